Source: an optimization exercise on an open RTL-to-GDS flow (aim: small area, a short achievable clock period and few clock cycles per item). Production flows keep margins and buffers that such runs may drop.
RTL that was checked went through simulation tests only; none was proved equivalent to the original.
Order is by start time. A run may have started before the one above it ended, and the first run may already hold edits.
The series may have gaps, and a smaller design here may also do less where the tests do not look.
For run 27, only the layout was checked, not whether the RTL still works.
No activity file was given, so power comes from the tool's default toggle rates.

===== flow/run.sh =====
#!/bin/bash
# synth_recipe.tcl (not shown) runs the flow's synth.tcl, then flattens the netlist and writes it again
# the make line also repeats each setting of config.mk as NAME=value (left out here)
make -C /OpenROAD-flow-scripts/flow DESIGN_CONFIG=/design/flow/config.mk WORK_HOME=/design/flow/orfs CLKGATE_MAP_FILE= SYNTH_SCRIPT=/design/flow/synth_recipe.tcl finish

===== flow/design.v =====
module muldiv_unit #(
    parameter int XLEN  = 64,
    parameter int CNT_W = 7
) (
    input  logic            clk,
    input  logic            reset,
    input  logic            start,
    input  logic [2:0]      funct3,
    input  logic [XLEN-1:0] op_a,
    input  logic [XLEN-1:0] op_b,
    input  logic            kill,
    output logic            busy,
    output logic            done,
    output logic [XLEN-1:0] result
);
    typedef enum logic [1:0] {IDLE, RUN, FIN, DONE} state_t;
    localparam logic [XLEN-1:0] MOST_NEG = {1'b1, {(XLEN-1){1'b0}}};
    state_t            state, state_nx;
    logic [CNT_W-1:0]  cnt;
    logic [2:0]        fn;
    logic [2*XLEN-1:0] acc;
    logic [XLEN-1:0]   opnd;
    logic              neg_q, neg_r;
    logic              accept, a_sgn, b_sgn, a_neg, b_neg, div_zero, div_ovf, special;
    logic [XLEN-1:0]   mag_a, mag_b, special_res;
    always_comb begin
        accept      = (state == IDLE) && start && !kill;
        a_sgn       = (funct3 == 3'b001) || (funct3 == 3'b010) ||
                      (funct3 == 3'b100) || (funct3 == 3'b110);
        b_sgn       = (funct3 == 3'b001) || (funct3 == 3'b100) || (funct3 == 3'b110);
        a_neg       = a_sgn && op_a[XLEN-1];
        b_neg       = b_sgn && op_b[XLEN-1];
        mag_a       = a_neg ? -op_a : op_a;
        mag_b       = b_neg ? -op_b : op_b;
        div_zero    = funct3[2] && (op_b == '0);
        div_ovf     = funct3[2] && !funct3[0] && (op_a == MOST_NEG) && (op_b == '1);
        special     = div_zero || div_ovf;
        special_res = '0;
        if (div_zero)
            special_res = funct3[1] ? op_a : '1;
        else if (!funct3[1])
            special_res = MOST_NEG;
    end
    logic [XLEN:0]     mul_sum, div_shift, div_diff;
    logic [2*XLEN-1:0] acc_step, prod_fix;
    logic [XLEN-1:0]   q_fix, r_fix, fin_res;
    always_comb begin
        mul_sum   = {1'b0, acc[2*XLEN-1:XLEN]} + {1'b0, {XLEN{acc[0]}} & opnd};
        div_shift = acc[2*XLEN-1:XLEN-1];
        div_diff  = div_shift - {1'b0, opnd};
        if (!fn[2])
            acc_step = {mul_sum, acc[XLEN-1:1]};
        else if (div_diff[XLEN])
            acc_step = {div_shift[XLEN-1:0], acc[XLEN-2:0], 1'b0};
        else
            acc_step = {div_diff[XLEN-1:0], acc[XLEN-2:0], 1'b1};
        prod_fix = neg_q ? -acc : acc;
        q_fix    = neg_q ? -acc[XLEN-1:0] : acc[XLEN-1:0];
        r_fix    = neg_r ? -acc[2*XLEN-1:XLEN] : acc[2*XLEN-1:XLEN];
        case (fn)
            3'b000:                 fin_res = prod_fix[XLEN-1:0];
            3'b001, 3'b010, 3'b011: fin_res = prod_fix[2*XLEN-1:XLEN];
            3'b100, 3'b101:         fin_res = q_fix;
            default:                fin_res = r_fix;
        endcase
    end
    always_ff @(posedge clk or negedge reset) begin
        if (!reset)
            state <= IDLE;
        else
            state <= state_nx;
    end
    always_comb begin
        state_nx = state;
        busy     = (state != IDLE);
        done     = (state == DONE);
        case (state)
            IDLE:    if (accept) state_nx = special ? DONE : RUN;
            RUN:     if (cnt == CNT_W'(XLEN-1)) state_nx = FIN;
            FIN:     state_nx = DONE;
            default: state_nx = IDLE;
        endcase
        if (kill && (state != IDLE))
            state_nx = IDLE;
    end
    always_ff @(posedge clk or negedge reset) begin
        if (!reset) begin
            cnt    <= '0;
            fn     <= '0;
            acc    <= '0;
            opnd   <= '0;
            neg_q  <= 1'b0;
            neg_r  <= 1'b0;
            result <= '0;
        end else begin
            if (accept) begin
                fn    <= funct3;
                cnt   <= '0;
                neg_q <= a_neg ^ b_neg;
                neg_r <= a_neg;
                if (funct3[2]) begin
                    acc  <= {{XLEN{1'b0}}, mag_a};
                    opnd <= mag_b;
                end else begin
                    acc  <= {{XLEN{1'b0}}, mag_b};
                    opnd <= mag_a;
                end
                if (special)
                    result <= special_res;
            end else if (state == RUN) begin
                acc <= acc_step;
                cnt <= cnt + 1'b1;
            end
            if ((state == FIN) && !kill)
                result <= fin_res;
        end
    end
endmodule

===== flow/constraint.sdc =====
create_clock -name core_clock -period 6.0 [get_ports {clk}]
set_input_delay 1.2000 -clock core_clock [delete_from_list [all_inputs] [get_ports {clk}]]
set_output_delay 1.2000 -clock core_clock [all_outputs]
set_load 0.01 [all_outputs]

===== flow/config.mk =====
export PLATFORM = sky130hd
export DESIGN_NAME = muldiv_unit
export DESIGN_NICKNAME = muldiv_unit
export VERILOG_FILES = /design/flow/design.v
export SDC_FILE = /design/flow/constraint.sdc
export NUM_CORES = 4
export LEC_CHECK = 0
export CAP_MARGIN = 20
export CORE_MARGIN = 2
export CORE_UTILIZATION = 40
export SLEW_MARGIN = 20

==> flow_metrics.tcl, run 1 <==
set metrics [dict create \
    p_clk_share_pct 10.7 \
    grt_pass1_vias 29970 \
    post_drt_wl_per_cell_um 25.43 \
    clk_latency_ns 0.58 \
    rows 100 \
    r2r_cells 15 \
    critPathBufInv 3 \
    hold_end "opnd[15]$_DFFE_PN0P_" \
    root_buffer "clkbuf_16" \
    n_fill_cell 7691 \
    crit_required_ns 6.43 \
    synthCells 4197 \
    synth_xor_area_share_pct 11.72 \
    portBuffers 200 \
    report.power.total_mw 20.38 \
    final_cell_mix "nand2_1 (534), o21ai_0 (479), nor2_1 (362)" \
    regToRegSetupSlack_ns 1.06 \
    yosysWarningCount 1 \
    cts_tree "built" \
    synth_comb_area_leader "compound AO/OA/AOI/OAI gates" \
    fmax_ghz 0.2023 \
    critPathKind "flip-flop to flip-flop" \
    dr.first_iter.drc_count 4063 \
    yosysTopAreaCell "dfrtp_1" \
    worstPathMaxFanout 30 \
    r2r_end "acc[124]$_DFFE_PN0P_" \
    htreeDepth 2 \
    drive_gt1_share_pct 4.672 \
    die_h_um 278.1 \
    clk_pin_slew_worst_paths_ns 0.06 \
    cp-startpoint "acc[0]$_DFFE_PN0P_" \
    path_common_cell "buf_4" \
    finalCriticalPeriod_ns 4.943 \
    die_w_um 278.1 \
    outcome "no timing/DRC/antenna violations" \
    synthArstFlopShare_pct 100.0 \
    overflow 0 \
    synth_top_area_share_pct 22.48 \
    ant_nets 0 \
    cts_buffers 35 \
    slew_headroom_pct 25.02 \
    grt_pass1_wl_um 195000 \
    ir_worst_vdd_mv 0.3956 \
    synthDistinctLibCells 91 \
    muxShareOfSynthArea_pct 3.114 \
    post_cts_resized 0 \
    synth_area_leaders "dfrtp_1 (22%), o21ai_0 (8.0%), nand2_1 (6.7%)" \
    worstMarginPinSlew_ns 1.109 \
    route.detailed.drc 0 \
    place_congestion 1.009 \
    yosys.area_share.simple_pct 22.16 \
    syn_to_final_growth_pct 12.96 \
    power_leakage_nw 13.24 \
    p_sw_mw 11.12 \
    routed_wl_um 132400 \
    cts_setup_buffers 0 \
    setup_viol 0 \
    whs_ns 0.4841 \
    crit_path_top_delay_cell "dfrtp_1" \
    synth_fp_nets 4472 \
    period_share_pct 82.38 \
    num_io_pins 201 \
    synth_enable_flop_cells 0 \
    hold_viol 0 \
    cpPeakStageDelay_ns 0.49 \
    fin_nets 4486 \
    worstHoldPathCells 2 \
    final_common_cell "nand2_1" \
    crit_path_cell_trace "inv_2 > buf_4 > nor2_1 > ha_1 > nand2_1 > nor4_1 > buf_4 > or3b_2 > a311o_1 > nor4bb_1 > or2_2 > nand4_1 > a311oi_1 > o31ai_1 > a32oi_1" \
    drv_slew 0 \
    synth_seq_cells 270 \
    grt_setup_unrepaired "no" \
    vias 33010 \
    startpoint_type "flip-flop" \
    grt_max_degree 110 \
    layout_setup_ws_ns 1.057 \
    grt_antenna_before_repair 3 \
    grt_use_total_pct 33.10 \
    avgViaCountPerCell 6.338 \
    p_int_mw 9.255 \
    timing.hold.worst.class "flip-flop to flip-flop" \
    synthAdderAreaFrac_pct 5.878 \
    cts_hold_buffers 0 \
    initial_core_util_pct 40.37 \
    clkSinkCount 270 \
    rr_startpoint "acc[0]$_DFFE_PN0P_" \
    dp_hpwl_um 104100 \
    core_area_mm2 0.07445 \
    avgSynthCellArea_um2 7.161 \
    maxCapViolCount 0 \
    min_from "opnd[15]$_DFFE_PN0P_" \
    pre_cts_ws_ns 0.6582 \
    fin_skew_ns 0.02863 \
    clock_path_buffers 3 \
    path_delay_family "simple AND/OR/NAND/NOR gates" \
    synth_compound_area_share_pct 29.12 \
    ys_seq_area_share_pct 22.48 \
    p_sw_share_pct 54.58 \
    combPwrFrac_pct 68.2 \
    tns_ns 0 \
    place_area_mm2 0.03281 \
    fp.dieArea_mm2 0.07734 \
    design_area_mm2 0.03395 \
    crit_arrival_ns 5.37 \
    end_kind "flip-flop" \
    synth_flop_cell "dfrtp_1" \
    synth_area_mm2 0.03005 \
    power.density_mw_per_mm2 600.2 \
    p_seq_share_pct 21.1 \
    drt-pass1-iter-count 6 \
]
-- worst register-to-register path, cell delays in order, from the launching register on --
cell	delay (ns)
dfrtp_1	0.49
inv_2	0.48
buf_4	0.42
nor2_1	0.09
ha_1	0.41
nand2_1	0.08
nor4_1	0.27
buf_4	0.21
or3b_2	0.44
a311o_1	0.41
nor4bb_1	0.20
or2_2	0.34
nand4_1	0.16
a311oi_1	0.24
o31ai_1	0.43
a32oi_1	0.12
-- routing by layer --
layer / vias up / part of all wire [%] / GRT usage, %
li1: 15260 / - / -
met1: 15900 / 43 / 45.47
met2: 1603 / 44 / 51.31
met3: 239 / 8.6 / 5.037
met4: 2 / 4.9 / 14.58
met5: - / 0.0053 / 0
-- per-stage QoR --
stage / instances / util, %
final: 5208 / 45.60
after global routing: 5207 / 45.60
after CTS: 5207 / 45.60
after detailed placement: 5143 / 44.08
after global placement: 5143 / 44.08
after floorplan: 4197 / -
-- how the worst max path moves through the flow --
stage / endpoint / slack [ns] / depth (start not counted)
after floorplan: result[52]$_DFFE_PN0P_ / 1.75 / 11
after global placement: result[6]$_DFFE_PN0P_ / 0.69 / 12
after detailed placement: result[6]$_DFFE_PN0P_ / 0.66 / 12
after CTS: acc[123]$_DFFE_PN0P_ / 1.23 / 13
after global routing: acc[120]$_DFFE_PN0P_ / 0.74 / 14
final: acc[124]$_DFFE_PN0P_ / 1.06 / 15
-- final cells by class --
type                       count  area, µm²  share of cell area, %
inverter                     132      495.5                  1.459
antenna                        1      2.502               0.007371
clock buffer                  50      993.5                  2.926
tap                          969       1212                  3.571
clock inverter                14      141.4                 0.4165
timing repair buffer         282       2645                  7.791
multi-input combinational   3490      21700                  63.90
sequential                   270       6764                  19.92
-- flip-flops by register name (all words and copies together), names as in the netlist --
signal,flops
acc,128
opnd,64
result,64
cnt,7
fn,3
state,2
neg_q,1
neg_r,1
-- Yosys cell counts, types with 34 or more instances --
cell	number
nand3_1	60
buf_1	34
o22ai_1	47
nand2_1	534
xor2_1	212
or3_1	54
a21oi_1	361
nor2_1	364
o211ai_1	128
nand4_1	90
nor4_1	40
or4_1	44
nor3_1	80
o21ai_0	480
nand2b_1	36
a21o_1	39
xnor2_1	190
clkbuf_1	256
o31ai_1	59
ha_1	138
o221ai_1	35
mux2i_1	89
a31oi_1	41
dfrtp_1	270
inv_1	128
-- power by group through the flow --
stage | combinational, mW | sequential, mW | clock, mW
after global placement | 13.5 | 4.27 | 0
after global routing | 15.2 | 4.36 | 2.26
final | 13.9 | 4.30 | 2.18
after floorplan | 9.98 | 3.39 | 0
after detailed placement | 13.6 | 4.26 | 0
after CTS | 13.6 | 4.23 | 2.19
-- cells by family (layout without fill, tap and decap cells) --
| logic type | after synthesis | count (layout) |
|---|---|---|
| buffers and inverters | 437 | 478 |
| AND/OR/NAND/NOR | 1423 | 1423 |
| multiplexers | 93 | 93 |
| XOR/XNOR | 402 | 402 |
| flip-flops | 270 | 270 |
| AO/OA/AOI/OAI | 1432 | 1432 |
| other | 0 | 1 |
| adder cells (fa/ha/maj) | 140 | 140 |
Testbench counts, summed over its fixed seeds: cycles 106,615, ops 1,600.
==> inputs of run 2 (changes only) <==
==> flow/design.v (replaced) <==
module muldiv_unit #(
    parameter int XLEN = 64
) (
    input  logic            clk,
    input  logic            reset,
    input  logic            start,
    input  logic [2:0]      funct3,
    input  logic [XLEN-1:0] op_a,
    input  logic [XLEN-1:0] op_b,
    input  logic            kill,
    output logic            busy,
    output logic            done,
    output logic [XLEN-1:0] result
);
    localparam int W = 69;   
    logic ph_norm, ph_align, ph_mul, ph_div, ph_fix, ph_done;
    logic [5:0] cnt;
    logic [2:0] fn;
    logic       a_neg, b_neg, bzero, corr;
    logic [6:0] sft;        
    logic       sft_neg;    
    logic [65:0] H;         
    logic [63:0] L;         
    logic [65:0] A;         
    logic        bm1;       
    assign busy   = ph_norm | ph_align | ph_mul | ph_div | ph_fix | ph_done;
    assign done   = ph_done;
    assign result = L;
    wire accept = !busy && start && !kill;
    wire is_div = fn[2];
    function automatic logic [6:0] lzc64(input logic [63:0] x);
        logic [31:0] z1; logic [31:0] c1;
        logic [15:0] z2; logic [1:0] c2 [16];
        logic [7:0]  z3; logic [2:0] c3 [8];
        logic [3:0]  z4; logic [3:0] c4 [4];
        logic [1:0]  z5; logic [4:0] c5 [2];
        logic        z6; logic [5:0] c6;
        for (int g = 0; g < 32; g++) begin
            z1[g] = !x[2*g+1] && !x[2*g];
            c1[g] = !x[2*g+1];
        end
        for (int g = 0; g < 16; g++) begin
            z2[g] = z1[2*g+1] && z1[2*g];
            c2[g] = z1[2*g+1] ? {1'b1, c1[2*g]} : {1'b0, c1[2*g+1]};
        end
        for (int g = 0; g < 8; g++) begin
            z3[g] = z2[2*g+1] && z2[2*g];
            c3[g] = z2[2*g+1] ? {1'b1, c2[2*g]} : {1'b0, c2[2*g+1]};
        end
        for (int g = 0; g < 4; g++) begin
            z4[g] = z3[2*g+1] && z3[2*g];
            c4[g] = z3[2*g+1] ? {1'b1, c3[2*g]} : {1'b0, c3[2*g+1]};
        end
        for (int g = 0; g < 2; g++) begin
            z5[g] = z4[2*g+1] && z4[2*g];
            c5[g] = z4[2*g+1] ? {1'b1, c4[2*g]} : {1'b0, c4[2*g+1]};
        end
        z6 = z5[1] && z5[0];
        c6 = z5[1] ? {1'b1, c5[0]} : {1'b0, c5[1]};
        lzc64 = z6 ? 7'd64 : {1'b0, c6};
    endfunction
    logic          x0_en;                   
    logic          b0_one, b0_two, b0_neg;  
    logic          b1_one, b1_two, b1_neg;  
    logic          inv_h, inv_l;            
    logic          c_one;                   
    logic [W-1:0]  X0, X1, X2, S, C, T;
    logic [W-1:0]  A_ext, H_ext;
    always_comb begin
        logic [2:0] g0, g1;
        g0 = {L[1], L[0], bm1};
        g1 = {L[3], L[2], L[1]};
        x0_en  = 1'b1;
        b0_one = 1'b0; b0_two = 1'b0; b0_neg = 1'b0;
        b1_one = 1'b0; b1_two = 1'b0; b1_neg = 1'b0;
        inv_h  = 1'b0; inv_l = 1'b0; c_one = 1'b0;
        if (ph_mul) begin
            b0_one = g0[1] ^ g0[0];
            b0_two = (g0 == 3'b011) || (g0 == 3'b100);
            b0_neg = g0[2] && !(g0[1] && g0[0]);
            b1_one = g1[1] ^ g1[0];
            b1_two = (g1 == 3'b011) || (g1 == 3'b100);
            b1_neg = g1[2] && !(g1[1] && g1[0]);
        end else if (ph_div) begin
            b0_one = 1'b1;
            b0_neg = !b_neg;
        end else if (ph_align) begin
            x0_en = !a_neg;
            inv_h = a_neg;
            c_one = a_neg;
        end else if (ph_fix) begin
            if (!is_div) begin
                b0_one = corr;
            end else if (fn[1]) begin
                x0_en = !a_neg;
                inv_h = a_neg;
                c_one = a_neg;
            end else begin
                x0_en = 1'b0;
                inv_l = 1'b1;
                c_one = 1'b1;
            end
        end
        A_ext = {{(W-66){A[65]}}, A};
        H_ext = {{(W-66){H[65]}}, H};
        X0 = x0_en ? H_ext : '0;
        X1 = (b0_one ? A_ext : '0) | (b0_two ? {A_ext[W-2:0], 1'b0} : '0);
        X1 = X1 ^ {W{b0_neg}};
        if (inv_h) X1 = X1 | ~H_ext;
        if (inv_l) X1 = X1 | {{(W-64){1'b1}}, ~L};
        X2 = (b1_one ? A_ext : '0) | (b1_two ? {A_ext[W-2:0], 1'b0} : '0);
        X2 = X2 ^ {W{b1_neg}};
        X2 = {X2[W-3:0], b1_neg, b0_neg | c_one};
        S = X0 ^ X1 ^ X2;
        C = {(X0[W-2:0] & X1[W-2:0]) | (X0[W-2:0] & X2[W-2:0]) | (X1[W-2:0] & X2[W-2:0]), b1_neg};
        T = S + C + {{(W-1){1'b0}}, b1_neg};
    end
    wire qbit = !T[W-1];
    logic [6:0] lz_a, lz_b;
    logic [7:0] s_full;
    always_comb begin
        lz_a   = lzc64(H[63:0] ^ {64{a_neg}});
        lz_b   = lzc64(A[63:0] ^ {64{b_neg}});
        s_full = {1'b0, lz_b} - {1'b0, lz_a} + {7'd0, a_neg};
    end
    wire [65:0] A_shl = A << sft[5:0];
    always_ff @(posedge clk or negedge reset) begin
        if (!reset) begin
            ph_norm  <= 1'b0;
            ph_align <= 1'b0;
            ph_mul   <= 1'b0;
            ph_div   <= 1'b0;
            ph_fix   <= 1'b0;
            ph_done  <= 1'b0;
        end else begin
            ph_norm  <= 1'b0;
            ph_align <= 1'b0;
            ph_mul   <= 1'b0;
            ph_div   <= 1'b0;
            ph_fix   <= 1'b0;
            ph_done  <= 1'b0;
            if (accept) begin
                ph_norm <= funct3[2];
                ph_mul  <= !funct3[2];
            end else if (kill && !ph_done) begin
            end else begin
                if (ph_norm) ph_align <= 1'b1;
                if (ph_align) begin
                    if (bzero || sft_neg) ph_done <= 1'b1;
                    else                  ph_div  <= 1'b1;
                end
                if (ph_mul) begin
                    if (cnt != 6'd0)  ph_mul  <= 1'b1;
                    else if (fn == 3'b000) ph_done <= 1'b1;
                    else              ph_fix  <= 1'b1;
                end
                if (ph_div) begin
                    if (cnt != 6'd0) ph_div <= 1'b1;
                    else if (fn[1] || (!fn[0] && (a_neg ^ b_neg))) ph_fix <= 1'b1;
                    else ph_done <= 1'b1;
                end
                if (ph_fix) ph_done <= 1'b1;
            end
        end
    end
    always_ff @(posedge clk) begin
        if (accept) begin
            fn    <= funct3;
            a_neg <= funct3[2] && !funct3[0] && op_a[63];
            b_neg <= funct3[2] && !funct3[0] && op_b[63];
            bzero <= (op_b == '0);
            corr  <= (funct3 == 3'b011) && op_a[63];
            bm1   <= 1'b0;
            cnt   <= 6'd15;
            if (funct3[2]) begin
                H <= {{2{!funct3[0] && op_a[63]}}, op_a};
                A <= {{2{!funct3[0] && op_b[63]}}, op_b};
                L <= '0;
            end else begin
                H <= '0;
                A <= {{2{(funct3 == 3'b001) && op_b[63]}}, op_b};
                L <= op_a;
            end
        end else begin
            if (ph_norm) begin
                sft     <= (s_full[7] || s_full[6]) ? (s_full[7] ? s_full[6:0] : 7'd63) : s_full[6:0];
                sft_neg <= s_full[7];
            end
            if (ph_align) begin
                cnt <= sft[5:0];
                A   <= A_shl;
                H   <= T[65:0];
                if (bzero)        L <= fn[1] ? H[63:0] : '1;
                else if (sft_neg) L <= fn[1] ? H[63:0] : '0;
            end
            if (ph_mul) begin
                H   <= {T[W-1], T[W-1:4]};
                L   <= {T[3:0], L[63:4]};
                bm1 <= L[3];
                cnt <= cnt - 1'b1;
            end
            if (ph_div) begin
                if (qbit) H <= T[65:0];
                L   <= {L[62:0], qbit};
                A   <= {A[65], A[65:1]};
                cnt <= cnt - 1'b1;
            end
            if (ph_fix) L <= T[63:0];
        end
    end
endmodule
==> flow_metrics.tcl, run 2 <==
set metrics [dict create \
    outcome "no timing/DRC/antenna violations" \
    n_fill_cell 7390 \
    critPathKind "flip-flop to flip-flop" \
    yosysMostFrequentCell "nand2_1" \
    route.detailed.drc 0 \
    final_cell_mix "nand2_1 (474), nor2_1 (450), a21oi_1 (445)" \
    worstHoldPathCells 2 \
    overflow 0 \
    synthCells 4146 \
    multi_input_area_mm2 0.02174 \
    r2r_cells 26 \
    synth_area_leaders "edfxtp_1 (15%), a21oi_1 (7.6%), nand2_1 (6.0%)" \
    core_area_mm2 0.07308 \
    hold_end "cnt[4]$_SDFFE_PP0P_" \
    avgViaCountPerCell 6.311 \
    synth_seq_cells 223 \
    place_congestion 1.038 \
    synth_top_area_share_pct 14.62 \
    drv_slew 0 \
    timing.hold.worst.class "flip-flop to flip-flop" \
    rr_startpoint "ph_mul$_DFF_PN0_" \
    end_kind "flip-flop" \
    ys_seq_area_share_pct 20.06 \
    clk_pin_slew_worst_paths_ns 0.06 \
    synthArstFlopShare_pct 2.691 \
    yosysTopAreaCell "edfxtp_1" \
    worstMarginPinSlew_ns 1.126 \
    crit_required_ns 6.50 \
    power.density_mw_per_mm2 441.3 \
    startpoint_type "flip-flop" \
    fin_skew_ns 0.01807 \
    htreeDepth 1 \
    worstPathMaxFanout 32 \
    largestRegisters "A x66, H x66, L x64" \
    finalCriticalPeriod_ns 5.873 \
    fin_nets 4599 \
    grt_pass1_wl_um 196700 \
    fmax_ghz 0.1703 \
    dr.first_iter.drc_count 4148 \
    slew_headroom_pct 24.14 \
    synthDistinctLibCells 79 \
    grt_antenna_before_repair 3 \
    setup_viol 0 \
    fp.dieArea_mm2 0.07615 \
    synth_xor_area_share_pct 6.128 \
    synthTopCellsByCount "nand2_1 (475), nor2_1 (458), a21oi_1 (452)" \
    ir_worst_vdd_mv 0.2109 \
    min_from "cnt[4]$_SDFFE_PP0P_" \
    portBuffers 200 \
    die_h_um 276.0 \
    ant_nets 0 \
    routed_wl_um 132800 \
    muxShareOfSynthArea_pct 5.739 \
    period_share_pct 97.88 \
    yosysWarningCount 9 \
    syn_to_final_growth_pct 19.51 \
    power_leakage_nw 13.82 \
    avgSynthCellArea_um2 7.136 \
    grt_setup_unrepaired "yes" \
    grt_max_degree 92 \
    synth_flop_cell "edfxtp_1" \
    yosys.area_share.simple_pct 21.93 \
    report.power.total_mw 15.60 \
    crit_arrival_ns 6.37 \
    cts_hold_buffers 0 \
    grt_pass1_vias 30660 \
    final_common_cell "nand2_1" \
    regArea_mm2 0.005948 \
    dp_hpwl_um 101100 \
    synth_fp_nets 4439 \
    synth_enable_flop_cells 144 \
    drive_gt1_share_pct 11.73 \
    synth_area_mm2 0.02958 \
    cts_tree "built" \
    vias 33400 \
    clk_latency_ns 0.61 \
    post_drt_wl_per_cell_um 25.10 \
    hold_viol 0 \
    cts_buffers 30 \
    grt_use_total_pct 33.79 \
    synth_comb_area_leader "compound AO/OA/AOI/OAI gates" \
    drt-pass1-iter-count 22 \
    clkSinkCount 223 \
    die_w_um 276.0 \
    clock_path_buffers 3 \
    r2r_end "H[52]$_DFF_P_" \
    synth_compound_area_share_pct 30.29 \
    root_buffer "clkbuf_16" \
    rows 99 \
    num_io_pins 201 \
    whs_ns 0.4882 \
    initial_core_util_pct 40.48 \
    maxCapViolCount 0 \
    regToRegSetupSlack_ns 0.13 \
    synthAdderAreaFrac_pct 8.433 \
]
## run 2: cell types whose count changed after synthesis, moves of 103 or more
cell / before / now
o21ai_0: 480 / 292
xor2_1: 212 / 46
edfxtp_1: 0 / 144
a22oi_1: 20 / 169
o211ai_1: 128 / 25
dfrtp_1: 270 / 6
## run 2: worst max path at each step
stage / startpoint / end / slack [ns] / cells after the start
global placement: ph_mul$_DFF_PN0_ / H[46]$_DFF_P_ / -0.05 / 24
floorplan: ph_mul$_DFF_PN0_ / L[0]$_DFFE_PP_ / 0.02 / 24
global route: ph_mul$_DFF_PN0_ / H[62]$_DFF_P_ / -0.05 / 23
finish: ph_mul$_DFF_PN0_ / H[52]$_DFF_P_ / 0.13 / 26
CTS: ph_mul$_DFF_PN0_ / H[3]$_DFF_P_ / 0.03 / 26
detailed placement: L[1]$_DFFE_PP_ / H[44]$_DFF_P_ / -0.04 / 24
## run 2: logic make-up after synthesis
family | Yosys count
AOI/OAI and AO/OA | 1439
and+or+nand+nor | 1424
buffers and inverters | 576
DFF | 223
xor gates and xnor gates | 207
adders and majority gates | 158
muxes | 119
## run 2: repair_timing
item	CTS	global route
resized for setup	3	46
pin swaps	1	4
endpoints found under the setup margin	12	77
gates cloned	1	2
setup buffers	0	8
## run 2: layout make-up
| cell class | instances | area share (%) |
|---|---|---|
| sequential | 223 | 16.82 |
| tap | 959 | 3.394 |
| inverter | 163 | 1.762 |
| multi-input combinational | 3348 | 61.50 |
| clock inverter | 6 | 0.1663 |
| clock buffer | 50 | 2.626 |
| antenna | 3 | 0.02123 |
| timing repair buffer | 540 | 13.71 |
## run 2: per-layer routing
| metal | track usage (%) | part of all wire [%] |
|---|---|---|
| met3 | 5.992 | 10 |
| met1 | 46.94 | 42 |
| met4 | 11.94 | 3.9 |
| met2 | 52.57 | 44 |
| met5 | 0 | 0.0075 |
## run 2: critical path: stages (launching register included)
cell and delay, ns:
dfrtp_4 0.50, buf_4 0.19, a311oi_2 0.27, buf_4 0.18, a21oi_4 0.03, buf_12 0.16, buf_12 0.19, buf_6 0.16
a22oi_1 0.22, xnor2_1 0.19, nor2_1 0.10, fa_1 0.50, inv_1 0.04, ha_1 0.32, nand4_1 0.21, o211ai_1 0.22
nand2_1 0.11, a21oi_1 0.07, or4b_4 0.54, o21ai_4 0.24, mux2i_4 0.34, buf_4 0.16, buf_4 0.14, nand2_1 0.16
o221ai_1 0.28, a21oi_1 0.06, a21o_1 0.15
## run 2: through the flow
step	utilization, %	area, µm²	cells	setup slack [ns]	TNS, ns
global placement	46.57	34030	5222	-0.04798	-0.1434
finish	48.38	35360	5292	0.1271	0
detailed placement	46.57	34030	5222	-0.03909	-0.07466
global route	48.37	35350	5289	-0.05382	-0.4357
floorplan	-	29580	4146	0.01753	0
CTS	47.95	35040	5279	0.03018	0
## run 2: power breakdown
| group | total (mW) | leakage [nW] | internal (mW) | switching [mW] |
|---|---|---|---|---|
| sequential | 3.10 | 2.07 | 2.13 | 0.969 |
| combinational | 10.6 | 11.3 | 4.42 | 6.22 |
| clock | 1.87 | 0.482 | 1.09 | 0.782 |
Testbench counts for the RTL of run 2, summed over its fixed seeds: cycles 26,273, ops 1,600.
==> inputs of run 3 (changes only) <==
--- a/flow/config.mk
+++ b/flow/config.mk
@@ -5,7 +5,9 @@
 export SDC_FILE = /design/flow/constraint.sdc
 export NUM_CORES = 4
 export LEC_CHECK = 0
+export ABC_CLOCK_PERIOD_IN_PS = 2500
 export CAP_MARGIN = 20
 export CORE_MARGIN = 2
 export CORE_UTILIZATION = 40
+export SETUP_SLACK_MARGIN = 3.0
 export SLEW_MARGIN = 20
==> flow_metrics.tcl, run 3 <==
set metrics [dict create \
    synthDistinctLibCells 79 \
    grt_pass1_vias 31300 \
    ys_seq_area_share_pct 20.06 \
    synth_compound_area_share_pct 30.29 \
    route.detailed.drc 0 \
    grt_pass1_wl_um 204100 \
    place_congestion 1.057 \
    dp_hpwl_um 99250 \
    clk_latency_ns 0.58 \
    p_int_mw 9.291 \
    hold_viol 0 \
    synth_flop_cell "edfxtp_1" \
    startpoint_type "flip-flop" \
    clock_path_buffers 3 \
    crit_arrival_ns 6.29 \
    power.density_mw_per_mm2 459.0 \
    tns_ns 0 \
    largestRegisters "A x66, H x66, L x64" \
    vias 35090 \
    muxShareOfSynthArea_pct 5.739 \
    synth_xor_area_share_pct 6.128 \
    htreeDepth 2 \
    synth_area_leaders "edfxtp_1 (15%), a21oi_1 (7.6%), nand2_1 (6.0%)" \
    maxCapViolCount 0 \
    yosys.area_share.simple_pct 21.93 \
    grt_use_total_pct 35.39 \
    worstPathMaxFanout 6 \
    rows 99 \
    power_leakage_nw 15.47 \
    routed_wl_um 146300 \
    fin_skew_ns 0.03479 \
    grt_max_degree 130 \
    synth_comb_area_leader "compound AO/OA/AOI/OAI gates" \
    crit_required_ns 6.51 \
    synthCells 4146 \
    overflow 0 \
    rr_startpoint "ph_div$_DFF_PN0_" \
    critPathKind "flip-flop to flip-flop" \
    die_w_um 276.0 \
    outcome "no timing/DRC/antenna violations" \
    clkSinkCount 223 \
    cts_tree "built" \
    setup_viol 0 \
    fin_util_pct 56.14 \
    finalCriticalPeriod_ns 5.781 \
    drv_slew 0 \
    ir_worst_vdd_mv 0.2283 \
    post_drt_wl_per_cell_um 27.20 \
    place_area_mm2 0.03334 \
    clk_pin_slew_worst_paths_ns 0.06 \
    final_common_cell "nand2_1" \
    core_area_mm2 0.07308 \
    p_sw_share_pct 50.67 \
    worstMarginPinSlew_ns 1.207 \
    yosysWarningCount 9 \
    period_share_pct 96.35 \
    design_area_mm2 0.04103 \
    drive_gt1_share_pct 25.49 \
    fp.dieArea_mm2 0.07615 \
    end_kind "flip-flop" \
    synth_enable_flop_cells 144 \
    regToRegSetupSlack_ns 0.22 \
    layout_setup_ws_ns 0.2189 \
    die_h_um 276.0 \
    p_seq_share_pct 16.5 \
    synth_top_area_share_pct 14.62 \
    synth_area_mm2 0.02958 \
    fmax_ghz 0.1730 \
    synthAdderAreaFrac_pct 8.433 \
    slew_headroom_pct 19.36 \
    initial_core_util_pct 40.48 \
    synthArstFlopShare_pct 2.691 \
    avgSynthCellArea_um2 7.136 \
    root_buffer "clkbuf_16" \
    cts_buffers 34 \
    worstHoldPathCells 2 \
    num_io_pins 201 \
    final_cell_mix "nand2_1 (441), nor2_1 (423), a21oi_1 (369)" \
    r2r_cells 24 \
    report.power.total_mw 18.83 \
    n_fill_cell 6724 \
    grt_antenna_before_repair 1 \
    synth_seq_cells 223 \
    cts_hold_buffers 0 \
    p_clk_share_pct 11.6 \
    avgViaCountPerCell 6.522 \
    synth_fp_nets 4439 \
    ant_nets 0 \
    combPwrFrac_pct 71.9 \
    grt_setup_unrepaired "yes" \
    yosysTopAreaCell "edfxtp_1" \
    syn_to_final_growth_pct 38.68 \
    min_from "cnt[4]$_SDFFE_PP0P_" \
    timing.hold.worst.class "flip-flop to flip-flop" \
    fin_nets 4686 \
    drt-pass1-iter-count 20 \
    portBuffers 200 \
    dr.first_iter.drc_count 4594 \
    yosysMostFrequentCell "nand2_1" \
    pre_cts_ws_ns -0.1518 \
    synthTopCellsByCount "nand2_1 (475), nor2_1 (458), a21oi_1 (452)" \
    p_sw_mw 9.542 \
    r2r_end "H[2]$_DFF_P_" \
    hold_end "cnt[4]$_SDFFE_PP0P_" \
]
run 3: cell count changes in the layout (fill, tap and decap cells not counted), sizes merged, moves of 2 or more:
cell and delta:
buf +74, bufinv +4, clkbuf -4, clkdlybuf4s50 -2, clkinv +7, clkinvlp +5
dlymetal6s2s +2, inv -2
run 3: final cells by class:
type	instances	area, µm²	share of cell area (%)
Antenna cell	3	7.507	0.01830
Clock buffer	41	908.4	2.214
Clock inverter	20	246.5	0.6008
Inverter	163	650.6	1.586
Multi-Input combinational cell	3351	25560	62.29
Sequential cell	223	5948	14.50
Tap cell	959	1200	2.925
Timing Repair Buffer	620	6509	15.86
run 3: metrics by stage:
stage               hold slack, ns  std cells
floorplan                   0.4497       4146
global placement            0.4661       5059
detailed placement          0.4773       5059
CTS                         0.4851       5222
global route                0.5159       5377
finish                      0.4883       5380
run 3: worst max-delay path, cell delays in order, from the launching register on:
cell and delay [ns]:
dfrtp_4 0.51, buf_12 0.14, a311oi_4 0.27, buf_6 0.17
a21oi_4 0.04, buf_6 0.14, buf_6 0.12, a22oi_2 0.19
xor2_1 0.25, o221ai_2 0.14, fa_2 0.56, ha_4 0.22
a21oi_2 0.13, o21ai_2 0.10, or4_4 0.44, o21ai_4 0.20
or4b_4 0.51, o21ai_4 0.25, mux2i_4 0.29, buf_6 0.13
buf_12 0.12, nand2_4 0.14, nor3b_1 0.35, a211oi_2 0.09
o21ai_1 0.17
run 3: power groups by stage:
| stage | sequential [mW] | combinational, mW | clock, mW |
|---|---|---|---|
| floorplan | 2.47 | 6.96 | 0 |
| global placement | 3.08 | 9.61 | 0 |
| finish | 3.11 | 13.5 | 2.19 |
| detailed placement | 3.07 | 9.61 | 0 |
| CTS | 3.05 | 10.7 | 2.20 |
| global route | 3.16 | 14.3 | 2.26 |
run 3: worst max-delay path by stage:
stage | from | to | slack (ns) | cells after the start
2_1_floorplan | L[0]$_DFFE_PP_ | L[0]$_DFFE_PP_ | 0.93 | 20
3_3_place_gp | ph_div$_DFF_PN0_ | H[49]$_DFF_P_ | -0.16 | 21
3_5_place_dp | ph_div$_DFF_PN0_ | H[15]$_DFF_P_ | -0.15 | 22
4_1_cts | ph_mul$_DFF_PN0_ | H[6]$_DFF_P_ | 0.46 | 24
5_1_grt | ph_div$_DFF_PN0_ | H[2]$_DFF_P_ | 0.18 | 25
6_report | ph_div$_DFF_PN0_ | H[2]$_DFF_P_ | 0.22 | 24
run 3: cells by family (layout without fill, tap and decap cells):
kind of cell	count (synthesis)	in the layout
compound gates	1439	1440
xor+xnor	207	207
fa+ha+maj	158	158
buf+inv	576	844
flops	223	223
mux	119	119
other cells	0	3
simple gates	1424	1427
run 3: timing repair:
| item | in CTS | in global routing |
|---|---|---|
| gates cloned | 21 | 14 |
| resized for setup | 287 | 543 |
| setup buffers | 81 | 141 |
| pin swaps | 133 | 238 |
| setup endpoints to repair | 325 | 344 |
| hold endpoints to repair | 0 | 0 |
run 3: routing by layer:
metal | track usage [%] | vias up | share of wire, %
met5 | 0 | - | 0
met4 | 14.16 | 0 | 5.1
met3 | 8.437 | 439 | 12
met2 | 53.78 | 2302 | 43
met1 | 48.23 | 16770 | 40
li1 | - | 15580 | -
==> inputs of run 4 (changes only) <==
==> flow/design.v (replaced) <==
module muldiv_unit #(
    parameter int XLEN = 64
) (
    input  logic            clk,
    input  logic            reset,
    input  logic            start,
    input  logic [2:0]      funct3,
    input  logic [XLEN-1:0] op_a,
    input  logic [XLEN-1:0] op_b,
    input  logic            kill,
    output logic            busy,
    output logic            done,
    output logic [XLEN-1:0] result
);
    localparam int W = 69;   
    logic ph_norm, ph_align, ph_mul, ph_div, ph_corr, ph_fix, ph_done;
    logic [5:0] cnt;
    logic [2:0] fn;
    logic       a_neg, b_neg, bzero, corr;
    logic [5:0] sft;        
    logic       special;    
    logic [65:0] H;         
    logic [63:0] L;         
    logic [65:0] A;         
    logic x0_en, inv_h, inv_l, c_one;
    logic b0_one, b0_two, b0_neg, b1_one, b1_two, b1_neg;
    assign busy   = ph_norm | ph_align | ph_mul | ph_div | ph_corr | ph_fix | ph_done;
    assign done   = ph_done;
    assign result = L;
    wire accept = !busy && start && !kill;
    function automatic logic [6:0] lzc64(input logic [63:0] x);
        logic [31:0] z1; logic [31:0] c1;
        logic [15:0] z2; logic [1:0] c2 [16];
        logic [7:0]  z3; logic [2:0] c3 [8];
        logic [3:0]  z4; logic [3:0] c4 [4];
        logic [1:0]  z5; logic [4:0] c5 [2];
        logic        z6; logic [5:0] c6;
        for (int g = 0; g < 32; g++) begin
            z1[g] = !x[2*g+1] && !x[2*g];
            c1[g] = !x[2*g+1];
        end
        for (int g = 0; g < 16; g++) begin
            z2[g] = z1[2*g+1] && z1[2*g];
            c2[g] = z1[2*g+1] ? {1'b1, c1[2*g]} : {1'b0, c1[2*g+1]};
        end
        for (int g = 0; g < 8; g++) begin
            z3[g] = z2[2*g+1] && z2[2*g];
            c3[g] = z2[2*g+1] ? {1'b1, c2[2*g]} : {1'b0, c2[2*g+1]};
        end
        for (int g = 0; g < 4; g++) begin
            z4[g] = z3[2*g+1] && z3[2*g];
            c4[g] = z3[2*g+1] ? {1'b1, c3[2*g]} : {1'b0, c3[2*g+1]};
        end
        for (int g = 0; g < 2; g++) begin
            z5[g] = z4[2*g+1] && z4[2*g];
            c5[g] = z4[2*g+1] ? {1'b1, c4[2*g]} : {1'b0, c4[2*g+1]};
        end
        z6 = z5[1] && z5[0];
        c6 = z5[1] ? {1'b1, c5[0]} : {1'b0, c5[1]};
        lzc64 = z6 ? 7'd64 : {1'b0, c6};
    endfunction
    function automatic logic [2:0] booth(input logic [2:0] g);
        booth = {g[1] ^ g[0], (g == 3'b011) || (g == 3'b100), g[2] && !(g[1] && g[0])};
    endfunction
    logic [W-1:0] A_ext, H_ext, X0, X1, X2, S, C, T;
    logic [W:0]   T_ext;
    always_comb begin
        A_ext = {{(W-66){A[65]}}, A};
        H_ext = {{(W-66){H[65]}}, H};
        X0 = x0_en ? H_ext : '0;
        X1 = (b0_one ? A_ext : '0) | (b0_two ? {A_ext[W-2:0], 1'b0} : '0);
        X1 = X1 ^ {W{b0_neg}};
        if (inv_h) X1 = X1 | ~H_ext;
        if (inv_l) X1 = X1 | {{(W-64){1'b1}}, ~L};
        X2 = (b1_one ? A_ext : '0) | (b1_two ? {A_ext[W-2:0], 1'b0} : '0);
        X2 = X2 ^ {W{b1_neg}};
        X2 = {X2[W-3:0], b1_neg, b0_neg};
        S = X0 ^ X1 ^ X2;
        C = {(X0[W-2:0] & X1[W-2:0]) | (X0[W-2:0] & X2[W-2:0]) | (X1[W-2:0] & X2[W-2:0]), b1_neg};
        T_ext = {S, 1'b1} + {C, b1_neg | c_one};
        T = T_ext[W:1];
    end
    wire qbit = !T[W-1];    
    logic [6:0] lz_a, lz_b;
    logic [7:0] s_full;
    logic       sneg_n;
    always_comb begin
        lz_a   = lzc64(H[63:0] ^ {64{a_neg}});
        lz_b   = lzc64(A[63:0] ^ {64{b_neg}});
        s_full = {1'b0, lz_b} - {1'b0, lz_a} + {7'd0, a_neg};
        sneg_n = s_full[7];
    end
    logic n_norm, n_align, n_mul, n_div, n_corr, n_fix, n_done;
    always_comb begin
        n_norm  = 1'b0; n_align = 1'b0; n_mul = 1'b0; n_div = 1'b0;
        n_corr  = 1'b0; n_fix   = 1'b0; n_done = 1'b0;
        if (!busy) begin
            n_norm = funct3[2];
            n_mul  = !funct3[2];
        end
        if (ph_norm) n_align = 1'b1;
        if (ph_align) begin
            n_done = special;
            n_div  = !special;
        end
        if (ph_mul) begin
            n_mul  = cnt != 6'd0;
            n_done = cnt == 6'd0 && fn[1:0] == 2'b00;
            n_fix  = cnt == 6'd0 && fn[1:0] != 2'b00;
        end
        if (ph_div) begin
            n_div  = cnt != 6'd0;
            if (cnt == 6'd0) begin
                if (fn[1]) begin
                    n_fix  = qbit;
                    n_corr = !qbit;
                end else begin
                    n_fix  = a_neg ^ b_neg;
                    n_done = !(a_neg ^ b_neg);
                end
            end
        end
        if (ph_corr) n_fix = 1'b1;
        if (ph_fix)  n_done = 1'b1;
    end
    always_ff @(posedge clk or negedge reset) begin
        if (!reset) begin
            ph_norm  <= 1'b0;
            ph_align <= 1'b0;
            ph_mul   <= 1'b0;
            ph_div   <= 1'b0;
            ph_corr  <= 1'b0;
            ph_fix   <= 1'b0;
            ph_done  <= 1'b0;
        end else begin
            if ((!busy && !(start && !kill)) || (busy && kill && !ph_done) || ph_done) begin
                ph_norm  <= 1'b0;
                ph_align <= 1'b0;
                ph_mul   <= 1'b0;
                ph_div   <= 1'b0;
                ph_corr  <= 1'b0;
                ph_fix   <= 1'b0;
                ph_done  <= 1'b0;
            end else begin
                ph_norm  <= n_norm;
                ph_align <= n_align;
                ph_mul   <= n_mul;
                ph_div   <= n_div;
                ph_corr  <= n_corr;
                ph_fix   <= n_fix;
                ph_done  <= n_done;
            end
        end
    end
    always_ff @(posedge clk) begin
        x0_en  <= 1'b1;
        inv_h  <= 1'b0;
        inv_l  <= 1'b0;
        c_one  <= 1'b0;
        {b0_one, b0_two, b0_neg} <= 3'b000;
        {b1_one, b1_two, b1_neg} <= 3'b000;
        if (n_mul) begin
            if (!busy) begin
                {b0_one, b0_two, b0_neg} <= booth({op_a[1:0], 1'b0});
                {b1_one, b1_two, b1_neg} <= booth(op_a[3:1]);
            end else begin
                {b0_one, b0_two, b0_neg} <= booth(L[5:3]);
                {b1_one, b1_two, b1_neg} <= booth(L[7:5]);
            end
        end
        if (n_align) begin
            if (sneg_n || bzero) begin
                x0_en <= fn[1];
                inv_l <= bzero && !fn[1];
            end else begin
                x0_en <= !a_neg;
                inv_h <= a_neg;
                c_one <= a_neg;
            end
        end
        if (n_div) begin
            b0_one <= 1'b1;
            b0_neg <= (ph_div ? qbit : 1'b1) ^ b_neg;
        end
        if (n_corr) begin
            b0_one <= 1'b1;
            b0_neg <= b_neg;
        end
        if (n_fix) begin
            if (!fn[2]) begin
                b0_one <= corr;
            end else if (fn[1]) begin
                x0_en <= !a_neg;
                inv_h <= a_neg;
                c_one <= a_neg;
            end else begin
                x0_en <= 1'b0;
                inv_l <= 1'b1;
                c_one <= 1'b1;
            end
        end
    end
    always_ff @(posedge clk) begin
        if (!busy) begin
            fn    <= funct3;
            a_neg <= funct3[2] && !funct3[0] && op_a[63];
            b_neg <= funct3[2] && !funct3[0] && op_b[63];
            bzero <= (op_b == '0);
            corr  <= (funct3 == 3'b011) && op_a[63];
            cnt   <= 6'd15;
            if (funct3[2]) begin
                H <= {{2{!funct3[0] && op_a[63]}}, op_a};
                A <= {{2{!funct3[0] && op_b[63]}}, op_b};
                L <= '0;
            end else begin
                H <= '0;
                A <= {{2{(funct3 == 3'b001) && op_b[63]}}, op_b};
                L <= op_a;
            end
        end else begin
            H <= ph_mul ? {T[W-1], T[W-1:4]} : T[65:0];
            if (ph_norm) begin
                sft     <= s_full[6] ? 6'd63 : s_full[5:0];
                special <= sneg_n || bzero;
            end
            if (ph_align) begin
                cnt <= sft;
                A   <= A << sft;
                if (special) L <= T[63:0];
            end
            if (ph_mul) begin
                L   <= {T[3:0], L[63:4]};
                cnt <= cnt - 1'b1;
            end
            if (ph_div) begin
                L   <= {L[62:0], qbit};
                if (cnt != 6'd0) A <= {A[65], A[65:1]};
                cnt <= cnt - 1'b1;
            end
            if (ph_fix) L <= T[63:0];
        end
    end
endmodule
--- a/flow/config.mk
+++ b/flow/config.mk
@@ -5,9 +5,7 @@
 export SDC_FILE = /design/flow/constraint.sdc
 export NUM_CORES = 4
 export LEC_CHECK = 0
-export ABC_CLOCK_PERIOD_IN_PS = 2500
 export CAP_MARGIN = 20
 export CORE_MARGIN = 2
 export CORE_UTILIZATION = 40
-export SETUP_SLACK_MARGIN = 3.0
 export SLEW_MARGIN = 20
==> flow_metrics.tcl, run 4 <==
set metrics [dict create \
    cts_buffers 34 \
    fin_skew_ns 0.02087 \
    fin_util_pct 46.05 \
    slew_headroom_pct 23.14 \
    startpoint_type "flip-flop" \
    end_kind "flip-flop" \
    fin_nets 4066 \
    grt_pass1_wl_um 183900 \
    regArea_mm2 0.005505 \
    vias 30720 \
    ant_nets 0 \
    clk_latency_ns 0.57 \
    critPathKind "flip-flop to flip-flop" \
    synth_top_area_share_pct 10.57 \
    crit_path_cell_trace "buf_4 > a22oi_1 > xnor2_1 > nor2_1 > fa_1 > inv_1 > ha_1 > a21oi_1 > o21bai_1 > a21oi_1 > o21ai_0 > a221oi_2 > a21oi_2 > o31ai_2 > o31ai_4 > xnor2_2 > buf_4 > o21ba_2 > o21ai_0" \
    grt_pass1_vias 28880 \
    ys_seq_area_share_pct 19.72 \
    timing.hold.worst.class "flip-flop to flip-flop" \
    synth_fp_nets 4050 \
    synthCells 3755 \
    htreeDepth 2 \
    antenna_cells 0 \
    largestRegisters "A x66, H x66, L x64" \
    synth_area_mm2 0.02784 \
    path_delay_family "compound AO/OA/AOI/OAI gates" \
    yosysWarningCount 9 \
    avgSynthCellArea_um2 7.415 \
    dr.first_iter.drc_count 4144 \
    place_congestion 0.9690 \
    synth_enable_flop_cells 79 \
    overflow 0 \
    grt_antenna_before_repair 5 \
    outcome "no timing/DRC/antenna violations" \
    multi_input_area_mm2 0.02019 \
    synth_seq_cells 233 \
    die_w_um 267.8 \
    avgViaCountPerCell 6.499 \
    crit_path_top_delay_cell "o31ai_2" \
    root_buffer "clkbuf_16" \
    drv_slew 0 \
    finalNonFillerCells 4727 \
    syn_to_final_growth_pct 13.62 \
    worstPathMaxFanout 42 \
    synth_area_leaders "dfxtp_1 (11%), edfxtp_1 (8.5%), nand2_1 (6.7%)" \
    rows 96 \
    clk_pin_slew_worst_paths_ns 0.06 \
    drive_gt1_share_pct 8.483 \
    period_share_pct 95.62 \
    finalCriticalPeriod_ns 5.737 \
    dp_hpwl_um 93420 \
    clkSinkCount 233 \
    synthDistinctLibCells 97 \
    grt_setup_unrepaired "no" \
    synthArstFlopShare_pct 3.004 \
    place_area_mm2 0.03054 \
    portBuffers 200 \
    grt_max_degree 78 \
    initial_core_util_pct 40.53 \
    worstMarginPinSlew_ns 1.141 \
    n_fill_cell 7142 \
    final_common_cell "nand2_1" \
    setup_viol 0 \
    critPathBufInv 3 \
    drt-pass1-iter-count 8 \
    route.detailed.drc 0 \
    crit_required_ns 6.42 \
    cts_tree "built" \
    final_cell_mix "nand2_1 (500), a21oi_1 (335), nor2_1 (308)" \
    core_area_mm2 0.06871 \
    post_drt_wl_per_cell_um 26.42 \
    num_io_pins 201 \
    tns_ns 0 \
    cpPeakStageDelay_ns 0.66 \
    fmax_ghz 0.1743 \
    routed_wl_um 124900 \
    synthTopCellsByCount "nand2_1 (500), a21oi_1 (335), nor2_1 (315)" \
    yosysMostFrequentCell "nand2_1" \
    dpl.cell_count 4665 \
    yosysTopAreaCell "dfxtp_1" \
    design_area_mm2 0.03164 \
    fp.dieArea_mm2 0.07174 \
    hold_viol 0 \
    synth_flop_cell "dfxtp_1" \
    die_h_um 267.8 \
    grt_use_total_pct 33.83 \
    maxCapViolCount 0 \
    crit_arrival_ns 6.16 \
    clock_path_buffers 3 \
]
## run 4: cell type report
class | count | area share (%)
clock inverter | 10 | 0.1977
inverter | 205 | 2.440
clock buffer | 51 | 3.192
sequential | 233 | 17.40
multi-input combinational | 2978 | 63.81
timing repair buffer | 319 | 9.274
tap | 931 | 3.682
## run 4: timing repair
action                                  CTS  global route
endpoints found under the setup margin    0            10
setup buffers                             0             1
hold buffers                              0             0
gates resized for setup                   0             1
## run 4: cell families after synthesis
group | count (synthesis) | synth area share [%]
AOI/OAI and AO/OA | 1295 | 30.42
adders and majority gates | 160 | 9.077
muxes | 136 | 7.626
buffers and inverters | 544 | 7.949
DFF | 233 | 19.72
xor gates and xnor gates | 208 | 6.570
and+or+nand+nor | 1179 | 18.64
## run 4: worst reg2reg max path: cells and delay by family, from the launching register on
| kind | cells | cell delay [ns] |
|---|---|---|
| xor gates and xnor gates | 2 | 0.34 |
| DFF | 1 | 0.65 |
| adders and majority gates | 2 | 0.88 |
| AOI/OAI and AO/OA | 11 | 2.91 |
| buffers and inverters | 3 | 0.74 |
| and+or+nand+nor | 1 | 0.09 |
## run 4: worst paths after layout
check / start / endpoint / slack, ns / cells after the start
max in group asynchronous: reset / ph_mul$_DFF_PN0_ / 4.71 / 1
hold reg to reg: cnt[5]$_SDFFE_PP0P_ / cnt[5]$_SDFFE_PP0P_ / 0.52 / 2
min in group asynchronous: reset / ph_corr$_DFF_PN0_ / 0.95 / 1
setup reg to reg: b0_two$_SDFF_PN0_ / inv_h$_DFF_P_ / 0.26 / 19
hold / removal: cnt[5]$_SDFFE_PP0P_ / cnt[5]$_SDFFE_PP0P_ / 0.52 / 2
setup / recovery: b0_two$_SDFF_PN0_ / inv_h$_DFF_P_ / 0.26 / 19
## run 4: through the flow
stage / setup slack (ns) / hold WS [ns]
6_report: 0.2627 / 0.5221
2_1_floorplan: 1.264 / 0.4458
3_3_place_gp: 0.2771 / 0.5045
4_1_cts: 0.3086 / 0.5186
3_5_place_dp: 0.3068 / 0.5080
5_1_grt: 0.03179 / 0.5521
## run 4: layer usage
layer	vias to the layer above	global-route usage (%)	routed length (µm)
met4	6	16.17	6781
li1	13710	-	-
met1	14750	45.56	50890
met2	1880	52.00	54160
met3	377	6.598	13030
met5	-	0	29
Testbench counts for the RTL of run 4, summed over its fixed seeds: cycles 26,385, ops 1,600.
Power of run 4 is not shown: the default activity estimate is doubtful for this run.
==> inputs of run 5 (changes only) <==
--- a/flow/config.mk
+++ b/flow/config.mk
@@ -8,4 +8,5 @@
 export CAP_MARGIN = 20
 export CORE_MARGIN = 2
 export CORE_UTILIZATION = 40
+export SETUP_SLACK_MARGIN = 2.0
 export SLEW_MARGIN = 20
==> flow_metrics.tcl, run 5 <==
set metrics [dict create \
    synth_enable_flop_cells 79 \
    avgViaCountPerCell 6.549 \
    grt_max_degree 78 \
    synth_area_mm2 0.02784 \
    crit_required_ns 6.48 \
    worstMarginPinSlew_ns 1.262 \
    dpl.cell_count 4646 \
    fin_nets 4284 \
    cts_tree "built" \
    die_h_um 267.8 \
    worstPathMaxFanout 6 \
    synthDistinctLibCells 97 \
    die_w_um 267.8 \
    cts_buffers 31 \
    place_area_mm2 0.03093 \
    path_delay_family "compound AO/OA/AOI/OAI gates" \
    n_fill_cell 6322 \
    period_share_pct 80.88 \
    grt_pass1_wl_um 190200 \
    dr.first_iter.drc_count 4239 \
    post_drt_wl_per_cell_um 26.79 \
    clk_pin_slew_worst_paths_ns 0.06 \
    tns_ns 0 \
    fin_skew_ns 0.01508 \
    hold_viol 0 \
    clock_path_buffers 3 \
    synth_top_area_share_pct 10.57 \
    portBuffers 200 \
    initial_core_util_pct 40.53 \
    path_common_cell "buf_6" \
    cts_hold_buffers 0 \
    synth_seq_cells 233 \
    grt_use_total_pct 34.66 \
    finalNonFillerCells 4945 \
    clkSinkCount 233 \
    overflow 0 \
    crit_arrival_ns 5.33 \
    synth_flop_cell "dfxtp_1" \
    layout_setup_ws_ns 1.147 \
    slew_headroom_pct 15.77 \
    antenna_cells 0 \
    finalCriticalPeriod_ns 4.853 \
    final_common_cell "nand2_1" \
    dp_hpwl_um 91640 \
    synth_area_leaders "dfxtp_1 (11%), edfxtp_1 (8.5%), nand2_1 (6.7%)" \
    drive_gt1_share_pct 26.83 \
    synth_fp_nets 4050 \
    yosysMostFrequentCell "nand2_1" \
    ant_nets 0 \
    drv_slew 0 \
    design_area_mm2 0.03789 \
    fmax_ghz 0.2061 \
    synthTopCellsByCount "nand2_1 (500), a21oi_1 (335), nor2_1 (315)" \
    crit_path_top_delay_cell "fa_1" \
    pre_cts_ws_ns 0.5486 \
    routed_wl_um 132500 \
    fp.dieArea_mm2 0.07174 \
    startpoint_type "flip-flop" \
    clk_latency_ns 0.63 \
    synthArstFlopShare_pct 3.004 \
    synthCells 3755 \
    grt_setup_unrepaired "yes" \
    rows 96 \
    outcome "no timing/DRC/antenna violations" \
    htreeDepth 1 \
    grt_antenna_before_repair 1 \
    grt_pass1_vias 30090 \
    critPathBufInv 5 \
    route.detailed.drc 0 \
    crit_path_cell_trace "buf_6 > buf_12 > a22oi_2 > xnor2_1 > nor2_1 > fa_1 > inv_2 > ha_4 > nand4_1 > a211oi_2 > nor3_4 > o311ai_4 > nand3_4 > buf_6 > a2111oi_4 > nor3b_2 > buf_6 > o21ai_4 > a221oi_4 > or4_1 > nand3_1" \
    num_io_pins 201 \
    drt-pass1-iter-count 8 \
    yosysWarningCount 9 \
    maxCapViolCount 0 \
    vias 32390 \
    final_cell_mix "nand2_1 (478), nor2_1 (289), a21oi_1 (255)" \
    regArea_mm2 0.005578 \
    timing.hold.worst.class "flip-flop to flip-flop" \
    largestRegisters "A x66, H x66, L x64" \
    critPathKind "flip-flop to flip-flop" \
    end_kind "flip-flop" \
    syn_to_final_growth_pct 36.09 \
    root_buffer "clkbuf_16" \
    multi_input_area_mm2 0.02393 \
    avgSynthCellArea_um2 7.415 \
    place_congestion 0.9814 \
    setup_viol 0 \
    cpPeakStageDelay_ns 0.53 \
    yosysTopAreaCell "dfxtp_1" \
    core_area_mm2 0.06871 \
    ys_seq_area_share_pct 19.72 \
]
run 5: cell counts after synthesis:
No cell type changed its count.
run 5: final cells by class:
cell class	instances	share of cell area (%)
clock buffers	47	2.447
clock inverters	11	0.2344
inverters	205	2.166
multi-input cells	2978	63.15
flip-flops and latches	233	14.72
well taps	931	3.074
repair buffers	539	14.19
repair inverters	1	0.02311
run 5: path summary, 6_finish.rpt:
check | startpoint | to | slack (ns) | cells past startpoint
max | b0_one$_DFF_P_ | L[56]$_DFFE_PP_ | 1.15 | 21
min | cnt[5]$_SDFFE_PP0P_ | cnt[5]$_SDFFE_PP0P_ | 0.52 | 2
max reg2reg | b0_one$_DFF_P_ | L[56]$_DFFE_PP_ | 1.15 | 21
min reg2reg | cnt[5]$_SDFFE_PP0P_ | cnt[5]$_SDFFE_PP0P_ | 0.52 | 2
max in group asynchronous | reset | ph_align$_DFF_PN0_ | 4.71 | 1
min in group asynchronous | reset | ph_done$_DFF_PN0_ | 0.91 | 1
run 5: worst register-to-register path: stages (launching register included):
cell,delay [ns]
dfxtp_4,0.39
buf_6,0.15
buf_12,0.14
a22oi_2,0.23
xnor2_1,0.16
nor2_1,0.09
fa_1,0.53
inv_2,0.06
ha_4,0.28
nand4_1,0.19
a211oi_2,0.30
nor3_4,0.10
o311ai_4,0.32
nand3_4,0.19
buf_6,0.17
a2111oi_4,0.37
nor3b_2,0.10
buf_6,0.16
o21ai_4,0.16
a221oi_4,0.10
or4_1,0.43
nand3_1,0.09
run 5: metrics by stage:
stage	hold WS [ns]	util (%)
after CTS	0.5202	51.77
after detailed placement	0.5070	45.01
final	0.5207	55.15
after global routing	0.5548	55.15
after global placement	0.4971	45.01
after floorplan	0.4458	-
run 5: what timing repair did:
item / in CTS / in global routing
pin swaps: 165 / 234
gates resized for setup: 483 / 311
endpoints found under the setup margin: 123 / 126
setup buffers: 125 / 105
gates cloned: 8 / 3
run 5: layer usage:
metal | share of wire (%) | vias to the layer above | global-route usage (%) | routed length, µm
li1 | - | 14150 | - | -
met1 | 40 | 15680 | 46.80 | 52830
met2 | 44 | 2136 | 53.79 | 58320
met3 | 10 | 425 | 5.965 | 13470
met4 | 5.9 | 2 | 16.46 | 7845
met5 | 0.0091 | - | 0 | 12
run 5: cells by family (layout without fill, tap and decap cells):
logic type	count (synthesis)	after routing	share of synthesized area [%]
xor+xnor	208	208	6.570
buf+inv	544	803	7.949
fa+ha+maj	160	160	9.077
compound gates	1295	1295	30.42
mux	136	136	7.626
simple gates	1179	1179	18.64
flops	233	233	19.72
Power of run 5 is left out: the tool's default activity adds up to more than one toggle a clock period on the data nets, which glitch-free logic cannot reach.
==> inputs of run 6 (changes only) <==
--- a/flow/design.v
+++ b/flow/design.v
@@ -13,18 +13,17 @@
     output logic [XLEN-1:0] result
 );
     localparam int W = 69;   
-    logic ph_norm, ph_align, ph_mul, ph_div, ph_corr, ph_fix, ph_done;
+    logic ph_align, ph_mul, ph_div, ph_corr, ph_fix, ph_done;
     logic [5:0] cnt;
     logic [2:0] fn;
     logic       a_neg, b_neg, bzero, corr;
-    logic [5:0] sft;        
-    logic       special;    
+    logic [6:0] lz_a, lz_b;   
     logic [65:0] H;         
     logic [63:0] L;         
     logic [65:0] A;         
     logic x0_en, inv_h, inv_l, c_one;
     logic b0_one, b0_two, b0_neg, b1_one, b1_two, b1_neg;
-    assign busy   = ph_norm | ph_align | ph_mul | ph_div | ph_corr | ph_fix | ph_done;
+    assign busy   = ph_align | ph_mul | ph_div | ph_corr | ph_fix | ph_done;
     assign done   = ph_done;
     assign result = L;
     wire accept = !busy && start && !kill;
@@ -81,24 +80,22 @@
         T = T_ext[W:1];
     end
     wire qbit = !T[W-1];    
-    logic [6:0] lz_a, lz_b;
     logic [7:0] s_full;
-    logic       sneg_n;
+    logic [5:0] sft;
+    logic       special;
     always_comb begin
-        lz_a   = lzc64(H[63:0] ^ {64{a_neg}});
-        lz_b   = lzc64(A[63:0] ^ {64{b_neg}});
-        s_full = {1'b0, lz_b} - {1'b0, lz_a} + {7'd0, a_neg};
-        sneg_n = s_full[7];
-    end
-    logic n_norm, n_align, n_mul, n_div, n_corr, n_fix, n_done;
+        s_full  = {1'b0, lz_b} - {1'b0, lz_a} + {7'd0, a_neg};
+        sft     = s_full[6] ? 6'd63 : s_full[5:0];
+        special = s_full[7] || bzero;
+    end
+    logic n_align, n_mul, n_div, n_corr, n_fix, n_done;
     always_comb begin
-        n_norm  = 1'b0; n_align = 1'b0; n_mul = 1'b0; n_div = 1'b0;
+        n_align = 1'b0; n_mul = 1'b0; n_div = 1'b0;
         n_corr  = 1'b0; n_fix   = 1'b0; n_done = 1'b0;
         if (!busy) begin
-            n_norm = funct3[2];
-            n_mul  = !funct3[2];
-        end
-        if (ph_norm) n_align = 1'b1;
+            n_align = funct3[2];
+            n_mul   = !funct3[2];
+        end
         if (ph_align) begin
             n_done = special;
             n_div  = !special;
@@ -125,7 +122,6 @@
     end
     always_ff @(posedge clk or negedge reset) begin
         if (!reset) begin
-            ph_norm  <= 1'b0;
             ph_align <= 1'b0;
             ph_mul   <= 1'b0;
             ph_div   <= 1'b0;
@@ -134,7 +130,6 @@
             ph_done  <= 1'b0;
         end else begin
             if ((!busy && !(start && !kill)) || (busy && kill && !ph_done) || ph_done) begin
-                ph_norm  <= 1'b0;
                 ph_align <= 1'b0;
                 ph_mul   <= 1'b0;
                 ph_div   <= 1'b0;
@@ -142,7 +137,6 @@
                 ph_fix   <= 1'b0;
                 ph_done  <= 1'b0;
             end else begin
-                ph_norm  <= n_norm;
                 ph_align <= n_align;
                 ph_mul   <= n_mul;
                 ph_div   <= n_div;
@@ -169,14 +163,9 @@
             end
         end
         if (n_align) begin
-            if (sneg_n || bzero) begin
-                x0_en <= fn[1];
-                inv_l <= bzero && !fn[1];
-            end else begin
-                x0_en <= !a_neg;
-                inv_h <= a_neg;
-                c_one <= a_neg;
-            end
+            x0_en <= !(!funct3[0] && op_a[63]);
+            inv_h <= !funct3[0] && op_a[63];
+            c_one <= !funct3[0] && op_a[63];
         end
         if (n_div) begin
             b0_one <= 1'b1;
@@ -208,6 +197,8 @@
             bzero <= (op_b == '0);
             corr  <= (funct3 == 3'b011) && op_a[63];
             cnt   <= 6'd15;
+            lz_a  <= lzc64(op_a ^ {64{!funct3[0] && op_a[63]}});
+            lz_b  <= lzc64(op_b ^ {64{!funct3[0] && op_b[63]}});
             if (funct3[2]) begin
                 H <= {{2{!funct3[0] && op_a[63]}}, op_a};
                 A <= {{2{!funct3[0] && op_b[63]}}, op_b};
@@ -219,14 +210,10 @@
             end
         end else begin
             H <= ph_mul ? {T[W-1], T[W-1:4]} : T[65:0];
-            if (ph_norm) begin
-                sft     <= s_full[6] ? 6'd63 : s_full[5:0];
-                special <= sneg_n || bzero;
-            end
             if (ph_align) begin
                 cnt <= sft;
                 A   <= A << sft;
-                if (special) L <= T[63:0];
+                if (special) L <= fn[1] ? H[63:0] : {64{bzero}};
             end
             if (ph_mul) begin
                 L   <= {T[3:0], L[63:4]};
--- a/flow/config.mk
+++ b/flow/config.mk
@@ -8,5 +8,4 @@
 export CAP_MARGIN = 20
 export CORE_MARGIN = 2
 export CORE_UTILIZATION = 40
-export SETUP_SLACK_MARGIN = 2.0
 export SLEW_MARGIN = 20
==> flow_metrics.tcl, run 6 <==
set metrics [dict create \
    grt_use_total_pct 34.94 \
    grt_max_degree 92 \
    synth_fp_nets 4366 \
    fmax_ghz 0.1835 \
    r2r_end "b0_neg$_DFF_P_" \
    end_kind "flip-flop" \
    n_fill_cell 7526 \
    clk_latency_ns 0.63 \
    yosysTopAreaCell "dfxtp_1" \
    root_buffer "clkbuf_16" \
    clock_path_buffers 3 \
    multi_input_area_mm2 0.02158 \
    cp-startpoint "b0_one$_DFF_P_" \
    hold_viol 0 \
    synthTopCellsByCount "nand2_1 (438), nor2_1 (418), a21oi_1 (400)" \
    synth_enable_flop_cells 86 \
    drv_slew 0 \
    core_area_mm2 0.07283 \
    maxCapViolCount 0 \
    grt_pass1_vias 30100 \
    worstMarginPinSlew_ns 1.250 \
    cts_buffers 30 \
    num_io_pins 201 \
    cts_setup_buffers 0 \
    r2r_cells 15 \
    final_cell_mix "nand2_1 (437), nor2_1 (414), a21oi_1 (400)" \
    slew_headroom_pct 16.56 \
    synth_area_mm2 0.02935 \
    syn_to_final_growth_pct 13.01 \
    ant_nets 0 \
    yosysWarningCount 9 \
    avgSynthCellArea_um2 7.210 \
    grt_setup_unrepaired "no" \
    routed_wl_um 136300 \
    die_w_um 274.9 \
    setup_viol 0 \
    avgViaCountPerCell 6.562 \
    fin_nets 4353 \
    synth_flop_cell "dfxtp_1" \
    place_congestion 1.047 \
    grt_pass1_wl_um 200600 \
    tns_ns 0 \
    initial_core_util_pct 40.30 \
    grt_antenna_before_repair 3 \
    endpoint "b0_neg$_DFF_P_" \
    fin_skew_ns 0.03451 \
    synthCells 4071 \
    cts_hold_buffers 0 \
    timing.hold.worst.class "flip-flop to flip-flop" \
    synth_seq_cells 239 \
    route.detailed.drc 0 \
    fp.dieArea_mm2 0.07556 \
    crit_arrival_ns 5.92 \
    regToRegSetupSlack_ns 0.55 \
    htreeDepth 1 \
    drive_gt1_share_pct 6.835 \
    startpoint_type "flip-flop" \
    synthArstFlopShare_pct 2.510 \
    rr_startpoint "b0_one$_DFF_P_" \
    overflow 0 \
    portBuffers 200 \
    crit_required_ns 6.47 \
    post_cts_resized 0 \
    clk_pin_slew_worst_paths_ns 0.08 \
    worstPathMaxFanout 39 \
    synthDistinctLibCells 93 \
    regArea_mm2 0.005694 \
    dp_hpwl_um 103600 \
    cts_tree "built" \
    drt-pass1-iter-count 8 \
    synth_area_leaders "dfxtp_1 (10%), edfxtp_1 (8.8%), a21oi_1 (6.8%)" \
    dr.first_iter.drc_count 4454 \
    die_h_um 274.9 \
    critPathKind "flip-flop to flip-flop" \
    rows 99 \
    clkSinkCount 239 \
    finalCriticalPeriod_ns 5.451 \
    min_from "cnt[1]$_SDFFE_PP1P_" \
    post_drt_wl_per_cell_um 27.03 \
    vias 33090 \
    final_common_cell "nand2_1" \
    largestRegisters "A x66, H x66, L x64" \
    outcome "no timing/DRC/antenna violations" \
    synth_top_area_share_pct 10.03 \
    period_share_pct 90.85 \
    yosysMostFrequentCell "nand2_1" \
    ys_seq_area_share_pct 19.34 \
]
-- run 6: how the worst min path moves through the flow --
| stage | slack [ns] | end | depth (start not counted) |
|---|---|---|---|
| floorplan | 0.46 | b0_one$_DFF_P_ | 2 |
| global placement | 0.54 | cnt[1]$_SDFFE_PP1P_ | 2 |
| detailed placement | 0.55 | cnt[1]$_SDFFE_PP1P_ | 2 |
| CTS | 0.56 | cnt[1]$_SDFFE_PP1P_ | 2 |
| global route | 0.60 | cnt[2]$_SDFFE_PP1P_ | 2 |
| finish | 0.56 | cnt[1]$_SDFFE_PP1P_ | 2 |
-- run 6: final cells by class --
class / instances / share of cell area, %
Sequential cell: 239 / 17.17
Inverter: 181 / 2.063
Clock buffer: 43 / 2.531
Antenna cell: 2 / 0.01509
Multi-Input combinational cell: 3276 / 65.06
Tap cell: 959 / 3.618
Timing Repair Buffer: 330 / 9.038
Clock inverter: 13 / 0.5055
-- run 6: worst max-delay path, stage by stage (launching register included) --
cell and delay (ns):
dfxtp_2 0.71, buf_4 0.47, a22oi_1 0.17, xnor2_1 0.29, o221ai_1 0.20, fa_1 0.48
ha_1 0.36, and2_1 0.21, a22oi_1 0.20, nand2b_1 0.09, a221oi_1 0.53, nand3_1 0.17
o21a_1 0.23, o211ai_1 0.51, nand2b_1 0.17, a221oi_1 0.49
-- run 6: layer usage --
metal | global-route usage [%] | wire length (µm)
met5 | 0 | 12
met1 | 48.01 | 56310
met4 | 16.24 | 7438
met3 | 7.533 | 14780
met2 | 52.06 | 57790
-- run 6: per-stage QoR --
stage | cell area (µm²) | worst slack [ns] | hold WS (ns) | util, % | cells
floorplan | 29350 | 1.351 | 0.4622 | - | 4071
global placement | 32160 | 0.6879 | 0.5385 | 44.15 | 4985
detailed placement | 32160 | 0.7100 | 0.5478 | 44.15 | 4985
CTS | 33160 | 0.7024 | 0.5627 | 45.53 | 5041
global route | 33160 | 0.1899 | 0.5976 | 45.53 | 5041
finish | 33170 | 0.5490 | 0.5637 | 45.54 | 5043
-- run 6: cell families (layout without fill, tap and decap cells) --
family | count (synthesis) | count (layout) | share of synthesized area, %
AOI/OAI and AO/OA | 1459 | 1459 | 33.01
xor gates and xnor gates | 204 | 204 | 6.087
adders and majority gates | 160 | 160 | 8.611
buffers and inverters | 556 | 567 | 7.434
DFF | 239 | 239 | 19.34
muxes | 139 | 139 | 5.431
other | 0 | 2 | 0
and+or+nand+nor | 1314 | 1314 | 20.09
Testbench counts for the RTL of run 6, summed over its fixed seeds: cycles 25,595, ops 1,600.
Power of run 6 is left out for the same reason.
==> inputs of run 7 (changes only) <==
==> flow/design.v: back to that of run 4 <==
--- a/flow/config.mk
+++ b/flow/config.mk
@@ -8,4 +8,5 @@
 export CAP_MARGIN = 20
 export CORE_MARGIN = 2
 export CORE_UTILIZATION = 40
+export SETUP_SLACK_MARGIN = 1.0
 export SLEW_MARGIN = 20
==> flow_metrics.tcl, run 7 <==
set metrics [dict create \
    outcome "no timing/DRC/antenna violations" \
    synth_fp_nets 4050 \
    tns_ns 0 \
    wl_met2_um 55340 \
    n_fill_cell 7060 \
    design_area_mm2 0.03254 \
    rr_startpoint "b0_neg$_DFF_P_" \
    synth_enable_flop_cells 79 \
    synth_top_area_share_pct 10.57 \
    synthTopCellsByCount "nand2_1 (500), a21oi_1 (335), nor2_1 (315)" \
    portBuffers 200 \
    dr.first_iter.drc_count 4102 \
    routed_wl_um 126800 \
    cp-startpoint "b0_neg$_DFF_P_" \
    r2r_end "L[62]$_DFFE_PP_" \
    final_common_cell "nand2_1" \
    timing.hold.worst.class "flip-flop to flip-flop" \
    fin_skew_ns 0.01826 \
    end_kind "flip-flop" \
    grt_pass1_vias 29100 \
    core_area_mm2 0.06871 \
    vias 31040 \
    clock_path_buffers 3 \
    crit_required_ns 6.31 \
    drv_slew 0 \
    syn_to_final_growth_pct 16.87 \
    route.detailed.drc 0 \
    place_congestion 0.9690 \
    slew_headroom_pct 22.99 \
    finalCriticalPeriod_ns 4.971 \
    ant_nets 0 \
    num_io_pins 201 \
    synth_flop_cell "dfxtp_1" \
    drt-pass1-iter-count 6 \
    initial_core_util_pct 40.53 \
    grt_antenna_before_repair 5 \
    startpoint_type "flip-flop" \
    hold_viol 0 \
    avgSynthCellArea_um2 7.415 \
    fp.dieArea_mm2 0.07174 \
    synthArstFlopShare_pct 3.004 \
    setup_viol 0 \
    htreeDepth 2 \
    fin_nets 4107 \
    worstPathMaxFanout 14 \
    critPathKind "flip-flop to flip-flop" \
    yosysMostFrequentCell "nand2_1" \
    largestRegisters "A x66, H x66, L x64" \
    yosysWarningCount 9 \
    synth_seq_cells 233 \
    yosysTopAreaCell "dfxtp_1" \
    maxCapViolCount 0 \
    die_w_um 267.8 \
    regToRegSetupSlack_ns 1.03 \
    dp_hpwl_um 93420 \
    crit_arrival_ns 5.28 \
    rows 96 \
    drt-met1-wl_um 51000 \
    overflow 0 \
    endpoint "L[62]$_DFFE_PP_" \
    cts_tree "built" \
    post_drt_wl_per_cell_um 26.58 \
    worstMarginPinSlew_ns 1.143 \
    period_share_pct 82.86 \
    routed-wl-met3_um 13770 \
    fmax_ghz 0.2012 \
    synth_area_mm2 0.02784 \
    avgViaCountPerCell 6.506 \
    clk_latency_ns 0.57 \
    final_cell_mix "nand2_1 (497), a21oi_1 (318), nor2_1 (306)" \
    grt_use_total_pct 34.09 \
    grt_setup_unrepaired "yes" \
    synth_area_leaders "dfxtp_1 (11%), edfxtp_1 (8.5%), nand2_1 (6.7%)" \
    place_area_mm2 0.03054 \
    synthDistinctLibCells 97 \
    clk_pin_slew_worst_paths_ns 0.06 \
    r2r_cells 17 \
    grt_pass1_wl_um 185300 \
    ys_seq_area_share_pct 19.72 \
    top_layer "met5" \
    drive_gt1_share_pct 11.96 \
    root_buffer "clkbuf_16" \
    grt_max_degree 78 \
    die_h_um 267.8 \
    clkSinkCount 233 \
    synthCells 3755 \
    cts_buffers 34 \
]
==> run 7: layout make-up <==
class | count | area [µm²] | share of cell area, %
Clock inverter | 10 | 62.56 | 0.1922
Sequential cell | 233 | 5552 | 17.06
Timing Repair Buffer | 360 | 3348 | 10.29
Antenna cell | 2 | 5.005 | 0.01538
Tap cell | 931 | 1165 | 3.580
Inverter | 205 | 779.5 | 2.395
Multi-Input combinational cell | 2978 | 20620 | 63.37
Clock buffer | 51 | 1010 | 3.103
==> run 7: how the worst min path moves through the flow <==
stage                         from                   to  cells past startpoint
2_1_floorplan       corr$_DFFE_PP_       b0_one$_DFF_P_                      1
3_3_place_gp   cnt[5]$_SDFFE_PP0P_  cnt[5]$_SDFFE_PP0P_                      2
3_5_place_dp   cnt[5]$_SDFFE_PP0P_  cnt[5]$_SDFFE_PP0P_                      2
4_1_cts        cnt[5]$_SDFFE_PP0P_  cnt[5]$_SDFFE_PP0P_                      2
5_1_grt        cnt[0]$_SDFFE_PP1P_  cnt[0]$_SDFFE_PP1P_                      1
6_report       cnt[5]$_SDFFE_PP0P_  cnt[5]$_SDFFE_PP0P_                      2
==> run 7: layer usage <==
metal  vias up  GRT usage (%)
met5         -              0
met1     14930          45.40
li1      13790              -
met2      1943          52.25
met4         6          16.79
met3       364          7.322
==> run 7: what timing repair did <==
item	CTS	global route
hold buffers	0	0
cloned	0	1
gates resized for setup	43	111
pin swaps	5	29
endpoints found under the setup margin	58	58
setup buffers	15	26
==> run 7: stage by stage <==
stage,utilization (%),hold WS (ns),cells,worst slack (ns)
2_1_floorplan,-,0.4458,3755,1.264
3_3_place_gp,44.45,0.5045,4665,0.2771
3_5_place_dp,44.45,0.5080,4665,0.3068
4_1_cts,46.43,0.5186,4741,0.9856
5_1_grt,47.36,0.5525,4768,0.9223
6_report,47.36,0.5245,4770,1.029
==> run 7: critical path, stage by stage, from the launching register on <==
cell,delay (ns)
dfxtp_2,0.33
buf_8,0.16
inv_2,0.16
buf_4,0.32
xnor2_1,0.18
o221ai_1,0.17
fa_1,0.42
ha_1,0.43
a21oi_1,0.18
o21ai_0,0.16
a31oi_1,0.28
o221ai_1,0.17
a221o_1,0.35
a31o_1,0.26
a311o_2,0.45
a21oi_1,0.20
xnor2_1,0.12
o311a_1,0.34
==> run 7: cell families (layout without fill, tap and decap cells) <==
logic type | count (synthesis) | count (layout) | share of synthesized area, %
AO/OA/AOI/OAI | 1295 | 1295 | 30.42
XOR/XNOR | 208 | 208 | 6.570
adder cells (fa/ha/maj) | 160 | 160 | 9.077
buffers and inverters | 544 | 626 | 7.949
flip-flops | 233 | 233 | 19.72
multiplexers | 136 | 136 | 7.626
other | 0 | 2 | 0
AND/OR/NAND/NOR | 1179 | 1179 | 18.64
Testbench counts for the RTL of run 7, summed over its fixed seeds: cycles 26,385, ops 1,600.
Power of run 7 is not shown: the default activity estimate is doubtful for this run.
==> inputs of run 8 (changes only) <==
==> flow/design.v: back to that of run 6 <==
==> flow_metrics.tcl, run 8 <==
set metrics [dict create \
    outcome "no timing/DRC/antenna violations" \
    r2r_end "A[54]$_DFF_P_" \
    overflow 0 \
    synth_top_area_share_pct 10.03 \
    initial_core_util_pct 40.30 \
    setup_viol 0 \
    route.detailed.drc 0 \
    slew_headroom_pct 17.86 \
    crit_arrival_ns 5.45 \
    grt_setup_unrepaired "yes" \
    critPathBufInv 3 \
    clock_path_buffers 3 \
    clk_latency_ns 0.63 \
    period_share_pct 82.92 \
    clkSinkCount 239 \
    yosysMostFrequentCell "nand2_1" \
    path_delay_family "compound AO/OA/AOI/OAI gates" \
    drive_gt1_share_pct 8.026 \
    fin_nets 4370 \
    worstHoldPathCells 2 \
    avgViaCountPerCell 6.594 \
    ant_nets 0 \
    vias 33370 \
    routed_wl_um 137300 \
    finalCriticalPeriod_ns 4.975 \
    crit_required_ns 6.48 \
    synthCells 4071 \
    synth_area_leaders "dfxtp_1 (10%), edfxtp_1 (8.8%), a21oi_1 (6.8%)" \
    drt-pass1-iter-count 8 \
    timing.hold.worst.class "flip-flop to flip-flop" \
    rows 99 \
    yosysWarningCount 9 \
    die_h_um 274.9 \
    cts_tree "built" \
    hold_end "cnt[1]$_SDFFE_PP1P_" \
    tns_ns 0 \
    cts_buffers 30 \
    grt_use_total_pct 34.93 \
    synth_area_mm2 0.02935 \
    startpoint_type "flip-flop" \
    avgSynthCellArea_um2 7.210 \
    maxCapViolCount 0 \
    place_congestion 1.047 \
    crit_path_cell_trace "ha_1 > inv_1 > ha_1 > inv_1 > fa_2 > and2b_1 > o21a_1 > o2111ai_4 > buf_12 > mux2i_1 > mux2i_1 > mux2i_1 > mux2i_1 > o2bb2ai_1 > a221oi_1 > nor2_1" \
    portBuffers 200 \
    final_cell_mix "nand2_1 (435), nor2_1 (414), a21oi_1 (396)" \
    core_area_mm2 0.07283 \
    synthDistinctLibCells 93 \
    drv_slew 0 \
    synth_fp_nets 4366 \
    r2r_cells 16 \
    cpPeakStageDelay_ns 0.69 \
    synth_seq_cells 239 \
    fin_skew_ns 0.03416 \
    fp.dieArea_mm2 0.07556 \
    critPathKind "flip-flop to flip-flop" \
    ys_seq_area_share_pct 19.34 \
    worstMarginPinSlew_ns 1.231 \
    dp_hpwl_um 103600 \
    largestRegisters "A x66, H x66, L x64" \
    worstPathMaxFanout 29 \
    grt_pass1_vias 30130 \
    final_common_cell "nand2_1" \
    syn_to_final_growth_pct 14.43 \
    cts_hold_buffers 0 \
    synthArstFlopShare_pct 2.510 \
    min_from "cnt[1]$_SDFFE_PP1P_" \
    grt_antenna_before_repair 2 \
    synthTopCellsByCount "nand2_1 (438), nor2_1 (418), a21oi_1 (400)" \
    htreeDepth 1 \
    yosysTopAreaCell "dfxtp_1" \
    regToRegSetupSlack_ns 1.02 \
    clk_pin_slew_worst_paths_ns 0.06 \
    synth_flop_cell "dfxtp_1" \
    rr_startpoint "lz_a[0]$_SDFFCE_PP0P_" \
    path_common_cell "mux2i_1" \
    fmax_ghz 0.2010 \
    dr.first_iter.drc_count 4332 \
    grt_pass1_wl_um 200500 \
    root_buffer "clkbuf_16" \
    whs_ns 0.5625 \
    synth_enable_flop_cells 86 \
    num_io_pins 201 \
    post_drt_wl_per_cell_um 27.13 \
    crit_path_top_delay_cell "a221oi_1" \
    grt_max_degree 92 \
    die_w_um 274.9 \
    end_kind "flip-flop" \
    hold_viol 0 \
]
run 8: cell types whose count changed after synthesis, sizes merged, moves of 28 or more:
cell   before  now
a21oi     339  400
a22oi     166  202
buf        62  102
mux2i      58  103
mux4       59   14
nand2     500  438
nor2      315  420
nor2b      14   42
o22ai      88  116
run 8: per-stage QoR:
stage / setup slack (ns) / std cells / util, % / area [µm²]
3_5_place_dp: 0.7100 / 4985 / 44.15 / 32160
6_report: 1.025 / 5060 / 46.11 / 33590
4_1_cts: 0.9821 / 5041 / 45.60 / 33210
3_3_place_gp: 0.6879 / 4985 / 44.15 / 32160
2_1_floorplan: 1.351 / 4071 / - / 29350
5_1_grt: 0.9025 / 5058 / 46.11 / 33580
run 8: worst reg2reg max path, stage by stage (launching register included):
cell and delay (ns):
edfxtp_1 0.39, ha_1 0.31, inv_1 0.06, ha_1 0.18
inv_1 0.08, fa_2 0.42, and2b_1 0.30, o21a_1 0.42
o2111ai_4 0.21, buf_12 0.24, mux2i_1 0.46, mux2i_1 0.15
mux2i_1 0.35, mux2i_1 0.25, o2bb2ai_1 0.26, a221oi_1 0.69
nor2_1 0.08
run 8: layout make-up:
type	count	area, µm²
fill	7484	39250
multi-input combinational	3276	21740
sequential	239	5718
timing repair buffer	347	3218
tap	959	1200
clock buffer	43	839.6
inverter	181	701.9
clock inverter	13	167.7
antenna	2	5.005
run 8: logic make-up after synthesis:
| kind of cell | count (synthesis) | share of synthesized area [%] |
|---|---|---|
| fa+ha+maj | 160 | 8.611 |
| mux | 139 | 5.431 |
| flops | 239 | 19.34 |
| simple gates | 1314 | 20.09 |
| xor+xnor | 204 | 6.087 |
| buf+inv | 556 | 7.434 |
| compound gates | 1459 | 33.01 |
run 8: how the worst max path moves through the flow:
stage	start	to	slack [ns]	depth (start not counted)
2_1_floorplan	b0_neg$_DFF_P_	L[61]$_DFFE_PP_	1.35	17
3_3_place_gp	b0_one$_DFF_P_	b0_neg$_DFF_P_	0.69	17
3_5_place_dp	b0_one$_DFF_P_	b0_neg$_DFF_P_	0.71	17
4_1_cts	A[7]$_DFF_P_	b0_neg$_DFF_P_	0.98	16
5_1_grt	b0_one$_DFF_P_	b0_neg$_DFF_P_	0.90	18
6_report	lz_a[0]$_SDFFCE_PP0P_	A[54]$_DFF_P_	1.02	16
run 8: layer usage:
layer	vias up	track usage, %	part of all wire, %
met3	343	7.498	11
li1	14960	-	-
met5	-	0	0.0087
met2	2034	52.00	42
met4	2	16.29	5.6
met1	16030	48.05	41
run 8: what timing repair did:
item	in CTS	in global routing
pin swaps	1	9
setup buffers	0	17
gates resized for setup	17	60
setup endpoints to repair	35	80
Testbench counts for the RTL of run 8, summed over its fixed seeds: cycles 25,595, ops 1,600.
Power of run 8 is left out: the tool's default activity adds up to more than one toggle a clock period on the data nets, which glitch-free logic cannot reach.
==> inputs of run 9 (changes only) <==
--- a/flow/config.mk
+++ b/flow/config.mk
@@ -8,5 +8,5 @@
 export CAP_MARGIN = 20
 export CORE_MARGIN = 2
 export CORE_UTILIZATION = 40
-export SETUP_SLACK_MARGIN = 1.0
+export SETUP_SLACK_MARGIN = 1.5
 export SLEW_MARGIN = 20
==> flow_metrics.tcl, run 9 <==
set metrics [dict create \
    synth_seq_cells 239 \
    clk_latency_ns 0.61 \
    fp.dieArea_mm2 0.07556 \
    cts_buffers 31 \
    final_cell_mix "nand2_1 (426), nor2_1 (398), a21oi_1 (371)" \
    dr.first_iter.drc_count 4802 \
    finalCriticalPeriod_ns 4.563 \
    routed_wl_um 144600 \
    cpPeakStageDelay_ns 0.56 \
    fmax_ghz 0.2192 \
    syn_to_final_growth_pct 24.74 \
    min_from "cnt[1]$_SDFFE_PP1P_" \
    period_share_pct 76.04 \
    synthArstFlopShare_pct 2.510 \
    rows 99 \
    ys_seq_area_share_pct 19.34 \
    yosysMostFrequentCell "nand2_1" \
    place_congestion 1.030 \
    tns_ns 0 \
    drv_slew 0 \
    startpoint_type "flip-flop" \
    post_drt_wl_per_cell_um 27.99 \
    timing.hold.worst.class "flip-flop to flip-flop" \
    vias 34340 \
    grt_pass1_wl_um 210700 \
    dp_hpwl_um 105100 \
    synth_flop_cell "dfxtp_1" \
    ant_nets 0 \
    worstHoldPathCells 2 \
    largestRegisters "A x66, H x66, L x64" \
    fin_nets 4478 \
    crit_required_ns 6.36 \
    antenna_cells 0 \
    setup_viol 0 \
    initial_core_util_pct 40.30 \
    r2r_cells 15 \
    avgViaCountPerCell 6.648 \
    rr_startpoint "A[19]$_DFF_P_" \
    outcome "no timing/DRC/antenna violations" \
    hold_end "cnt[1]$_SDFFE_PP1P_" \
    portBuffers 200 \
    worstMarginPinSlew_ns 1.217 \
    maxCapViolCount 0 \
    htreeDepth 1 \
    synth_enable_flop_cells 86 \
    critPathKind "flip-flop to flip-flop" \
    grt_max_degree 169 \
    die_h_um 274.9 \
    overflow 0 \
    clock_path_buffers 3 \
    crit_arrival_ns 4.92 \
    root_buffer "clkbuf_16" \
    synth_fp_nets 4366 \
    worstPathMaxFanout 6 \
    synth_area_leaders "dfxtp_1 (10%), edfxtp_1 (8.8%), a21oi_1 (6.8%)" \
    synth_area_mm2 0.02935 \
    drt-pass1-iter-count 7 \
    synthTopCellsByCount "nand2_1 (438), nor2_1 (418), a21oi_1 (400)" \
    synthCells 4071 \
    grt_use_total_pct 36.75 \
    grt_pass1_vias 31670 \
    core_area_mm2 0.07283 \
    avgSynthCellArea_um2 7.210 \
    final_common_cell "nand2_1" \
    clkSinkCount 239 \
    crit_path_top_delay_cell "fa_1" \
    clk_pin_slew_worst_paths_ns 0.06 \
    num_io_pins 201 \
    die_w_um 274.9 \
    synthDistinctLibCells 93 \
    fin_skew_ns 0.01874 \
    route.detailed.drc 0 \
    cts_tree "built" \
    r2r_end "L[57]$_DFFE_PP_" \
    synth_top_area_share_pct 10.03 \
    regToRegSetupSlack_ns 1.44 \
    hold_viol 0 \
    cp-startpoint "A[19]$_DFF_P_" \
    crit_path_cell_trace "buf_4 > a22oi_1 > xnor2_2 > fa_1 > inv_2 > ha_4 > nand4_1 > or3_4 > or3_4 > a211oi_4 > nor4bb_4 > a211o_4 > o31a_1 > xnor2_2 > a221o_1" \
    cts_hold_buffers 0 \
    yosysWarningCount 9 \
    end_kind "flip-flop" \
    drive_gt1_share_pct 17.21 \
    grt_setup_unrepaired "yes" \
    yosysTopAreaCell "dfxtp_1" \
    slew_headroom_pct 18.86 \
    grt_antenna_before_repair 2 \
]
-- run 9: cell counts after synthesis --
Identical to the previous run, type by type.
-- run 9: how the worst max path moves through the flow --
stage	end	slack, ns	depth (start not counted)
after floorplan	L[57]$_DFFE_PP_	1.47	18
after global placement	lz_a[2]$_SDFFCE_PP0P_	0.49	9
after detailed placement	lz_a[2]$_SDFFCE_PP0P_	0.51	9
after CTS	L[62]$_DFFE_PP_	1.44	20
after global routing	L[37]$_DFFE_PP_	1.35	19
final	L[57]$_DFFE_PP_	1.44	15
-- run 9: timing repair --
item	CTS	global route
resized for setup	241	258
setup endpoints to repair	155	159
pin swaps	54	116
endpoints found under the hold margin	0	0
cloned	10	1
setup buffers	58	37
-- run 9: cells by family (layout without fill, tap and decap cells) --
group	Yosys count	count (layout)	synth area share [%]
compound gates	1459	1460	33.01
xor+xnor	204	204	6.087
mux	139	139	5.431
simple gates	1314	1316	20.09
buf+inv	556	688	7.434
fa+ha+maj	160	160	8.611
flops	239	239	19.34
-- run 9: metal layers --
layer / vias to the layer above / wire, µm / GRT usage, %
met2: 2253 / 61140 / 54.83
li1: 15160 / - / -
met1: 16520 / 58420 / 50.52
met5: - / 13 / 0
met4: 2 / 8562 / 17.43
met3: 402 / 16420 / 7.602
-- run 9: through the flow --
stage	std cells	hold slack, ns	area (µm²)	setup slack (ns)	utilization (%)
6_report	5165	0.5543	36610	1.437	50.27
5_1_grt	5165	0.6150	36610	1.351	50.27
4_1_cts	5127	0.5620	35140	1.440	48.24
3_5_place_dp	5003	0.5484	32290	0.5148	44.34
3_3_place_gp	5003	0.5454	32290	0.4854	44.34
2_1_floorplan	4071	0.4622	29370	1.472	-
-- run 9: critical path, delay by kind of cell, from the launching register on --
| kind | cells | cell delay [ns] |
|---|---|---|
| compound gates | 5 | 1.41 |
| xor+xnor | 2 | 0.36 |
| flops | 1 | 0.48 |
| buf+inv | 2 | 0.26 |
| fa+ha+maj | 2 | 0.82 |
| simple gates | 4 | 0.97 |
-- run 9: cell type report --
type / count / area, µm²
timing repair buffer: 451 / 4319
clock buffer: 49 / 934.6
clock inverter: 7 / 116.4
multi-input combinational: 3279 / 23580
inverter: 181 / 725.7
sequential: 239 / 5737
tap: 959 / 1200
fill: 7142 / 36220
Power of run 9 is left out for the same reason.
==> inputs of run 10 (changes only) <==
--- a/flow/config.mk
+++ b/flow/config.mk
@@ -7,6 +7,7 @@
 export LEC_CHECK = 0
 export CAP_MARGIN = 20
 export CORE_MARGIN = 2
-export CORE_UTILIZATION = 40
-export SETUP_SLACK_MARGIN = 1.5
+export CORE_UTILIZATION = 55
+export PLACE_DENSITY = 0.75
+export SETUP_SLACK_MARGIN = 1.25
 export SLEW_MARGIN = 20
==> flow_metrics.tcl, run 10 <==
set metrics [dict create \
    outcome "no timing/DRC/antenna violations" \
    regArea_mm2 0.005739 \
    yosys.area_share.simple_pct 20.09 \
    critical_path_depth 12 \
    avgSynthCellArea_um2 7.210 \
    yosysMostFrequentCell "nand2_1" \
    routed_wl_um 140000 \
    synth_area_leaders "dfxtp_1 (10%), edfxtp_1 (8.8%), a21oi_1 (6.8%)" \
    drt-pass1-iter-count 9 \
    n_fill_cell 4870 \
    critPathBufInv 2 \
    root_buffer "clkbuf_16" \
    overflow 0 \
    finalNonFillerCells 4822 \
    cts_tree "built" \
    synth_seq_cells 239 \
    clkSinkCount 239 \
    yosysWarningCount 9 \
    vias 34830 \
    muxShareOfSynthArea_pct 5.431 \
    worstMarginPinSlew_ns 1.092 \
    synth_enable_flop_cells 86 \
    fin_skew_ns 0.04126 \
    route.detailed.drc 0 \
    drv_slew 0 \
    crit_path_cell_trace "inv_1 > ha_1 > ha_1 > inv_2 > or3_4 > o2111ai_4 > nand2_1 > o221ai_1 > mux2i_1 > mux2i_1 > nor2_1 > o41a_1" \
    avgViaCountPerCell 7.222 \
    synth_fp_nets 4366 \
    synth_area_mm2 0.02935 \
    end_kind "flip-flop" \
    final_common_cell "nand2_1" \
    dr.first_iter.drc_count 5478 \
    initial_core_util_pct 55.74 \
    ys_seq_area_share_pct 19.34 \
    crit_arrival_ns 5.41 \
    r2r_cells 12 \
    clk_latency_ns 0.63 \
    yosysTopAreaCell "dfxtp_1" \
    post_drt_wl_per_cell_um 29.03 \
    syn_to_final_growth_pct 15.82 \
    core_area_mm2 0.05266 \
    rows 84 \
    portBuffers 200 \
    clk_pin_slew_worst_paths_ns 0.07 \
    dpl.cell_count 4727 \
    synthDistinctLibCells 93 \
    grt_max_degree 91 \
    fmax_ghz 0.2036 \
    grt_setup_unrepaired "yes" \
    place_congestion 1.095 \
    htreeDepth 1 \
    crit_path_top_delay_cell "o221ai_1" \
    ant_nets 0 \
    clock_path_buffers 3 \
    drive_gt1_share_pct 10.29 \
    grt_use_total_pct 47.75 \
    timing.hold.worst.class "flip-flop to flip-flop" \
    die_w_um 235.0 \
    dp_hpwl_um 104400 \
    fin_util_pct 64.56 \
    synthAdderAreaFrac_pct 8.611 \
    die_h_um 235.0 \
    num_io_pins 201 \
    grt_pass1_vias 31160 \
    synth_xor_area_share_pct 6.087 \
    synthTopCellsByCount "nand2_1 (438), nor2_1 (418), a21oi_1 (400)" \
    worstHoldPathCells 2 \
    final_cell_mix "nand2_1 (431), nor2_1 (413), a21oi_1 (396)" \
    synthCells 4071 \
    finalCriticalPeriod_ns 4.911 \
    tns_ns 0 \
    setup_viol 0 \
    synth_top_area_share_pct 10.03 \
    synth_compound_area_share_pct 33.01 \
    hold_viol 0 \
    critPathKind "flip-flop to flip-flop" \
    cts_buffers 31 \
    slew_headroom_pct 27.23 \
    grt_antenna_before_repair 3 \
    cpPeakStageDelay_ns 0.63 \
    fin_nets 4399 \
    crit_required_ns 6.49 \
    startpoint_type "flip-flop" \
    synth_flop_cell "dfxtp_1" \
    synthArstFlopShare_pct 2.510 \
    period_share_pct 81.85 \
    grt_pass1_wl_um 202600 \
    multi_input_area_mm2 0.02202 \
    largestRegisters "A x66, H x66, L x64" \
    worstPathMaxFanout 12 \
    path_delay_family "compound AO/OA/AOI/OAI gates" \
    synth_comb_area_leader "compound AO/OA/AOI/OAI gates" \
    fp.dieArea_mm2 0.05523 \
    maxCapViolCount 0 \
]
==> run 10: cell counts after synthesis <==
Identical to the previous run, type by type.
==> run 10: path summary, 6_finish.rpt <==
kind                                startpoint                   to  slack, ns
setup / recovery             lz_a[6]$_DFFE_PP_        A[64]$_DFF_P_       1.09
hold reg to reg            cnt[2]$_SDFFE_PP1P_  cnt[2]$_SDFFE_PP1P_       0.55
setup reg to reg             lz_a[6]$_DFFE_PP_        A[64]$_DFF_P_       1.09
max in group asynchronous                reset     ph_fix$_DFF_PN0_       4.73
hold / removal             cnt[2]$_SDFFE_PP1P_  cnt[2]$_SDFFE_PP1P_       0.55
min in group asynchronous                reset    ph_done$_DFF_PN0_       0.90
==> run 10: logic make-up (layout without fill, tap and decap cells) <==
family          count (synthesis)  after routing
compound gates               1459           1460
xor+xnor                      204            204
fa+ha+maj                     160            160
buf+inv                       556            612
flops                         239            239
mux                           139            139
other cells                     0              5
simple gates                 1314           1315
==> run 10: area by class of cell <==
| class | count | area share (%) |
|---|---|---|
| Multi-Input combinational cell | 3278 | 64.77 |
| Sequential cell | 239 | 16.88 |
| Inverter | 181 | 2.043 |
| Clock buffer | 44 | 2.757 |
| Clock inverter | 14 | 0.2724 |
| Tap cell | 688 | 2.532 |
| Antenna cell | 5 | 0.03681 |
| Timing Repair Buffer | 373 | 10.71 |
==> run 10: what timing repair did <==
action	CTS	global route
pin swaps	7	15
endpoints found under the hold margin	0	0
gates resized for setup	68	97
cloned	3	3
hold buffers	0	0
setup buffers	13	13
endpoints found under the setup margin	101	89
==> run 10: layer usage <==
| layer | part of all wire [%] | track usage (%) |
|---|---|---|
| met2 | 41 | 69.71 |
| met4 | 7.0 | 26.31 |
| met5 | 0 | 0 |
| met1 | 37 | 61.97 |
| met3 | 15 | 15.79 |
==> run 10: worst reg2reg max path, cell delays in order, from the launching register on <==
cell	delay (ns)
edfxtp_1	0.45
inv_1	0.08
ha_1	0.29
ha_1	0.45
inv_2	0.13
or3_4	0.50
o2111ai_4	0.56
nand2_1	0.49
o221ai_1	0.64
mux2i_1	0.26
mux2i_1	0.44
nor2_1	0.10
o41a_1	0.44
==> run 10: per-stage QoR <==
stage	hold WS (ns)	instance area [µm²]	setup slack [ns]
after global routing	0.5726	33980	1.106
after detailed placement	0.5433	31970	0.7225
after CTS	0.5528	33420	1.255
final	0.5527	33990	1.089
after floorplan	0.4622	29350	1.351
after global placement	0.5492	31960	0.7465
Power of run 10 is left out for the same reason.
==> inputs of run 11 (changes only) <==
--- a/flow/design.v
+++ b/flow/design.v
@@ -13,9 +13,10 @@
     output logic [XLEN-1:0] result
 );
     localparam int W = 69;   
-    logic ph_align, ph_mul, ph_div, ph_corr, ph_fix, ph_done;
+    logic ph_align, ph_mul, ph_msh, ph_div, ph_corr, ph_fix, ph_done;
     logic [5:0] cnt;
     logic [2:0] fn;
+    logic [1:0] kz;         
     logic       a_neg, b_neg, bzero, corr;
     logic [6:0] lz_a, lz_b;   
     logic [65:0] H;         
@@ -23,7 +24,7 @@
     logic [65:0] A;         
     logic x0_en, inv_h, inv_l, c_one;
     logic b0_one, b0_two, b0_neg, b1_one, b1_two, b1_neg;
-    assign busy   = ph_align | ph_mul | ph_div | ph_corr | ph_fix | ph_done;
+    assign busy   = ph_align | ph_mul | ph_msh | ph_div | ph_corr | ph_fix | ph_done;
     assign done   = ph_done;
     assign result = L;
     wire accept = !busy && start && !kill;
@@ -88,9 +89,9 @@
         sft     = s_full[6] ? 6'd63 : s_full[5:0];
         special = s_full[7] || bzero;
     end
-    logic n_align, n_mul, n_div, n_corr, n_fix, n_done;
+    logic n_align, n_mul, n_msh, n_div, n_corr, n_fix, n_done;
     always_comb begin
-        n_align = 1'b0; n_mul = 1'b0; n_div = 1'b0;
+        n_align = 1'b0; n_mul = 1'b0; n_msh = 1'b0; n_div = 1'b0;
         n_corr  = 1'b0; n_fix   = 1'b0; n_done = 1'b0;
         if (!busy) begin
             n_align = funct3[2];
@@ -101,9 +102,15 @@
             n_div  = !special;
         end
         if (ph_mul) begin
-            n_mul  = cnt != 6'd0;
+            n_mul  = cnt != 6'd0 && !(cnt[1:0] == 2'b00 && cnt[3:2] <= kz);
+            n_msh  = cnt != 6'd0 &&  (cnt[1:0] == 2'b00 && cnt[3:2] <= kz);
             n_done = cnt == 6'd0 && fn[1:0] == 2'b00;
             n_fix  = cnt == 6'd0 && fn[1:0] != 2'b00;
+        end
+        if (ph_msh) begin
+            n_msh  = cnt[3:2] != 2'd0;
+            n_done = cnt[3:2] == 2'd0 && fn[1:0] == 2'b00;
+            n_fix  = cnt[3:2] == 2'd0 && fn[1:0] != 2'b00;
         end
         if (ph_div) begin
             n_div  = cnt != 6'd0;
@@ -124,6 +131,7 @@
         if (!reset) begin
             ph_align <= 1'b0;
             ph_mul   <= 1'b0;
+            ph_msh   <= 1'b0;
             ph_div   <= 1'b0;
             ph_corr  <= 1'b0;
             ph_fix   <= 1'b0;
@@ -132,6 +140,7 @@
             if ((!busy && !(start && !kill)) || (busy && kill && !ph_done) || ph_done) begin
                 ph_align <= 1'b0;
                 ph_mul   <= 1'b0;
+                ph_msh   <= 1'b0;
                 ph_div   <= 1'b0;
                 ph_corr  <= 1'b0;
                 ph_fix   <= 1'b0;
@@ -139,6 +148,7 @@
             end else begin
                 ph_align <= n_align;
                 ph_mul   <= n_mul;
+                ph_msh   <= n_msh;
                 ph_div   <= n_div;
                 ph_corr  <= n_corr;
                 ph_fix   <= n_fix;
@@ -197,6 +207,9 @@
             bzero <= (op_b == '0);
             corr  <= (funct3 == 3'b011) && op_a[63];
             cnt   <= 6'd15;
+            kz    <= (op_a[63:15] == '0 || op_a[63:15] == '1) ? 2'd3 :
+                     (op_a[63:31] == '0 || op_a[63:31] == '1) ? 2'd2 :
+                     (op_a[63:47] == '0 || op_a[63:47] == '1) ? 2'd1 : 2'd0;
             lz_a  <= lzc64(op_a ^ {64{!funct3[0] && op_a[63]}});
             lz_b  <= lzc64(op_b ^ {64{!funct3[0] && op_b[63]}});
             if (funct3[2]) begin
@@ -209,7 +222,7 @@
                 L <= op_a;
             end
         end else begin
-            H <= ph_mul ? {T[W-1], T[W-1:4]} : T[65:0];
+            H <= ph_mul ? {T[W-1], T[W-1:4]} : ph_msh ? {{16{H[65]}}, H[65:16]} : T[65:0];
             if (ph_align) begin
                 cnt <= sft;
                 A   <= A << sft;
@@ -219,6 +232,10 @@
                 L   <= {T[3:0], L[63:4]};
                 cnt <= cnt - 1'b1;
             end
+            if (ph_msh) begin
+                L   <= {H[15:0], L[63:16]};
+                cnt <= cnt - 6'd4;
+            end
             if (ph_div) begin
                 L   <= {L[62:0], qbit};
                 if (cnt != 6'd0) A <= {A[65], A[65:1]};
--- a/flow/config.mk
+++ b/flow/config.mk
@@ -7,7 +7,6 @@
 export LEC_CHECK = 0
 export CAP_MARGIN = 20
 export CORE_MARGIN = 2
-export CORE_UTILIZATION = 55
-export PLACE_DENSITY = 0.75
+export CORE_UTILIZATION = 40
 export SETUP_SLACK_MARGIN = 1.25
 export SLEW_MARGIN = 20
==> flow_metrics.tcl, run 11 <==
set metrics [dict create \
    outcome "no timing/DRC/antenna violations" \
    syn_to_final_growth_pct 20.83 \
    synth_seq_cells 242 \
    avgViaCountPerCell 6.918 \
    ant_nets 0 \
    clk_pin_slew_worst_paths_ns 0.06 \
    avgSynthCellArea_um2 7.164 \
    vias 36830 \
    synthAdderAreaFrac_pct 8.430 \
    yosys.area_share.simple_pct 19.16 \
    setup_viol 0 \
    grt_pass1_vias 33540 \
    synth_top_area_share_pct 9.606 \
    grt_max_degree 91 \
    slew_headroom_pct 26.11 \
    grt_pass1_wl_um 237400 \
    synthArstFlopShare_pct 2.893 \
    synthCells 4247 \
    crit_arrival_ns 5.35 \
    final_common_cell "nand2_1" \
    yosysWarningCount 9 \
    dr.first_iter.drc_count 6356 \
    whs_ns 0.5322 \
    routed_wl_um 167300 \
    yosysMostFrequentCell "nand2_1" \
    dp_hpwl_um 125600 \
    layout_setup_ws_ns 1.143 \
    grt_antenna_before_repair 11 \
    synth_area_leaders "dfxtp_1 (9.6%), edfxtp_1 (8.8%), a21oi_1 (7.0%)" \
    critPathKind "flip-flop to flip-flop" \
    finalCriticalPeriod_ns 4.857 \
    fin_skew_ns 0.01716 \
    yosysTopAreaCell "dfxtp_1" \
    tns_ns 0 \
    drt-pass1-iter-count 13 \
    dpl.cell_count 5203 \
    root_buffer "clkbuf_16" \
    synth_fp_nets 4545 \
    grt_use_total_pct 40.86 \
    finalNonFillerCells 5324 \
    rows 101 \
    final_cell_mix "nand2_1 (490), a21oi_1 (412), nor2_1 (376)" \
    synthDistinctLibCells 90 \
    post_drt_wl_per_cell_um 31.42 \
    ys_seq_area_share_pct 18.97 \
    portBuffers 200 \
    die_h_um 279.8 \
    end_kind "flip-flop" \
    maxCapViolCount 0 \
    synth_xor_area_share_pct 6.074 \
    fp.dieArea_mm2 0.07829 \
    startpoint_type "flip-flop" \
    clock_path_buffers 3 \
    muxShareOfSynthArea_pct 5.408 \
    route.detailed.drc 0 \
    pre_cts_ws_ns 0.4400 \
    drive_gt1_share_pct 13.78 \
    grt_setup_unrepaired "yes" \
    cts_tree "built" \
    synth_area_mm2 0.03043 \
    place_congestion 1.080 \
    synthTopCellsByCount "nand2_1 (497), a21oi_1 (428), nor2_1 (389)" \
    synth_enable_flop_cells 89 \
    synth_flop_cell "dfxtp_1" \
    fmax_ghz 0.2059 \
    cts_buffers 34 \
    crit_required_ns 6.49 \
    worstPathMaxFanout 6 \
    period_share_pct 80.96 \
    timing.hold.worst.class "flip-flop to flip-flop" \
    core_area_mm2 0.07557 \
    synth_comb_area_leader "compound AO/OA/AOI/OAI gates" \
    fin_nets 4617 \
    num_io_pins 201 \
    drv_slew 0 \
    worstMarginPinSlew_ns 1.108 \
    clk_latency_ns 0.57 \
    initial_core_util_pct 40.26 \
    clkSinkCount 242 \
    overflow 0 \
    hold_viol 0 \
    die_w_um 279.8 \
    synth_compound_area_share_pct 34.01 \
    htreeDepth 2 \
    largestRegisters "A x66, H x66, L x64" \
]
==> run 11: cell types whose count changed in the layout (fill, tap and decap cells not counted), sizes merged, moves of 17 or more <==
| cell | change |
|---|---|
| buf | +73 |
| o21ai | +63 |
| nand2 | +59 |
| o211ai | +44 |
| a222oi | +38 |
| a22oi | -35 |
| a21oi | +30 |
| nor2 | -28 |
| inv | +18 |
| a211oi | -17 |
==> run 11: final timing paths <==
| path | start | endpoint | slack (ns) | depth (start not counted) |
|---|---|---|---|---|
| worst min-delay path | cnt[5]$_SDFFE_PP0P_ | cnt[5]$_SDFFE_PP0P_ | 0.53 | 2 |
| min in group asynchronous | reset | ph_done$_DFF_PN0_ | 0.89 | 1 |
| worst max-delay path | lz_a[0]$_SDFFCE_PP0P_ | A[52]$_DFF_P_ | 1.14 | 18 |
| worst max register to register | lz_a[0]$_SDFFCE_PP0P_ | A[52]$_DFF_P_ | 1.14 | 18 |
| max in group asynchronous | reset | ph_fix$_DFF_PN0_ | 4.84 | 1 |
| worst min register to register | cnt[5]$_SDFFE_PP0P_ | cnt[5]$_SDFFE_PP0P_ | 0.53 | 2 |
==> run 11: logic make-up after synthesis <==
family,count (synthesis)
compound gates,1559
buf+inv,612
xor+xnor,211
flops,242
fa+ha+maj,163
simple gates,1314
mux,146
==> run 11: area by class of cell <==
cell class                      count  area (µm²)
Tap cell                          978        1224
Sequential cell                   242        5826
Clock buffer                       40       925.9
Inverter                          200       768.2
Clock inverter                     18       188.9
Multi-Input combinational cell   3394       23610
Antenna cell                        5       12.51
Timing Repair Buffer              447        4214
Fill cell                        7629       38810
==> run 11: worst max-delay path: stages, from the launching register on <==
cell	delay (ns)
edfxtp_1	0.51
ha_1	0.34
inv_1	0.06
ha_1	0.15
inv_1	0.06
fa_1	0.49
nor2b_4	0.21
o21a_4	0.25
buf_4	0.21
o2111a_2	0.41
buf_4	0.17
buf_4	0.12
nand2_1	0.18
o22ai_1	0.31
a221oi_1	0.13
mux2_2	0.32
o22ai_1	0.44
a21oi_1	0.24
o21ai_0	0.18
==> run 11: metrics by stage <==
step / utilization, % / instance area, µm²
2_1_floorplan: - / 30430
3_3_place_gp: 44.43 / 33580
3_5_place_dp: 44.44 / 33580
4_1_cts: 46.72 / 35310
5_1_grt: 48.64 / 36760
6_report: 48.65 / 36760
==> run 11: what timing repair did <==
| item | 4_1_cts | 5_1_grt |
|---|---|---|
| resized for setup | 94 | 223 |
| hold buffers | 0 | 0 |
| setup buffers | 19 | 34 |
| setup endpoints to repair | 126 | 107 |
| pin swaps | 15 | 41 |
| cloned | 3 | 2 |
==> run 11: routing by layer <==
metal | vias up | share of wire (%) | track usage, %
met3 | 554 | 14 | 12.54
met4 | 16 | 6.0 | 20.21
met1 | 17550 | 40 | 55.62
met5 | - | 0.064 | 0
met2 | 2880 | 41 | 58.11
li1 | 15830 | - | -
Testbench counts for the RTL of run 11, summed over its fixed seeds: cycles 23,834, ops 1,600.
Power of run 11 is left out for the same reason.
==> inputs of run 12 (changes only) <==
--- a/flow/design.v
+++ b/flow/design.v
@@ -16,25 +16,28 @@
     logic ph_align, ph_mul, ph_msh, ph_div, ph_corr, ph_fix, ph_done;
     logic [5:0] cnt;
     logic [2:0] fn;
+    logic       rsel;       
     logic [1:0] kz;         
     logic       a_neg, b_neg, bzero, corr;
-    logic [6:0] lz_a, lz_b;   
+    logic [5:0] lz_a, lz_b;   
     logic [65:0] H;         
     logic [63:0] L;         
     logic [65:0] A;         
     logic x0_en, inv_h, inv_l, c_one;
     logic b0_one, b0_two, b0_neg, b1_one, b1_two, b1_neg;
-    assign busy   = ph_align | ph_mul | ph_msh | ph_div | ph_corr | ph_fix | ph_done;
+    logic bsy, busy_r;
+    assign bsy    = ph_align | ph_mul | ph_msh | ph_div | ph_corr | ph_fix | ph_done;
+    assign busy   = busy_r;
     assign done   = ph_done;
-    assign result = L;
-    wire accept = !busy && start && !kill;
-    function automatic logic [6:0] lzc64(input logic [63:0] x);
+    assign result = rsel ? H[63:0] : L;
+    wire accept = !bsy && start && !kill;
+    function automatic logic [5:0] lzc64(input logic [63:0] x);
         logic [31:0] z1; logic [31:0] c1;
         logic [15:0] z2; logic [1:0] c2 [16];
         logic [7:0]  z3; logic [2:0] c3 [8];
         logic [3:0]  z4; logic [3:0] c4 [4];
         logic [1:0]  z5; logic [4:0] c5 [2];
-        logic        z6; logic [5:0] c6;
+        logic [5:0] c6;
         for (int g = 0; g < 32; g++) begin
             z1[g] = !x[2*g+1] && !x[2*g];
             c1[g] = !x[2*g+1];
@@ -55,9 +58,8 @@
             z5[g] = z4[2*g+1] && z4[2*g];
             c5[g] = z4[2*g+1] ? {1'b1, c4[2*g]} : {1'b0, c4[2*g+1]};
         end
-        z6 = z5[1] && z5[0];
         c6 = z5[1] ? {1'b1, c5[0]} : {1'b0, c5[1]};
-        lzc64 = z6 ? 7'd64 : {1'b0, c6};
+        lzc64 = c6;
     endfunction
     function automatic logic [2:0] booth(input logic [2:0] g);
         booth = {g[1] ^ g[0], (g == 3'b011) || (g == 3'b100), g[2] && !(g[1] && g[0])};
@@ -81,19 +83,19 @@
         T = T_ext[W:1];
     end
     wire qbit = !T[W-1];    
-    logic [7:0] s_full;
+    logic [6:0] s_full;
     logic [5:0] sft;
     logic       special;
     always_comb begin
-        s_full  = {1'b0, lz_b} - {1'b0, lz_a} + {7'd0, a_neg};
-        sft     = s_full[6] ? 6'd63 : s_full[5:0];
-        special = s_full[7] || bzero;
+        s_full  = {1'b0, lz_b} - {1'b0, lz_a} + {6'd0, a_neg};
+        sft     = s_full[5:0];
+        special = s_full[6] || bzero;
     end
     logic n_align, n_mul, n_msh, n_div, n_corr, n_fix, n_done;
     always_comb begin
         n_align = 1'b0; n_mul = 1'b0; n_msh = 1'b0; n_div = 1'b0;
         n_corr  = 1'b0; n_fix   = 1'b0; n_done = 1'b0;
-        if (!busy) begin
+        if (!bsy) begin
             n_align = funct3[2];
             n_mul   = !funct3[2];
         end
@@ -104,19 +106,20 @@
         if (ph_mul) begin
             n_mul  = cnt != 6'd0 && !(cnt[1:0] == 2'b00 && cnt[3:2] <= kz);
             n_msh  = cnt != 6'd0 &&  (cnt[1:0] == 2'b00 && cnt[3:2] <= kz);
-            n_done = cnt == 6'd0 && fn[1:0] == 2'b00;
-            n_fix  = cnt == 6'd0 && fn[1:0] != 2'b00;
+            n_done = cnt == 6'd0 && !corr;
+            n_fix  = cnt == 6'd0 && corr;
         end
         if (ph_msh) begin
             n_msh  = cnt[3:2] != 2'd0;
-            n_done = cnt[3:2] == 2'd0 && fn[1:0] == 2'b00;
-            n_fix  = cnt[3:2] == 2'd0 && fn[1:0] != 2'b00;
+            n_done = cnt[3:2] == 2'd0 && !corr;
+            n_fix  = cnt[3:2] == 2'd0 && corr;
         end
         if (ph_div) begin
             n_div  = cnt != 6'd0;
             if (cnt == 6'd0) begin
                 if (fn[1]) begin
-                    n_fix  = qbit;
+                    n_fix  = qbit && a_neg;
+                    n_done = qbit && !a_neg;
                     n_corr = !qbit;
                 end else begin
                     n_fix  = a_neg ^ b_neg;
@@ -124,11 +127,15 @@
                 end
             end
         end
-        if (ph_corr) n_fix = 1'b1;
+        if (ph_corr) begin
+            n_fix  = a_neg;
+            n_done = !a_neg;
+        end
         if (ph_fix)  n_done = 1'b1;
     end
     always_ff @(posedge clk or negedge reset) begin
         if (!reset) begin
+            busy_r   <= 1'b0;
             ph_align <= 1'b0;
             ph_mul   <= 1'b0;
             ph_msh   <= 1'b0;
@@ -137,7 +144,8 @@
             ph_fix   <= 1'b0;
             ph_done  <= 1'b0;
         end else begin
-            if ((!busy && !(start && !kill)) || (busy && kill && !ph_done) || ph_done) begin
+            if ((!bsy && !(start && !kill)) || (bsy && kill && !ph_done) || ph_done) begin
+                busy_r   <= 1'b0;
                 ph_align <= 1'b0;
                 ph_mul   <= 1'b0;
                 ph_msh   <= 1'b0;
@@ -146,6 +154,7 @@
                 ph_fix   <= 1'b0;
                 ph_done  <= 1'b0;
             end else begin
+                busy_r   <= 1'b1;
                 ph_align <= n_align;
                 ph_mul   <= n_mul;
                 ph_msh   <= n_msh;
@@ -164,7 +173,7 @@
         {b0_one, b0_two, b0_neg} <= 3'b000;
         {b1_one, b1_two, b1_neg} <= 3'b000;
         if (n_mul) begin
-            if (!busy) begin
+            if (!bsy) begin
                 {b0_one, b0_two, b0_neg} <= booth({op_a[1:0], 1'b0});
                 {b1_one, b1_two, b1_neg} <= booth(op_a[3:1]);
             end else begin
@@ -187,11 +196,11 @@
         end
         if (n_fix) begin
             if (!fn[2]) begin
-                b0_one <= corr;
+                b0_one <= 1'b1;
             end else if (fn[1]) begin
-                x0_en <= !a_neg;
-                inv_h <= a_neg;
-                c_one <= a_neg;
+                x0_en <= 1'b0;
+                inv_h <= 1'b1;
+                c_one <= 1'b1;
             end else begin
                 x0_en <= 1'b0;
                 inv_l <= 1'b1;
@@ -200,8 +209,9 @@
         end
     end
     always_ff @(posedge clk) begin
-        if (!busy) begin
+        if (!bsy) begin
             fn    <= funct3;
+            rsel  <= funct3[2] ? funct3[1] : (funct3[1:0] != 2'b00);
             a_neg <= funct3[2] && !funct3[0] && op_a[63];
             b_neg <= funct3[2] && !funct3[0] && op_b[63];
             bzero <= (op_b == '0);
@@ -227,6 +237,7 @@
                 cnt <= sft;
                 A   <= A << sft;
                 if (special) L <= fn[1] ? H[63:0] : {64{bzero}};
+                if (special) rsel <= 1'b0;
             end
             if (ph_mul) begin
                 L   <= {T[3:0], L[63:4]};
--- a/flow/config.mk
+++ b/flow/config.mk
@@ -8,5 +8,5 @@
 export CAP_MARGIN = 20
 export CORE_MARGIN = 2
 export CORE_UTILIZATION = 40
-export SETUP_SLACK_MARGIN = 1.25
+export SETUP_SLACK_MARGIN = 1.5
 export SLEW_MARGIN = 20
==> flow_metrics.tcl, run 12 <==
set metrics [dict create \
    outcome "no timing/DRC/antenna violations" \
    cts_buffers 34 \
    finalNonFillerCells 5398 \
    period_share_pct 77.69 \
    route.detailed.drc 0 \
    synth_comb_area_leader "compound AO/OA/AOI/OAI gates" \
    timing.hold.worst.class "flip-flop to flip-flop" \
    yosysTopAreaCell "dfxtp_1" \
    synth_xor_area_share_pct 5.981 \
    grt_setup_unrepaired "yes" \
    root_buffer "clkbuf_16" \
    routed_wl_um 162700 \
    path_delay_family "compound AO/OA/AOI/OAI gates" \
    dp_hpwl_um 120000 \
    synth_area_mm2 0.03134 \
    synthTopCellsByCount "nand2_1 (506), a21oi_1 (454), nor2_1 (405)" \
    synthDistinctLibCells 95 \
    synth_seq_cells 241 \
    critPathBufInv 2 \
    avgViaCountPerCell 6.729 \
    maxCapViolCount 0 \
    crit_path_cell_trace "buf_12 > a22oi_2 > xnor2_1 > o221ai_1 > fa_1 > ha_2 > nand2_1 > a211oi_2 > o21ai_2 > buf_4 > nand2_1 > a21oi_2 > o31ai_1 > xor2_1 > mux2i_1 > nor2_1 > a221o_1" \
    fin_skew_ns 0.04585 \
    multi_input_area_mm2 0.02446 \
    dpl.cell_count 5288 \
    fp.dieArea_mm2 0.08060 \
    final_cell_mix "nand2_1 (497), a21oi_1 (426), nor2_1 (397)" \
    clkSinkCount 241 \
    synth_fp_nets 4659 \
    crit_path_top_delay_cell "xor2_1" \
    rows 102 \
    yosysWarningCount 9 \
    num_io_pins 201 \
    portBuffers 200 \
    clock_path_buffers 3 \
    avgSynthCellArea_um2 7.182 \
    initial_core_util_pct 40.45 \
    grt_use_total_pct 38.10 \
    die_h_um 283.9 \
    synth_enable_flop_cells 87 \
    crit_arrival_ns 5.16 \
    grt_max_degree 95 \
    synth_flop_cell "dfxtp_1" \
    overflow 0 \
    synthCells 4363 \
    end_kind "flip-flop" \
    layout_setup_ws_ns 1.339 \
    crit_required_ns 6.50 \
    drive_gt1_share_pct 14.18 \
    synthAdderAreaFrac_pct 8.105 \
    fin_util_pct 47.73 \
    yosysMostFrequentCell "nand2_1" \
    grt_pass1_wl_um 229700 \
    hold_viol 0 \
    clk_latency_ns 0.59 \
    finalCriticalPeriod_ns 4.661 \
    fmax_ghz 0.2145 \
    vias 36320 \
    post_drt_wl_per_cell_um 30.14 \
    path_common_cell "nand2_1" \
    drt-pass1-iter-count 8 \
    ant_nets 0 \
    synth_area_leaders "dfxtp_1 (9.3%), edfxtp_1 (8.3%), a21oi_1 (7.3%)" \
    die_w_um 283.9 \
    grt_pass1_vias 32910 \
    cts_tree "built" \
    htreeDepth 2 \
    startpoint_type "flip-flop" \
    grt_antenna_before_repair 4 \
    drv_slew 0 \
    cpPeakStageDelay_ns 0.72 \
    synth_top_area_share_pct 9.327 \
    n_fill_cell 7809 \
    yosys.area_share.simple_pct 20.12 \
    syn_to_final_growth_pct 17.98 \
    ys_seq_area_share_pct 18.30 \
    slew_headroom_pct 24.30 \
    muxShareOfSynthArea_pct 9.255 \
    clk_pin_slew_worst_paths_ns 0.06 \
    largestRegisters "A x66, H x66, L x64" \
    critPathKind "flip-flop to flip-flop" \
    final_common_cell "nand2_1" \
    worstMarginPinSlew_ns 1.127 \
    setup_viol 0 \
    worstPathMaxFanout 7 \
    core_area_mm2 0.07747 \
    place_congestion 1.030 \
    tns_ns 0 \
    synthArstFlopShare_pct 3.320 \
    regArea_mm2 0.005802 \
    fin_nets 4628 \
    pre_cts_ws_ns 0.7604 \
    dr.first_iter.drc_count 5794 \
    synth_compound_area_share_pct 30.33 \
]
-- run 12: changes by cell type in the layout (fill, tap and decap cells not counted), sizes merged, moves of 21 or more --
cell | before | now
a221oi | 49 | 24
a221o | 36 | 14
mux2 | 27 | 72
nor3 | 68 | 89
nand2b | 26 | 65
a222oi | 42 | 3
buf | 243 | 158
mux4 | 12 | 55
a21oi | 430 | 456
nand3 | 105 | 143
o21ai | 290 | 335
o22ai | 100 | 76
mux2i | 107 | 85
-- run 12: worst min-delay path, stage by stage, from the launching register on --
cell and delay, ns:
dfxtp_1 0.31, inv_1 0.07, o211ai_1 0.09
-- run 12: metrics by stage --
| step | area, µm² | hold WS, ns |
|---|---|---|
| after detailed placement | 34010 | 0.5143 |
| final | 36970 | 0.5219 |
| after global routing | 36970 | 0.5698 |
| after CTS | 35760 | 0.5238 |
| after global placement | 34010 | 0.5121 |
| after floorplan | 31340 | 0.4816 |
-- run 12: cell type report --
class | count | share of cell area, %
multi-input cells | 3499 | 66.16
repair buffers | 360 | 9.581
diodes | 1 | 0.006768
clock inverters | 11 | 0.2910
flip-flops and latches | 241 | 15.69
clock buffers | 50 | 2.711
well taps | 1040 | 3.520
inverters | 196 | 2.037
-- run 12: final timing paths --
kind,startpoint,end,slack (ns),depth (start not counted)
min in group asynchronous,reset,busy_r$_DFF_PN0_,0.89,1
max in group asynchronous,reset,ph_mul$_DFF_PN0_,4.81,1
worst max-delay path,b0_one$_DFF_P_,H[22]$_DFF_P_,1.34,17
worst max register to register,b0_one$_DFF_P_,H[22]$_DFF_P_,1.34,17
worst min-delay path,cnt[1]$_SDFFE_PP1P_,cnt[1]$_SDFFE_PP1P_,0.52,2
worst min register to register,cnt[1]$_SDFFE_PP1P_,cnt[1]$_SDFFE_PP1P_,0.52,2
-- run 12: timing repair --
item / 4_1_cts / 5_1_grt
hold buffers: 0 / 0
gates resized for setup: 119 / 173
endpoints found under the setup margin: 104 / 99
pin swaps: 17 / 45
cloned: 1 / 6
setup buffers: 11 / 30
-- run 12: cells by family after synthesis --
group | after synthesis
AO/OA/AOI/OAI | 1498
AND/OR/NAND/NOR | 1412
buffers and inverters | 625
flip-flops | 241
XOR/XNOR | 214
multiplexers | 212
adder cells (fa/ha/maj) | 161
-- run 12: per-layer routing --
metal,GRT usage (%),wire length (µm),up-vias
met1,51.34,64790,17470
met2,54.83,66940,2549
li1,-,-,15820
met4,21.15,10860,4
met3,10.22,20080,477
met5,0,27,-
Testbench counts for the RTL of run 12, summed over its fixed seeds: cycles 23,136, ops 1,600.
Power of run 12 is left out for the same reason.
==> inputs of run 13 (changes only) <==
--- a/flow/design.v
+++ b/flow/design.v
@@ -19,7 +19,8 @@
     logic       rsel;       
     logic [1:0] kz;         
     logic       a_neg, b_neg, bzero, corr;
-    logic [5:0] lz_a, lz_b;   
+    logic [5:0] lz_a, lz_b;
+    logic       special;    
     logic [65:0] H;         
     logic [63:0] L;         
     logic [65:0] A;         
@@ -28,7 +29,7 @@
     logic bsy, busy_r;
     assign bsy    = ph_align | ph_mul | ph_msh | ph_div | ph_corr | ph_fix | ph_done;
     assign busy   = busy_r;
-    assign done   = ph_done;
+    assign done   = ph_done | (ph_align & special);
     assign result = rsel ? H[63:0] : L;
     wire accept = !bsy && start && !kill;
     function automatic logic [5:0] lzc64(input logic [63:0] x);
@@ -85,7 +86,6 @@
     wire qbit = !T[W-1];    
     logic [6:0] s_full;
     logic [5:0] sft;
-    logic       special;
     always_comb begin
         s_full  = {1'b0, lz_b} - {1'b0, lz_a} + {6'd0, a_neg};
         sft     = s_full[5:0];
@@ -100,7 +100,6 @@
             n_mul   = !funct3[2];
         end
         if (ph_align) begin
-            n_done = special;
             n_div  = !special;
         end
         if (ph_mul) begin
@@ -144,7 +143,7 @@
             ph_fix   <= 1'b0;
             ph_done  <= 1'b0;
         end else begin
-            if ((!bsy && !(start && !kill)) || (bsy && kill && !ph_done) || ph_done) begin
+            if ((!bsy && !(start && !kill)) || (bsy && kill && !done) || done) begin
                 busy_r   <= 1'b0;
                 ph_align <= 1'b0;
                 ph_mul   <= 1'b0;
@@ -225,7 +224,7 @@
             if (funct3[2]) begin
                 H <= {{2{!funct3[0] && op_a[63]}}, op_a};
                 A <= {{2{!funct3[0] && op_b[63]}}, op_b};
-                L <= '0;
+                L <= {64{op_b == '0}};
             end else begin
                 H <= '0;
                 A <= {{2{(funct3 == 3'b001) && op_b[63]}}, op_b};
@@ -236,8 +235,6 @@
             if (ph_align) begin
                 cnt <= sft;
                 A   <= A << sft;
-                if (special) L <= fn[1] ? H[63:0] : {64{bzero}};
-                if (special) rsel <= 1'b0;
             end
             if (ph_mul) begin
                 L   <= {T[3:0], L[63:4]};
==> flow_metrics.tcl, run 13 <==
set metrics [dict create \
    outcome "no timing/DRC/antenna violations" \
    grt_use_total_pct 39.66 \
    synthCells 4144 \
    syn_to_final_growth_pct 19.18 \
    fin_nets 4466 \
    portBuffers 200 \
    synth_area_mm2 0.03027 \
    cts_tree "built" \
    final_cell_mix "nand2_1 (537), nor2_1 (329), a21oi_1 (323)" \
    ys_seq_area_share_pct 18.95 \
    route.detailed.drc 0 \
    clk_latency_ns 0.58 \
    fin_skew_ns 0.02733 \
    clk_pin_slew_worst_paths_ns 0.06 \
    cts_hold_buffers 0 \
    vias 35100 \
    rows 100 \
    n_fill_cell 7490 \
    initial_core_util_pct 40.52 \
    dpl.cell_count 5057 \
    synth_seq_cells 241 \
    yosysWarningCount 9 \
    setup_viol 0 \
    grt_pass1_vias 31480 \
    drt-pass1-iter-count 8 \
    avgViaCountPerCell 6.796 \
    yosysTopAreaCell "dfxtp_1" \
    finalNonFillerCells 5165 \
    synth_fp_nets 4440 \
    worstPathMaxFanout 12 \
    avgSynthCellArea_um2 7.304 \
    synthDistinctLibCells 86 \
    htreeDepth 2 \
    whs_ns 0.5204 \
    root_buffer "clkbuf_16" \
    place_congestion 1.069 \
    hold_viol 0 \
    overflow 0 \
    post_drt_wl_per_cell_um 31.24 \
    core_area_mm2 0.07470 \
    grt_setup_unrepaired "yes" \
    ant_nets 0 \
    cp-startpoint "b0_one$_DFF_P_" \
    synth_flop_cell "dfxtp_1" \
    grt_max_degree 87 \
    fp.dieArea_mm2 0.07788 \
    min_from "cnt[1]$_SDFFE_PP1P_" \
    rr_startpoint "b0_one$_DFF_P_" \
    finalCriticalPeriod_ns 4.645 \
    num_io_pins 201 \
    critPathKind "flip-flop to flip-flop" \
    drive_gt1_share_pct 14.66 \
    synth_top_area_share_pct 9.657 \
    final_common_cell "nand2_1" \
    crit_required_ns 6.46 \
    startpoint_type "flip-flop" \
    clkSinkCount 241 \
    crit_arrival_ns 5.10 \
    period_share_pct 77.42 \
    die_w_um 279.1 \
    maxCapViolCount 0 \
    cts_buffers 34 \
    grt_antenna_before_repair 10 \
    clock_path_buffers 3 \
    timing.hold.worst.class "flip-flop to flip-flop" \
    grt_pass1_wl_um 227100 \
    routed_wl_um 161400 \
    drv_slew 0 \
    die_h_um 279.1 \
    end_kind "flip-flop" \
    slew_headroom_pct 25.19 \
    worstMarginPinSlew_ns 1.122 \
    dp_hpwl_um 121900 \
    dr.first_iter.drc_count 5449 \
    yosysMostFrequentCell "nand2_1" \
    synthTopCellsByCount "nand2_1 (547), a21oi_1 (347), nor2_1 (340)" \
    fmax_ghz 0.2153 \
    largestRegisters "A x66, H x66, L x64" \
    synth_enable_flop_cells 87 \
    tns_ns 0 \
    synthArstFlopShare_pct 3.320 \
    synth_area_leaders "dfxtp_1 (9.7%), edfxtp_1 (8.6%), nand2_1 (6.8%)" \
]
[run 13: metrics by stage]
stage,utilization (%),setup WS [ns],instance area (µm²)
floorplan,-,1.531,30270
global placement,44.53,0.7730,33260
detailed placement,44.53,0.6945,33260
CTS,47.30,1.467,35330
global route,48.28,1.290,36070
finish,48.29,1.355,36070
[run 13: kinds of logic after synthesis]
logic type	synth area share (%)
compound gates	28.47
xor+xnor	6.284
fa+ha+maj	8.392
buf+inv	7.462
flops	18.95
mux	10.98
simple gates	19.46
[run 13: per-layer routing]
layer	track usage, %	wire, µm	up-vias
li1	-	-	15120
met1	54.06	63830	16910
met2	55.50	64970	2632
met3	14.93	24440	428
met4	16.79	8035	12
met5	0	74	-
[run 13: final timing paths]
path / slack (ns) / endpoint / depth (start not counted)
setup reg to reg: 1.36 / ph_done$_DFF_PN0_ / 18
setup / recovery: 1.36 / ph_done$_DFF_PN0_ / 18
hold / removal: 0.52 / cnt[1]$_SDFFE_PP1P_ / 2
min in group asynchronous: 0.98 / ph_msh$_DFF_PN0_ / 1
hold reg to reg: 0.52 / cnt[1]$_SDFFE_PP1P_ / 2
max in group asynchronous: 4.64 / ph_div$_DFF_PN0_ / 1
[run 13: repair_timing]
item	CTS	global route
setup buffers	27	17
gates cloned	1	1
endpoints found under the hold margin	0	0
resized for setup	155	115
setup endpoints to repair	107	103
pin swaps	30	26
[run 13: critical path, stage by stage (launching register included)]
cell and delay (ns):
dfxtp_4 0.52, buf_12 0.18, a22oi_1 0.10, xnor2_1 0.35, nor2_1 0.13, fa_1 0.51, inv_1 0.04, ha_2 0.50
nand2_1 0.26, nor2_2 0.29, o21ai_0 0.17, o21ai_1 0.26, nand3_1 0.13, o211ai_1 0.17, a31oi_4 0.08, xor2_4 0.19
buf_12 0.17, mux2_2 0.27, o41ai_2 0.20
[run 13: final cells by class]
| type | count | area [µm²] | area share, % |
|---|---|---|---|
| repair buffers | 385 | 3640 | 10.09 |
| clock inverters | 15 | 106.4 | 0.2948 |
| flip-flops and latches | 241 | 5792 | 16.06 |
| multi-input cells | 3314 | 23580 | 65.37 |
| inverters | 194 | 740.7 | 2.053 |
| well taps | 969 | 1212 | 3.361 |
| diodes | 2 | 5.005 | 0.01387 |
| clock buffers | 45 | 996.0 | 2.761 |
Testbench counts for the RTL of run 13, summed over its fixed seeds: cycles 22,812, ops 1,600.
Power of run 13 is left out for the same reason.
==> inputs of run 14 (changes only) <==
--- a/flow/design.v
+++ b/flow/design.v
@@ -65,6 +65,22 @@
     function automatic logic [2:0] booth(input logic [2:0] g);
         booth = {g[1] ^ g[0], (g == 3'b011) || (g == 3'b100), g[2] && !(g[1] && g[0])};
     endfunction
+    function automatic logic [1:0] zblocks(input logic [63:0] x);
+        zblocks = (x[63:15] == '0 || x[63:15] == '1) ? 2'd3 :
+                  (x[63:31] == '0 || x[63:31] == '1) ? 2'd2 :
+                  (x[63:47] == '0 || x[63:47] == '1) ? 2'd1 : 2'd0;
+    endfunction
+    logic [1:0]  kz_a, kz_b;
+    logic        swap, mcnd_sgn;
+    logic [63:0] mplr, mcnd;
+    always_comb begin
+        kz_a     = zblocks(op_a);
+        kz_b     = zblocks(op_b);
+        swap     = kz_b > kz_a;
+        mplr     = swap ? op_b : op_a;
+        mcnd     = swap ? op_a : op_b;
+        mcnd_sgn = ((funct3[1:0] == 2'b01) || (funct3[1:0] == 2'b10 && swap)) && mcnd[63];
+    end
     logic [W-1:0] A_ext, H_ext, X0, X1, X2, S, C, T;
     logic [W:0]   T_ext;
     always_comb begin
@@ -173,8 +189,8 @@
         {b1_one, b1_two, b1_neg} <= 3'b000;
         if (n_mul) begin
             if (!bsy) begin
-                {b0_one, b0_two, b0_neg} <= booth({op_a[1:0], 1'b0});
-                {b1_one, b1_two, b1_neg} <= booth(op_a[3:1]);
+                {b0_one, b0_two, b0_neg} <= booth({mplr[1:0], 1'b0});
+                {b1_one, b1_two, b1_neg} <= booth(mplr[3:1]);
             end else begin
                 {b0_one, b0_two, b0_neg} <= booth(L[5:3]);
                 {b1_one, b1_two, b1_neg} <= booth(L[7:5]);
@@ -214,11 +230,9 @@
             a_neg <= funct3[2] && !funct3[0] && op_a[63];
             b_neg <= funct3[2] && !funct3[0] && op_b[63];
             bzero <= (op_b == '0);
-            corr  <= (funct3 == 3'b011) && op_a[63];
+            corr  <= ((funct3 == 3'b011) || (funct3 == 3'b010 && swap)) && mplr[63];
             cnt   <= 6'd15;
-            kz    <= (op_a[63:15] == '0 || op_a[63:15] == '1) ? 2'd3 :
-                     (op_a[63:31] == '0 || op_a[63:31] == '1) ? 2'd2 :
-                     (op_a[63:47] == '0 || op_a[63:47] == '1) ? 2'd1 : 2'd0;
+            kz    <= swap ? kz_b : kz_a;
             lz_a  <= lzc64(op_a ^ {64{!funct3[0] && op_a[63]}});
             lz_b  <= lzc64(op_b ^ {64{!funct3[0] && op_b[63]}});
             if (funct3[2]) begin
@@ -227,8 +241,8 @@
                 L <= {64{op_b == '0}};
             end else begin
                 H <= '0;
-                A <= {{2{(funct3 == 3'b001) && op_b[63]}}, op_b};
-                L <= op_a;
+                A <= {{2{mcnd_sgn}}, mcnd};
+                L <= mplr;
             end
         end else begin
             H <= ph_mul ? {T[W-1], T[W-1:4]} : ph_msh ? {{16{H[65]}}, H[65:16]} : T[65:0];
==> flow_metrics.tcl, run 14 <==
set metrics [dict create \
    crit_required_ns 6.33 \
    grt_setup_unrepaired "yes" \
    synth_top_area_share_pct 9.109 \
    portBuffers 200 \
    clock_path_buffers 3 \
    avgSynthCellArea_um2 7.329 \
    fin_skew_ns 0.03126 \
    ys_seq_area_share_pct 17.88 \
    synth_area_leaders "dfxtp_1 (9.1%), edfxtp_1 (8.1%), mux2i_1 (6.6%)" \
    drt-pass1-iter-count 8 \
    synthArstFlopShare_pct 3.320 \
    grt_max_degree 157 \
    yosysMostFrequentCell "nand2_1" \
    fin_nets 4705 \
    clkSinkCount 241 \
    die_h_um 287.2 \
    synthTopCellsByCount "nand2_1 (544), nor2_1 (389), a21oi_1 (367)" \
    period_share_pct 75.87 \
    slew_headroom_pct 10.87 \
    vias 37360 \
    synthCells 4378 \
    crit_path_top_delay_cell "fa_1" \
    synth_compound_area_share_pct 27.62 \
    path_delay_family "compound AO/OA/AOI/OAI gates" \
    initial_core_util_pct 40.48 \
    synthDistinctLibCells 99 \
    end_kind "flip-flop" \
    core_area_mm2 0.07926 \
    synth_flop_cell "dfxtp_1" \
    drive_gt1_share_pct 16.63 \
    clk_pin_slew_worst_paths_ns 0.07 \
    worstPathMaxFanout 9 \
    rows 103 \
    post_drt_wl_per_cell_um 31.58 \
    die_w_um 287.2 \
    syn_to_final_growth_pct 21.59 \
    final_cell_mix "nand2_1 (530), nor2_1 (378), a21oi_1 (332)" \
    drv_slew 0 \
    dp_hpwl_um 130300 \
    synth_area_mm2 0.03209 \
    setup_viol 0 \
    critPathKind "flip-flop to flip-flop" \
    synth_seq_cells 241 \
    routed_wl_um 173000 \
    tns_ns 0 \
    num_io_pins 201 \
    clk_latency_ns 0.61 \
    htreeDepth 1 \
    outcome "no timing/DRC/antenna violations" \
    synthAdderAreaFrac_pct 8.033 \
    grt_antenna_before_repair 11 \
    cts_buffers 28 \
    startpoint_type "flip-flop" \
    largestRegisters "A x66, H x66, L x64" \
    avgViaCountPerCell 6.821 \
    grt_use_total_pct 39.33 \
    synth_xor_area_share_pct 5.783 \
    fp.dieArea_mm2 0.08250 \
    maxCapViolCount 0 \
    root_buffer "clkbuf_16" \
    synth_enable_flop_cells 87 \
    synth_fp_nets 4677 \
    route.detailed.drc 0 \
    dr.first_iter.drc_count 6053 \
    timing.hold.worst.class "flip-flop to flip-flop" \
    cpPeakStageDelay_ns 0.52 \
    fmax_ghz 0.2197 \
    regToRegSetupSlack_ns 1.45 \
    ant_nets 0 \
    crit_arrival_ns 4.89 \
    overflow 0 \
    hold_viol 0 \
    synth_comb_area_leader "compound AO/OA/AOI/OAI gates" \
    cts_hold_buffers 0 \
    muxShareOfSynthArea_pct 13.17 \
    grt_pass1_wl_um 238700 \
    crit_path_cell_trace "buf_12 > a22oi_1 > xnor2_1 > nor2_1 > fa_1 > inv_1 > ha_1 > nand2_1 > nor2_1 > and2_4 > o21ai_4 > a2111oi_4 > buf_6 > or2_4 > a31oi_4 > buf_12 > a21oi_4 > buf_12 > buf_4 > o21ai_0" \
    yosysWarningCount 9 \
    final_common_cell "nand2_1" \
    path_common_cell "buf_12" \
    yosys.area_share.simple_pct 19.72 \
    grt_pass1_vias 33300 \
    cts_tree "built" \
    finalCriticalPeriod_ns 4.552 \
    critPathBufInv 6 \
    yosysTopAreaCell "dfxtp_1" \
    place_congestion 1.047 \
    worstMarginPinSlew_ns 1.331 \
]
## run 14: cell types whose count changed in the layout (fill, tap and decap cells not counted), sizes merged, moves of 13 or more
cell / before / now
mux2i: 134 / 213
nor2: 340 / 389
dlymetal6s2s: 0 / 26
nand3: 97 / 112
clkdlybuf4s50: 199 / 167
o211ai: 37 / 53
a211oi: 75 / 102
a221oi: 42 / 23
o22ai: 82 / 109
a311oi: 7 / 27
xor2: 37 / 24
a21oi: 347 / 374
o21ai: 348 / 251
buf: 183 / 233
## run 14: area by class of cell
cell class                      instances  area, µm²
Inverter                              186      720.7
Fill cell                            7911      40240
Multi-Input combinational cell       3505      25620
Clock buffer                           44      862.1
Sequential cell                       241       5798
Clock inverter                          7      73.82
Timing Repair Buffer                  444       4619
Antenna cell                            1      2.502
Tap cell                             1050       1314
## run 14: timing repair
action | CTS | global route
hold endpoints to repair | 0 | 0
gates cloned | 4 | 13
endpoints found under the setup margin | 184 | 160
resized for setup | 164 | 244
setup buffers | 30 | 35
pin swaps | 37 | 106
## run 14: worst paths after layout
path                                          start             endpoint  cells after the start
worst max-delay path                 b0_one$_DFF_P_       L[0]$_DFFE_PP_                     20
worst min-delay path            cnt[1]$_SDFFE_PP1P_  cnt[1]$_SDFFE_PP1P_                      2
worst max register to register       b0_one$_DFF_P_       L[0]$_DFFE_PP_                     20
worst min register to register  cnt[1]$_SDFFE_PP1P_  cnt[1]$_SDFFE_PP1P_                      2
max in group asynchronous                     reset     ph_msh$_DFF_PN0_                      1
min in group asynchronous                     reset     busy_r$_DFF_PN0_                      1
## run 14: through the flow
step	setup slack (ns)	utilization (%)	area, µm²	hold WS (ns)	cells
after global placement	0.4265	44.39	35180	0.4823	5344
after CTS	1.500	46.98	37230	0.5073	5429
after global routing	1.350	49.22	39010	0.5328	5477
final	1.448	49.22	39010	0.4981	5478
after detailed placement	0.4164	44.39	35180	0.4982	5344
after floorplan	1.526	-	32120	0.4526	4378
## run 14: worst register-to-register path, stage by stage, from the launching register on
cell and delay [ns]:
dfxtp_4 0.45, buf_12 0.19, a22oi_1 0.22, xnor2_1 0.14
nor2_1 0.08, fa_1 0.52, inv_1 0.05, ha_1 0.42
nand2_1 0.18, nor2_1 0.23, and2_4 0.21, o21ai_4 0.07
a2111oi_4 0.36, buf_6 0.20, or2_4 0.21, a31oi_4 0.11
buf_12 0.16, a21oi_4 0.17, buf_12 0.15, buf_4 0.11
o21ai_0 0.06
## run 14: layer usage
metal,vias to the layer above,wire length [µm],track usage [%]
met3,679,23390,10.52
met1,17750,64780,51.35
met2,2945,71810,58.17
li1,15980,-,-
met4,12,12930,22.93
met5,-,80,0
## run 14: logic make-up after synthesis
logic type,after synthesis
AOI/OAI and AO/OA,1372
xor gates and xnor gates,211
adders and majority gates,164
buffers and inverters,634
DFF,241
muxes,343
and+or+nand+nor,1413
Testbench counts for the RTL of run 14, summed over its fixed seeds: cycles 21,383, ops 1,600.
Power of run 14 is left out for the same reason.
==> inputs of run 15 (changes only) <==
--- a/flow/design.v
+++ b/flow/design.v
@@ -24,7 +24,7 @@
     logic [65:0] H;         
     logic [63:0] L;         
     logic [65:0] A;         
-    logic x0_en, inv_h, inv_l, c_one;
+    logic x0_h, x0_l, inv0, c_one;
     logic b0_one, b0_two, b0_neg, b1_one, b1_two, b1_neg;
     logic bsy, busy_r;
     assign bsy    = ph_align | ph_mul | ph_msh | ph_div | ph_corr | ph_fix | ph_done;
@@ -65,32 +65,15 @@
     function automatic logic [2:0] booth(input logic [2:0] g);
         booth = {g[1] ^ g[0], (g == 3'b011) || (g == 3'b100), g[2] && !(g[1] && g[0])};
     endfunction
-    function automatic logic [1:0] zblocks(input logic [63:0] x);
-        zblocks = (x[63:15] == '0 || x[63:15] == '1) ? 2'd3 :
-                  (x[63:31] == '0 || x[63:31] == '1) ? 2'd2 :
-                  (x[63:47] == '0 || x[63:47] == '1) ? 2'd1 : 2'd0;
-    endfunction
-    logic [1:0]  kz_a, kz_b;
-    logic        swap, mcnd_sgn;
-    logic [63:0] mplr, mcnd;
-    always_comb begin
-        kz_a     = zblocks(op_a);
-        kz_b     = zblocks(op_b);
-        swap     = kz_b > kz_a;
-        mplr     = swap ? op_b : op_a;
-        mcnd     = swap ? op_a : op_b;
-        mcnd_sgn = ((funct3[1:0] == 2'b01) || (funct3[1:0] == 2'b10 && swap)) && mcnd[63];
-    end
     logic [W-1:0] A_ext, H_ext, X0, X1, X2, S, C, T;
     logic [W:0]   T_ext;
     always_comb begin
         A_ext = {{(W-66){A[65]}}, A};
         H_ext = {{(W-66){H[65]}}, H};
-        X0 = x0_en ? H_ext : '0;
+        X0 = (x0_h ? H_ext : '0) | (x0_l ? {{(W-64){1'b0}}, L} : '0);
+        X0 = X0 ^ {W{inv0}};
         X1 = (b0_one ? A_ext : '0) | (b0_two ? {A_ext[W-2:0], 1'b0} : '0);
         X1 = X1 ^ {W{b0_neg}};
-        if (inv_h) X1 = X1 | ~H_ext;
-        if (inv_l) X1 = X1 | {{(W-64){1'b1}}, ~L};
         X2 = (b1_one ? A_ext : '0) | (b1_two ? {A_ext[W-2:0], 1'b0} : '0);
         X2 = X2 ^ {W{b1_neg}};
         X2 = {X2[W-3:0], b1_neg, b0_neg};
@@ -181,24 +164,23 @@
         end
     end
     always_ff @(posedge clk) begin
-        x0_en  <= 1'b1;
-        inv_h  <= 1'b0;
-        inv_l  <= 1'b0;
+        x0_h   <= 1'b1;
+        x0_l   <= 1'b0;
+        inv0   <= 1'b0;
         c_one  <= 1'b0;
         {b0_one, b0_two, b0_neg} <= 3'b000;
         {b1_one, b1_two, b1_neg} <= 3'b000;
         if (n_mul) begin
             if (!bsy) begin
-                {b0_one, b0_two, b0_neg} <= booth({mplr[1:0], 1'b0});
-                {b1_one, b1_two, b1_neg} <= booth(mplr[3:1]);
+                {b0_one, b0_two, b0_neg} <= booth({op_a[1:0], 1'b0});
+                {b1_one, b1_two, b1_neg} <= booth(op_a[3:1]);
             end else begin
                 {b0_one, b0_two, b0_neg} <= booth(L[5:3]);
                 {b1_one, b1_two, b1_neg} <= booth(L[7:5]);
             end
         end
         if (n_align) begin
-            x0_en <= !(!funct3[0] && op_a[63]);
-            inv_h <= !funct3[0] && op_a[63];
+            inv0  <= !funct3[0] && op_a[63];
             c_one <= !funct3[0] && op_a[63];
         end
         if (n_div) begin
@@ -213,12 +195,12 @@
             if (!fn[2]) begin
                 b0_one <= 1'b1;
             end else if (fn[1]) begin
-                x0_en <= 1'b0;
-                inv_h <= 1'b1;
+                inv0  <= 1'b1;
                 c_one <= 1'b1;
             end else begin
-                x0_en <= 1'b0;
-                inv_l <= 1'b1;
+                x0_h  <= 1'b0;
+                x0_l  <= 1'b1;
+                inv0  <= 1'b1;
                 c_one <= 1'b1;
             end
         end
@@ -230,9 +212,11 @@
             a_neg <= funct3[2] && !funct3[0] && op_a[63];
             b_neg <= funct3[2] && !funct3[0] && op_b[63];
             bzero <= (op_b == '0);
-            corr  <= ((funct3 == 3'b011) || (funct3 == 3'b010 && swap)) && mplr[63];
+            corr  <= (funct3 == 3'b011) && op_a[63];
             cnt   <= 6'd15;
-            kz    <= swap ? kz_b : kz_a;
+            kz    <= (op_a[63:15] == '0 || op_a[63:15] == '1) ? 2'd3 :
+                     (op_a[63:31] == '0 || op_a[63:31] == '1) ? 2'd2 :
+                     (op_a[63:47] == '0 || op_a[63:47] == '1) ? 2'd1 : 2'd0;
             lz_a  <= lzc64(op_a ^ {64{!funct3[0] && op_a[63]}});
             lz_b  <= lzc64(op_b ^ {64{!funct3[0] && op_b[63]}});
             if (funct3[2]) begin
@@ -241,8 +225,8 @@
                 L <= {64{op_b == '0}};
             end else begin
                 H <= '0;
-                A <= {{2{mcnd_sgn}}, mcnd};
-                L <= mplr;
+                A <= {{2{(funct3 == 3'b001) && op_b[63]}}, op_b};
+                L <= op_a;
             end
         end else begin
             H <= ph_mul ? {T[W-1], T[W-1:4]} : ph_msh ? {{16{H[65]}}, H[65:16]} : T[65:0];
@@ -263,7 +247,7 @@
                 if (cnt != 6'd0) A <= {A[65], A[65:1]};
                 cnt <= cnt - 1'b1;
             end
-            if (ph_fix) L <= T[63:0];
+            if (ph_fix) rsel <= 1'b1;
         end
     end
 endmodule
==> flow_metrics.tcl, run 15 <==
set metrics [dict create \
    die_h_um 280.1 \
    cts_buffers 34 \
    fin_util_pct 47.25 \
    synth_seq_cells 240 \
    worstPathMaxFanout 9 \
    r2r_end "H[65]$_DFFE_PP_" \
    drv_slew 0 \
    synthArstFlopShare_pct 3.333 \
    finalCriticalPeriod_ns 4.617 \
    die_w_um 280.1 \
    clock_path_buffers 3 \
    overflow 0 \
    portBuffers 200 \
    post_drt_wl_per_cell_um 27.70 \
    min_from "cnt[0]$_SDFFE_PP1P_" \
    rows 101 \
    core_area_mm2 0.07570 \
    routed_wl_um 139300 \
    grt_pass1_wl_um 201500 \
    fin_nets 4318 \
    largestRegisters "A x66, H x66, L x64" \
    critPathKind "flip-flop to flip-flop" \
    worstHoldPathCells 2 \
    crit_arrival_ns 4.93 \
    drt-pass1-iter-count 8 \
    timing.hold.worst.class "flip-flop to flip-flop" \
    maxCapViolCount 0 \
    synthDistinctLibCells 100 \
    syn_to_final_growth_pct 17.31 \
    multi_input_area_mm2 0.02333 \
    clkSinkCount 240 \
    grt_max_degree 113 \
    hold_end "cnt[0]$_SDFFE_PP1P_" \
    cts_hold_buffers 0 \
    synth_fp_nets 4335 \
    drive_gt1_share_pct 13.81 \
    yosysTopAreaCell "dfxtp_1" \
    final_common_cell "nand2_1" \
    clk_latency_ns 0.60 \
    avgViaCountPerCell 6.590 \
    yosysMostFrequentCell "nand2_1" \
    grt_setup_unrepaired "yes" \
    synthCells 4040 \
    setup_viol 0 \
    fmax_ghz 0.2166 \
    tns_ns 0 \
    synth_enable_flop_cells 87 \
    grt_antenna_before_repair 5 \
    clk_pin_slew_worst_paths_ns 0.06 \
    rr_startpoint "x0_l$_SDFF_PN0_" \
    slew_headroom_pct 22.40 \
    whs_ns 0.4942 \
    period_share_pct 76.95 \
    yosysWarningCount 9 \
    num_io_pins 201 \
    synthTopCellsByCount "nand2_1 (457), clkbuf_1 (288), nor2_1 (277)" \
    vias 33150 \
    fp.dieArea_mm2 0.07844 \
    worstMarginPinSlew_ns 1.157 \
    initial_core_util_pct 40.28 \
    crit_required_ns 6.31 \
    ant_nets 0 \
    grt_pass1_vias 29910 \
    dr.first_iter.drc_count 4714 \
    synth_area_mm2 0.03049 \
    root_buffer "clkbuf_16" \
    cts_tree "built" \
    avgSynthCellArea_um2 7.547 \
    ys_seq_area_share_pct 18.75 \
    outcome "no timing/DRC/antenna violations" \
    final_cell_mix "nand2_1 (453), nor2_1 (276), a21oi_1 (256)" \
    n_fill_cell 7539 \
    grt_use_total_pct 33.91 \
    r2r_cells 17 \
    startpoint_type "flip-flop" \
    fin_skew_ns 0.04569 \
    dp_hpwl_um 102700 \
    synth_top_area_share_pct 9.521 \
    synth_area_leaders "dfxtp_1 (9.5%), edfxtp_1 (8.6%), nand2_1 (5.6%)" \
    synth_flop_cell "dfxtp_1" \
    hold_viol 0 \
    regToRegSetupSlack_ns 1.38 \
    end_kind "flip-flop" \
    route.detailed.drc 0 \
    htreeDepth 2 \
    place_congestion 0.9996 \
    regArea_mm2 0.005777 \
]
## run 15: cell count changes after synthesis, moves of 18 or more
| cell | before | now |
|---|---|---|
| a31oi_1 | 76 | 103 |
| and3_1 | 27 | 45 |
| xor2_1 | 23 | 123 |
| a22oi_1 | 144 | 207 |
| nand2_1 | 544 | 457 |
| nor2_1 | 389 | 277 |
| mux2i_1 | 213 | 151 |
| o21ai_1 | 23 | 3 |
| o22ai_1 | 109 | 17 |
| o21ai_0 | 227 | 257 |
| xnor2_1 | 187 | 153 |
| a21oi_1 | 367 | 274 |
## run 15: how the worst max path moves through the flow
stage                 startpoint               to  slack, ns  depth (start not counted)
3_5_place_dp      b0_one$_DFF_P_     inv0$_DFF_P_       0.83                         15
5_1_grt          x0_l$_SDFF_PN0_  H[65]$_DFFE_PP_       1.33                         17
2_1_floorplan     b0_neg$_DFF_P_  H[65]$_DFFE_PP_       1.55                         18
4_1_cts        lz_a[0]$_DFFE_PP_             done       1.42                         12
3_3_place_gp      b0_one$_DFF_P_     inv0$_DFF_P_       0.82                         13
6_report         x0_l$_SDFF_PN0_  H[65]$_DFFE_PP_       1.38                         17
## run 15: area by class of cell
| type | instances | share of cell area, % |
|---|---|---|
| antenna | 3 | 0.02099 |
| clock buffer | 48 | 2.781 |
| clock inverter | 14 | 0.4967 |
| inverter | 191 | 2.039 |
| multi-input combinational | 3195 | 65.22 |
| sequential | 240 | 16.15 |
| tap | 978 | 3.421 |
| timing repair buffer | 361 | 9.868 |
## run 15: kinds of logic after synthesis
family                   Yosys count  share of synthesized area (%)
buffers and inverters            606                          7.793
XOR/XNOR                         277                          7.982
AND/OR/NAND/NOR                 1198                          17.84
multiplexers                     276                          11.57
flip-flops                       240                          18.75
AO/OA/AOI/OAI                   1283                          27.80
adder cells (fa/ha/maj)          160                          8.265
## run 15: through the flow
step	cells	area [µm²]	setup slack, ns
floorplan	4040	30490	1.548
finish	5030	35770	1.383
CTS	4988	34860	1.422
global placement	4891	32990	0.8249
detailed placement	4891	32990	0.8337
global route	5027	35760	1.334
## run 15: critical path, cell delays in order, from the launching register on
cell and delay (ns):
dfxtp_4 0.41, buf_4 0.22, a22oi_2 0.34, xor2_2 0.24
fa_1 0.45, inv_1 0.10, ha_4 0.23, and3_1 0.19
o2bb2ai_1 0.14, o41ai_2 0.46, o221ai_2 0.22, a21oi_4 0.24
buf_6 0.15, o41a_4 0.17, o21ai_4 0.10, a221oi_2 0.26
xnor2_1 0.10, a221o_1 0.31
## run 15: timing repair
item                                   4_1_cts  5_1_grt
gates cloned                                 0        2
pin swaps                                   35       75
setup buffers                               35       37
endpoints found under the hold margin        0        0
resized for setup                           88      121
setup endpoints to repair                   55       47
## run 15: metal layers
metal | global-route usage [%] | up-vias | routed length [µm]
met5 | 0 | - | 25
met4 | 13.63 | 4 | 6286
met3 | 7.361 | 333 | 15890
met2 | 50.15 | 2069 | 59400
met1 | 47.68 | 16060 | 57720
li1 | - | 14690 | -
Testbench counts for the RTL of run 15, summed over its fixed seeds: cycles 22,812, ops 1,600.
Power of run 15 is left out for the same reason.
==> inputs of run 16 (changes only) <==
--- a/flow/design.v
+++ b/flow/design.v
@@ -65,6 +65,22 @@
     function automatic logic [2:0] booth(input logic [2:0] g);
         booth = {g[1] ^ g[0], (g == 3'b011) || (g == 3'b100), g[2] && !(g[1] && g[0])};
     endfunction
+    function automatic logic [1:0] zblocks(input logic [63:0] x);
+        zblocks = (x[63:15] == '0 || x[63:15] == '1) ? 2'd3 :
+                  (x[63:31] == '0 || x[63:31] == '1) ? 2'd2 :
+                  (x[63:47] == '0 || x[63:47] == '1) ? 2'd1 : 2'd0;
+    endfunction
+    logic [1:0]  kz_a, kz_b;
+    logic        swap, mcnd_sgn;
+    logic [63:0] mplr, mcnd;
+    always_comb begin
+        kz_a     = zblocks(op_a);
+        kz_b     = zblocks(op_b);
+        swap     = kz_b > kz_a;
+        mplr     = swap ? op_b : op_a;
+        mcnd     = swap ? op_a : op_b;
+        mcnd_sgn = ((funct3[1:0] == 2'b01) || (funct3[1:0] == 2'b10 && swap)) && mcnd[63];
+    end
     logic [W-1:0] A_ext, H_ext, X0, X1, X2, S, C, T;
     logic [W:0]   T_ext;
     always_comb begin
@@ -172,8 +188,8 @@
         {b1_one, b1_two, b1_neg} <= 3'b000;
         if (n_mul) begin
             if (!bsy) begin
-                {b0_one, b0_two, b0_neg} <= booth({op_a[1:0], 1'b0});
-                {b1_one, b1_two, b1_neg} <= booth(op_a[3:1]);
+                {b0_one, b0_two, b0_neg} <= booth({mplr[1:0], 1'b0});
+                {b1_one, b1_two, b1_neg} <= booth(mplr[3:1]);
             end else begin
                 {b0_one, b0_two, b0_neg} <= booth(L[5:3]);
                 {b1_one, b1_two, b1_neg} <= booth(L[7:5]);
@@ -212,11 +228,9 @@
             a_neg <= funct3[2] && !funct3[0] && op_a[63];
             b_neg <= funct3[2] && !funct3[0] && op_b[63];
             bzero <= (op_b == '0);
-            corr  <= (funct3 == 3'b011) && op_a[63];
+            corr  <= ((funct3 == 3'b011) || (funct3 == 3'b010 && swap)) && mplr[63];
             cnt   <= 6'd15;
-            kz    <= (op_a[63:15] == '0 || op_a[63:15] == '1) ? 2'd3 :
-                     (op_a[63:31] == '0 || op_a[63:31] == '1) ? 2'd2 :
-                     (op_a[63:47] == '0 || op_a[63:47] == '1) ? 2'd1 : 2'd0;
+            kz    <= swap ? kz_b : kz_a;
             lz_a  <= lzc64(op_a ^ {64{!funct3[0] && op_a[63]}});
             lz_b  <= lzc64(op_b ^ {64{!funct3[0] && op_b[63]}});
             if (funct3[2]) begin
@@ -225,8 +239,8 @@
                 L <= {64{op_b == '0}};
             end else begin
                 H <= '0;
-                A <= {{2{(funct3 == 3'b001) && op_b[63]}}, op_b};
-                L <= op_a;
+                A <= {{2{mcnd_sgn}}, mcnd};
+                L <= mplr;
             end
         end else begin
             H <= ph_mul ? {T[W-1], T[W-1:4]} : ph_msh ? {{16{H[65]}}, H[65:16]} : T[65:0];
==> flow_metrics.tcl, run 16 <==
set metrics [dict create \
    outcome "no timing/DRC/antenna violations" \
    drt-pass1-iter-count 7 \
    fp.dieArea_mm2 0.08098 \
    finalCriticalPeriod_ns 4.609 \
    synthDistinctLibCells 85 \
    synth_seq_cells 240 \
    die_w_um 284.6 \
    dp_hpwl_um 130900 \
    cts_tree "built" \
    crit_path_top_delay_cell "a222oi_1" \
    grt_setup_unrepaired "yes" \
    grt_use_total_pct 40.97 \
    min_from "H[63]$_DFF_P_" \
    synth_flop_cell "dfxtp_1" \
    initial_core_util_pct 40.51 \
    slew_headroom_pct 27.72 \
    core_area_mm2 0.07772 \
    fmax_ghz 0.2170 \
    end_kind "flip-flop" \
    place_congestion 1.051 \
    startpoint_type "flip-flop" \
    cts_buffers 29 \
    clk_pin_slew_worst_paths_ns 0.07 \
    dr.first_iter.drc_count 6207 \
    cts_hold_buffers 0 \
    num_io_pins 201 \
    tns_ns 0 \
    fin_skew_ns 0.01788 \
    rr_startpoint "x0_h$_SDFF_PN1_" \
    yosysTopAreaCell "dfxtp_1" \
    clk_latency_ns 0.60 \
    grt_max_degree 83 \
    yosysMostFrequentCell "nand2_1" \
    route.detailed.drc 0 \
    portBuffers 200 \
    layout_setup_ws_ns 1.391 \
    drv_slew 0 \
    design_area_mm2 0.03902 \
    drive_gt1_share_pct 19.90 \
    critPathKind "flip-flop to flip-flop" \
    period_share_pct 76.81 \
    timing.hold.worst.class "flip-flop to flip-flop" \
    crit_required_ns 6.45 \
    place_area_mm2 0.03476 \
    synthCells 4176 \
    synth_enable_flop_cells 87 \
    synth_area_mm2 0.03149 \
    grt_pass1_vias 33370 \
    regArea_mm2 0.005804 \
    r2r_cells 16 \
    maxCapViolCount 0 \
    routed_wl_um 175800 \
    final_cell_mix "nand2_1 (413), o21ai_0 (294), a21oi_1 (289)" \
    post_drt_wl_per_cell_um 32.94 \
    htreeDepth 1 \
    path_delay_family "compound AO/OA/AOI/OAI gates" \
    critPathBufInv 2 \
    fin_nets 4563 \
    clkSinkCount 240 \
    worstPathMaxFanout 7 \
    avgSynthCellArea_um2 7.540 \
    worstHoldPathCells 2 \
    vias 36610 \
    cp-startpoint "x0_h$_SDFF_PN1_" \
    clock_path_buffers 3 \
    n_fill_cell 7631 \
    synthArstFlopShare_pct 3.333 \
    largestRegisters "A x66, H x66, L x64" \
    final_common_cell "nand2_1" \
    setup_viol 0 \
    crit_arrival_ns 5.06 \
    hold_end "H[47]$_DFF_P_" \
    root_buffer "clkbuf_16" \
    grt_antenna_before_repair 5 \
    synth_area_leaders "dfxtp_1 (9.2%), edfxtp_1 (8.3%), mux2i_1 (7.6%)" \
    r2r_end "H[43]$_DFF_P_" \
    ys_seq_area_share_pct 18.15 \
    cpPeakStageDelay_ns 0.60 \
    regToRegSetupSlack_ns 1.39 \
    ant_nets 0 \
    avgViaCountPerCell 6.859 \
    syn_to_final_growth_pct 23.94 \
    crit_path_cell_trace "buf_12 > a22oi_2 > xor2_2 > fa_1 > inv_2 > ha_4 > nand4_1 > or3_4 > a2bb2oi_2 > o21a_1 > a21oi_2 > a21oi_2 > o211ai_1 > xor2_2 > a222oi_1 > o21ai_1" \
    overflow 0 \
    synthTopCellsByCount "nand2_1 (419), clkbuf_1 (335), a21oi_1 (327)" \
    synth_top_area_share_pct 9.219 \
    die_h_um 284.6 \
    worstMarginPinSlew_ns 1.084 \
    pre_cts_ws_ns 0.3910 \
    rows 102 \
    hold_viol 0 \
    grt_pass1_wl_um 242700 \
    synth_fp_nets 4474 \
    multi_input_area_mm2 0.02528 \
    yosysWarningCount 9 \
]
[run 16: cell types whose count changed in the layout (fill, tap and decap cells not counted), moves of 30 or more]
cell	change
mux2i_1	+80
nor2_1	-30
dlymetal6s2s_1	+39
a211oi_1	-39
a21oi_1	+33
buf_4	+118
o21ai_0	+48
nand2_1	-40
a31oi_1	-59
clkdlybuf4s50_1	-48
[run 16: final cells by class]
type	count	share of cell area, %
multi-input combinational	3296	64.77
sequential	240	14.87
timing repair buffer	499	12.56
tap	1040	3.334
clock buffer	42	2.276
inverter	199	1.940
clock inverter	11	0.1699
antenna	11	0.07054
[run 16: layer usage]
metal | vias to the layer above | share of wire (%) | GRT usage (%)
met5 | - | 0.015 | 0
met4 | 4 | 8.2 | 26.58
met3 | 693 | 14 | 12.11
met2 | 3002 | 41 | 58.30
met1 | 17490 | 37 | 53.63
li1 | 15420 | - | -
[run 16: through the flow]
stage,hold slack (ns),std cells,util (%)
floorplan,0.4591,4176,-
global placement,0.5201,5163,44.71
detailed placement,0.5184,5163,44.72
CTS,0.5313,5273,47.78
global route,0.5492,5327,50.18
finish,0.5398,5338,50.21
[run 16: how the worst max path moves through the flow]
| stage | to | slack, ns | cells past startpoint |
|---|---|---|---|
| 2_1_floorplan | A[28]$_DFF_P_ | 1.50 | 16 |
| 6_report | H[43]$_DFF_P_ | 1.39 | 16 |
| 4_1_cts | b0_one$_DFF_P_ | 1.42 | 17 |
| 3_3_place_gp | b0_one$_DFF_P_ | 0.52 | 15 |
| 3_5_place_dp | b0_one$_DFF_P_ | 0.39 | 14 |
| 5_1_grt | H[62]$_DFF_P_ | 1.30 | 19 |
[run 16: kinds of logic after synthesis]
kind of cell / count (synthesis) / share of synthesized area [%]
AO/OA/AOI/OAI: 1320 / 26.76
flip-flops: 240 / 18.15
AND/OR/NAND/NOR: 1157 / 16.92
multiplexers: 375 / 14.47
XOR/XNOR: 280 / 7.789
adder cells (fa/ha/maj): 163 / 8.122
buffers and inverters: 641 / 7.797
[run 16: timing repair]
item                       in CTS  in global routing
setup endpoints to repair     187                179
pin swaps                      49                112
setup buffers                  53                 49
cloned                          4                  5
resized for setup             222                297
[run 16: worst register-to-register path: stages (launching register included)]
cell and delay [ns]:
dfxtp_4 0.41, buf_12 0.17, a22oi_2 0.27, xor2_2 0.16
fa_1 0.52, inv_2 0.05, ha_4 0.30, nand4_1 0.16
or3_4 0.44, a2bb2oi_2 0.17, o21a_1 0.16, a21oi_2 0.19
a21oi_2 0.11, o211ai_1 0.37, xor2_2 0.26, a222oi_1 0.60
o21ai_1 0.14
Testbench counts for the RTL of run 16, summed over its fixed seeds: cycles 21,383, ops 1,600.
Power of run 16 is left out for the same reason.
==> inputs of run 17 (changes only) <==
==> flow/design.v: back to that of run 15 <==
--- a/flow/config.mk
+++ b/flow/config.mk
@@ -10,3 +10,4 @@
 export CORE_UTILIZATION = 40
 export SETUP_SLACK_MARGIN = 1.5
 export SLEW_MARGIN = 20
+export TNS_END_PERCENT = 0
==> flow_metrics.tcl, run 17 <==
set metrics [dict create \
    clk_latency_ns 0.60 \
    route.detailed.drc 0 \
    worstPathMaxFanout 12 \
    hold_viol 0 \
    crit_path_top_delay_cell "a222oi_1" \
    finalNonFillerCells 5027 \
    regArea_mm2 0.005772 \
    r2r_end "H[39]$_DFF_P_" \
    portBuffers 200 \
    vias 32910 \
    rows 101 \
    drv_slew 0 \
    avgViaCountPerCell 6.547 \
    synth_fp_nets 4335 \
    root_buffer "clkbuf_16" \
    htreeDepth 2 \
    synth_area_leaders "dfxtp_1 (9.5%), edfxtp_1 (8.6%), nand2_1 (5.6%)" \
    die_h_um 280.1 \
    initial_core_util_pct 40.28 \
    synthArstFlopShare_pct 3.333 \
    path_delay_family "compound AO/OA/AOI/OAI gates" \
    grt_max_degree 113 \
    place_congestion 0.9996 \
    clkSinkCount 240 \
    cts_hold_buffers 0 \
    startpoint_type "flip-flop" \
    critPathKind "flip-flop to flip-flop" \
    period_share_pct 78.27 \
    drive_gt1_share_pct 13.27 \
    min_from "cnt[0]$_SDFFE_PP1P_" \
    grt_use_total_pct 33.76 \
    fin_skew_ns 0.04045 \
    crit_path_cell_trace "buf_12 > a22oi_2 > xor2_2 > fa_1 > inv_2 > ha_4 > and3_1 > o2bb2ai_1 > o41ai_2 > o221ai_2 > a21oi_4 > o31a_1 > o21a_2 > xnor2_2 > a222oi_1 > o21ai_0" \
    ant_nets 0 \
    cts_buffers 34 \
    ys_seq_area_share_pct 18.75 \
    num_io_pins 201 \
    r2r_cells 16 \
    fp.dieArea_mm2 0.07844 \
    clk_pin_slew_worst_paths_ns 0.06 \
    synthCells 4040 \
    critPathBufInv 2 \
    yosysMostFrequentCell "nand2_1" \
    avgSynthCellArea_um2 7.547 \
    post_drt_wl_per_cell_um 27.66 \
    dpl.cell_count 4891 \
    multi_input_area_mm2 0.02328 \
    finalCriticalPeriod_ns 4.696 \
    grt_antenna_before_repair 4 \
    slew_headroom_pct 23.09 \
    setup_viol 0 \
    worstMarginPinSlew_ns 1.145 \
    fmax_ghz 0.2129 \
    hold_end "cnt[0]$_SDFFE_PP1P_" \
    synthTopCellsByCount "nand2_1 (457), clkbuf_1 (288), nor2_1 (277)" \
    maxCapViolCount 0 \
    crit_arrival_ns 5.13 \
    grt_setup_unrepaired "yes" \
    outcome "no timing/DRC/antenna violations" \
    worstHoldPathCells 2 \
    yosysWarningCount 9 \
    n_fill_cell 7549 \
    core_area_mm2 0.07570 \
    crit_required_ns 6.43 \
    synth_top_area_share_pct 9.521 \
    yosysTopAreaCell "dfxtp_1" \
    grt_pass1_vias 29750 \
    grt_pass1_wl_um 200600 \
    cts_tree "built" \
    timing.hold.worst.class "flip-flop to flip-flop" \
    synth_flop_cell "dfxtp_1" \
    tns_ns 0 \
    drt-pass1-iter-count 7 \
    cpPeakStageDelay_ns 0.56 \
    final_common_cell "nand2_1" \
    dp_hpwl_um 102700 \
    synth_area_mm2 0.03049 \
    routed_wl_um 139000 \
    whs_ns 0.4942 \
    rr_startpoint "x0_l$_SDFF_PN0_" \
    largestRegisters "A x66, H x66, L x64" \
    syn_to_final_growth_pct 16.91 \
    end_kind "flip-flop" \
    final_cell_mix "nand2_1 (453), nor2_1 (276), a21oi_1 (258)" \
    overflow 0 \
    synthDistinctLibCells 100 \
    die_w_um 280.1 \
    regToRegSetupSlack_ns 1.30 \
    fin_nets 4316 \
    clock_path_buffers 3 \
    synth_seq_cells 240 \
    synth_enable_flop_cells 87 \
    dr.first_iter.drc_count 4643 \
]
==> run 17: worst max-delay path by stage <==
stage	start	endpoint	slack, ns	depth (start not counted)
floorplan	b0_neg$_DFF_P_	H[65]$_DFFE_PP_	1.55	18
global placement	b0_one$_DFF_P_	inv0$_DFF_P_	0.82	13
detailed placement	b0_one$_DFF_P_	inv0$_DFF_P_	0.83	15
CTS	x0_h$_SDFF_PN1_	H[47]$_DFF_P_	1.41	16
global route	x0_l$_SDFF_PN0_	H[65]$_DFFE_PP_	1.34	17
finish	x0_l$_SDFF_PN0_	H[39]$_DFF_P_	1.30	16
==> run 17: layout make-up <==
class	count	area share, %
Timing Repair Buffer	359	9.709
Multi-Input combinational cell	3195	65.32
Clock buffer	48	2.791
Antenna cell	2	0.01404
Inverter	191	2.046
Sequential cell	240	16.19
Tap cell	978	3.433
Clock inverter	14	0.4985
==> run 17: cells by family (layout without fill, tap and decap cells) <==
kind of cell    after synthesis  count (layout)  share of synthesized area (%)
compound gates             1283            1283                          27.80
xor+xnor                    277             278                          7.982
fa+ha+maj                   160             160                          8.265
buf+inv                     606             612                          7.793
flops                       240             240                          18.75
mux                         276             276                          11.57
other cells                   0               2                              0
simple gates               1198            1198                          17.84
==> run 17: tightest hold or removal path, cell delays in order, from the launching register on <==
cell	delay [ns]
dfxtp_1	0.31
nor2_1	0.09
nor2_1	0.05
==> run 17: per-layer routing <==
metal | global-route usage, % | up-vias | wire, µm
met5 | 0 | - | 25
met4 | 12.74 | 4 | 5973
met3 | 6.887 | 297 | 15780
met2 | 50.11 | 1996 | 59450
met1 | 47.89 | 15940 | 57810
li1 | - | 14680 | -
==> run 17: metrics by stage <==
stage / setup slack [ns] / area, µm² / util (%)
4_1_cts: 1.409 / 34670 / 45.80
6_report: 1.304 / 35640 / 47.09
5_1_grt: 1.341 / 35640 / 47.08
2_1_floorplan: 1.548 / 30490 / -
3_3_place_gp: 0.8249 / 32990 / 43.58
3_5_place_dp: 0.8337 / 32990 / 43.58
==> run 17: what timing repair did <==
| action | CTS | global route |
|---|---|---|
| endpoints found under the setup margin | 55 | 48 |
| cloned | 0 | 1 |
| pin swaps | 18 | 73 |
| setup buffers | 26 | 45 |
| gates resized for setup | 60 | 125 |
Testbench counts for the RTL of run 17, summed over its fixed seeds: cycles 22,812, ops 1,600.
Power of run 17 is left out for the same reason.
==> inputs of run 18 (changes only) <==
--- a/flow/config.mk
+++ b/flow/config.mk
@@ -7,7 +7,7 @@
 export LEC_CHECK = 0
 export CAP_MARGIN = 20
 export CORE_MARGIN = 2
-export CORE_UTILIZATION = 40
+export CORE_UTILIZATION = 55
+export PLACE_DENSITY = 0.7
 export SETUP_SLACK_MARGIN = 1.5
 export SLEW_MARGIN = 20
-export TNS_END_PERCENT = 0
==> flow_metrics.tcl, run 18 <==
set metrics [dict create \
    fmax_ghz 0.2133 \
    cts_tree "built" \
    avgSynthCellArea_um2 7.547 \
    route.detailed.drc 0 \
    fp.dieArea_mm2 0.05733 \
    slew_headroom_pct 22.64 \
    drv_slew 0 \
    setup_viol 0 \
    dr.first_iter.drc_count 5616 \
    dpl.cell_count 4650 \
    finalCriticalPeriod_ns 4.688 \
    portBuffers 200 \
    synthArstFlopShare_pct 3.333 \
    core_area_mm2 0.05499 \
    final_common_cell "nand2_1" \
    root_buffer "clkbuf_16" \
    dp_hpwl_um 100600 \
    synth_area_mm2 0.03049 \
    worstPathMaxFanout 16 \
    ys_seq_area_share_pct 18.75 \
    pre_cts_ws_ns 0.8958 \
    yosysMostFrequentCell "nand2_1" \
    synthTopCellsByCount "nand2_1 (457), clkbuf_1 (288), nor2_1 (277)" \
    period_share_pct 78.14 \
    synth_flop_cell "dfxtp_1" \
    clkSinkCount 240 \
    synth_top_area_share_pct 9.521 \
    synth_seq_cells 240 \
    grt_setup_unrepaired "yes" \
    fin_skew_ns 0.02583 \
    maxCapViolCount 0 \
    grt_max_degree 112 \
    critPathKind "flip-flop to flip-flop" \
    synthDistinctLibCells 100 \
    clk_pin_slew_worst_paths_ns 0.06 \
    finalNonFillerCells 4781 \
    drt-pass1-iter-count 9 \
    num_io_pins 201 \
    crit_arrival_ns 5.22 \
    rows 86 \
    grt_antenna_before_repair 1 \
    ant_nets 0 \
    vias 33930 \
    largestRegisters "A x66, H x66, L x64" \
    clk_latency_ns 0.62 \
    post_drt_wl_per_cell_um 29.01 \
    initial_core_util_pct 55.45 \
    grt_pass1_wl_um 198700 \
    clock_path_buffers 3 \
    grt_use_total_pct 46.07 \
    cts_hold_buffers 0 \
    avgViaCountPerCell 7.097 \
    routed_wl_um 138700 \
    final_cell_mix "nand2_1 (452), nor2_1 (273), a21oi_1 (249)" \
    place_congestion 1.066 \
    tns_ns 0 \
    htreeDepth 1 \
    overflow 0 \
    layout_setup_ws_ns 1.312 \
    synth_enable_flop_cells 87 \
    synthCells 4040 \
    synth_area_leaders "dfxtp_1 (9.5%), edfxtp_1 (8.6%), nand2_1 (5.6%)" \
    yosysWarningCount 9 \
    die_h_um 239.4 \
    hold_viol 0 \
    drive_gt1_share_pct 14.32 \
    grt_pass1_vias 29850 \
    syn_to_final_growth_pct 17.05 \
    crit_required_ns 6.53 \
    die_w_um 239.4 \
    fin_util_pct 64.90 \
    startpoint_type "flip-flop" \
    outcome "no timing/DRC/antenna violations" \
    timing.hold.worst.class "flip-flop to flip-flop" \
    fin_nets 4302 \
    end_kind "flip-flop" \
    synth_fp_nets 4335 \
    worstMarginPinSlew_ns 1.155 \
    yosysTopAreaCell "dfxtp_1" \
    cts_buffers 29 \
]
run 18: cell count changes in the layout (fill, tap and decap cells not counted), moves of 9 or more:
cell and delta:
a21oi_1 -9, buf_4 -14, dfxtp_1 -9, dfxtp_2 +9
run 18: per-layer routing:
layer	vias to the layer above	GRT usage, %	wire length (µm)
met5	-	0	10
met1	16130	65.04	54260
li1	14670	-	-
met3	439	16.58	22610
met4	2	17.67	6889
met2	2693	63.45	54950
run 18: path summary, 6_finish.rpt:
| check | to | start | slack [ns] | depth (start not counted) |
|---|---|---|---|---|
| max | H[49]$_DFF_P_ | x0_l$_SDFF_PN0_ | 1.31 | 16 |
| max in group asynchronous | ph_msh$_DFF_PN0_ | reset | 4.82 | 1 |
| min reg2reg | cnt[0]$_SDFFE_PP1P_ | cnt[0]$_SDFFE_PP1P_ | 0.49 | 2 |
| min in group asynchronous | busy_r$_DFF_PN0_ | reset | 0.87 | 1 |
| max reg2reg | H[49]$_DFF_P_ | x0_l$_SDFF_PN0_ | 1.31 | 16 |
| min | cnt[0]$_SDFFE_PP1P_ | cnt[0]$_SDFFE_PP1P_ | 0.49 | 2 |
run 18: what timing repair did:
action,CTS,global route
setup buffers,21,45
gates cloned,3,5
endpoints found under the setup margin,53,53
pin swaps,9,90
resized for setup,64,168
hold endpoints to repair,0,0
run 18: critical path, cell delays in order (launching register included):
cell and delay [ns]:
dfxtp_4 0.40, buf_12 0.18, a22oi_2 0.38, xnor2_2 0.18, fa_1 0.49, ha_4 0.32
and2b_1 0.17, o211ai_1 0.20, buf_4 0.21, a21oi_4 0.15, a21o_1 0.27, a21oi_4 0.14
o41ai_1 0.60, a31oi_1 0.20, xnor2_1 0.40, nor2_1 0.07, nor3_1 0.21
run 18: per-stage QoR:
stage	hold WS (ns)	area, µm²
after floorplan	0.4550	30490
after CTS	0.4921	34430
final	0.4928	35690
after global routing	0.5423	35680
after detailed placement	0.4813	32610
after global placement	0.4736	32610
run 18: logic make-up after synthesis:
family	share of synthesized area (%)
buf+inv	7.793
xor+xnor	7.982
simple gates	17.84
mux	11.57
compound gates	27.80
fa+ha+maj	8.265
flops	18.75
run 18: layout make-up:
class                   instances  area, µm²
diodes                          3      7.507
clock buffers                  34      828.3
clock inverters                20      332.8
fillers                      4920      19300
inverters                     191      724.4
multi-input cells            3194      23460
flip-flops and latches        240       5783
well taps                     748      935.9
repair buffers                351       3610
Power of run 18 is left out for the same reason.
==> inputs of run 19 (changes only) <==
--- a/flow/design.v
+++ b/flow/design.v
@@ -172,6 +172,7 @@
         {b1_one, b1_two, b1_neg} <= 3'b000;
         if (n_mul) begin
             if (!bsy) begin
+                x0_h <= 1'b0;
                 {b0_one, b0_two, b0_neg} <= booth({op_a[1:0], 1'b0});
                 {b1_one, b1_two, b1_neg} <= booth(op_a[3:1]);
             end else begin
@@ -219,12 +220,11 @@
                      (op_a[63:47] == '0 || op_a[63:47] == '1) ? 2'd1 : 2'd0;
             lz_a  <= lzc64(op_a ^ {64{!funct3[0] && op_a[63]}});
             lz_b  <= lzc64(op_b ^ {64{!funct3[0] && op_b[63]}});
+            H <= {{2{!funct3[0] && op_a[63]}}, op_a};
             if (funct3[2]) begin
-                H <= {{2{!funct3[0] && op_a[63]}}, op_a};
                 A <= {{2{!funct3[0] && op_b[63]}}, op_b};
                 L <= {64{op_b == '0}};
             end else begin
-                H <= '0;
                 A <= {{2{(funct3 == 3'b001) && op_b[63]}}, op_b};
                 L <= op_a;
             end
--- a/flow/config.mk
+++ b/flow/config.mk
@@ -7,7 +7,6 @@
 export LEC_CHECK = 0
 export CAP_MARGIN = 20
 export CORE_MARGIN = 2
-export CORE_UTILIZATION = 55
-export PLACE_DENSITY = 0.7
+export CORE_UTILIZATION = 40
 export SETUP_SLACK_MARGIN = 1.5
 export SLEW_MARGIN = 20
==> flow_metrics.tcl, run 19 <==
set metrics [dict create \
    outcome "no timing/DRC/antenna violations" \
    fin_nets 4284 \
    avgSynthCellArea_um2 7.541 \
    synthDistinctLibCells 93 \
    grt_setup_unrepaired "yes" \
    synthArstFlopShare_pct 3.333 \
    yosysTopAreaCell "dfxtp_1" \
    hold_viol 0 \
    grt_max_degree 112 \
    synth_area_mm2 0.03014 \
    vias 32830 \
    grt_pass1_vias 30010 \
    ys_seq_area_share_pct 18.96 \
    dp_hpwl_um 104700 \
    met2_usage_pct 51.26 \
    timing.hold.worst.class "flip-flop to flip-flop" \
    post_drt_wl_per_cell_um 27.93 \
    avgViaCountPerCell 6.588 \
    finalNonFillerCells 4984 \
    crit_arrival_ns 4.98 \
    critPathBufInv 1 \
    cts_tree "built" \
    worstPathMaxFanout 10 \
    met1_usage_pct 49.63 \
    drive_gt1_share_pct 13.83 \
    period_share_pct 74.84 \
    clock_path_buffers 3 \
    maxCapViolCount 0 \
    num_io_pins 201 \
    grt_antenna_before_repair 4 \
    ant_nets 0 \
    cpPeakStageDelay_ns 0.50 \
    path_delay_family "compound AO/OA/AOI/OAI gates" \
    worstMarginPinSlew_ns 1.068 \
    final_cell_mix "nand2_1 (416), nor2_1 (311), o21ai_0 (295)" \
    fp.dieArea_mm2 0.07757 \
    startpoint_type "flip-flop" \
    clk_pin_slew_worst_paths_ns 0.06 \
    clkSinkCount 240 \
    drt-pass1-iter-count 7 \
    die_h_um 278.5 \
    design_area_mm2 0.03531 \
    crit_path_cell_trace "buf_6 > a22oi_1 > xnor2_1 > fa_1 > ha_1 > a21oi_1 > o21ai_1 > a31oi_2 > nor3b_4 > a21oi_4 > o21ai_2 > a21oi_1 > or3_1 > a311o_1" \
    cts_buffers 31 \
    synth_seq_cells 240 \
    route.detailed.drc 0 \
    path_common_cell "a21oi_1" \
    htreeDepth 1 \
    portBuffers 200 \
    tns_ns 0 \
    end_kind "flip-flop" \
    fmax_ghz 0.2227 \
    synth_fp_nets 4292 \
    fin_util_pct 47.35 \
    use_met3_pct 7.110 \
    synthCells 3997 \
    drv_slew 0 \
    yosysWarningCount 9 \
    rows 100 \
    min_from "cnt[0]$_SDFFE_PP1P_" \
    grt_pass1_wl_um 203400 \
    slew_headroom_pct 28.81 \
    synth_top_area_share_pct 9.631 \
    setup_viol 0 \
    grt_use_total_pct 34.47 \
    synth_flop_cell "dfxtp_1" \
    finalCriticalPeriod_ns 4.490 \
    synth_area_leaders "dfxtp_1 (9.6%), edfxtp_1 (8.7%), nand2_1 (5.3%)" \
    root_buffer "clkbuf_16" \
    crit_required_ns 6.49 \
    synth_enable_flop_cells 87 \
    globalRoute.busiestLayer "met2" \
    place_area_mm2 0.03276 \
    place_congestion 1.042 \
    cp-startpoint "x0_l$_SDFF_PN0_" \
    crit_path_top_delay_cell "fa_1" \
    fin_skew_ns 0.02014 \
    yosysMostFrequentCell "nand2_1" \
    final_common_cell "nand2_1" \
    overflow 0 \
    synthTopCellsByCount "nand2_1 (422), nor2_1 (314), o21ai_0 (302)" \
    routed_wl_um 139200 \
    critPathKind "flip-flop to flip-flop" \
    syn_to_final_growth_pct 17.14 \
    initial_core_util_pct 40.42 \
    largestRegisters "A x66, H x66, L x64" \
    die_w_um 278.5 \
    dpl.cell_count 4867 \
    rr_startpoint "x0_l$_SDFF_PN0_" \
    dr.first_iter.drc_count 4822 \
    core_area_mm2 0.07457 \
    clk_latency_ns 0.61 \
]
==> run 19: cell count changes in the layout (fill, tap and decap cells not counted), moves of 12 or more <==
| cell | before | now |
|---|---|---|
| and3_1 | 44 | 32 |
| a21oi_1 | 249 | 237 |
| mux2i_1 | 151 | 110 |
| nor3_1 | 88 | 75 |
| a22oi_1 | 168 | 183 |
| a22oi_2 | 39 | 25 |
| nand2b_1 | 30 | 79 |
| nand3_1 | 111 | 94 |
| o21ai_0 | 245 | 295 |
| nor2_1 | 273 | 311 |
| nand2_1 | 452 | 416 |
==> run 19: kinds of logic (layout without fill, tap and decap cells) <==
kind of cell	after synthesis	count (layout)	share of synthesized area (%)
buf+inv	584	600	7.567
mux	240	240	10.68
other cells	0	2	0
simple gates	1199	1199	18.21
fa+ha+maj	160	160	8.360
compound gates	1296	1296	28.09
flops	240	240	18.96
xor+xnor	278	278	8.128
==> run 19: timing repair <==
item                       4_1_cts  5_1_grt
setup endpoints to repair       54       54
gates resized for setup         76      129
hold buffers                     0        0
pin swaps                       12       41
cloned                           0        1
setup buffers                   32       25
==> run 19: final timing paths <==
check                           cells after the start  slack, ns                  end
worst min register to register                      2       0.49  cnt[0]$_SDFFE_PP1P_
worst min-delay path                                2       0.49  cnt[0]$_SDFFE_PP1P_
min in group asynchronous                           1       0.91     busy_r$_DFF_PN0_
max in group asynchronous                           1       4.73     ph_msh$_DFF_PN0_
worst max register to register                     14       1.51        H[63]$_DFF_P_
worst max-delay path                               14       1.51        H[63]$_DFF_P_
==> run 19: per-stage QoR <==
| step | setup slack (ns) | hold WS, ns |
|---|---|---|
| final | 1.510 | 0.4918 |
| after global routing | 1.390 | 0.5077 |
| after CTS | 1.493 | 0.4928 |
| after detailed placement | 0.5807 | 0.4790 |
| after global placement | 0.1748 | 0.4695 |
| after floorplan | 1.710 | 0.4550 |
==> run 19: worst reg2reg max path: cells and delay by family, from the launching register on <==
family	cells	cell delay (ns)
xor gates and xnor gates	1	0.45
AOI/OAI and AO/OA	8	1.67
buffers and inverters	1	0.22
adders and majority gates	2	0.94
and+or+nand+nor	2	0.66
DFF	1	0.45
==> run 19: area by class of cell <==
type,count,area [µm²]
Clock inverter,16,190.2
Fill cell,7462,39260
Tap cell,969,1212
Antenna cell,2,5.005
Sequential cell,240,5776
Timing Repair Buffer,351,3456
Multi-Input combinational cell,3173,23050
Clock buffer,41,885.9
Inverter,192,733.2
==> run 19: per-layer routing <==
metal  up-vias  routed length, µm
met5         -                 10
met4         2               4982
met3       267              16540
met2      2087              59600
met1     15960              58080
li1      14520                  -
Testbench counts for the RTL of run 19, summed over its fixed seeds: cycles 22,812, ops 1,600.
Power of run 19 is left out for the same reason.
==> inputs of run 20 (changes only) <==
--- a/flow/design.v
+++ b/flow/design.v
@@ -207,19 +207,21 @@
         end
     end
     always_ff @(posedge clk) begin
+        lz_a <= lzc64(op_a ^ {64{!funct3[0] && op_a[63]}});
+        lz_b <= lzc64(op_b ^ {64{!funct3[0] && op_b[63]}});
+        bzero <= (op_b == '0);
+    end
+    always_ff @(posedge clk) begin
         if (!bsy) begin
             fn    <= funct3;
             rsel  <= funct3[2] ? funct3[1] : (funct3[1:0] != 2'b00);
             a_neg <= funct3[2] && !funct3[0] && op_a[63];
             b_neg <= funct3[2] && !funct3[0] && op_b[63];
-            bzero <= (op_b == '0);
             corr  <= (funct3 == 3'b011) && op_a[63];
             cnt   <= 6'd15;
             kz    <= (op_a[63:15] == '0 || op_a[63:15] == '1) ? 2'd3 :
                      (op_a[63:31] == '0 || op_a[63:31] == '1) ? 2'd2 :
                      (op_a[63:47] == '0 || op_a[63:47] == '1) ? 2'd1 : 2'd0;
-            lz_a  <= lzc64(op_a ^ {64{!funct3[0] && op_a[63]}});
-            lz_b  <= lzc64(op_b ^ {64{!funct3[0] && op_b[63]}});
             H <= {{2{!funct3[0] && op_a[63]}}, op_a};
             if (funct3[2]) begin
                 A <= {{2{!funct3[0] && op_b[63]}}, op_b};
==> flow_metrics.tcl, run 20 <==
set metrics [dict create \
    outcome "no timing/DRC/antenna violations" \
    overflow 0 \
    final_cell_mix "nand2_1 (418), nor2_1 (310), o21ai_0 (292)" \
    synth_enable_flop_cells 74 \
    worstMarginPinSlew_ns 1.065 \
    fp.dieArea_mm2 0.07723 \
    startpoint_type "flip-flop" \
    grt_pass1_vias 29440 \
    yosysWarningCount 9 \
    rows 100 \
    path_common_cell "buf_4" \
    tns_ns 0 \
    slew_headroom_pct 29.03 \
    routed_wl_um 140400 \
    synthArstFlopShare_pct 3.333 \
    synth_area_leaders "dfxtp_1 (11%), edfxtp_1 (7.4%), nand2_1 (5.3%)" \
    post_drt_wl_per_cell_um 28.24 \
    route.detailed.drc 0 \
    cts_hold_buffers 0 \
    grt_antenna_before_repair 1 \
    clock_path_buffers 3 \
    end_kind "flip-flop" \
    n_fill_cell 7416 \
    yosysTopAreaCell "dfxtp_1" \
    finalCriticalPeriod_ns 4.532 \
    fin_skew_ns 0.04876 \
    crit_path_cell_trace "buf_4 > a22oi_1 > xor2_1 > fa_1 > inv_1 > ha_1 > nand4_1 > nor4_4 > buf_4 > a221oi_2 > o21ai_0 > a211oi_2 > o31ai_4 > xnor2_2 > buf_4 > buf_4 > and2_1 > nor2_1 > a32oi_1" \
    synth_fp_nets 4292 \
    clk_pin_slew_worst_paths_ns 0.06 \
    core_area_mm2 0.07432 \
    ys_seq_area_share_pct 18.61 \
    worstPathMaxFanout 11 \
    timing.hold.worst.class "flip-flop to flip-flop" \
    critical_path_depth 19 \
    grt_pass1_wl_um 198900 \
    avgViaCountPerCell 6.571 \
    regToRegSetupSlack_ns 1.47 \
    initial_core_util_pct 40.38 \
    dr.first_iter.drc_count 4722 \
    r2r_cells 19 \
    avgSynthCellArea_um2 7.508 \
    die_h_um 277.9 \
    syn_to_final_growth_pct 18.47 \
    place_congestion 1.001 \
    cts_tree "built" \
    synthDistinctLibCells 93 \
    grt_use_total_pct 33.77 \
    drv_slew 0 \
    maxCapViolCount 0 \
    clkSinkCount 240 \
    synth_seq_cells 240 \
    final_common_cell "nand2_1" \
    vias 32660 \
    finalNonFillerCells 4970 \
    period_share_pct 75.54 \
    yosysMostFrequentCell "nand2_1" \
    crit_required_ns 6.37 \
    hold_viol 0 \
    rr_startpoint "x0_l$_SDFF_PN0_" \
    num_io_pins 201 \
    crit_path_top_delay_cell "fa_1" \
    largestRegisters "A x66, H x66, L x64" \
    root_buffer "clkbuf_16" \
    synthCells 3997 \
    cpPeakStageDelay_ns 0.47 \
    grt_max_degree 86 \
    dp_hpwl_um 101800 \
    portBuffers 200 \
    worstHoldPathCells 2 \
    dpl.cell_count 4853 \
    fin_nets 4273 \
    r2r_end "H[65]$_DFFE_PP_" \
    critPathKind "flip-flop to flip-flop" \
    clk_latency_ns 0.65 \
    critPathBufInv 5 \
    drive_gt1_share_pct 14.72 \
    fmax_ghz 0.2206 \
    cts_buffers 30 \
    htreeDepth 1 \
    path_delay_family "compound AO/OA/AOI/OAI gates" \
    synth_flop_cell "dfxtp_1" \
    synthTopCellsByCount "nand2_1 (422), nor2_1 (314), o21ai_0 (302)" \
    synth_top_area_share_pct 10.54 \
    endpoint "H[65]$_DFFE_PP_" \
    synth_area_mm2 0.03001 \
    grt_setup_unrepaired "yes" \
    cp-startpoint "x0_l$_SDFF_PN0_" \
    crit_arrival_ns 4.90 \
    ant_nets 0 \
    setup_viol 0 \
    min_from "cnt[1]$_SDFFE_PP1P_" \
    die_w_um 277.9 \
    antenna_cells 0 \
    drt-pass1-iter-count 6 \
]
run 20: cell types whose count changed after synthesis:
cell,change
buf_1,+8
buf_2,-1
clkbuf_1,-7
dfxtp_1,+13
edfxtp_1,-13
run 20: routing by layer:
| layer | track usage [%] | vias up | part of all wire (%) |
|---|---|---|---|
| li1 | - | 14500 | - |
| met2 | 50.87 | 2048 | 44 |
| met5 | 0 | - | 0.0057 |
| met1 | 47.29 | 15790 | 41 |
| met4 | 15.38 | 2 | 5.2 |
| met3 | 5.340 | 319 | 10 |
run 20: cell families after synthesis:
family	synth area share, %
simple gates	18.29
xor+xnor	8.163
compound gates	28.22
flops	18.61
fa+ha+maj	8.397
mux	10.72
buf+inv	7.596
run 20: per-stage QoR:
| stage | worst slack, ns | area (µm²) | hold slack, ns | utilization [%] |
|---|---|---|---|---|
| floorplan | 1.710 | 30010 | 0.4550 | - |
| global placement | 0.7928 | 32560 | 0.4708 | 43.80 |
| detailed placement | 0.7561 | 32560 | 0.4857 | 43.81 |
| CTS | 1.487 | 34280 | 0.5040 | 46.13 |
| global route | 1.350 | 35550 | 0.5180 | 47.84 |
| finish | 1.468 | 35550 | 0.5032 | 47.84 |
run 20: repair_timing:
| item | 4_1_cts | 5_1_grt |
|---|---|---|
| resized for setup | 91 | 159 |
| endpoints found under the hold margin | 0 | 0 |
| cloned | 3 | 13 |
| endpoints found under the setup margin | 50 | 50 |
| pin swaps | 10 | 43 |
| setup buffers | 17 | 29 |
run 20: cell type report:
class | instances | area, µm² | area share [%]
clock inverter | 16 | 231.5 | 0.6510
tap | 969 | 1212 | 3.410
multi-input combinational | 3173 | 23370 | 65.73
inverter | 192 | 733.2 | 2.062
sequential | 240 | 5647 | 15.88
timing repair buffer | 341 | 3535 | 9.942
clock buffer | 39 | 824.5 | 2.319
run 20: worst min path at each step:
stage,to,slack (ns)
5_1_grt,cnt[0]$_SDFFE_PP1P_,0.52
4_1_cts,cnt[1]$_SDFFE_PP1P_,0.50
2_1_floorplan,cnt[0]$_SDFFE_PP1P_,0.46
3_5_place_dp,cnt[0]$_SDFFE_PP1P_,0.49
6_report,cnt[1]$_SDFFE_PP1P_,0.50
3_3_place_gp,cnt[0]$_SDFFE_PP1P_,0.47
run 20: worst min-delay path, cell delays in order, from the launching register on:
cell	delay (ns)
dfxtp_1	0.31
nor2_1	0.10
nor2_1	0.05
Testbench counts for the RTL of run 20, summed over its fixed seeds: cycles 22,812, ops 1,600.
Power of run 20 is not shown: the default activity estimate is doubtful for this run.
==> inputs of run 21 (changes only) <==
--- a/flow/design.v
+++ b/flow/design.v
@@ -207,21 +207,19 @@
         end
     end
     always_ff @(posedge clk) begin
-        lz_a <= lzc64(op_a ^ {64{!funct3[0] && op_a[63]}});
-        lz_b <= lzc64(op_b ^ {64{!funct3[0] && op_b[63]}});
-        bzero <= (op_b == '0);
-    end
-    always_ff @(posedge clk) begin
         if (!bsy) begin
             fn    <= funct3;
             rsel  <= funct3[2] ? funct3[1] : (funct3[1:0] != 2'b00);
             a_neg <= funct3[2] && !funct3[0] && op_a[63];
             b_neg <= funct3[2] && !funct3[0] && op_b[63];
+            bzero <= (op_b == '0);
             corr  <= (funct3 == 3'b011) && op_a[63];
             cnt   <= 6'd15;
             kz    <= (op_a[63:15] == '0 || op_a[63:15] == '1) ? 2'd3 :
                      (op_a[63:31] == '0 || op_a[63:31] == '1) ? 2'd2 :
                      (op_a[63:47] == '0 || op_a[63:47] == '1) ? 2'd1 : 2'd0;
+            lz_a  <= lzc64(op_a ^ {64{!funct3[0] && op_a[63]}});
+            lz_b  <= lzc64(op_b ^ {64{!funct3[0] && op_b[63]}});
             H <= {{2{!funct3[0] && op_a[63]}}, op_a};
             if (funct3[2]) begin
                 A <= {{2{!funct3[0] && op_b[63]}}, op_b};
--- a/flow/config.mk
+++ b/flow/config.mk
@@ -8,5 +8,5 @@
 export CAP_MARGIN = 20
 export CORE_MARGIN = 2
 export CORE_UTILIZATION = 40
-export SETUP_SLACK_MARGIN = 1.5
+export SETUP_SLACK_MARGIN = 1.25
 export SLEW_MARGIN = 20
==> flow_metrics.tcl, run 21 <==
set metrics [dict create \
    outcome "no timing/DRC/antenna violations" \
    yosysMostFrequentCell "nand2_1" \
    synth_flop_cell "dfxtp_1" \
    rr_startpoint "x0_h$_DFF_P_" \
    ys_seq_area_share_pct 18.96 \
    rows 100 \
    synthCells 3997 \
    ant_nets 0 \
    dr.first_iter.drc_count 4660 \
    synth_area_mm2 0.03014 \
    grt_pass1_vias 29870 \
    core_area_mm2 0.07457 \
    vias 32500 \
    clock_path_buffers 3 \
    portBuffers 200 \
    clkSinkCount 240 \
    synth_fp_nets 4292 \
    synth_top_area_share_pct 9.631 \
    yosysTopAreaCell "dfxtp_1" \
    maxCapViolCount 0 \
    drive_gt1_share_pct 11.30 \
    grt_use_total_pct 34.08 \
    synthArstFlopShare_pct 3.333 \
    post_drt_wl_per_cell_um 27.78 \
    root_buffer "clkbuf_16" \
    critPathKind "flip-flop to flip-flop" \
    crit_arrival_ns 5.17 \
    fmax_ghz 0.2146 \
    fin_skew_ns 0.01954 \
    place_congestion 1.042 \
    startpoint_type "flip-flop" \
    layout_setup_ws_ns 1.340 \
    worstMarginPinSlew_ns 1.049 \
    initial_core_util_pct 40.42 \
    tns_ns 0 \
    yosysWarningCount 9 \
    setup_viol 0 \
    synth_seq_cells 240 \
    period_share_pct 77.67 \
    cp-startpoint "x0_h$_DFF_P_" \
    synthDistinctLibCells 93 \
    synth_enable_flop_cells 87 \
    grt_setup_unrepaired "yes" \
    final_cell_mix "nand2_1 (419), nor2_1 (312), o21ai_0 (300)" \
    dp_hpwl_um 104700 \
    die_h_um 278.5 \
    syn_to_final_growth_pct 14.63 \
    crit_required_ns 6.51 \
    htreeDepth 1 \
    route.detailed.drc 0 \
    synth_area_leaders "dfxtp_1 (9.6%), edfxtp_1 (8.7%), nand2_1 (5.3%)" \
    grt_max_degree 112 \
    avgSynthCellArea_um2 7.541 \
    grt_pass1_wl_um 201400 \
    cts_hold_buffers 0 \
    avgViaCountPerCell 6.552 \
    drt-pass1-iter-count 6 \
    min_from "cnt[1]$_SDFFE_PP1P_" \
    timing.hold.worst.class "flip-flop to flip-flop" \
    die_w_um 278.5 \
    drv_slew 0 \
    n_fill_cell 7519 \
    hold_viol 0 \
    fp.dieArea_mm2 0.07757 \
    synthTopCellsByCount "nand2_1 (422), nor2_1 (314), o21ai_0 (302)" \
    finalCriticalPeriod_ns 4.660 \
    largestRegisters "A x66, H x66, L x64" \
    num_io_pins 201 \
    clk_pin_slew_worst_paths_ns 0.06 \
    worstPathMaxFanout 10 \
    fin_nets 4262 \
    clk_latency_ns 0.61 \
    slew_headroom_pct 30.05 \
    overflow 0 \
    cts_buffers 31 \
    cts_tree "built" \
    end_kind "flip-flop" \
    routed_wl_um 137800 \
    pre_cts_ws_ns 0.5807 \
    final_common_cell "nand2_1" \
    grt_antenna_before_repair 4 \
]
[run 21: cell types whose count changed after synthesis]
cell and change:
edfxtp_1 +13, clkbuf_1 +7, dfxtp_1 -13, buf_1 -8
buf_2 +1
[run 21: timing repair]
item	in CTS	in global routing
endpoints found under the setup margin	19	43
setup buffers	6	30
gates resized for setup	18	69
pin swaps	4	11
[run 21: final cells by class]
class                   instances  area, µm²  share of cell area [%]
clock buffers                  41      885.9                   2.564
diodes                          1      2.502                0.007243
flip-flops and latches        240       5769                   16.70
well taps                     969       1212                   3.509
multi-input cells            3173      22590                   65.39
repair buffers                329       3168                   9.169
clock inverters                16      190.2                  0.5504
inverters                     192      730.7                   2.115
[run 21: logic make-up after synthesis]
kind of cell    count (synthesis)  share of synthesized area [%]
mux                           240                          10.68
buf+inv                       584                          7.567
fa+ha+maj                     160                          8.360
xor+xnor                      278                          8.128
compound gates               1296                          28.09
simple gates                 1199                          18.21
flops                         240                          18.96
[run 21: through the flow]
step	cells	utilization, %	hold slack [ns]	area [µm²]
2_1_floorplan	3997	-	0.4550	30140
3_3_place_gp	4867	43.92	0.4695	32750
3_5_place_dp	4867	43.93	0.4790	32760
4_1_cts	4930	45.57	0.4928	33980
5_1_grt	4960	46.33	0.5077	34550
6_report	4961	46.33	0.4923	34550
[run 21: worst max-delay path, stage by stage, from the launching register on]
cell	delay (ns)
dfxtp_4	0.42
buf_4	0.17
a22oi_2	0.34
xor2_2	0.18
fa_1	0.52
inv_1	0.07
ha_1	0.47
o211ai_1	0.18
a21oi_2	0.24
o21ai_1	0.17
a21boi_0	0.43
a21boi_0	0.24
o21ai_0	0.25
xor2_1	0.45
mux2i_1	0.16
a221oi_1	0.25
[run 21: path summary, 6_finish.rpt]
| kind | to | slack, ns | depth (start not counted) |
|---|---|---|---|
| max in group asynchronous | ph_msh$_DFF_PN0_ | 4.74 | 1 |
| hold / removal | cnt[1]$_SDFFE_PP1P_ | 0.49 | 2 |
| setup reg to reg | H[19]$_DFF_P_ | 1.34 | 15 |
| hold reg to reg | cnt[1]$_SDFFE_PP1P_ | 0.49 | 2 |
| min in group asynchronous | busy_r$_DFF_PN0_ | 0.91 | 1 |
| setup / recovery | H[19]$_DFF_P_ | 1.34 | 15 |
[run 21: per-layer routing]
layer  GRT usage, %  vias to the layer above  share of wire [%]
li1               -                    14470                  -
met1          49.07                    15770                 42
met2          50.74                     1998                 43
met3          7.211                      261                 11
met4          10.45                        6                3.6
met5              0                        -              0.025
Testbench counts for the RTL of run 21, summed over its fixed seeds: cycles 22,812, ops 1,600.
Power of run 21 is left out: the tool's default activity adds up to more than one toggle a clock period on the data nets, which glitch-free logic cannot reach.
==> inputs of run 22 (changes only) <==
--- a/flow/config.mk
+++ b/flow/config.mk
@@ -8,5 +8,5 @@
 export CAP_MARGIN = 20
 export CORE_MARGIN = 2
 export CORE_UTILIZATION = 40
-export SETUP_SLACK_MARGIN = 1.25
+export SETUP_SLACK_MARGIN = 1.75
 export SLEW_MARGIN = 20
==> flow_metrics.tcl, run 22 <==
set metrics [dict create \
    hold_viol 0 \
    setup_viol 0 \
    cts_buffers 30 \
    outcome "no timing/DRC/antenna violations" \
    drt-pass1-iter-count 6 \
    end_kind "flip-flop" \
    vias 33120 \
    final_cell_mix "nand2_1 (409), nor2_1 (306), o21ai_0 (277)" \
    grt_antenna_before_repair 8 \
    slew_headroom_pct 29.21 \
    die_h_um 278.5 \
    worstMarginPinSlew_ns 1.060 \
    num_io_pins 201 \
    synthTopCellsByCount "nand2_1 (422), nor2_1 (314), o21ai_0 (302)" \
    fp.dieArea_mm2 0.07757 \
    synth_top_area_share_pct 9.631 \
    synth_area_mm2 0.03014 \
    core_area_mm2 0.07457 \
    tns_ns 0 \
    ys_seq_area_share_pct 18.96 \
    whs_ns 0.5021 \
    dr.first_iter.drc_count 4986 \
    grt_setup_unrepaired "yes" \
    worstPathMaxFanout 8 \
    yosysWarningCount 9 \
    rows 100 \
    route.detailed.drc 0 \
    avgViaCountPerCell 6.608 \
    initial_core_util_pct 40.42 \
    synth_enable_flop_cells 87 \
    n_fill_cell 7300 \
    ant_nets 0 \
    cts_tree "built" \
    cts_hold_buffers 0 \
    period_share_pct 72.62 \
    synthAdderAreaFrac_pct 8.360 \
    post_drt_wl_per_cell_um 28.81 \
    synth_xor_area_share_pct 8.128 \
    synthDistinctLibCells 93 \
    portBuffers 200 \
    root_buffer "clkbuf_16" \
    maxCapViolCount 0 \
    avgSynthCellArea_um2 7.541 \
    drv_slew 0 \
    synth_fp_nets 4292 \
    grt_pass1_vias 30270 \
    place_congestion 0.9925 \
    clk_latency_ns 0.60 \
    fin_skew_ns 0.02791 \
    synthCells 3997 \
    grt_max_degree 112 \
    clk_pin_slew_worst_paths_ns 0.06 \
    place_area_mm2 0.03277 \
    die_w_um 278.5 \
    drive_gt1_share_pct 17.76 \
    yosys.area_share.simple_pct 18.21 \
    synth_comb_area_leader "compound AO/OA/AOI/OAI gates" \
    fmax_ghz 0.2295 \
    finalCriticalPeriod_ns 4.357 \
    clkSinkCount 240 \
    largestRegisters "A x66, H x66, L x64" \
    design_area_mm2 0.03675 \
    htreeDepth 1 \
    dp_hpwl_um 106200 \
    crit_arrival_ns 4.83 \
    crit_required_ns 6.47 \
    synthArstFlopShare_pct 3.333 \
    synth_compound_area_share_pct 28.09 \
    synth_seq_cells 240 \
    critPathKind "flip-flop to flip-flop" \
    synth_area_leaders "dfxtp_1 (9.6%), edfxtp_1 (8.7%), nand2_1 (5.3%)" \
    final_common_cell "nand2_1" \
    muxShareOfSynthArea_pct 10.68 \
    startpoint_type "flip-flop" \
    yosysMostFrequentCell "nand2_1" \
    syn_to_final_growth_pct 21.93 \
    grt_pass1_wl_um 206600 \
    routed_wl_um 144400 \
    synth_flop_cell "dfxtp_1" \
    grt_use_total_pct 35.16 \
    fin_nets 4309 \
    yosysTopAreaCell "dfxtp_1" \
    timing.hold.worst.class "flip-flop to flip-flop" \
    overflow 0 \
    clock_path_buffers 3 \
]
-- run 22: routing by layer --
| layer | routed length, µm | share of wire [%] | GRT usage [%] | vias up |
|---|---|---|---|---|
| met4 | 6719 | 4.7 | 13.90 | 10 |
| li1 | - | - | - | 14570 |
| met5 | 58 | 0.040 | 0 | - |
| met3 | 17120 | 12 | 7.967 | 341 |
| met2 | 61640 | 43 | 51.96 | 2138 |
| met1 | 58880 | 41 | 49.42 | 16060 |
-- run 22: metrics by stage --
stage               setup slack, ns  cells  util, %
global placement            -0.4724   4864    43.92
global route                  1.501   5007    49.27
CTS                           1.637   4960    46.83
floorplan                     1.747   3997        -
detailed placement           0.2873   4865    43.94
finish                        1.643   5012    49.29
-- run 22: logic make-up (layout without fill, tap and decap cells) --
| group | Yosys count | in the layout |
|---|---|---|
| AO/OA/AOI/OAI | 1296 | 1296 |
| XOR/XNOR | 278 | 278 |
| other | 0 | 5 |
| multiplexers | 240 | 240 |
| adder cells (fa/ha/maj) | 160 | 160 |
| AND/OR/NAND/NOR | 1199 | 1199 |
| flip-flops | 240 | 240 |
| buffers and inverters | 584 | 625 |
-- run 22: worst max-delay path: stages, from the launching register on --
cell and delay, ns:
dfxtp_4 0.53, buf_6 0.16, buf_16 0.11, a22oi_1 0.09, xnor2_1 0.26, fa_1 0.49, ha_4 0.33, o211ai_4 0.10
a21oi_4 0.22, buf_4 0.15, a31oi_4 0.11, o21ai_4 0.27, a21oi_2 0.08, buf_4 0.17, o31ai_4 0.24, xnor2_2 0.15
buf_6 0.18, o22ai_1 0.10, a2111oi_1 0.36, nor2_1 0.07
-- run 22: worst paths after layout --
path                                     start             endpoint  slack, ns  depth (start not counted)
setup / recovery                b0_one$_DFF_P_    ph_done$_DFF_PN0_       1.64                         19
hold / removal             cnt[0]$_SDFFE_PP1P_  cnt[0]$_SDFFE_PP1P_       0.50                          2
setup reg to reg                b0_one$_DFF_P_    ph_done$_DFF_PN0_       1.64                         19
hold reg to reg            cnt[0]$_SDFFE_PP1P_  cnt[0]$_SDFFE_PP1P_       0.50                          2
max in group asynchronous                reset     ph_msh$_DFF_PN0_       4.72                          1
min in group asynchronous                reset     busy_r$_DFF_PN0_       0.92                          1
-- run 22: area by class of cell --
cell class	count	area (µm²)	share of cell area (%)
clock inverters	12	87.58	0.2383
clock buffers	44	854.6	2.325
multi-input cells	3173	24190	65.81
well taps	969	1212	3.299
diodes	5	12.51	0.03404
inverters	192	733.2	1.995
repair buffers	377	3880	10.56
flip-flops and latches	240	5787	15.75
-- run 22: repair_timing --
item / 4_1_cts / 5_1_grt
pin swaps: 52 / 111
endpoints found under the setup margin: 72 / 84
setup buffers: 32 / 42
resized for setup: 175 / 274
cloned: 7 / 5
hold endpoints to repair: 0 / 0
Power of run 22 is left out for the same reason.
==> inputs of run 23 (changes only) <==
--- a/flow/design.v
+++ b/flow/design.v
@@ -62,6 +62,22 @@
         c6 = z5[1] ? {1'b1, c5[0]} : {1'b0, c5[1]};
         lzc64 = c6;
     endfunction
+    function automatic logic [W:0] add_skl(input logic [W:0] a, input logic [W:0] b);
+        logic [W:0] g, p, gn, pn;
+        g = a & b;
+        p = a ^ b;
+        for (int l = 0; l < 7; l++) begin
+            gn = g; pn = p;
+            for (int i = 0; i <= W; i++) begin
+                if (((i >> l) & 1) == 1) begin
+                    gn[i] = g[i] | (p[i] & g[((i >> l) << l) - 1]);
+                    pn[i] = p[i] & p[((i >> l) << l) - 1];
+                end
+            end
+            g = gn; p = pn;
+        end
+        add_skl = (a ^ b) ^ {g[W-1:0], 1'b0};
+    endfunction
     function automatic logic [2:0] booth(input logic [2:0] g);
         booth = {g[1] ^ g[0], (g == 3'b011) || (g == 3'b100), g[2] && !(g[1] && g[0])};
     endfunction
@@ -79,7 +95,7 @@
         X2 = {X2[W-3:0], b1_neg, b0_neg};
         S = X0 ^ X1 ^ X2;
         C = {(X0[W-2:0] & X1[W-2:0]) | (X0[W-2:0] & X2[W-2:0]) | (X1[W-2:0] & X2[W-2:0]), b1_neg};
-        T_ext = {S, 1'b1} + {C, b1_neg | c_one};
+        T_ext = add_skl({S, 1'b1}, {C, b1_neg | c_one});
         T = T_ext[W:1];
     end
     wire qbit = !T[W-1];    
--- a/flow/config.mk
+++ b/flow/config.mk
@@ -8,5 +8,5 @@
 export CAP_MARGIN = 20
 export CORE_MARGIN = 2
 export CORE_UTILIZATION = 40
-export SETUP_SLACK_MARGIN = 1.75
+export SETUP_SLACK_MARGIN = 1.5
 export SLEW_MARGIN = 20
==> flow_metrics.tcl, run 23 <==
set metrics [dict create \
    outcome "no timing/DRC/antenna violations" \
    avgViaCountPerCell 6.473 \
    yosysMostFrequentCell "nand2_1" \
    clkSinkCount 240 \
    synth_area_leaders "dfxtp_1 (10%), edfxtp_1 (9.0%), mux2i_1 (6.6%)" \
    portBuffers 200 \
    setup_viol 0 \
    synth_enable_flop_cells 87 \
    grt_pass1_vias 27940 \
    core_area_mm2 0.07149 \
    dr.first_iter.drc_count 4462 \
    drt-pass1-iter-count 8 \
    layout_setup_ws_ns 1.357 \
    drv_slew 0 \
    largestRegisters "A x66, H x66, L x64" \
    fin_skew_ns 0.03115 \
    rows 98 \
    grt_max_degree 110 \
    r2r_end "H[29]$_DFF_P_" \
    clock_path_buffers 3 \
    rr_startpoint "x0_l$_SDFF_PN0_" \
    finalCriticalPeriod_ns 4.643 \
    tns_ns 0 \
    num_io_pins 201 \
    hold_viol 0 \
    wl_met2_um 55390 \
    end_kind "flip-flop" \
    cp-startpoint "x0_l$_SDFF_PN0_" \
    timing.hold.worst.class "flip-flop to flip-flop" \
    pre_cts_ws_ns 0.9117 \
    grt_setup_unrepaired "yes" \
    synth_area_mm2 0.02893 \
    grt_antenna_before_repair 2 \
    synthArstFlopShare_pct 3.333 \
    routed_wl_um 132400 \
    cts_hold_buffers 0 \
    ant_nets 0 \
    crit_path_top_delay_cell "fa_1" \
    syn_to_final_growth_pct 19.81 \
    place_congestion 1.039 \
    crit_arrival_ns 5.05 \
    final_common_cell "nand2_1" \
    fp.dieArea_mm2 0.07449 \
    dp_hpwl_um 96870 \
    worstMarginPinSlew_ns 1.175 \
    post_drt_wl_per_cell_um 27.85 \
    die_h_um 272.9 \
    r2r_cells 16 \
    drt-met1-wl_um 52890 \
    grt_use_total_pct 33.74 \
    initial_core_util_pct 40.47 \
    cts_tree "built" \
    maxCapViolCount 0 \
    slew_headroom_pct 21.29 \
    crit_required_ns 6.40 \
    yosysWarningCount 9 \
    htreeDepth 2 \
    period_share_pct 77.39 \
    route.detailed.drc 0 \
    regToRegSetupSlack_ns 1.36 \
    synth_fp_nets 4021 \
    endpoint "H[29]$_DFF_P_" \
    fin_nets 4079 \
    worstPathMaxFanout 20 \
    final_cell_mix "nand2_1 (341), o21ai_0 (285), nor2_1 (237)" \
    yosysTopAreaCell "dfxtp_1" \
    crit_path_cell_trace "clkbuf_16 > a22oi_1 > xor2_1 > fa_1 > inv_1 > ha_1 > nand2_1 > or3_4 > or3_4 > buf_4 > nand2_1 > a41o_1 > a21o_1 > a21oi_1 > xor2_1 > a221oi_1" \
    startpoint_type "flip-flop" \
    clk_latency_ns 0.59 \
    synth_top_area_share_pct 10.03 \
    clk_pin_slew_worst_paths_ns 0.06 \
    cts_buffers 34 \
    vias 30780 \
    fmax_ghz 0.2154 \
    die_w_um 272.9 \
    synthCells 3720 \
    top_layer "met4" \
    root_buffer "clkbuf_16" \
    avgSynthCellArea_um2 7.776 \
    ys_seq_area_share_pct 19.76 \
    synthTopCellsByCount "nand2_1 (344), o21ai_0 (295), clkbuf_1 (255)" \
    cpPeakStageDelay_ns 0.51 \
    routed-wl-met3_um 15350 \
    synth_seq_cells 240 \
    overflow 0 \
    critPathKind "flip-flop to flip-flop" \
    grt_pass1_wl_um 188800 \
    synthDistinctLibCells 96 \
    drive_gt1_share_pct 14.54 \
    synth_flop_cell "dfxtp_1" \
]
## run 23: worst max-delay path: cells and delay by family, from the launching register on
family | cells | cell delay (ns)
adder cells (fa/ha/maj) | 2 | 0.81
buffers and inverters | 3 | 0.43
XOR/XNOR | 2 | 0.60
flip-flops | 1 | 0.40
AND/OR/NAND/NOR | 4 | 1.01
AO/OA/AOI/OAI | 5 | 1.22
## run 23: metrics by stage
step / area [µm²] / hold slack, ns / std cells / util [%]
2_1_floorplan: 28980 / 0.4610 / 3720 / -
3_3_place_gp: 31630 / 0.5003 / 4595 / 44.24
3_5_place_dp: 31630 / 0.4899 / 4595 / 44.24
4_1_cts: 33280 / 0.4991 / 4685 / 46.56
5_1_grt: 34660 / 0.5461 / 4754 / 48.48
6_report: 34660 / 0.5104 / 4755 / 48.48
## run 23: area by class of cell
class                   instances  area, µm²
clock buffers                  48      974.7
diodes                          1      2.502
well taps                     950       1189
inverters                     187      711.9
repair buffers                379       3841
multi-input cells            2936      22010
clock inverters                14      146.4
flip-flops and latches        240       5788
fillers                      7012      36830
## run 23: cells by family (layout without fill, tap and decap cells)
group	count (synthesis)	count (layout)	share of synthesized area, %
adder cells (fa/ha/maj)	166	166	9.126
flip-flops	240	240	19.76
AO/OA/AOI/OAI	1171	1171	26.58
buffers and inverters	545	628	7.297
other	0	1	0
multiplexers	306	306	12.46
AND/OR/NAND/NOR	1024	1024	16.64
XOR/XNOR	268	269	8.140
## run 23: how the worst min path moves through the flow
stage,start,endpoint,cells past startpoint
after global placement,cnt[2]$_SDFFE_PP1P_,cnt[2]$_SDFFE_PP1P_,2
after floorplan,cnt[2]$_SDFFE_PP1P_,cnt[2]$_SDFFE_PP1P_,2
after CTS,cnt[2]$_SDFFE_PP1P_,cnt[2]$_SDFFE_PP1P_,2
after global routing,cnt[2]$_SDFFE_PP1P_,cnt[2]$_SDFFE_PP1P_,2
after detailed placement,cnt[2]$_SDFFE_PP1P_,cnt[2]$_SDFFE_PP1P_,2
final,cnt[2]$_SDFFE_PP1P_,cnt[2]$_SDFFE_PP1P_,2
## run 23: repair_timing
action                     CTS  global route
gates cloned                 3             8
setup buffers               25            60
resized for setup           50           131
pin swaps                   11            51
setup endpoints to repair   47            49
## run 23: layer usage
layer	vias to the layer above	track usage (%)
li1	13670	-
met1	14670	46.41
met2	2044	48.98
met3	393	7.205
met4	0	18.38
met5	-	0
Testbench counts for the RTL of run 23, summed over its fixed seeds: cycles 22,812, ops 1,600.
Power of run 23 is left out for the same reason.
==> inputs of run 24 (changes only) <==
--- a/flow/design.v
+++ b/flow/design.v
@@ -62,22 +62,6 @@
         c6 = z5[1] ? {1'b1, c5[0]} : {1'b0, c5[1]};
         lzc64 = c6;
     endfunction
-    function automatic logic [W:0] add_skl(input logic [W:0] a, input logic [W:0] b);
-        logic [W:0] g, p, gn, pn;
-        g = a & b;
-        p = a ^ b;
-        for (int l = 0; l < 7; l++) begin
-            gn = g; pn = p;
-            for (int i = 0; i <= W; i++) begin
-                if (((i >> l) & 1) == 1) begin
-                    gn[i] = g[i] | (p[i] & g[((i >> l) << l) - 1]);
-                    pn[i] = p[i] & p[((i >> l) << l) - 1];
-                end
-            end
-            g = gn; p = pn;
-        end
-        add_skl = (a ^ b) ^ {g[W-1:0], 1'b0};
-    endfunction
     function automatic logic [2:0] booth(input logic [2:0] g);
         booth = {g[1] ^ g[0], (g == 3'b011) || (g == 3'b100), g[2] && !(g[1] && g[0])};
     endfunction
@@ -95,7 +79,7 @@
         X2 = {X2[W-3:0], b1_neg, b0_neg};
         S = X0 ^ X1 ^ X2;
         C = {(X0[W-2:0] & X1[W-2:0]) | (X0[W-2:0] & X2[W-2:0]) | (X1[W-2:0] & X2[W-2:0]), b1_neg};
-        T_ext = add_skl({S, 1'b1}, {C, b1_neg | c_one});
+        T_ext = {S, 1'b1} + {C, b1_neg | c_one};
         T = T_ext[W:1];
     end
     wire qbit = !T[W-1];    
--- a/flow/config.mk
+++ b/flow/config.mk
@@ -5,8 +5,8 @@
 export SDC_FILE = /design/flow/constraint.sdc
 export NUM_CORES = 4
 export LEC_CHECK = 0
-export CAP_MARGIN = 20
+export CAP_MARGIN = 5
 export CORE_MARGIN = 2
 export CORE_UTILIZATION = 40
 export SETUP_SLACK_MARGIN = 1.5
-export SLEW_MARGIN = 20
+export SLEW_MARGIN = 5
==> flow_metrics.tcl, run 24 <==
set metrics [dict create \
    synth_flop_cell "dfxtp_1" \
    vias 32720 \
    synth_area_leaders "dfxtp_1 (9.6%), edfxtp_1 (8.7%), nand2_1 (5.3%)" \
    crit_required_ns 6.48 \
    num_io_pins 201 \
    synthCells 3997 \
    worstPathMaxFanout 7 \
    avgViaCountPerCell 6.556 \
    rows 100 \
    post_drt_wl_per_cell_um 27.96 \
    overflow 0 \
    yosysMostFrequentCell "nand2_1" \
    synth_fp_nets 4292 \
    portBuffers 200 \
    dr.first_iter.drc_count 4998 \
    root_buffer "clkbuf_16" \
    period_share_pct 74.63 \
    fmax_ghz 0.2233 \
    rr_startpoint "x0_l$_SDFF_PN0_" \
    antenna_cells 0 \
    initial_core_util_pct 40.42 \
    place_congestion 1.042 \
    slew_headroom_pct 13.60 \
    synthTopCellsByCount "nand2_1 (422), nor2_1 (314), o21ai_0 (302)" \
    grt_pass1_wl_um 202800 \
    synthArstFlopShare_pct 3.333 \
    drv_slew 0 \
    clkSinkCount 240 \
    ys_seq_area_share_pct 18.96 \
    dp_hpwl_um 104600 \
    worstMarginPinSlew_ns 1.291 \
    hold_end "cnt[1]$_SDFFE_PP1P_" \
    tns_ns 0 \
    synthDistinctLibCells 93 \
    critPathKind "flip-flop to flip-flop" \
    finalCriticalPeriod_ns 4.478 \
    drt-pass1-iter-count 7 \
    worstHoldPathCells 2 \
    synth_area_mm2 0.03014 \
    fin_skew_ns 0.02794 \
    place_area_mm2 0.03275 \
    cp-startpoint "x0_l$_SDFF_PN0_" \
    cts_buffers 31 \
    largestRegisters "A x66, H x66, L x64" \
    grt_max_degree 112 \
    min_from "cnt[1]$_SDFFE_PP1P_" \
    grt_use_total_pct 34.47 \
    synth_enable_flop_cells 87 \
    startpoint_type "flip-flop" \
    outcome "no timing/DRC/antenna violations" \
    synth_top_area_share_pct 9.631 \
    grt_setup_unrepaired "yes" \
    maxCapViolCount 0 \
    fp.dieArea_mm2 0.07757 \
    fin_nets 4293 \
    design_area_mm2 0.03552 \
    grt_antenna_before_repair 3 \
    clk_pin_slew_worst_paths_ns 0.07 \
    setup_viol 0 \
    synth_seq_cells 240 \
    hold_viol 0 \
    route.detailed.drc 0 \
    regToRegSetupSlack_ns 1.52 \
    timing.hold.worst.class "flip-flop to flip-flop" \
    yosysWarningCount 9 \
    syn_to_final_growth_pct 17.84 \
    grt_pass1_vias 29770 \
    final_cell_mix "nand2_1 (417), nor2_1 (311), o21ai_0 (293)" \
    routed_wl_um 139600 \
    r2r_end "ph_done$_DFF_PN0_" \
    final_common_cell "nand2_1" \
    die_w_um 278.5 \
    clk_latency_ns 0.61 \
    cts_tree "built" \
    end_kind "flip-flop" \
    crit_arrival_ns 4.96 \
    avgSynthCellArea_um2 7.541 \
    drive_gt1_share_pct 14.17 \
    die_h_um 278.5 \
    htreeDepth 1 \
    regArea_mm2 0.005779 \
    core_area_mm2 0.07457 \
    clock_path_buffers 3 \
    n_fill_cell 7466 \
    r2r_cells 19 \
    ant_nets 0 \
    yosysTopAreaCell "dfxtp_1" \
    multi_input_area_mm2 0.02310 \
]
==> run 24: worst max-delay path: stages (launching register included) <==
cell and delay (ns):
dfxtp_4 0.40, clkbuf_4 0.22, buf_4 0.16, a22oi_2 0.31
xor2_2 0.17, fa_1 0.51, inv_1 0.08, ha_4 0.34
o21ai_1 0.10, o211ai_1 0.28, a31oi_4 0.08, o21ai_4 0.22
a21oi_2 0.07, buf_4 0.18, o31ai_4 0.32, xnor2_2 0.15
buf_6 0.17, o22ai_1 0.10, a2111oi_1 0.42, nor2_1 0.07
==> run 24: layout make-up <==
type,instances,share of cell area (%)
well taps,969,3.414
clock buffers,41,2.709
multi-input cells,3173,65.03
inverters,192,2.064
flip-flops and latches,240,16.27
clock inverters,16,0.4756
repair buffers,360,10.04
==> run 24: cells by family after synthesis <==
logic type	share of synthesized area (%)
buffers and inverters	7.567
XOR/XNOR	8.128
AND/OR/NAND/NOR	18.21
multiplexers	10.68
AO/OA/AOI/OAI	28.09
adder cells (fa/ha/maj)	8.360
flip-flops	18.96
==> run 24: layer usage <==
layer  track usage (%)  share of wire (%)  vias up
li1                  -                  -    14550
met1             49.39                 42    15890
met2             51.12                 43     1996
met3             7.589                 11      281
met4             11.12                3.6        4
met5                 0              0.019        -
==> run 24: through the flow <==
stage                     std cells  setup slack (ns)  hold WS (ns)  util [%]
after floorplan                3997             1.710        0.4550         -
after global placement         4867            0.1748        0.4695     43.92
after detailed placement       4867            0.5617        0.4863     43.92
after CTS                      4949             1.490        0.4949     46.20
after global routing           4991             1.389        0.5122     47.63
final                          4991             1.522        0.4938     47.63
==> run 24: worst max path at each step <==
stage                             end  slack [ns]  cells past startpoint
floorplan           ph_done$_DFF_PN0_        1.71                     18
global placement    lz_b[0]$_DFFE_PP_        0.17                     12
detailed placement  lz_b[0]$_DFFE_PP_        0.56                     12
global route            H[61]$_DFF_P_        1.39                     17
finish              ph_done$_DFF_PN0_        1.52                     19
CTS                     H[44]$_DFF_P_        1.49                     15
==> run 24: what timing repair did <==
action | CTS | global route
hold buffers | 0 | 0
endpoints found under the setup margin | 53 | 57
pin swaps | 11 | 52
resized for setup | 71 | 154
cloned | 0 | 1
setup buffers | 25 | 41
Testbench counts for the RTL of run 24, summed over its fixed seeds: cycles 22,812, ops 1,600.
Power of run 24 is left out for the same reason.
==> inputs of run 25 (changes only) <==
--- a/flow/design.v
+++ b/flow/design.v
@@ -62,6 +62,22 @@
         c6 = z5[1] ? {1'b1, c5[0]} : {1'b0, c5[1]};
         lzc64 = c6;
     endfunction
+    function automatic logic [W:0] add_skl(input logic [W:0] a, input logic [W:0] b);
+        logic [W:0] g, p, gn, pn;
+        g = a & b;
+        p = a ^ b;
+        for (int l = 0; l < 7; l++) begin
+            gn = g; pn = p;
+            for (int i = 0; i <= W; i++) begin
+                if (((i >> l) & 1) == 1) begin
+                    gn[i] = g[i] | (p[i] & g[((i >> l) << l) - 1]);
+                    pn[i] = p[i] & p[((i >> l) << l) - 1];
+                end
+            end
+            g = gn; p = pn;
+        end
+        add_skl = (a ^ b) ^ {g[W-1:0], 1'b0};
+    endfunction
     function automatic logic [2:0] booth(input logic [2:0] g);
         booth = {g[1] ^ g[0], (g == 3'b011) || (g == 3'b100), g[2] && !(g[1] && g[0])};
     endfunction
@@ -79,7 +95,7 @@
         X2 = {X2[W-3:0], b1_neg, b0_neg};
         S = X0 ^ X1 ^ X2;
         C = {(X0[W-2:0] & X1[W-2:0]) | (X0[W-2:0] & X2[W-2:0]) | (X1[W-2:0] & X2[W-2:0]), b1_neg};
-        T_ext = {S, 1'b1} + {C, b1_neg | c_one};
+        T_ext = add_skl({S, 1'b1}, {C, b1_neg | c_one});
         T = T_ext[W:1];
     end
     wire qbit = !T[W-1];    
==> flow/config.mk (replaced) <==
export PLATFORM = sky130hd
export DESIGN_NAME = muldiv_unit
export DESIGN_NICKNAME = muldiv_unit
export VERILOG_FILES = /design/flow/design.v
export SDC_FILE = /design/flow/constraint.sdc
export NUM_CORES = 4
export LEC_CHECK = 0
export CAP_MARGIN = 20
export CORE_MARGIN = 2
export CORE_UTILIZATION = 40
export SETUP_SLACK_MARGIN = 1.75
export SLEW_MARGIN = 20
==> flow_metrics.tcl, run 25 <==
set metrics [dict create \
    grt_pass1_wl_um 190800 \
    core_area_mm2 0.07149 \
    drive_gt1_share_pct 18.61 \
    min_from "cnt[2]$_SDFFE_PP1P_" \
    place_congestion 1.034 \
    avgSynthCellArea_um2 7.776 \
    outcome "no timing/DRC/antenna violations" \
    synth_area_leaders "dfxtp_1 (10%), edfxtp_1 (9.0%), mux2i_1 (6.6%)" \
    maxCapViolCount 0 \
    final_cell_mix "nand2_1 (340), o21ai_0 (275), nor2_1 (231)" \
    synthDistinctLibCells 96 \
    ys_seq_area_share_pct 19.76 \
    synth_top_area_share_pct 10.03 \
    dp_hpwl_um 95280 \
    die_w_um 272.9 \
    regToRegSetupSlack_ns 1.54 \
    grt_antenna_before_repair 1 \
    num_io_pins 201 \
    post_drt_wl_per_cell_um 27.78 \
    finalCriticalPeriod_ns 4.459 \
    grt_setup_unrepaired "yes" \
    crit_required_ns 6.46 \
    clk_latency_ns 0.62 \
    hold_viol 0 \
    cts_tree "built" \
    overflow 0 \
    routed_wl_um 133000 \
    synth_flop_cell "dfxtp_1" \
    syn_to_final_growth_pct 23.49 \
    yosysTopAreaCell "dfxtp_1" \
    hold_end "cnt[2]$_SDFFE_PP1P_" \
    synth_seq_cells 240 \
    synthArstFlopShare_pct 3.333 \
    route.detailed.drc 0 \
    fin_skew_ns 0.01834 \
    worstMarginPinSlew_ns 1.093 \
    setup_viol 0 \
    vias 31060 \
    synth_enable_flop_cells 87 \
    synthTopCellsByCount "nand2_1 (344), o21ai_0 (295), clkbuf_1 (255)" \
    drt-pass1-iter-count 6 \
    end_kind "flip-flop" \
    die_h_um 272.9 \
    worstPathMaxFanout 5 \
    startpoint_type "flip-flop" \
    crit_path_cell_trace "a22oi_1 > xor2_1 > fa_1 > inv_1 > ha_1 > a21o_1 > a21o_1 > a21oi_1 > o21ai_0 > nor2_4 > nand2_4 > a31o_2 > fa_2 > xor2_2 > a21oi_2 > nand2_1 > mux2i_1 > a211oi_1" \
    path_common_cell "a21o_1" \
    largestRegisters "A x66, H x66, L x64" \
    cpPeakStageDelay_ns 0.62 \
    cts_buffers 30 \
    avgViaCountPerCell 6.485 \
    crit_path_top_delay_cell "edfxtp_1" \
    period_share_pct 74.32 \
    root_buffer "clkbuf_16" \
    fp.dieArea_mm2 0.07449 \
    synthCells 3720 \
    synth_area_mm2 0.02893 \
    fmax_ghz 0.2243 \
    synth_fp_nets 4021 \
    worstHoldPathCells 2 \
    grt_max_degree 107 \
    n_fill_cell 6779 \
    slew_headroom_pct 27.13 \
    initial_core_util_pct 40.47 \
    crit_arrival_ns 4.92 \
    dr.first_iter.drc_count 4243 \
    rows 98 \
    rr_startpoint "L[40]$_DFFE_PP_" \
    yosysMostFrequentCell "nand2_1" \
    tns_ns 0 \
    r2r_end "H[60]$_DFF_P_" \
    grt_pass1_vias 28470 \
    ant_nets 0 \
    clk_pin_slew_worst_paths_ns 0.07 \
    yosysWarningCount 9 \
    timing.hold.worst.class "flip-flop to flip-flop" \
    grt_use_total_pct 33.94 \
    clock_path_buffers 3 \
    drv_slew 0 \
    critPathKind "flip-flop to flip-flop" \
    clkSinkCount 240 \
    portBuffers 200 \
    htreeDepth 1 \
    fin_nets 4114 \
    final_common_cell "nand2_1" \
    r2r_cells 18 \
]
[run 25: changes by cell type after synthesis, moves of 11 or more]
cell,before,now
a211oi_1,97,78
a21oi_1,253,210
a31oi_1,102,70
buf_2,41,23
clkbuf_1,284,255
clkbuf_2,3,14
mux2i_1,110,191
mux4_2,58,35
nand2_1,422,344
nand4_1,50,25
nor2_1,314,238
nor3_1,78,67
xnor2_1,141,85
xor2_1,135,182
[run 25: worst max-delay path, delay by kind of cell, from the launching register on]
family                     cells  cell delay (ns)
AOI/OAI and AO/OA              8             1.54
xor gates and xnor gates       2             0.42
adders and majority gates      3             1.15
buffers and inverters          1             0.07
DFF                            1             0.62
muxes                          1             0.13
and+or+nand+nor                3             0.38
[run 25: kinds of logic after synthesis]
group | Yosys count | share of synthesized area [%]
AOI/OAI and AO/OA | 1171 | 26.58
and+or+nand+nor | 1024 | 16.64
buffers and inverters | 545 | 7.297
muxes | 306 | 12.46
xor gates and xnor gates | 268 | 8.140
DFF | 240 | 19.76
adders and majority gates | 166 | 9.126
[run 25: per-stage QoR]
stage	hold WS [ns]	cells	instance area, µm²	worst slack [ns]	utilization, %
after floorplan	0.4610	3720	29080	1.750	-
after global placement	0.5021	4587	31510	0.9505	44.08
after detailed placement	0.5025	4587	31510	0.8280	44.08
after CTS	0.5139	4729	34170	1.624	47.79
after global routing	0.5618	4787	35720	1.442	49.96
final	0.5170	4789	35720	1.541	49.97
[run 25: cell type report]
class | count | area [µm²] | share of cell area [%]
flip-flops and latches | 240 | 5817 | 16.28
inverters | 187 | 713.2 | 1.996
clock inverters | 8 | 47.55 | 0.1331
diodes | 2 | 5.005 | 0.01401
well taps | 950 | 1189 | 3.327
clock buffers | 48 | 940.9 | 2.634
repair buffers | 416 | 4214 | 11.80
multi-input cells | 2938 | 22800 | 63.81
[run 25: per-layer routing]
| layer | routed length (µm) | GRT usage [%] | part of all wire, % | vias up |
|---|---|---|---|---|
| li1 | - | - | - | 13720 |
| met1 | 52820 | 46.08 | 40 | 14900 |
| met2 | 55620 | 49.61 | 42 | 2024 |
| met3 | 15160 | 7.029 | 11 | 414 |
| met4 | 9417 | 19.82 | 7.1 | 0 |
| met5 | 0 | 0 | 0 | - |
[run 25: what timing repair did]
action / in CTS / in global routing
setup endpoints to repair: 114 / 106
pin swaps: 70 / 107
endpoints found under the hold margin: 0 / 0
resized for setup: 176 / 213
hold buffers: 0 / 0
setup buffers: 82 / 53
cloned: 4 / 5
[run 25: worst max-delay path by stage]
stage                      start             to  slack [ns]  cells past startpoint
2_1_floorplan  b1_neg$_SDFF_PN0_  H[60]$_DFF_P_        1.75                     18
3_3_place_gp   b1_two$_SDFF_PN0_   inv0$_DFF_P_        0.95                     17
3_5_place_dp        x0_h$_DFF_P_  H[60]$_DFF_P_        0.83                     19
4_1_cts        lz_a[0]$_DFFE_PP_           done        1.62                     12
5_1_grt          L[20]$_DFFE_PP_  H[60]$_DFF_P_        1.44                     18
6_report         L[40]$_DFFE_PP_  H[60]$_DFF_P_        1.54                     18
Testbench counts for the RTL of run 25, summed over its fixed seeds: cycles 22,812, ops 1,600.
Power of run 25 is left out for the same reason.
==> inputs of run 26 (changes only) <==
--- a/flow/config.mk
+++ b/flow/config.mk
@@ -8,5 +8,5 @@
 export CAP_MARGIN = 20
 export CORE_MARGIN = 2
 export CORE_UTILIZATION = 40
-export SETUP_SLACK_MARGIN = 1.75
+export SETUP_SLACK_MARGIN = 2.0
 export SLEW_MARGIN = 20
==> flow_metrics.tcl, run 26 <==
set metrics [dict create \
    die_w_um 272.9 \
    portBuffers 200 \
    cts_hold_buffers 0 \
    fp.dieArea_mm2 0.07449 \
    synth_fp_nets 4021 \
    path_delay_family "compound AO/OA/AOI/OAI gates" \
    n_fill_cell 6553 \
    grt_use_total_pct 34.70 \
    clk_latency_ns 0.61 \
    crit_required_ns 6.49 \
    dp_hpwl_um 95920 \
    vias 31610 \
    root_buffer "clkbuf_16" \
    end_kind "flip-flop" \
    drt-pass1-iter-count 8 \
    grt_antenna_before_repair 2 \
    route.detailed.drc 0 \
    synthCells 3720 \
    overflow 0 \
    outcome "no timing/DRC/antenna violations" \
    clk_pin_slew_worst_paths_ns 0.06 \
    synth_seq_cells 240 \
    synth_flop_cell "dfxtp_1" \
    startpoint_type "flip-flop" \
    synth_comb_area_leader "compound AO/OA/AOI/OAI gates" \
    yosys.area_share.simple_pct 16.64 \
    ys_seq_area_share_pct 19.76 \
    fmax_ghz 0.2231 \
    ant_nets 0 \
    critPathKind "flip-flop to flip-flop" \
    post_drt_wl_per_cell_um 28.36 \
    dr.first_iter.drc_count 4729 \
    syn_to_final_growth_pct 29.65 \
    core_area_mm2 0.07149 \
    drv_slew 0 \
    yosysTopAreaCell "dfxtp_1" \
    synthDistinctLibCells 96 \
    maxCapViolCount 0 \
    worstPathMaxFanout 8 \
    num_io_pins 201 \
    cts_buffers 29 \
    die_h_um 272.9 \
    clkSinkCount 240 \
    setup_viol 0 \
    finalCriticalPeriod_ns 4.483 \
    yosysMostFrequentCell "nand2_1" \
    cts_tree "built" \
    critPathBufInv 5 \
    crit_path_cell_trace "buf_12 > a22oi_2 > xor2_2 > fa_1 > inv_1 > ha_1 > nand2_1 > or3_4 > or3_4 > a21oi_4 > buf_12 > o21ai_4 > buf_4 > buf_6 > a211oi_4 > nor2_2 > xor2_2 > o21bai_1 > a22o_1" \
    synthArstFlopShare_pct 3.333 \
    worstMarginPinSlew_ns 1.284 \
    fin_nets 4166 \
    grt_setup_unrepaired "yes" \
    yosysWarningCount 9 \
    place_congestion 1.038 \
    grt_pass1_wl_um 195200 \
    fin_skew_ns 0.01809 \
    final_common_cell "nand2_1" \
    largestRegisters "A x66, H x66, L x64" \
    synth_xor_area_share_pct 8.140 \
    final_cell_mix "nand2_1 (335), nor2_1 (221), o21ai_0 (220)" \
    synth_area_mm2 0.02893 \
    crit_path_top_delay_cell "fa_1" \
    rows 98 \
    cpPeakStageDelay_ns 0.51 \
    synth_area_leaders "dfxtp_1 (10%), edfxtp_1 (9.0%), mux2i_1 (6.6%)" \
    tns_ns 0 \
    routed_wl_um 137200 \
    period_share_pct 74.72 \
    initial_core_util_pct 40.47 \
    avgViaCountPerCell 6.533 \
    muxShareOfSynthArea_pct 12.46 \
    clock_path_buffers 3 \
    drive_gt1_share_pct 23.21 \
    synthAdderAreaFrac_pct 9.126 \
    synthTopCellsByCount "nand2_1 (344), o21ai_0 (295), clkbuf_1 (255)" \
    hold_viol 0 \
    avgSynthCellArea_um2 7.776 \
    synth_enable_flop_cells 87 \
    crit_arrival_ns 4.98 \
    slew_headroom_pct 14.00 \
    grt_max_degree 139 \
    synth_top_area_share_pct 10.03 \
    timing.hold.worst.class "flip-flop to flip-flop" \
    htreeDepth 1 \
    synth_compound_area_share_pct 26.58 \
    grt_pass1_vias 28920 \
]
run 26: cell counts after synthesis:
No cell type changed its count.
run 26: area by class of cell:
type	instances	area, µm²	area share (%)
Multi-Input combinational cell	2939	23970	63.91
Sequential cell	240	5786	15.43
Timing Repair Buffer	468	4941	13.17
Tap cell	950	1189	3.169
Clock buffer	37	775.7	2.068
Inverter	187	714.4	1.905
Clock inverter	16	128.9	0.3436
Antenna cell	1	2.502	0.006672
run 26: cell families (layout without fill, tap and decap cells):
family / count (synthesis) / after routing
adders and majority gates: 166 / 166
xor gates and xnor gates: 268 / 269
other: 0 / 1
muxes: 306 / 306
AOI/OAI and AO/OA: 1171 / 1171
and+or+nand+nor: 1024 / 1027
DFF: 240 / 240
buffers and inverters: 545 / 708
run 26: timing repair:
item | 4_1_cts | 5_1_grt
endpoints found under the setup margin | 141 | 127
setup buffers | 117 | 77
pin swaps | 136 | 146
cloned | 7 | 8
gates resized for setup | 303 | 315
run 26: worst paths after layout:
path,start,endpoint,slack [ns],cells past startpoint
setup / recovery,x0_h$_DFF_P_,H[57]$_DFF_P_,1.52,19
hold / removal,cnt[2]$_SDFFE_PP1P_,cnt[2]$_SDFFE_PP1P_,0.50,2
setup reg to reg,x0_h$_DFF_P_,H[57]$_DFF_P_,1.52,19
hold reg to reg,cnt[2]$_SDFFE_PP1P_,cnt[2]$_SDFFE_PP1P_,0.50,2
max in group asynchronous,reset,ph_div$_DFF_PN0_,4.76,1
min in group asynchronous,reset,ph_msh$_DFF_PN0_,0.90,1
run 26: worst register-to-register path, cell delays in order, from the launching register on:
cell      delay, ns
dfxtp_4        0.42
buf_12         0.17
a22oi_2        0.25
xor2_2         0.15
fa_1           0.51
inv_1          0.07
ha_1           0.28
nand2_1        0.09
or3_4          0.40
or3_4          0.42
a21oi_4        0.17
buf_12         0.16
o21ai_4        0.08
buf_4          0.15
buf_6          0.12
a211oi_4       0.28
nor2_2         0.09
xor2_2         0.26
o21bai_1       0.09
a22o_1         0.22
run 26: metal layers:
layer	routed length, µm	up-vias	share of wire, %	global-route usage (%)
met4	8469	2	6.2	17.13
met2	58280	2160	42	51.84
met5	10	-	0.0073	0
met3	17640	418	13	8.409
li1	-	13850	-	-
met1	52800	15180	38	46.65
run 26: through the flow:
| step | cells | setup slack [ns] | utilization [%] | cell area, µm² | hold WS (ns) |
|---|---|---|---|---|---|
| global route | 4837 | 1.380 | 52.46 | 37500 | 0.5268 |
| finish | 4838 | 1.517 | 52.46 | 37500 | 0.5015 |
| CTS | 4752 | 1.645 | 49.50 | 35380 | 0.5020 |
| floorplan | 3720 | 1.963 | - | 29630 | 0.4610 |
| global placement | 4575 | 0.5812 | 44.51 | 31820 | 0.4929 |
| detailed placement | 4575 | 0.5940 | 44.51 | 31820 | 0.4932 |
Power of run 26 is left out for the same reason.
==> inputs of run 27 (changes only) <==
--- a/flow/design.v
+++ b/flow/design.v
@@ -24,7 +24,7 @@
     logic [65:0] H;         
     logic [63:0] L;         
     logic [65:0] A;         
-    logic x0_h, x0_l, inv0, c_one;
+    logic x0_h, inv0, c_one;
     logic b0_one, b0_two, b0_neg, b1_one, b1_two, b1_neg;
     logic bsy, busy_r;
     assign bsy    = ph_align | ph_mul | ph_msh | ph_div | ph_corr | ph_fix | ph_done;
@@ -86,8 +86,7 @@
     always_comb begin
         A_ext = {{(W-66){A[65]}}, A};
         H_ext = {{(W-66){H[65]}}, H};
-        X0 = (x0_h ? H_ext : '0) | (x0_l ? {{(W-64){1'b0}}, L} : '0);
-        X0 = X0 ^ {W{inv0}};
+        X0 = (x0_h ? H_ext : '0) ^ {W{inv0}};
         X1 = (b0_one ? A_ext : '0) | (b0_two ? {A_ext[W-2:0], 1'b0} : '0);
         X1 = X1 ^ {W{b0_neg}};
         X2 = (b1_one ? A_ext : '0) | (b1_two ? {A_ext[W-2:0], 1'b0} : '0);
@@ -181,7 +180,6 @@
     end
     always_ff @(posedge clk) begin
         x0_h   <= 1'b1;
-        x0_l   <= 1'b0;
         inv0   <= 1'b0;
         c_one  <= 1'b0;
         {b0_one, b0_two, b0_neg} <= 3'b000;
@@ -215,12 +213,16 @@
                 inv0  <= 1'b1;
                 c_one <= 1'b1;
             end else begin
-                x0_h  <= 1'b0;
-                x0_l  <= 1'b1;
-                inv0  <= 1'b1;
-                c_one <= 1'b1;
-            end
-        end
+                x0_h   <= 1'b0;
+                b0_one <= 1'b1;
+                b0_neg <= 1'b1;
+            end
+        end
+    end
+    always_ff @(posedge clk) begin
+        lz_a  <= lzc64(op_a ^ {64{!funct3[0] && op_a[63]}});
+        lz_b  <= lzc64(op_b ^ {64{!funct3[0] && op_b[63]}});
+        bzero <= (op_b == '0);
     end
     always_ff @(posedge clk) begin
         if (!bsy) begin
@@ -228,14 +230,11 @@
             rsel  <= funct3[2] ? funct3[1] : (funct3[1:0] != 2'b00);
             a_neg <= funct3[2] && !funct3[0] && op_a[63];
             b_neg <= funct3[2] && !funct3[0] && op_b[63];
-            bzero <= (op_b == '0);
             corr  <= (funct3 == 3'b011) && op_a[63];
             cnt   <= 6'd15;
             kz    <= (op_a[63:15] == '0 || op_a[63:15] == '1) ? 2'd3 :
                      (op_a[63:31] == '0 || op_a[63:31] == '1) ? 2'd2 :
                      (op_a[63:47] == '0 || op_a[63:47] == '1) ? 2'd1 : 2'd0;
-            lz_a  <= lzc64(op_a ^ {64{!funct3[0] && op_a[63]}});
-            lz_b  <= lzc64(op_b ^ {64{!funct3[0] && op_b[63]}});
             H <= {{2{!funct3[0] && op_a[63]}}, op_a};
             if (funct3[2]) begin
                 A <= {{2{!funct3[0] && op_b[63]}}, op_b};
@@ -260,7 +259,8 @@
             end
             if (ph_div) begin
                 L   <= {L[62:0], qbit};
-                if (cnt != 6'd0) A <= {A[65], A[65:1]};
+                if (cnt != 6'd0)    A <= {A[65], A[65:1]};
+                else if (!fn[1])    A <= {2'b00, L[62:0], qbit};   
                 cnt <= cnt - 1'b1;
             end
             if (ph_fix) rsel <= 1'b1;
--- a/flow/config.mk
+++ b/flow/config.mk
@@ -8,5 +8,5 @@
 export CAP_MARGIN = 20
 export CORE_MARGIN = 2
 export CORE_UTILIZATION = 40
-export SETUP_SLACK_MARGIN = 2.0
+export SETUP_SLACK_MARGIN = 1.75
 export SLEW_MARGIN = 20
==> flow_metrics.tcl, run 27 <==
set metrics [dict create \
    outcome "no timing/DRC/antenna violations" \
    finalCriticalPeriod_ns 4.559 \
    grt_pass1_vias 28800 \
    portBuffers 200 \
    end_kind "flip-flop" \
    slew_headroom_pct 25.48 \
    path_common_cell "buf_6" \
    largestRegisters "A x66, H x66, L x64" \
    clkSinkCount 239 \
    grt_pass1_wl_um 198300 \
    fp.dieArea_mm2 0.07459 \
    dr.first_iter.drc_count 4904 \
    fin_nets 4138 \
    synthArstFlopShare_pct 3.347 \
    synthTopCellsByCount "nand2_1 (409), a21oi_1 (320), clkbuf_1 (270)" \
    yosysTopAreaCell "dfxtp_1" \
    crit_arrival_ns 4.91 \
    synth_top_area_share_pct 10.85 \
    startpoint_type "flip-flop" \
    die_w_um 273.1 \
    final_cell_mix "nand2_1 (405), a21oi_1 (300), nor2_1 (267)" \
    drv_slew 0 \
    die_h_um 273.1 \
    tns_ns 0 \
    timing.hold.worst.class "flip-flop to flip-flop" \
    regToRegSetupSlack_ns 1.44 \
    synth_seq_cells 239 \
    worstHoldPathCells 2 \
    synth_flop_cell "dfxtp_1" \
    hold_viol 0 \
    dpl.cell_count 4620 \
    fin_skew_ns 0.05705 \
    synth_enable_flop_cells 74 \
    routed_wl_um 141100 \
    place_congestion 1.019 \
    grt_setup_unrepaired "yes" \
    r2r_cells 18 \
    critPathKind "flip-flop to flip-flop" \
    synth_fp_nets 4069 \
    yosysWarningCount 9 \
    clk_pin_slew_worst_paths_ns 0.07 \
    ys_seq_area_share_pct 19.21 \
    synthDistinctLibCells 89 \
    final_common_cell "nand2_1" \
    worstPathMaxFanout 7 \
    grt_max_degree 106 \
    critPathBufInv 4 \
    route.detailed.drc 0 \
    setup_viol 0 \
    crit_path_top_delay_cell "fa_1" \
    maxCapViolCount 0 \
    htreeDepth 1 \
    cts_tree "built" \
    overflow 0 \
    core_area_mm2 0.07161 \
    synthCells 3768 \
    crit_path_cell_trace "buf_6 > buf_6 > a22oi_2 > xor2_2 > fa_1 > inv_2 > ha_4 > o21a_1 > o211ai_1 > buf_4 > a311oi_4 > o2111a_2 > o21ai_4 > a211oi_4 > o2111ai_4 > a31o_4 > xnor2_4 > a221o_1" \
    regArea_mm2 0.005667 \
    cts_hold_buffers 0 \
    worstMarginPinSlew_ns 1.113 \
    clock_path_buffers 3 \
    syn_to_final_growth_pct 22.58 \
    rr_startpoint "b0_one$_DFF_P_" \
    drive_gt1_share_pct 17.58 \
    initial_core_util_pct 40.45 \
    drt-pass1-iter-count 6 \
    yosysMostFrequentCell "nand2_1" \
    cpPeakStageDelay_ns 0.52 \
    num_io_pins 201 \
    vias 31810 \
    dp_hpwl_um 102500 \
    clk_latency_ns 0.65 \
    hold_end "cnt[0]$_SDFFE_PP1P_" \
    min_from "cnt[0]$_SDFFE_PP1P_" \
    avgSynthCellArea_um2 7.688 \
    avgViaCountPerCell 6.607 \
    root_buffer "clkbuf_16" \
    grt_antenna_before_repair 6 \
    path_delay_family "compound AO/OA/AOI/OAI gates" \
    multi_input_area_mm2 0.02272 \
    r2r_end "H[65]$_DFFE_PP_" \
    rows 98 \
    n_fill_cell 6938 \
    cts_buffers 31 \
    synth_area_mm2 0.02897 \
    grt_use_total_pct 35.82 \
    post_drt_wl_per_cell_um 29.32 \
    synth_area_leaders "dfxtp_1 (11%), edfxtp_1 (7.7%), xor2_1 (5.6%)" \
    period_share_pct 75.98 \
    ant_nets 0 \
    fmax_ghz 0.2194 \
    finalNonFillerCells 4814 \
    crit_required_ns 6.35 \
]
==> run 27: cell count changes in the layout (fill, tap and decap cells not counted), sizes merged, moves of 44 or more <==
cell	change
a21oi	+107
a22oi	-62
mux2i	-44
nand2	+64
nand2b	-47
buf	-54
o21ai	-53
==> run 27: final cells by class <==
| class | count | share of cell area, % |
|---|---|---|
| timing repair buffer | 411 | 11.79 |
| clock inverter | 15 | 0.4828 |
| antenna | 2 | 0.01409 |
| clock buffer | 43 | 2.481 |
| multi-input combinational | 2971 | 63.97 |
| tap | 950 | 3.348 |
| inverter | 183 | 1.956 |
| sequential | 239 | 15.96 |
==> run 27: through the flow <==
stage                     hold WS [ns]  area [µm²]  setup slack (ns)  utilization, %
after floorplan                 0.4964       29160             1.750               -
after global placement          0.5307       31570             1.052           44.08
after detailed placement        0.5273       31570             1.019           44.08
after CTS                       0.5396       34260             1.602           47.85
after global routing            0.6184       35500             1.389           49.58
final                           0.5506       35510             1.441           49.59
==> run 27: cell families after synthesis <==
family	count (synthesis)	synth area share [%]
AO/OA/AOI/OAI	1188	27.01
AND/OR/NAND/NOR	1064	16.54
XOR/XNOR	269	8.224
buffers and inverters	558	7.377
flip-flops	239	19.21
multiplexers	284	12.52
adder cells (fa/ha/maj)	166	9.114
==> run 27: worst max path at each step <==
stage / start / end / slack, ns / cells past startpoint
CTS: lz_a[0]$_DFF_P_ / done / 1.60 / 12
global route: b1_one$_SDFF_PN0_ / H[65]$_DFFE_PP_ / 1.39 / 18
detailed placement: b0_one$_DFF_P_ / L[0]$_DFFE_PP_ / 1.02 / 16
finish: b0_one$_DFF_P_ / H[65]$_DFFE_PP_ / 1.44 / 18
global placement: b0_one$_DFF_P_ / H[65]$_DFFE_PP_ / 1.05 / 16
floorplan: b1_one$_SDFF_PN0_ / H[64]$_DFF_P_ / 1.75 / 19
==> run 27: metal layers <==
| layer | track usage (%) | share of wire (%) |
|---|---|---|
| met1 | 48.79 | 39 |
| met2 | 52.44 | 42 |
| met3 | 7.688 | 12 |
| met4 | 19.93 | 6.7 |
| met5 | 0 | 0.043 |
==> run 27: timing repair <==
item / CTS / global route
gates cloned: 4 / 3
endpoints found under the setup margin: 86 / 127
pin swaps: 66 / 97
setup buffers: 74 / 53
resized for setup: 164 / 173
==> run 27: worst register-to-register path, stage by stage (launching register included) <==
cell       delay [ns]
dfxtp_4          0.40
buf_6            0.15
buf_6            0.12
a22oi_2          0.22
xor2_2           0.13
fa_1             0.52
inv_2            0.05
ha_4             0.25
o21a_1           0.11
o211ai_1         0.09
buf_4            0.16
a311oi_4         0.26
o2111a_2         0.34
o21ai_4          0.10
a211oi_4         0.33
o2111ai_4        0.18
a31o_4           0.31
xnor2_4          0.18
a221o_1          0.38
Power of run 27 is not shown: the default activity estimate is doubtful for this run.

separate check: timing with driven ports:
In the flow no input, the clock included, has a driving cell. The finished layouts below were timed again as built, in two steps.
Step 1 (the two cells are an assumption about what drives the block):
set clk [get_ports {clk}]
set_driving_cell -lib_cell sky130_fd_sc_hd__clkbuf_16 $clk
set_driving_cell -lib_cell sky130_fd_sc_hd__buf_2 [delete_from_list [all_inputs] $clk]
Step 2, shift: input delay + t, output delay - t, t = (earliest + latest rising clock arrival at the registers) / 2. This alone moves slack from input paths to output paths.
a / b / c = no drivers / after step 1 / after step 2; a / b = the first two.
run	t (ns)	setup WS [ns]	worst hold slack (ns)	clock arrival spread, ns	pins driven straight from the clock port
run 1	0.637	1.057 / 1.057 / 0.525	0.484 / 0.484 / 0.484	0.029 / 0.029	1
run 2	0.662	0.127 / 0.127 / 0.127	0.488 / 0.488 / 0.488	0.018 / 0.018	1
run 3	0.625	0.219 / 0.219 / 0.219	0.488 / 0.488 / 0.488	0.034 / 0.035	1
run 4	0.629	0.263 / 0.263 / 0.263	0.522 / 0.522 / 0.522	0.020 / 0.021	1
run 5	0.685	1.147 / 1.147 / 1.147	0.521 / 0.521 / 0.521	0.015 / 0.015	1
run 6	0.673	0.549 / 0.549 / 0.549	0.564 / 0.564 / 0.564	0.035 / 0.034	1
run 7	0.629	1.029 / 1.029 / 1.029	0.524 / 0.524 / 0.524	0.019 / 0.018	1
run 8	0.672	1.025 / 1.025 / 0.677	0.563 / 0.563 / 0.563	0.035 / 0.034	1
run 9	0.667	1.437 / 1.437 / 1.014	0.554 / 0.554 / 0.554	0.018 / 0.018	1
run 10	0.671	1.089 / 1.089 / 0.699	0.553 / 0.553 / 0.553	0.041 / 0.041	1
run 11	0.621	1.143 / 1.143 / 0.714	0.532 / 0.532 / 0.532	0.017 / 0.018	1
run 12	0.631	1.339 / 1.339 / 1.162	0.522 / 0.522 / 0.522	0.046 / 0.045	1
run 13	0.633	1.355 / 1.355 / 0.969	0.520 / 0.520 / 0.520	0.027 / 0.027	1
run 14	0.649	1.448 / 1.448 / 0.858	0.498 / 0.498 / 0.498	0.031 / 0.031	1
run 15	0.637	1.383 / 1.383 / 1.067	0.494 / 0.494 / 0.494	0.046 / 0.046	1
run 16	0.655	1.391 / 1.391 / 0.957	0.540 / 0.540 / 0.540	0.019 / 0.019	1
run 17	0.643	1.304 / 1.304 / 1.065	0.494 / 0.494 / 0.494	0.040 / 0.041	1
run 18	0.663	1.312 / 1.312 / 1.018	0.493 / 0.493 / 0.493	0.026 / 0.026	1
run 19	0.665	1.510 / 1.510 / 1.118	0.492 / 0.492 / 0.492	0.021 / 0.021	1
run 20	0.686	1.468 / 1.468 / 1.127	0.503 / 0.503 / 0.503	0.049 / 0.048	1
run 21	0.663	1.340 / 1.311 / 0.955	0.492 / 0.492 / 0.492	0.020 / 0.020	1
run 22	0.654	1.643 / 1.643 / 1.314	0.502 / 0.502 / 0.502	0.028 / 0.028	1
run 23	0.631	1.357 / 1.357 / 1.116	0.510 / 0.510 / 0.510	0.031 / 0.031	1
run 24	0.665	1.522 / 1.522 / 1.242	0.494 / 0.494 / 0.494	0.028 / 0.028	1
run 25	0.679	1.541 / 1.541 / 1.157	0.517 / 0.517 / 0.517	0.019 / 0.018	1
run 26	0.666	1.517 / 1.517 / 1.376	0.501 / 0.501 / 0.501	0.018 / 0.018	1
run 27	0.691	1.441 / 1.441 / 1.192	0.551 / 0.551 / 0.551	0.057 / 0.057	1
After both steps every run listed still meets setup and hold. For run 14, which loses most, drivers alone change the setup slack by 0.000 ns; drivers and shift together by -0.590 ns.
